What follows belongs to an exercise in optimizing a design on an open flow for small area, a short achievable clock period and few clock cycles per item; a production flow would make more cautious choices. At most, simulation tests tie the RTL to the original design; equivalence was not proved. Runs are listed by start time; runs that overlapped did not see each other's results, and the first one shown may already differ from the original design. Some runs may be left out. An edit can pass the tests and still lose a function that they never use. Only the layout flow was run in runs 5, 15 and 20; the RTL was not checked for function there. No activity file was given, so power comes from the tool's default toggle rates.

===== design/flow/config.mk =====
export PLATFORM = sky130hd
export DESIGN_NAME = instr_mem_sync
export DESIGN_NICKNAME = instr_mem_sync
export VERILOG_FILES = /design/flow/design.v
export SDC_FILE = /design/flow/constraint.sdc
export NUM_CORES = 4
export LEC_CHECK = 0
export CAP_MARGIN = 20
export CORE_MARGIN = 2
export CORE_UTILIZATION = 40
export SETUP_SLACK_MARGIN = 0.7
export SLEW_MARGIN = 20

===== design/flow/constraint.sdc =====
create_clock -name core_clock -period 3.1 [get_ports {clk}]
set_input_delay 0.6200 -clock core_clock [delete_from_list [all_inputs] [get_ports {clk}]]
set_output_delay 0.6200 -clock core_clock [all_outputs]
set_load 0.01 [all_outputs]

===== design/flow/design.v =====
package imem_pkg;
    localparam logic [31:0] NOP_INSTR = 32'h00000013;
    typedef enum logic {
        INIT,
        READY
    } state_t;
    typedef enum logic [1:0] {
        RD_ZERO,
        RD_RAM,
        RD_DFLT
    } rd_src_t;
    function automatic logic [31:0] word_index(input logic [31:0] addr);
        word_index = addr >> 2;
    endfunction
    function automatic logic addr_ok(input logic [31:0] addr, input logic [31:0] depth);
        addr_ok = (addr[1:0] == 2'b00) && (word_index(addr) < depth);
    endfunction
endpackage
module imem_ram #(
    parameter int DATA_W = 32,
    parameter int DEPTH  = 64,
    parameter int IDX_W  = $clog2(DEPTH)
) (
    input  logic              clk,
    input  logic              we,
    input  logic [IDX_W-1:0]  waddr,
    input  logic [DATA_W-1:0] wdata,
    input  logic              re,
    input  logic [IDX_W-1:0]  raddr,
    output logic [DATA_W-1:0] rdata
);
    logic [DATA_W-1:0] mem [DEPTH];
    always_ff @(posedge clk) begin
        if (re) begin
            rdata <= mem[raddr];
        end
        if (we) begin
            mem[waddr] <= wdata;
        end
    end
endmodule
module instr_mem_sync #(
    parameter int                DATA_W         = 32,
    parameter int                ADDR_W         = 8,
    parameter int                DEPTH          = 64,
    parameter logic [DATA_W-1:0] DEFAULT_INSTR  = DATA_W'(imem_pkg::NOP_INSTR),
    parameter bit                CLEAR_ON_RESET = 1'b1
) (
    input  logic              clk,
    input  logic              rst_n,
    output logic              init_done,
    input  logic              fetch_req,
    input  logic [ADDR_W-1:0] fetch_addr,
    output logic              fetch_ready,
    output logic [DATA_W-1:0] rdata,
    output logic              rvalid,
    output logic              fetch_err,
    input  logic              prog_we,
    input  logic [ADDR_W-1:0] prog_addr,
    input  logic [DATA_W-1:0] prog_wdata,
    output logic              prog_ack
);
    localparam int IDX_W = $clog2(DEPTH);
    imem_pkg::state_t            state_q, state_d;
    logic [IDX_W-1:0]  cnt_q, cnt_d;
    imem_pkg::rd_src_t           rd_src_q;
    logic              rvalid_q;
    logic              prog_ack_q;
    logic              fetch_ok, prog_ok, fetch_acc, prog_acc;
    logic [IDX_W-1:0]  fetch_idx, prog_idx;
    logic              ram_we;
    logic [IDX_W-1:0]  ram_waddr;
    logic [DATA_W-1:0] ram_wdata;
    logic [DATA_W-1:0] ram_rdata;
    assign init_done   = (state_q == imem_pkg::READY);
    assign fetch_ready = init_done;
    assign fetch_ok  = imem_pkg::addr_ok(32'(fetch_addr), DEPTH);
    assign prog_ok   = imem_pkg::addr_ok(32'(prog_addr), DEPTH);
    assign fetch_idx = IDX_W'(imem_pkg::word_index(32'(fetch_addr)));
    assign prog_idx  = IDX_W'(imem_pkg::word_index(32'(prog_addr)));
    assign fetch_acc = fetch_req && init_done;
    assign prog_acc  = prog_we && init_done && !prog_ack_q;
    always_comb begin
        state_d   = state_q;
        cnt_d     = cnt_q;
        ram_we    = 1'b0;
        ram_waddr = prog_idx;
        ram_wdata = prog_wdata;
        case (state_q)
            imem_pkg::INIT: begin
                ram_we    = 1'b1;
                ram_waddr = cnt_q;
                ram_wdata = DEFAULT_INSTR;
                if (cnt_q == IDX_W'(DEPTH - 1)) begin
                    state_d = imem_pkg::READY;
                end else begin
                    cnt_d = cnt_q + 1'b1;
                end
            end
            imem_pkg::READY: begin
                ram_we = prog_acc && prog_ok;
            end
            default: state_d = imem_pkg::INIT;
        endcase
    end
    always_ff @(posedge clk or negedge rst_n) begin
        if (!rst_n) begin
            state_q    <= CLEAR_ON_RESET ? imem_pkg::INIT : imem_pkg::READY;
            cnt_q      <= '0;
            rvalid_q   <= 1'b0;
            rd_src_q   <= imem_pkg::RD_ZERO;
            prog_ack_q <= 1'b0;
        end else begin
            state_q    <= state_d;
            cnt_q      <= cnt_d;
            rvalid_q   <= fetch_acc;
            prog_ack_q <= prog_acc;
            if (fetch_acc) begin
                rd_src_q <= fetch_ok ? imem_pkg::RD_RAM : imem_pkg::RD_DFLT;
            end
        end
    end
    imem_ram #(
        .DATA_W (DATA_W),
        .DEPTH  (DEPTH),
        .IDX_W  (IDX_W)
    ) u_ram (
        .clk   (clk),
        .we    (ram_we),
        .waddr (ram_waddr),
        .wdata (ram_wdata),
        .re    (fetch_acc && fetch_ok),
        .raddr (fetch_idx),
        .rdata (ram_rdata)
    );
    always_comb begin
        rdata = '0;
        case (rd_src_q)
            imem_pkg::RD_RAM:  rdata = ram_rdata;
            imem_pkg::RD_DFLT: rdata = DEFAULT_INSTR;
            default: rdata = '0;
        endcase
    end
    assign rvalid    = rvalid_q;
    assign fetch_err = rvalid_q && (rd_src_q == imem_pkg::RD_DFLT);
    assign prog_ack  = prog_ack_q;
endmodule

===== design/flow/run.sh =====
#!/bin/bash
# synth_recipe.tcl (not shown) runs the flow's synth.tcl, then flattens the netlist and writes it again
# the make line also repeats each setting of config.mk as NAME=value (left out here)
make -C /OpenROAD-flow-scripts/flow DESIGN_CONFIG=/design/flow/config.mk WORK_HOME=/design/flow/orfs CLKGATE_MAP_FILE= SYNTH_SCRIPT=/design/flow/synth_recipe.tcl finish

==> results of run 1 <==
==> metrics by stage <==
stage	utilization, %	TNS [ns]
final	48.6	0
after detailed placement	44.4	-0.166
after global placement	44.4	-0.221
after floorplan	-	0
after CTS	48.1	-0.667
after global routing	48.6	-0.772
==> logic make-up (layout without fill, tap and decap cells) <==
kind of cell	Yosys count	after routing	synth area share, %
DFF	2091	2091	78.1
adders and majority gates	3	3	0.0467
xor gates and xnor gates	4	4	0.0436
other	0	1	0
buffers and inverters	204	964	1.61
and+or+nand+nor	338	338	2.06
muxes	645	645	15.5
AOI/OAI and AO/OA	289	289	2.67
==> placed cells by master (no fill, tap or decap), types with 15 or more instances in the layout <==
| cell type | count |
|---|---|
| and2_4 | 30 |
| buf_12 | 163 |
| o22ai_1 | 50 |
| buf_16 | 15 |
| clkbuf_16 | 222 |
| nand2_1 | 77 |
| clkbuf_1 | 56 |
| nor2_4 | 65 |
| and2_2 | 30 |
| edfxtp_1 | 2080 |
| buf_6 | 49 |
| clkinv_1 | 56 |
| a221oi_1 | 48 |
| clkinv_2 | 33 |
| clkdlybuf4s50_1 | 46 |
| a22oi_1 | 34 |
| a211oi_1 | 22 |
| a22o_1 | 32 |
| a21oi_1 | 37 |
| buf_4 | 269 |
| mux4_2 | 479 |
| nand3_1 | 44 |
| mux2i_1 | 149 |
==> worst paths after layout <==
check                                              endpoint  slack [ns]  depth (start not counted)
worst max register to register  u_ram.mem[13][20]$_DFFE_PP_        0.71                         11
worst min-delay path                   cnt_q[1]$_DFFE_PN0P_        0.16                          2
worst min register to register         prog_ack_q$_DFF_PN0_        0.52                          1
min in group core_clock                prog_ack_q$_DFF_PN0_        0.38                          3
worst max-delay path                               rdata[2]       0.004                          9
max in group asynchronous                 state_q$_DFF_PN0_        2.63                          2
==> metal layers <==
metal | vias up | track usage [%]
met5 | - | 0
met4 | 0 | 6.35
met3 | 307 | 3.34
met2 | 1728 | 34.0
met1 | 22100 | 28.7
li1 | 16400 | -
==> what timing repair did <==
item / 4_1_cts / 5_1_grt
gates cloned: 13 / 18
pin swaps: 16 / 24
setup endpoints to repair: 1508 / 837
gates resized for setup: 259 / 43
setup buffers: 35 / 26
==> power breakdown <==
| group | switching, mW | internal [mW] | leakage, nW |
|---|---|---|---|
| sequential | 0 | 30.6 | 14.7 |
| clock | 10.7 | 13.3 | 3.12 |
| combinational | 0.984 | 0.730 | 8.31 |
| total | 11.7 | 44.7 | 26.1 |
==> worst reg2reg max path, stage by stage, from the launching register on <==
cell	delay (ns)
dfrtp_4	0.48
buf_8	0.14
buf_12	0.13
o32ai_4	0.28
buf_6	0.16
nand3_4	0.08
buf_12	0.16
buf_6	0.12
nor2_4	0.15
buf_12	0.17
buf_12	0.13
buf_16	0.12
==> registers in the layout, summed over array words and instances (netlist names) <==
name and flops:
rvalid_q 1, cnt_q 6, state_q 1, prog_ack_q 1
u_ram.mem 2048, rd_src_q 2, u_ram.rdata 32
==> layout make-up <==
class	instances	area share (%)
Clock buffer	263	5.56
Antenna cell	1	0.00258
Timing Repair Buffer	572	7.49
Sequential cell	2091	64.7
Clock inverter	119	1.05
Multi-Input combinational cell	1279	17.7
Tap cell	2656	3.43
Inverter	10	0.0413
==> impl_results.md, run 1 <==
- Status: finished clean
- Wire per inst: around 31 um
- First-pass GRT wire length: between 300000 and 400000 um
- H-tree levels: 4
- Post-DP HPWL: approximately 120000 um
- Max-cap violations: 0
- Number of fill cells in the layout: ~16000
- Asr flop ratio synth: less than 1%
- Synth cell count leaders: edfxtp_1, mux4_2, mux2i_1
- Setup crit start: rd_src_q[0]$_DFFE_PN0N_
- Worst slew pin tran: ~0.91 ns
- Power Total: 56.3 mW
- Count leader, synth: edfxtp_1
- Final max-slew violation count: 0
- GR Overflow Total: 0
- Vias/cell: 5.79
- Largest net degree at the start of global routing: between 60 and 70
- Area Growth Syn to Fin: 20.7%
- Syn Area/Cell: about 22 um2
- Starting density of the core: 40.3%
- EDFF count, synth: about 2100
- Sink Count: 2091
- Final ANT Viol Nets: 0
- CP Max Fanout: 3
- Pre-CTS setup slack: -0.0764 ns
- Final Setup Violations: 0
- Max rail drop VDD: 0.632 mV
- Gr usage total: approximately 21%
- RSZ-0062 raised after global routing: yes
- Final WL: between 200000 and 250000 um
- Synth warn: 2
- Multi-input gate area: 0.0172 mm2
- Clk latency of the worst-skew pair: ~0.85 ns
- Top sig layer: met4
- Worst path cell trace: buf_6 -> ha_4 -> nor2b_4 -> buf_12 -> buf_12 -> buf_16 -> buf_8 -> and2_4 -> buf_6
- Worst Hold Class: in -> async
- Worst Setup Slack, final: between 0.003 and 0.004 ns
- Total CTS buffers: between 200 and 250
- Critical R2R Launch: state_q$_DFF_PN0_
- Final Hold Fails: 0
- Nature of the critical path endpoint: primary output
- Wire length on met3: between 15000 and 20000 um
- WP buf/inv: 6
- GP Congestion: 0.804
- CP required: 2.48 ns
- Clock Path Buffers: 3
- Die area: 0.205 mm2
- Fin cells: about 7000
- Startpoint Class: flip-flop
- Slowest cell delay on critical path: approximately 0.40 ns
- Drt drc: 0
- Met1 Routed Length: roughly 88000 um
- Leading post-synthesis cells by cell area: edfxtp_1, mux4_2, mux2i_1
- Vias in the first global route: about 40000
- Hold slack: 0.155 ns
- # IOs: 89
- Synth top area share: 77.7%
- Post-synth cell types: 57
- Min Tclk post-route: ~3.1 ns
- Drt pass-1 iters: 5
- Cell Area, Synth: ~0.08 mm2
- Die Wd: 452 um
- Clk pin slew, worst setup/hold paths: about 0.060 ns
- Post-synthesis sequential area ratio: between 70% and 80%
- Post-Synthesis Cells: roughly 3600
- Vias: roughly 40000
- Clock root cell: clkbuf_16
- Share of cells above drive strength 1: between 30% and 40%
- Initial drt markers: 5058
- Worst Clk Skew: between 0.03 and 0.04 ns
- Critical path type: reg -> out
- Crit share post-route: between 90 and 100%
- Max_slew headroom: roughly two fifths
- Power Density: 581 mW/mm2
- FMAX: about 320 MHz
- CORE AREA: 0.200 mm2
- DP Cell Count: ~6500
- Register bit total from synthesis: about 2100
- Area leader, netlist: edfxtp_1
- CP max-delay cell: dfrtp_1
- Leak pwr: 26.1 nW
- Crit-path leading delay family: buffers and inverters
- Arr. time, crit path: around 2.5 ns
- Met2 WL: 108000 um
- Design Area, Final: between 0.09 and 0.1 mm2
- Post-Syn Nets: around 3600
- Initial antenna violation count: 9
- Seq. cell area: 0.0627 mm2
- Synth Flop Type: edfxtp_1
- Post-CTS Hold Buffers: 0
- CTS tree: done
- Dpl cell area: between 0.08 and 0.09 mm2
- Cell Rows: between 150 and 200
- Port bufs: 88
- Die Height: roughly 450 um
- Final nets: about 4200
Testbench counts, summed over its fixed seeds: cycles 13,032, items 12,000.
==> run 2, diff against run 1 <==
==> design/flow/design.v (replaced) <==
package imem_pkg;
    localparam logic [31:0] NOP_INSTR = 32'h00000013;
    typedef enum logic {
        INIT,
        READY
    } state_t;
    typedef enum logic [1:0] {
        RD_ZERO,
        RD_RAM,
        RD_DFLT
    } rd_src_t;
    function automatic logic [31:0] word_index(input logic [31:0] addr);
        word_index = addr >> 2;
    endfunction
    function automatic logic addr_ok(input logic [31:0] addr, input logic [31:0] depth);
        addr_ok = (addr[1:0] == 2'b00) && (word_index(addr) < depth);
    endfunction
endpackage
module imem_ram #(
    parameter int DATA_W = 32
) (
    input  logic                clk,
    input  logic [7:0]          ins,      
    input  logic [DATA_W-1:0]   din,
    input  logic [7:0]          rring,    
    input  logic [7:0]          rpos,     
    output logic [DATA_W-1:0]   rdata     
);
    logic [8*DATA_W-1:0] ring_q [8];
    logic [DATA_W-1:0]   ring_rd [8];
    for (genvar r = 0; r < 8; r++) begin : g_ring
        logic [8*DATA_W-1:0] q;
        always_ff @(posedge clk) begin
            q <= {q[7*DATA_W-1:0], ins[r] ? din : q[8*DATA_W-1 -: DATA_W]};
        end
        always_comb begin
            ring_rd[r] = '0;
            for (int p = 0; p < 8; p++) begin
                ring_rd[r] = ring_rd[r] | (q[p*DATA_W +: DATA_W] & {DATA_W{rpos[p]}});
            end
        end
    end
    always_comb begin
        rdata = '0;
        for (int r = 0; r < 8; r++) begin
            rdata = rdata | (ring_rd[r] & {DATA_W{rring[r]}});
        end
    end
endmodule
module instr_mem_sync #(
    parameter int                DATA_W         = 32,
    parameter int                ADDR_W         = 8,
    parameter int                DEPTH          = 64,
    parameter logic [DATA_W-1:0] DEFAULT_INSTR  = DATA_W'(imem_pkg::NOP_INSTR),
    parameter bit                CLEAR_ON_RESET = 1'b1
) (
    input  logic              clk,
    input  logic              rst_n,
    output logic              init_done,
    input  logic              fetch_req,
    input  logic [ADDR_W-1:0] fetch_addr,
    output logic              fetch_ready,
    output logic [DATA_W-1:0] rdata,
    output logic              rvalid,
    output logic              fetch_err,
    input  logic              prog_we,
    input  logic [ADDR_W-1:0] prog_addr,
    input  logic [DATA_W-1:0] prog_wdata,
    output logic              prog_ack
);
    logic       init_q;       
    logic [2:0] off_q;        
    logic [2:0] offp1_q;      
    logic [2:0] wpos_q;       
    logic [7:0] ins_q;        
    logic       ack_q;
    logic       v1_q, e1_q;   
    logic [7:0] rring_q, rpos_q;
    logic       rvalid_q, err_q;
    logic [DATA_W-1:0] rdata_q;
    logic [DATA_W-1:0] ram_rdata, din;
    logic       fetch_acc, fetch_al, prog_al, prog_go, prog_hit;
    logic [2:0] rpos_idx, fetch_i, prog_i;
    assign fetch_acc = fetch_req && init_q;
    assign fetch_al  = (fetch_addr[1:0] == 2'b00);
    assign prog_al   = (prog_addr[1:0] == 2'b00);
    assign prog_go   = prog_we && init_q && !ack_q;
    assign fetch_i   = {fetch_addr[3:2], fetch_addr[7]};
    assign prog_i    = {prog_addr[3:2], prog_addr[7]};
    assign prog_hit  = (prog_i == wpos_q);
    assign rpos_idx  = offp1_q - fetch_i;
    always_ff @(posedge clk or negedge rst_n) begin
        if (!rst_n) begin
            init_q   <= ~CLEAR_ON_RESET;
            off_q    <= 3'd0;
            offp1_q  <= 3'd1;
            wpos_q   <= 3'd2;
            ins_q    <= {8{CLEAR_ON_RESET}};
            ack_q    <= 1'b0;
            v1_q     <= 1'b0;
            e1_q     <= 1'b0;
            rvalid_q <= 1'b0;
            err_q    <= 1'b0;
        end else begin
            off_q    <= off_q + 3'd1;
            offp1_q  <= offp1_q + 3'd1;
            wpos_q   <= wpos_q + 3'd1;
            if (!init_q) begin
                if (off_q == 3'd7) begin
                    init_q <= 1'b1;
                    ins_q  <= 8'd0;
                end
            end else begin
                for (int r = 0; r < 8; r++) begin
                    ins_q[r] <= prog_go && prog_al && prog_hit && (prog_addr[6:4] == 3'(r));
                end
            end
            ack_q    <= prog_go && (!prog_al || prog_hit);
            v1_q     <= fetch_acc;
            e1_q     <= fetch_acc && !fetch_al;
            rvalid_q <= v1_q;
            err_q    <= e1_q;
        end
    end
    always_ff @(posedge clk) begin
        for (int k = 0; k < 8; k++) begin
            rring_q[k] <= (fetch_addr[6:4] == 3'(k));
            rpos_q[k]  <= fetch_al && (rpos_idx == 3'(k));
        end
        rdata_q <= ram_rdata | (e1_q ? DEFAULT_INSTR : '0);
    end
    assign din = init_q ? prog_wdata : DEFAULT_INSTR;
    imem_ram #(
        .DATA_W (DATA_W)
    ) u_ram (
        .clk   (clk),
        .ins   (ins_q),
        .din   (din),
        .rring (rring_q),
        .rpos  (rpos_q),
        .rdata (ram_rdata)
    );
    assign init_done   = init_q;
    assign fetch_ready = init_q;
    assign rdata       = rdata_q;
    assign rvalid      = rvalid_q;
    assign fetch_err   = err_q;
    assign prog_ack    = ack_q;
endmodule
==> impl_results.md, run 2 <==
- FF-to-FF End: rdata_q[26]$_DFF_P_ (was u_ram.mem[13][20]$_DFFE_PP_)
- Max-cap violations: 0 (unchanged)
- Nature of the critical path endpoint: primary output (unchanged)
- Syn Area/Cell: 13.6 um2 (was 22.5 um2)
- Vias: 35500 (was 40500)
- Largest net degree at the start of global routing: 75 (was 65)
- Synth warn: 3 (was 2)
- Sink Count: 2119 (was 2091)
- Final Hold Fails: 0 (unchanged)
- CTS tree: done (unchanged)
- CP required: 2.48 ns (about the same)
- WP buf/inv: 1 (was 6)
- Most common cell after layout, fill and taps aside: dfxtp_1 (was edfxtp_1)
- Clk pin slew, worst setup/hold paths: 0.07 ns (was 0.06 ns)
- Die area: 0.148 mm2 (was 0.205 mm2)
- Register bit total from synthesis: 2119 (was 2091)
- DP Cell Count: 6022 (was 6516)
- Crit share post-route: 75.3% (was 99.9%)
- Synth Flop Type: dfxtp_1 (was edfxtp_1)
- Post-Synthesis Cells: 4256 (was 3574)
- First-pass GRT wire length: 229000 um (was 303000 um)
- Final WL: 153000 um (was 219000 um)
- Wire per inst: 23.9 um (was 31.4 um)
- EDFF count, synth: 0 (was 2080)
- Worst Hold Class: in -> async (unchanged)
- Drt pass-1 iters: 8 (was 5)
- GR Overflow Total: 0 (unchanged)
- Max_slew headroom: 32.0% (was 39.3%)
- Dpl cell area: 0.0611 mm2 (was 0.0886 mm2)
- Post-CTS Hold Buffers: 0 (unchanged)
- Top Registers: u_ram.g_ring.q (2048), rdata_q (32) (was u_ram.mem (2048), u_ram.rdata (32), cnt_q (6))
- Drt drc: 0 (unchanged)
- Largest Register: u_ram.g_ring.q (was u_ram.mem)
- Cell Area, Synth: 0.0578 mm2 (was 0.0804 mm2)
- Clock Path Buffers: 3 (unchanged)
- Post-synthesis sequential area ratio: 73.6% (was 78.1%)
- Critical path type: reg -> out (unchanged)
- Total CTS buffers: 195 (was 205)
- RSZ-0062 raised after global routing: no (was yes)
- Port bufs: 88 (unchanged)
- Commonest non-fill, non-tap cells in the layout: dfxtp_1, a22oi_1, nand4_1 (was edfxtp_1, mux4_2, buf_4)
- CORE AREA: 0.143 mm2 (was 0.200 mm2)
- Vias/cell: 5.55 (was 5.79)
- Arr. time, crit path: 1.71 ns (was 2.48 ns)
- Max rail drop VDD: 0.535 mV (was 0.632 mV)
- Number of fill cells in the layout: 12600 (was 16000)
- Startpoint Class: flip-flop (unchanged)
- Cell Rows: 139 (was 164)
- Fin cells: 6392 (was 6991)
- Clock root cell: clkbuf_16 (unchanged)
- Worst slew pin tran: 1.02 ns (was 0.907 ns)
- Initial antenna violation count: 5 (was 9)
- GP Congestion: 0.782 (was 0.804)
- Slowest cell delay on critical path: 0.55 ns (was 0.40 ns)
- Final ANT Viol Nets: 0 (unchanged)
- Critical R2R Launch: rpos_q[6]$_DFF_P_ (was state_q$_DFF_PN0_)
- Post-synth cell types: 33 (was 57)
- # IOs: 89 (unchanged)
- Power Density: 773 mW/mm2 (was 581 mW/mm2)
- Area leader, netlist: dfxtp_1 (was edfxtp_1)
- Hold slack: 0.173 ns (was 0.155 ns)
- CP max-delay cell: clkdlybuf4s50_1 (was dfrtp_1)
- Leak pwr: 25.2 nW (was 26.1 nW)
- Min Tclk post-route: 2.33 ns (was 3.10 ns)
- Synth top area share: 72.6% (was 77.7%)
- Final nets: 4377 (was 4214)
- Final core occ: 47.2% (was 48.6%)
- Starting density of the core: 40.3% (about the same)
- FMAX: 428 MHz (was 323 MHz)
- Synth cell count leaders: dfxtp_1, a22oi_1, nand4_1 (was edfxtp_1, mux4_2, mux2i_1)
- Post-Syn Nets: 4314 (was 3629)
- Vias in the first global route: 36800 (was 40600)
- Gr usage total: 20.3% (was 20.8%)
- Post-DP HPWL: 83400 um (was 125000 um)
- Crit-path leading delay family: buffers and inverters (unchanged)
- Final Setup Violations: 0 (unchanged)
- Leading post-synthesis cells by cell area: dfxtp_1, a22oi_1, mux2_2 (was edfxtp_1, mux4_2, mux2i_1)
- H-tree levels: 4 (unchanged)
- Count leader, synth: dfxtp_1 (was edfxtp_1)
- Final max-slew violation count: 0 (unchanged)
- Design Area, Final: 0.0677 mm2 (was 0.0970 mm2)
- Area Growth Syn to Fin: 17.2% (was 20.7%)
- CP Max Fanout: 1 (was 3)
- Die Wd: 384 um (was 452 um)
- Reg-to-reg slack, setup: 0.92 ns (was 0.71 ns)
- Setup TNS: 0 ns (unchanged)
- Worst path cell trace: clkdlybuf4s50_1 (was buf_6 -> ha_4 -> nor2b_4 -> buf_12 -> buf_12 -> buf_16 -> buf_8 -> and2_4 -> buf_6)
- Status: finished clean (unchanged)
- Share of cells above drive strength 1: 15.2% (was 33.5%)
- Die Height: 384 um (was 452 um)
- Worst R2R Path Depth: 5 (was 11)
- Initial drt markers: 3119 (was 5058)
- Worst Clk Skew: 0.0324 ns (was 0.0395 ns)
- Asr flop ratio synth: 1.09% (was 0.526%)
- Clk latency of the worst-skew pair: 0.83 ns (was 0.85 ns)
- Max reg flops: 2048 (unchanged)
[run 2: cell count changes in the layout (fill, tap and decap cells not counted), sizes merged, moves of 50 or more]
cell | before | now
a22oi | 34 | 1146
buf | 506 | 94
clkinv | 96 | 46
dfxtp | 0 | 2096
edfxtp | 2080 | 0
mux2 | 14 | 232
mux2i | 152 | 0
mux4 | 479 | 0
nand2 | 78 | 7
nand4 | 3 | 288
o22ai | 50 | 0
[run 2: metrics by stage]
stage,setup WS [ns],power [mW]
3_3_place_gp,0.569,28.9
3_5_place_dp,0.605,28.9
5_1_grt,0.702,53.9
2_1_floorplan,1.25,28.3
4_1_cts,0.555,52.7
6_report,0.765,52.4
[run 2: cell families after synthesis]
group	synth area share (%)
AOI/OAI and AO/OA	15.3
and+or+nand+nor	3.96
buffers and inverters	2.35
DFF	73.6
muxes	4.52
adders and majority gates	0.143
xor gates and xnor gates	0.121
[run 2: per-layer routing]
metal / GRT usage, % / vias up / routed length (um) / part of all wire, %
met5: 0 / - / 0 / 0
met4: 8.00 / 0 / 4930 / 3.2
met3: 3.60 / 256 / 8820 / 5.8
met2: 31.4 / 1132 / 67900 / 44
met1: 28.3 / 17900 / 71100 / 47
li1: - / 16100 / - / -
[run 2: power by group]
group,switching [mW],internal (mW),total (mW),leakage [nW]
clock,10.3,13.9,24.1,3.26
combinational,0.516,0.222,0.738,4.77
sequential,0.158,27.4,27.5,17.2
[run 2: how the worst max path moves through the flow]
stage | endpoint | slack (ns) | start | depth (start not counted)
2_1_floorplan | rpos_q[0]$_DFF_P_ | 1.25 | fetch_addr[7] | 6
3_3_place_gp | rpos_q[1]$_DFF_P_ | 0.57 | fetch_addr[7] | 7
3_5_place_dp | rpos_q[1]$_DFF_P_ | 0.60 | fetch_addr[7] | 7
4_1_cts | init_done | 0.56 | init_q$_DFF_PN0_ | 1
5_1_grt | rdata[5] | 0.70 | rdata_q[5]$_DFF_P_ | 1
6_report | rvalid | 0.77 | rvalid_q$_DFF_PN0_ | 1
[run 2: cell type report]
cell class	count	area [um2]	share of cell area (%)
antenna	1	2.50	0.00369
clock buffer	298	5820	8.59
clock inverter	68	778	1.15
inverter	9	33.8	0.0499
multi-input combinational	1812	13900	20.5
sequential	2119	42600	63.0
tap	1903	2380	3.51
timing repair buffer	182	2180	3.22
[run 2: timing repair]
action                                  CTS  global route
endpoints found under the setup margin   25             1
setup buffers                             3             0
resized for setup                        40             1
Testbench counts for the RTL of run 2, summed over its fixed seeds: cycles 13,090, items 12,000.
==> run 3, diff against run 2 <==
--- a/design/flow/config.mk
+++ b/design/flow/config.mk
@@ -9,4 +9,4 @@
 export CORE_MARGIN = 2
 export CORE_UTILIZATION = 40
-export SETUP_SLACK_MARGIN = 0.7
+export SETUP_SLACK_MARGIN = 1.5
 export SLEW_MARGIN = 20
==> impl_results.md, run 3 <==
- Status: finished clean (unchanged)
- Design Area, Final: 0.0753 mm2 (was 0.0677 mm2)
- FMAX: 465 MHz (was 428 MHz)
- Starting density of the core: 40.3% (unchanged)
- Post-synthesis sequential area ratio: 73.6% (unchanged)
- Max_slew headroom: 52.5% (was 32.0%)
- CP required: 2.48 ns (about the same)
- Leading post-synthesis cells by cell area: dfxtp_1, a22oi_1, mux2_2 (unchanged)
- Worst Hold Class: in -> async (unchanged)
- Final ANT Viol Nets: 0 (unchanged)
- Fin cells: 6628 (was 6392)
- Setup TNS: 0 ns (unchanged)
- Final nets: 4623 (was 4377)
- Asr flop ratio synth: 1.09% (unchanged)
- RSZ-0062 raised after global routing: yes (was no)
- DP Cell Count: 5999 (was 6022)
- Syn Area/Cell: 13.6 um2 (unchanged)
- GR Overflow Total: 0 (unchanged)
- Top Registers: u_ram.g_ring.q (2048), rdata_q (32) (unchanged)
- Post-Syn Nets: 4314 (unchanged)
- Die area: 0.148 mm2 (unchanged)
- Final Hold Fails: 0 (unchanged)
- Crit path top cell by count: buf_6
- CP Max Fanout: 2 (was 1)
- Dpl cell area: 0.0607 mm2 (was 0.0611 mm2)
- Number of fill cells in the layout: 11600 (was 12600)
- Cell Rows: 139 (unchanged)
- Post-DP HPWL: 82600 um (was 83400 um)
- First-pass GRT wire length: 277000 um (was 229000 um)
- Clk pin slew, worst setup/hold paths: 0.06 ns (was 0.07 ns)
- Most common cell after layout, fill and taps aside: dfxtp_1 (unchanged)
- Vias: 39000 (was 35500)
- Power Density: 703 mW/mm2 (was 773 mW/mm2)
- Area leader, netlist: dfxtp_1 (unchanged)
- Post-synth cell types: 33 (unchanged)
- Worst slew pin tran: 0.710 ns (was 1.02 ns)
- Clk latency of the worst-skew pair: 0.81 ns (was 0.83 ns)
- Multi-input gate area: 0.0161 mm2 (was 0.0139 mm2)
- CTS tree: done (unchanged)
- Share of cells above drive strength 1: 29.9% (was 15.2%)
- Hold slack: 0.253 ns (was 0.173 ns)
- CORE AREA: 0.143 mm2 (unchanged)
- Total CTS buffers: 194 (was 195)
- EDFF count, synth: 0 (unchanged)
- Sink Count: 2119 (unchanged)
- Seq. cell area: 0.0427 mm2 (was 0.0426 mm2)
- Min Tclk post-route: 2.15 ns (was 2.33 ns)
- Die Height: 384 um (unchanged)
- Clock root cell: clkbuf_16 (unchanged)
- CP max-delay cell: dfrtp_4 (was clkdlybuf4s50_1)
- Drt drc: 0 (unchanged)
- Initial antenna violation count: 3 (was 5)
- Commonest non-fill, non-tap cells in the layout: dfxtp_1, a22oi_1, a22oi_2 (was dfxtp_1, a22oi_1, nand4_1)
- Leak pwr: 27.7 nW (was 25.2 nW)
- GP Congestion: 0.770 (was 0.782)
- Synth warn: 3 (unchanged)
- Worst Clk Skew: 0.0234 ns (was 0.0324 ns)
- Register bit total from synthesis: 2119 (unchanged)
- Cell Area, Synth: 0.0578 mm2 (unchanged)
- Synth top area share: 72.6% (unchanged)
- Gr usage total: 25.6% (was 20.3%)
- Critical path type: reg -> out (unchanged)
- Vias/cell: 5.88 (was 5.55)
- Port bufs: 88 (unchanged)
- # IOs: 89 (unchanged)
- Slowest cell delay on critical path: 0.49 ns (was 0.55 ns)
- Die Wd: 384 um (unchanged)
- H-tree levels: 4 (unchanged)
- Area Growth Syn to Fin: 30.3% (was 17.2%)
- Largest Register: u_ram.g_ring.q (unchanged)
- Vias in the first global route: 38900 (was 36800)
- Arr. time, crit path: 1.53 ns (was 1.71 ns)
- Nature of the critical path endpoint: primary output (unchanged)
- WP buf/inv: 2 (was 1)
- Initial drt markers: 4226 (was 3119)
- Final Setup Violations: 0 (unchanged)
- Startpoint Class: flip-flop (unchanged)
- Crit-path leading delay family: flip-flops (was buffers and inverters)
- Worst path cell trace: buf_6 -> buf_6 (was clkdlybuf4s50_1)
- Final WL: 196000 um (was 153000 um)
- Largest net degree at the start of global routing: 72 (was 75)
- Max reg flops: 2048 (unchanged)
- Wire per inst: 29.5 um (was 23.9 um)
- Post-Synthesis Cells: 4256 (unchanged)
- Drt pass-1 iters: 6 (was 8)
- Clock Path Buffers: 3 (unchanged)
- Count leader, synth: dfxtp_1 (unchanged)
- Reg-to-reg slack, setup: 1.17 ns (was 0.92 ns)
- Crit share post-route: 69.3% (was 75.3%)
- Max rail drop VDD: 0.614 mV (was 0.535 mV)
- Max-cap violations: 0 (unchanged)
- Synth Flop Type: dfxtp_1 (unchanged)
- Synth cell count leaders: dfxtp_1, a22oi_1, nand4_1 (unchanged)
- Final max-slew violation count: 0 (unchanged)
run 3: cell counts after synthesis:
Identical to the previous run, type by type.
run 3: worst paths after layout:
kind	start	end	depth (start not counted)
max	init_q$_DFF_PN0_	init_done	2
min	rst_n	ack_q$_DFF_PN0_	1
max reg2reg	rpos_q[3]$_DFF_P_	rdata_q[3]$_DFF_P_	7
min reg2reg	u_ram.g_ring[3].q[59]$_DFF_P_	u_ram.g_ring[3].q[91]$_DFF_P_	0
max in group asynchronous	rst_n	ins_q[4]$_DFFE_PN1P_	2
min in group core_clock	u_ram.g_ring[3].q[59]$_DFF_P_	u_ram.g_ring[3].q[91]$_DFF_P_	0
run 3: cells by family (layout without fill, tap and decap cells):
| kind of cell | Yosys count | after routing | share of synthesized area, % |
|---|---|---|---|
| XOR/XNOR | 8 | 8 | 0.121 |
| AND/OR/NAND/NOR | 381 | 381 | 3.96 |
| adder cells (fa/ha/maj) | 6 | 6 | 0.143 |
| flip-flops | 2119 | 2119 | 73.6 |
| multiplexers | 232 | 232 | 4.52 |
| buffers and inverters | 325 | 793 | 2.35 |
| AO/OA/AOI/OAI | 1185 | 1185 | 15.3 |
| other | 0 | 1 | 0 |
run 3: where the power goes:
group / total (mW) / internal, mW / leakage [nW] / switching (mW)
clock network: 24.1 / 13.7 / 3.22 / 10.4
logic: 1.33 / 0.526 / 7.32 / 0.801
registers: 27.5 / 27.3 / 17.2 / 0.154
run 3: stage by stage:
step / utilization [%] / setup WS [ns] / power (mW)
after floorplan: - / 1.39 / 28.3
after global placement: 42.3 / 0.714 / 28.8
after detailed placement: 42.3 / 0.722 / 28.8
after CTS: 51.5 / 0.905 / 52.9
after global routing: 52.5 / 0.908 / 54.2
final: 52.5 / 0.951 / 52.9
run 3: final cells by class:
type,instances,area share (%)
Sequential cell,2119,56.7
Multi-Input combinational cell,1812,21.4
Timing Repair Buffer,429,10.1
Clock buffer,311,8.05
Tap cell,1903,3.16
Clock inverter,44,0.563
Inverter,9,0.0449
Antenna cell,1,0.00332
run 3: worst reg2reg max path: cells and delay by family (launching register included):
family / cells / cell delay [ns]
AND/OR/NAND/NOR: 2 / 0.49
buffers and inverters: 3 / 0.43
AO/OA/AOI/OAI: 2 / 0.40
flip-flops: 1 / 0.36
run 3: timing repair:
item,CTS,global route
setup buffers,132,19
gates resized for setup,798,181
gates cloned,105,17
setup endpoints to repair,338,105
hold buffers,0,0
pin swaps,287,184
run 3: per-layer routing:
layer	GRT usage, %	share of wire (%)
met4	9.56	3.9
met2	39.0	44
met1	36.4	44
met3	4.44	8.3
met5	0	0
==> run 4, diff against run 3 <==
--- a/design/flow/config.mk
+++ b/design/flow/config.mk
@@ -8,5 +8,6 @@
 export CAP_MARGIN = 20
 export CORE_MARGIN = 2
-export CORE_UTILIZATION = 40
-export SETUP_SLACK_MARGIN = 1.5
+export CORE_UTILIZATION = 65
+export PLACE_DENSITY = 0.75
+export SETUP_SLACK_MARGIN = 0.7
 export SLEW_MARGIN = 20
==> impl_results.md, run 4 <==
- Status: finished clean (unchanged)
- Leak pwr: 24.8 nW (was 27.7 nW)
- Clock root cell: clkbuf_16 (unchanged)
- RSZ-0062 raised after global routing: no (was yes)
- Port bufs: 88 (unchanged)
- Area Growth Syn to Fin: 14.3% (was 30.3%)
- # IOs: 89 (unchanged)
- Setup TNS: 0 ns (unchanged)
- Min Tclk post-route: 2.36 ns (was 2.15 ns)
- Wire per inst: 26.1 um (was 29.5 um)
- Max_slew headroom: 28.6% (was 52.5%)
- Synth cell count leaders: dfxtp_1, a22oi_1, nand4_1 (unchanged)
- Xor and xnor area share after synthesis: 0.121% (unchanged)
- Leading post-synthesis cells by cell area: dfxtp_1, a22oi_1, mux2_2 (unchanged)
- Final WL: 146000 um (was 196000 um)
- GP Congestion: 0.800 (was 0.770)
- CP required: 2.48 ns (about the same)
- Post-synthesis simple-gate area fraction: 3.96% (unchanged)
- Net load switching power: 10.4 mW (was 11.3 mW)
- Crit share post-route: 76.1% (was 69.3%)
- Vias in the first global route: 37300 (was 38900)
- Max rail drop VDD: 0.728 mV (was 0.614 mV)
- Initial drt markers: 3407 (was 4226)
- Total CTS buffers: 187 (was 194)
- Worst Hold Class: in -> async (unchanged)
- Sequential fraction of design power: 53.7% (was 51.9%)
- Power Density: 776 mW/mm2 (was 703 mW/mm2)
- Final Setup Violations: 0 (unchanged)
- Design internal power: 40.8 mW (was 41.6 mW)
- WP buf/inv: 1 (was 2)
- Fin cells: 5606 (was 6628)
- Final ANT Viol Nets: 0 (unchanged)
- Post-DP HPWL: 79300 um (was 82600 um)
- Number of fill cells in the layout: 5460 (was 11600)
- Register bit total from synthesis: 2119 (unchanged)
- Post-synthesis sequential area ratio: 73.6% (unchanged)
- Area leader, netlist: dfxtp_1 (unchanged)
- Top Registers: u_ram.g_ring.q (2048), rdata_q (32) (unchanged)
- Final nets: 4352 (was 4623)
- Post-Syn Nets: 4314 (unchanged)
- Cell Area, Synth: 0.0578 mm2 (unchanged)
- Final max-slew violation count: 0 (unchanged)
- Post-Synthesis Cells: 4256 (unchanged)
- Vias: 35800 (was 39000)
- H-tree levels: 4 (unchanged)
- Worst slew pin tran: 1.07 ns (was 0.710 ns)
- Drt drc: 0 (unchanged)
- Clock power frac: 45.0% (was 45.6%)
- Cell Rows: 109 (was 139)
- Slowest cell delay on critical path: 0.55 ns (was 0.49 ns)
- Die area: 0.0913 mm2 (was 0.148 mm2)
- Sink Count: 2119 (unchanged)
- Arr. time, crit path: 1.74 ns (was 1.53 ns)
- Worst path cell trace: clkdlybuf4s50_1 (was buf_6 -> buf_6)
- First-pass GRT wire length: 222000 um (was 277000 um)
- EDFF count, synth: 0 (unchanged)
- Vias/cell: 6.39 (was 5.88)
- Die Height: 302 um (was 384 um)
- GR Overflow Total: 0 (unchanged)
- Count leader, synth: dfxtp_1 (unchanged)
- Clk pin slew, worst setup/hold paths: 0.06 ns (about the same)
- Share of cells above drive strength 1: 14.3% (was 29.9%)
- Asr flop ratio synth: 1.09% (unchanged)
- Switching share of power: 20.4% (was 21.4%)
- Area fraction in compound gates after synthesis: 15.3% (unchanged)
- Clk latency of the worst-skew pair: 0.78 ns (was 0.81 ns)
- Die Wd: 302 um (was 384 um)
- Largest Register: u_ram.g_ring.q (unchanged)
- Synth warn: 3 (unchanged)
- Max-cap violations: 0 (unchanged)
- CORE AREA: 0.0882 mm2 (was 0.143 mm2)
- Clock Path Buffers: 3 (unchanged)
- Synth top area share: 72.6% (unchanged)
- Initial antenna violation count: 11 (was 3)
- Most common cell after layout, fill and taps aside: dfxtp_1 (unchanged)
- Synth Flop Type: dfxtp_1 (unchanged)
- Drt pass-1 iters: 6 (unchanged)
- Worst Clk Skew: 0.0274 ns (was 0.0234 ns)
- Syn Area/Cell: 13.6 um2 (unchanged)
- Startpoint Class: flip-flop (unchanged)
- Gr usage total: 31.9% (was 25.6%)
- Post-synth cell types: 33 (unchanged)
- CP max-delay cell: clkdlybuf4s50_1 (was dfrtp_4)
- Crit-path leading delay family: buffers and inverters (was flip-flops)
- Multiplexer share of the synthesized area: 4.52% (unchanged)
- Combinational family with the most area after synthesis: compound AO/OA/AOI/OAI gates (unchanged)
- Nature of the critical path endpoint: primary output (unchanged)
- CP Max Fanout: 1 (was 2)
- Max reg flops: 2048 (unchanged)
- Adder-cell share of the synthesized area: 0.143% (unchanged)
- Logic gate share of total power: 1.3% (was 2.5%)
- DP Cell Count: 5269 (was 5999)
- Final Hold Fails: 0 (unchanged)
- Largest net degree at the start of global routing: 83 (was 72)
- Commonest non-fill, non-tap cells in the layout: dfxtp_1, a22oi_1, nand4_1 (was dfxtp_1, a22oi_1, a22oi_2)
- Critical path type: reg -> out (unchanged)
- FMAX: 424 MHz (was 465 MHz)
- CTS tree: done (unchanged)
- Starting density of the core: 65.5% (was 40.3%)
run 4: power by group through the flow:
| stage | sequential [mW] | combinational [mW] | clock [mW] |
|---|---|---|---|
| after detailed placement | 28.1 | 0.649 | 0 |
| after global routing | 27.5 | 0.685 | 24.4 |
| after CTS | 27.5 | 0.653 | 23.2 |
| after global placement | 28.1 | 0.648 | 0 |
| after floorplan | 28.0 | 0.328 | 0 |
| final | 27.5 | 0.661 | 23.1 |
run 4: metal layers:
metal / vias to the layer above / track usage (%) / wire [um]
li1: 16000 / - / -
met3: 297 / 5.47 / 9730
met5: - / 0 / 0
met1: 18000 / 43.0 / 62900
met2: 1478 / 50.9 / 68200
met4: 0 / 13.8 / 5510
run 4: path summary, 6_finish.rpt:
kind / start / endpoint / slack [ns] / cells past startpoint
hold reg to reg: u_ram.g_ring[1].q[110]$_DFF_P_ / u_ram.g_ring[1].q[142]$_DFF_P_ / 0.33 / 0
setup reg to reg: rpos_q[3]$_DFF_P_ / rdata_q[26]$_DFF_P_ / 0.89 / 6
min in group core_clock: u_ram.g_ring[1].q[110]$_DFF_P_ / u_ram.g_ring[1].q[142]$_DFF_P_ / 0.33 / 0
max in group asynchronous: rst_n / ins_q[5]$_DFFE_PN1P_ / 2.08 / 2
setup / recovery: rdata_q[17]$_DFF_P_ / rdata[17] / 0.74 / 1
hold / removal: rst_n / e1_q$_DFF_PN0_ / 0.32 / 1
run 4: timing repair:
item / 4_1_cts / 5_1_grt
endpoints found under the setup margin: 18 / 1
gates resized for setup: 23 / 1
setup buffers: 1 / 0
hold buffers: 0 / 0
run 4: per-stage QoR:
step | total power [mW] | hold WS (ns) | worst slack (ns) | util (%) | area [um2]
2_1_floorplan | 28.3 | 0.324 | 1.25 | - | 57800
3_3_place_gp | 28.8 | 0.332 | 0.659 | 67.8 | 59800
3_5_place_dp | 28.8 | 0.336 | 0.660 | 67.8 | 59800
4_1_cts | 51.4 | 0.316 | 0.700 | 74.9 | 66000
5_1_grt | 52.6 | 0.339 | 0.703 | 74.9 | 66100
6_report | 51.2 | 0.321 | 0.742 | 74.9 | 66100
run 4: area by class of cell:
type | instances | area [um2] | share of cell area (%)
tap | 1165 | 1460 | 2.21
clock buffer | 280 | 5530 | 8.37
clock inverter | 50 | 651 | 0.985
multi-input combinational | 1812 | 13900 | 21.0
antenna | 6 | 15.0 | 0.0227
sequential | 2119 | 42600 | 64.6
timing repair buffer | 165 | 1830 | 2.77
inverter | 9 | 33.8 | 0.0511
run 4: kinds of logic (layout without fill, tap and decap cells):
group                      Yosys count  in the layout
DFF                               2119           2119
AOI/OAI and AO/OA                 1185           1185
and+or+nand+nor                    381            381
buffers and inverters              325            504
muxes                              232            232
xor gates and xnor gates             8              8
adders and majority gates            6              6
other                                0              6
==> run 5, diff against run 4 <==
--- a/design/flow/design.v
+++ b/design/flow/design.v
@@ -23,9 +23,7 @@
     input  logic [7:0]          ins,      
     input  logic [DATA_W-1:0]   din,
-    input  logic [7:0]          rring,    
-    input  logic [7:0]          rpos,     
+    input  logic [63:0]         rsel,     
     output logic [DATA_W-1:0]   rdata     
 );
-    logic [8*DATA_W-1:0] ring_q [8];
     logic [DATA_W-1:0]   ring_rd [8];
     for (genvar r = 0; r < 8; r++) begin : g_ring
@@ -37,5 +35,5 @@
             ring_rd[r] = '0;
             for (int p = 0; p < 8; p++) begin
-                ring_rd[r] = ring_rd[r] | (q[p*DATA_W +: DATA_W] & {DATA_W{rpos[p]}});
+                ring_rd[r] = ring_rd[r] | (q[p*DATA_W +: DATA_W] & {DATA_W{rsel[8*r+p]}});
             end
         end
@@ -44,5 +42,5 @@
         rdata = '0;
         for (int r = 0; r < 8; r++) begin
-            rdata = rdata | (ring_rd[r] & {DATA_W{rring[r]}});
+            rdata = rdata | ring_rd[r];
         end
     end
@@ -76,5 +74,5 @@
     logic       ack_q;
     logic       v1_q, e1_q;   
-    logic [7:0] rring_q, rpos_q;
+    logic [63:0] rsel_q;
     logic       rvalid_q, err_q;
     logic [DATA_W-1:0] rdata_q;
@@ -124,7 +122,6 @@
     end
     always_ff @(posedge clk) begin
-        for (int k = 0; k < 8; k++) begin
-            rring_q[k] <= (fetch_addr[6:4] == 3'(k));
-            rpos_q[k]  <= fetch_al && (rpos_idx == 3'(k));
+        for (int k = 0; k < 64; k++) begin
+            rsel_q[k] <= fetch_al && (fetch_addr[6:4] == 3'(k / 8)) && (rpos_idx == 3'(k % 8));
         end
         rdata_q <= ram_rdata | (e1_q ? DEFAULT_INSTR : '0);
@@ -137,6 +134,5 @@
         .ins   (ins_q),
         .din   (din),
-        .rring (rring_q),
-        .rpos  (rpos_q),
+        .rsel  (rsel_q),
         .rdata (ram_rdata)
     );
--- a/design/flow/config.mk
+++ b/design/flow/config.mk
@@ -8,6 +8,5 @@
 export CAP_MARGIN = 20
 export CORE_MARGIN = 2
-export CORE_UTILIZATION = 65
-export PLACE_DENSITY = 0.75
+export CORE_UTILIZATION = 40
 export SETUP_SLACK_MARGIN = 0.7
 export SLEW_MARGIN = 20
==> impl_results.md, run 5 <==
- Vias in the first global route: 38000 (was 37300)
- DP Cell Count: 5855 (was 5269)
- Power Density: 791 mW/mm2 (was 776 mW/mm2)
- Final Setup Violations: 0 (unchanged)
- Clock root cell: clkbuf_16 (unchanged)
- Hold Path Cell Cnt: 0
- Synth cell count leaders: dfxtp_1, a22o_1, a221oi_1 (was dfxtp_1, a22oi_1, nand4_1)
- H-tree levels: 4 (unchanged)
- HP Start: u_ram.g_ring[4].q[103]$_DFF_P_
- Leading post-synthesis cells by cell area: dfxtp_1, a22o_1, a221oi_1 (was dfxtp_1, a22oi_1, mux2_2)
- Final WL: 224000 um (was 146000 um)
- Initial drt markers: 6455 (was 3407)
- Synth warn: 3 (unchanged)
- Max rail drop VDD: 0.645 mV (was 0.728 mV)
- GR Overflow Total: 0 (unchanged)
- Die area: 0.149 mm2 (was 0.0913 mm2)
- Drt drc: 0 (unchanged)
- CTS tree: done (unchanged)
- Post-synthesis simple-gate area fraction: 3.07% (was 3.96%)
- Max-cap violations: 0 (unchanged)
- Post-DP HPWL: 110000 um (was 79300 um)
- Max reg flops: 2048 (unchanged)
- Port bufs: 88 (unchanged)
- Clk pin slew, worst setup/hold paths: 0.06 ns (about the same)
- Post-Synthesis Cells: 4065 (was 4256)
- CP required: 2.48 ns (about the same)
- Final nets: 4201 (was 4352)
- Largest Register: u_ram.g_ring.q (unchanged)
- Xor and xnor area share after synthesis: 0.120% (was 0.121%)
- Asr flop ratio synth: 1.06% (was 1.09%)
- Final Hold Fails: 0 (unchanged)
- Sink Count: 2167 (was 2119)
- Critical path type: reg -> out (unchanged)
- Setup TNS: 0 ns (unchanged)
- Combinational family with the most area after synthesis: compound AO/OA/AOI/OAI gates (unchanged)
- FF-to-FF End: rsel_q[26]$_DFF_P_ (was rdata_q[26]$_DFF_P_)
- Critical R2R Launch: offp1_q[0]$_DFF_PN1_ (was rpos_q[3]$_DFF_P_)
- Endpoint, Worst Hold: u_ram.g_ring[4].q[135]$_DFF_P_
- EDFF count, synth: 0 (unchanged)
- # IOs: 89 (unchanged)
- Cell Rows: 140 (was 109)
- Crit-path leading delay family: buffers and inverters (unchanged)
- Vias/cell: 6.26 (was 6.39)
- FMAX: 421 MHz (was 424 MHz)
- Worst R2R Path Depth: 8 (was 6)
- Register bit total from synthesis: 2167 (was 2119)
- Multiplexer share of the synthesized area: 4.47% (was 4.52%)
- CP Max Fanout: 1 (unchanged)
- Number of fill cells in the layout: 12700 (was 5460)
- Starting density of the core: 40.2% (was 65.5%)
- Crit share post-route: 76.6% (was 76.1%)
- Worst slew pin tran: 1.22 ns (was 1.07 ns)
- Count leader, synth: dfxtp_1 (unchanged)
- Post-synthesis sequential area ratio: 74.5% (was 73.6%)
- Reg-to-reg slack, setup: 0.75 ns (was 0.89 ns)
- Fin cells: 6238 (was 5606)
- Post-synth cell types: 35 (was 33)
- Top Registers: u_ram.g_ring.q (2048), rsel_q (64), rdata_q (32) (was u_ram.g_ring.q (2048), rdata_q (32))
- Syn Area/Cell: 14.4 um2 (was 13.6 um2)
- CORE AREA: 0.145 mm2 (was 0.0882 mm2)
- GP Congestion: 0.836 (was 0.800)
- Post-Syn Nets: 4123 (was 4314)
- Vias: 39000 (was 35800)
- Final core occ: 46.8% (was 74.9%)
- Gr usage total: 29.2% (was 31.9%)
- RSZ-0062 raised after global routing: yes (was no)
- Synth top area share: 73.5% (was 72.6%)
- Worst Setup Slack, final: 0.724 ns (was 0.742 ns)
- Max_slew headroom: 18.6% (was 28.6%)
- Total CTS buffers: 199 (was 187)
- Startpoint Class: flip-flop (unchanged)
- Nature of the critical path endpoint: primary output (unchanged)
- Die Height: 386 um (was 302 um)
- Wire per inst: 35.9 um (was 26.1 um)
- Initial antenna violation count: 13 (was 11)
- Synth Flop Type: dfxtp_1 (unchanged)
- Slowest cell delay on critical path: 0.56 ns (was 0.55 ns)
- Worst path cell trace: clkdlybuf4s50_1 (unchanged)
- Largest net degree at the start of global routing: 37 (was 83)
- WP buf/inv: 1 (unchanged)
- Final max-slew violation count: 0 (unchanged)
- Arr. time, crit path: 1.76 ns (was 1.74 ns)
- Share of cells above drive strength 1: 16.2% (was 14.3%)
- Clock Path Buffers: 3 (unchanged)
- Area Growth Syn to Fin: 16.6% (was 14.3%)
- Status: finished clean (unchanged)
- Cell Area, Synth: 0.0584 mm2 (was 0.0578 mm2)
- First-pass GRT wire length: 302000 um (was 222000 um)
- Area fraction in compound gates after synthesis: 15.6% (was 15.3%)
- CP max-delay cell: clkdlybuf4s50_1 (unchanged)
- Die Wd: 386 um (was 302 um)
- Leak pwr: 26.1 nW (was 24.8 nW)
- Drt pass-1 iters: 6 (unchanged)
- Clk latency of the worst-skew pair: 0.81 ns (was 0.78 ns)
- Most common cell after layout, fill and taps aside: dfxtp_1 (unchanged)
- Commonest non-fill, non-tap cells in the layout: dfxtp_1, a22o_1, a221oi_1 (was dfxtp_1, a22oi_1, nand4_1)
- Worst Hold Class: reg -> reg (was in -> async)
- Pre-CTS setup slack: 0.0876 ns (was 0.660 ns)
- Min Tclk post-route: 2.38 ns (was 2.36 ns)
- Worst Clk Skew: 0.0286 ns (was 0.0274 ns)
- Area leader, netlist: dfxtp_1 (unchanged)
- Final ANT Viol Nets: 0 (unchanged)
- Adder-cell share of the synthesized area: 0.141% (was 0.143%)
run 5: changes by cell type in the layout (fill, tap and decap cells not counted), moves of 50 or more:
| cell | change |
|---|---|
| a22o_1 | +492 |
| a22oi_1 | -1108 |
| nand4_1 | -159 |
| nor2_1 | +62 |
| a221oi_1 | +489 |
| dfxtp_4 | +50 |
run 5: report_power, final:
part	internal [mW]	switching, mW
combinational	0.123	0.176
sequential	27.9	0.181
clock	14.8	10.7
total	42.8	11.0
run 5: cell type report:
class                           count  area [um2]  share of cell area, %
Antenna cell                        3        7.51                 0.0110
Clock buffer                      300        6110                   8.97
Clock inverter                     76         810                   1.19
Inverter                            8        30.0                 0.0441
Multi-Input combinational cell   1633       13700                   20.1
Sequential cell                  2167       43800                   64.3
Tap cell                         1917        2400                   3.52
Timing Repair Buffer              134        1280                   1.88
run 5: worst max path at each step:
| stage | start | endpoint | slack [ns] | cells past startpoint |
|---|---|---|---|---|
| floorplan | fetch_addr[7] | rsel_q[62]$_DFF_P_ | 1.02 | 7 |
| global placement | fetch_addr[7] | rsel_q[14]$_DFF_P_ | 0.08 | 8 |
| detailed placement | fetch_addr[7] | rsel_q[6]$_DFF_P_ | 0.09 | 8 |
| CTS | init_q$_DFF_PN0_ | fetch_ready | 0.64 | 1 |
| global route | offp1_q[0]$_DFF_PN1_ | rsel_q[42]$_DFF_P_ | 0.64 | 8 |
| finish | rdata_q[16]$_DFF_P_ | rdata[16] | 0.72 | 1 |
run 5: logic make-up (layout without fill, tap and decap cells):
family | count (synthesis) | after routing
other | 0 | 3
adder cells (fa/ha/maj) | 6 | 6
AO/OA/AOI/OAI | 1058 | 1058
flip-flops | 2167 | 2167
AND/OR/NAND/NOR | 329 | 329
buffers and inverters | 265 | 518
multiplexers | 232 | 232
XOR/XNOR | 8 | 8
run 5: routing by layer:
metal  GRT usage (%)  vias to the layer above  wire, um  share of wire, %
met3            6.78                      572     26800                12
li1                -                    15600         -                 -
met1            41.5                    19800     93200                42
met5               0                        -        13            0.0058
met4            12.4                        2      9350               4.2
met2            42.7                     3059     94600                42
run 5: stage by stage:
| stage | total power [mW] | hold slack, ns | cell area (um2) |
|---|---|---|---|
| CTS | 53.8 | 0.340 | 68100 |
| global placement | 29.0 | 0.332 | 61100 |
| global route | 55.0 | 0.341 | 68100 |
| detailed placement | 29.0 | 0.336 | 61100 |
| finish | 53.9 | 0.336 | 68100 |
| floorplan | 28.8 | 0.324 | 58400 |
run 5: repair_timing:
action	4_1_cts	5_1_grt
endpoints found under the hold margin	13	0
endpoints found under the setup margin	11	33
hold buffers	1	0
resized for setup	13	3
setup buffers	2	1
==> run 6, diff against run 5 <==
--- a/design/flow/design.v
+++ b/design/flow/design.v
@@ -23,7 +23,9 @@
     input  logic [7:0]          ins,      
     input  logic [DATA_W-1:0]   din,
-    input  logic [63:0]         rsel,     
+    input  logic [7:0]          rring,    
+    input  logic [7:0]          rpos,     
     output logic [DATA_W-1:0]   rdata     
 );
+    logic [8*DATA_W-1:0] ring_q [8];
     logic [DATA_W-1:0]   ring_rd [8];
     for (genvar r = 0; r < 8; r++) begin : g_ring
@@ -35,5 +37,5 @@
             ring_rd[r] = '0;
             for (int p = 0; p < 8; p++) begin
-                ring_rd[r] = ring_rd[r] | (q[p*DATA_W +: DATA_W] & {DATA_W{rsel[8*r+p]}});
+                ring_rd[r] = ring_rd[r] | (q[p*DATA_W +: DATA_W] & {DATA_W{rpos[p]}});
             end
         end
@@ -42,5 +44,5 @@
         rdata = '0;
         for (int r = 0; r < 8; r++) begin
-            rdata = rdata | ring_rd[r];
+            rdata = rdata | (ring_rd[r] & {DATA_W{rring[r]}});
         end
     end
@@ -68,17 +70,20 @@
 );
     logic       init_q;       
+    logic       clr_q;        
+    logic       rdy_q;        
     logic [2:0] off_q;        
-    logic [2:0] offp1_q;      
+    logic [7:0] offoh_q;      
     logic [2:0] wpos_q;       
     logic [7:0] ins_q;        
     logic       ack_q;
     logic       v1_q, e1_q;   
-    logic [63:0] rsel_q;
+    logic [7:0] rring_q, rpos_q;
     logic       rvalid_q, err_q;
     logic [DATA_W-1:0] rdata_q;
     logic [DATA_W-1:0] ram_rdata, din;
     logic       fetch_acc, fetch_al, prog_al, prog_go, prog_hit;
-    logic [2:0] rpos_idx, fetch_i, prog_i;
-    assign fetch_acc = fetch_req && init_q;
+    logic [7:0] rpos_oh;
+    logic [2:0] fetch_i, prog_i;
+    assign fetch_acc = fetch_req && rdy_q;
     assign fetch_al  = (fetch_addr[1:0] == 2'b00);
     assign prog_al   = (prog_addr[1:0] == 2'b00);
@@ -87,10 +92,16 @@
     assign prog_i    = {prog_addr[3:2], prog_addr[7]};
     assign prog_hit  = (prog_i == wpos_q);
-    assign rpos_idx  = offp1_q - fetch_i;
+    always_comb begin
+        for (int k = 0; k < 8; k++) begin
+            rpos_oh[k] = offoh_q[3'(fetch_i + 3'(k))];
+        end
+    end
     always_ff @(posedge clk or negedge rst_n) begin
         if (!rst_n) begin
             init_q   <= ~CLEAR_ON_RESET;
+            clr_q    <= CLEAR_ON_RESET;
+            rdy_q    <= ~CLEAR_ON_RESET;
             off_q    <= 3'd0;
-            offp1_q  <= 3'd1;
+            offoh_q  <= 8'b0000_0010;
             wpos_q   <= 3'd2;
             ins_q    <= {8{CLEAR_ON_RESET}};
@@ -102,9 +113,11 @@
         end else begin
             off_q    <= off_q + 3'd1;
-            offp1_q  <= offp1_q + 3'd1;
+            offoh_q  <= {offoh_q[6:0], offoh_q[7]};
             wpos_q   <= wpos_q + 3'd1;
-            if (!init_q) begin
+            rdy_q    <= init_q;
+            if (clr_q) begin
                 if (off_q == 3'd7) begin
                     init_q <= 1'b1;
+                    clr_q  <= 1'b0;
                     ins_q  <= 8'd0;
                 end
@@ -122,10 +135,11 @@
     end
     always_ff @(posedge clk) begin
-        for (int k = 0; k < 64; k++) begin
-            rsel_q[k] <= fetch_al && (fetch_addr[6:4] == 3'(k / 8)) && (rpos_idx == 3'(k % 8));
+        for (int k = 0; k < 8; k++) begin
+            rring_q[k] <= (fetch_addr[6:4] == 3'(k));
+            rpos_q[k]  <= fetch_al && rpos_oh[k];
         end
         rdata_q <= ram_rdata | (e1_q ? DEFAULT_INSTR : '0);
     end
-    assign din = init_q ? prog_wdata : DEFAULT_INSTR;
+    assign din = clr_q ? DEFAULT_INSTR : prog_wdata;
     imem_ram #(
         .DATA_W (DATA_W)
@@ -134,9 +148,10 @@
         .ins   (ins_q),
         .din   (din),
-        .rsel  (rsel_q),
+        .rring (rring_q),
+        .rpos  (rpos_q),
         .rdata (ram_rdata)
     );
     assign init_done   = init_q;
-    assign fetch_ready = init_q;
+    assign fetch_ready = rdy_q;
     assign rdata       = rdata_q;
     assign rvalid      = rvalid_q;
--- a/design/flow/config.mk
+++ b/design/flow/config.mk
@@ -8,5 +8,6 @@
 export CAP_MARGIN = 20
 export CORE_MARGIN = 2
-export CORE_UTILIZATION = 40
-export SETUP_SLACK_MARGIN = 0.7
+export CORE_UTILIZATION = 65
+export PLACE_DENSITY = 0.75
+export SETUP_SLACK_MARGIN = 1.5
 export SLEW_MARGIN = 20
==> impl_results.md, run 6 <==
- Area Growth Syn to Fin: 27.2% (was 16.6%)
- Clk pin slew, worst setup/hold paths: 0.07 ns (was 0.06 ns)
- Clock Path Buffers: 3 (unchanged)
- Final WL: 211000 um (was 224000 um)
- Setup crit start: rring_q[0]$_DFF_P_ (was rdata_q[16]$_DFF_P_)
- Cell Rows: 109 (was 140)
- Crit share post-route: 68.4% (was 76.6%)
- Synth Flop Type: dfxtp_1 (unchanged)
- Top Registers: u_ram.g_ring.q (2048), rdata_q (32) (was u_ram.g_ring.q (2048), rsel_q (64), rdata_q (32))
- Min Tclk post-route: 2.12 ns (was 2.38 ns)
- Area leader, netlist: dfxtp_1 (unchanged)
- Leak pwr: 27.5 nW (was 26.1 nW)
- CORE AREA: 0.0884 mm2 (was 0.145 mm2)
- CP Max Fanout: 12 (was 1)
- # IOs: 89 (unchanged)
- FMAX: 472 MHz (was 421 MHz)
- GP Congestion: 0.802 (was 0.836)
- Die area: 0.0917 mm2 (was 0.149 mm2)
- CTS tree: done (unchanged)
- Max-cap violations: 0 (unchanged)
- Drt drc: 0 (unchanged)
- Critical R2R Launch: rring_q[0]$_DFF_P_ (was offp1_q[0]$_DFF_PN1_)
- Power Total: 51.8 mW (was 53.9 mW)
- Vias/cell: 7.19 (was 6.26)
- Die Wd: 303 um (was 386 um)
- Gr usage total: 42.2% (was 29.2%)
- Sink Count: 2126 (was 2167)
- Total CTS buffers: 185 (was 199)
- Dpl cell area: 0.0602 mm2 (was 0.0611 mm2)
- Port bufs: 88 (unchanged)
- Critical path type: reg -> reg (was reg -> out)
- Worst slew pin tran: 1.06 ns (was 1.22 ns)
- Most common cell after layout, fill and taps aside: dfxtp_1 (unchanged)
- Post-Syn Nets: 4302 (was 4123)
- Count leader, synth: dfxtp_1 (unchanged)
- Initial antenna violation count: 8 (was 13)
- DP Cell Count: 5284 (was 5855)
- Worst Clk Skew: 0.0402 ns (was 0.0286 ns)
- Status: finished clean (unchanged)
- Starting density of the core: 65.7% (was 40.2%)
- Post-synth cell types: 36 (was 35)
- RSZ-0062 raised after global routing: yes (unchanged)
- Post-DP HPWL: 77600 um (was 110000 um)
- Initial drt markers: 6072 (was 6455)
- Final Setup Violations: 0 (unchanged)
- Final max-slew violation count: 0 (unchanged)
- Drt pass-1 iters: 8 (was 6)
- H-tree levels: 4 (unchanged)
- Worst Setup Slack, final: 0.980 ns (was 0.724 ns)
- Arr. time, crit path: 2.76 ns (was 1.76 ns)
- Final nets: 4612 (was 4201)
- First-pass GRT wire length: 283000 um (was 302000 um)
- Largest Register: u_ram.g_ring.q (unchanged)
- Commonest non-fill, non-tap cells in the layout: dfxtp_1, a22oi_1, a22oi_2 (was dfxtp_1, a22o_1, a221oi_1)
- GR Overflow Total: 0 (unchanged)
- Max reg flops: 2048 (unchanged)
- Power Density: 701 mW/mm2 (was 791 mW/mm2)
- Clk latency of the worst-skew pair: 0.82 ns (was 0.81 ns)
- Clock root cell: clkbuf_16 (unchanged)
- Synth cell count leaders: dfxtp_1, a22oi_1, nand4_1 (was dfxtp_1, a22o_1, a221oi_1)
- Synth warn: 3 (unchanged)
- Vias: 42300 (was 39000)
- Synth top area share: 72.3% (was 73.5%)
- Fin cells: 5874 (was 6238)
- Final core occ: 83.6% (was 46.8%)
- Syn Area/Cell: 13.7 um2 (was 14.4 um2)
- Final Hold Fails: 0 (unchanged)
- Startpoint Class: flip-flop (unchanged)
- Die Height: 303 um (was 386 um)
- Share of cells above drive strength 1: 28.7% (was 16.2%)
- CP required: 3.74 ns (was 2.48 ns)
- Largest net degree at the start of global routing: 71 (was 37)
- Design Area, Final: 0.0738 mm2 (was 0.0681 mm2)
- Cell Area, Synth: 0.0580 mm2 (was 0.0584 mm2)
- Nature of the critical path endpoint: flip-flop (was primary output)
- Post-synthesis sequential area ratio: 73.6% (was 74.5%)
- Max_slew headroom: 29.6% (was 18.6%)
- Vias in the first global route: 42000 (was 38000)
- Asr flop ratio synth: 1.41% (was 1.06%)
- EDFF count, synth: 0 (unchanged)
- Leading post-synthesis cells by cell area: dfxtp_1, a22oi_1, mux2_2 (was dfxtp_1, a22o_1, a221oi_1)
- Final ANT Viol Nets: 0 (unchanged)
- Worst Hold Class: in -> async (was reg -> reg)
- Wire per inst: 35.9 um (about the same)
- Pre-CTS setup slack: 0.540 ns (was 0.0876 ns)
- Post-CTS Hold Buffers: 0 (was 1)
- Register bit total from synthesis: 2126 (was 2167)
- Hold slack: 0.224 ns (was 0.336 ns)
- Post-Synthesis Cells: 4245 (was 4065)
- Max rail drop VDD: 0.698 mV (was 0.645 mV)
- Setup TNS: 0 ns (unchanged)
==> run 6: cell count changes after synthesis, moves of 28 or more <==
| cell | change |
|---|---|
| buf_2 | -31 |
| a221oi_1 | -489 |
| or4_1 | -29 |
| nor2_1 | -65 |
| a22o_1 | -492 |
| nand4_1 | +159 |
| a22oi_1 | +1108 |
| and2_1 | -28 |
| dfxtp_1 | -48 |
| clkbuf_1 | +60 |
==> run 6: worst max-delay path, cell delays in order, from the launching register on <==
cell	delay [ns]
dfxtp_2	0.87
buf_4	0.53
a22oi_2	0.15
nand4_1	0.38
==> run 6: cells by family (layout without fill, tap and decap cells) <==
kind of cell	Yosys count	after routing	synth area share (%)
other	0	4	0
DFF	2126	2126	73.6
xor gates and xnor gates	7	7	0.106
AOI/OAI and AO/OA	1189	1189	15.3
and+or+nand+nor	378	378	3.95
buffers and inverters	295	755	2.05
adders and majority gates	5	5	0.108
muxes	245	245	4.90
==> run 6: cell type report <==
type,instances,area [um2]
multi-input cells,1824,16200
fillers,3905,14500
inverters,7,28.8
clock buffers,282,5510
flip-flops and latches,2126,42900
diodes,4,10.0
clock inverters,55,682
repair buffers,411,7120
well taps,1165,1460
==> run 6: layer usage <==
metal	GRT usage, %	vias up	wire, um
li1	-	16700	-
met5	0	-	32
met3	11.6	1109	26500
met2	63.8	3482	91100
met4	28.0	4	18900
met1	53.5	21000	74400
==> run 6: repair_timing <==
| item | CTS | global route |
|---|---|---|
| setup buffers | 109 | 38 |
| resized for setup | 650 | 233 |
| pin swaps | 228 | 176 |
| endpoints found under the setup margin | 336 | 167 |
| cloned | 88 | 14 |
==> run 6: power breakdown <==
| part | total (mW) | leakage, nW | internal [mW] | switching (mW) |
|---|---|---|---|---|
| logic | 0.373 | 7.03 | 0.119 | 0.254 |
| registers | 27.5 | 17.4 | 27.4 | 0.113 |
| clock network | 23.9 | 3.06 | 13.4 | 10.4 |
| total | 51.8 | 27.5 | 40.9 | 10.8 |
==> run 6: worst paths after layout <==
kind	endpoint	slack (ns)	cells past startpoint
worst max register to register	rdata_q[3]$_DFF_P_	0.98	3
worst min-delay path	off_q[1]$_DFF_PN0_	0.22	2
max in group asynchronous	offoh_q[1]$_DFF_PN1_	2.56	2
worst min register to register	u_ram.g_ring[6].q[252]$_DFF_P_	0.32	0
min in group core_clock	u_ram.g_ring[6].q[252]$_DFF_P_	0.32	0
worst max-delay path	rdata_q[3]$_DFF_P_	0.98	3
Testbench counts for the RTL of run 6, summed over its fixed seeds: cycles 13,090, items 12,000.
==> run 7, diff against run 6 <==
--- a/design/flow/config.mk
+++ b/design/flow/config.mk
@@ -10,4 +10,4 @@
 export CORE_UTILIZATION = 65
 export PLACE_DENSITY = 0.75
-export SETUP_SLACK_MARGIN = 1.5
+export SETUP_SLACK_MARGIN = 1.2
 export SLEW_MARGIN = 20
==> impl_results.md, run 7 <==
- Synth warn: 3 (unchanged)
- Max rail drop VDD: 0.614 mV (was 0.698 mV)
- Max_slew headroom: 27.7% (was 29.6%)
- Seq. cell area: 0.0428 mm2 (was 0.0429 mm2)
- Initial antenna violation count: 6 (was 8)
- Clock Path Buffers: 3 (unchanged)
- Vias/cell: 6.50 (was 7.19)
- Crit share post-route: 63.7% (was 68.4%)
- Slowest cell delay on critical path: 0.43 ns (was 0.87 ns)
- Area leader, netlist: dfxtp_1 (unchanged)
- CP Max Fanout: 1 (was 12)
- Min Tclk post-route: 1.97 ns (was 2.12 ns)
- Synth Flop Type: dfxtp_1 (unchanged)
- CTS tree: done (unchanged)
- Synth cell count leaders: dfxtp_1, a22oi_1, nand4_1 (unchanged)
- Wire per inst: 26.9 um (was 35.9 um)
- Area Growth Syn to Fin: 16.1% (was 27.2%)
- Critical path type: reg -> out (was reg -> reg)
- Syn Area/Cell: 13.7 um2 (unchanged)
- CP required: 2.48 ns (was 3.74 ns)
- Vias: 37000 (was 42300)
- Startpoint Class: flip-flop (unchanged)
- Worst slew pin tran: 1.08 ns (was 1.06 ns)
- Post-DP HPWL: 78400 um (was 77600 um)
- Vias in the first global route: 37500 (was 42000)
- Clk latency of the worst-skew pair: 0.80 ns (was 0.82 ns)
- Leak pwr: 25.6 nW (was 27.5 nW)
- Count leader, synth: dfxtp_1 (unchanged)
- H-tree levels: 4 (unchanged)
- GR Overflow Total: 0 (unchanged)
- WP buf/inv: 1 (unchanged)
- Dpl cell area: 0.0602 mm2 (about the same)
- Post-Synthesis Cells: 4245 (unchanged)
- Power Density: 765 mW/mm2 (was 701 mW/mm2)
- Final ANT Viol Nets: 0 (unchanged)
- GP Congestion: 0.808 (was 0.802)
- Clk pin slew, worst setup/hold paths: 0.07 ns (about the same)
- Design Area, Final: 0.0674 mm2 (was 0.0738 mm2)
- FMAX: 507 MHz (was 472 MHz)
- Power Total: 51.6 mW (was 51.8 mW)
- Critical R2R Launch: rpos_q[6]$_DFF_P_ (was rring_q[0]$_DFF_P_)
- Max reg flops: 2048 (unchanged)
- Drt pass-1 iters: 8 (unchanged)
- Most common cell after layout, fill and taps aside: dfxtp_1 (unchanged)
- Post-synthesis sequential area ratio: 73.6% (unchanged)
- Hold slack: 0.213 ns (was 0.224 ns)
- Multi-input gate area: 0.0142 mm2 (was 0.0162 mm2)
- Die Height: 303 um (unchanged)
- Commonest non-fill, non-tap cells in the layout: dfxtp_1, a22oi_1, nand4_1 (was dfxtp_1, a22oi_1, a22oi_2)
- Clock root cell: clkbuf_16 (unchanged)
- Top Registers: u_ram.g_ring.q (2048), rdata_q (32) (unchanged)
- Share of cells above drive strength 1: 16.9% (was 28.7%)
- Final Hold Fails: 0 (unchanged)
- Post-synth cell types: 36 (unchanged)
- Final max-slew violation count: 0 (unchanged)
- Register bit total from synthesis: 2126 (unchanged)
- Synth top area share: 72.3% (unchanged)
- Cell Rows: 109 (unchanged)
- FF-to-FF End: rdata_q[0]$_DFF_P_ (was rdata_q[3]$_DFF_P_)
- Final nets: 4419 (was 4612)
- Post-Syn Nets: 4302 (unchanged)
- CORE AREA: 0.0884 mm2 (unchanged)
- Final Setup Violations: 0 (unchanged)
- EDFF count, synth: 0 (unchanged)
- Sink Count: 2126 (unchanged)
- Final WL: 153000 um (was 211000 um)
- Status: finished clean (unchanged)
- Nature of the critical path endpoint: primary output (was flip-flop)
- Worst R2R Path Depth: 5 (was 3)
- Arr. time, crit path: 1.35 ns (was 2.76 ns)
- Total CTS buffers: 185 (unchanged)
- Port bufs: 88 (unchanged)
- Drt drc: 0 (unchanged)
- Number of fill cells in the layout: 5328 (was 3905)
- RSZ-0062 raised after global routing: yes (unchanged)
- Leading post-synthesis cells by cell area: dfxtp_1, a22oi_1, mux2_2 (unchanged)
- Largest Register: u_ram.g_ring.q (unchanged)
- # IOs: 89 (unchanged)
- Largest net degree at the start of global routing: 74 (was 71)
- First-pass GRT wire length: 226000 um (was 283000 um)
- Die area: 0.0917 mm2 (unchanged)
- Reg-to-reg slack, setup: 1.17 ns (was 0.98 ns)
- CP max-delay cell: dfxtp_4 (was dfxtp_2)
- Initial drt markers: 4076 (was 6072)
- Die Wd: 303 um (unchanged)
- Worst path cell trace: buf_6 (was buf_4 -> a22oi_2 -> nand4_1)
- Worst Clk Skew: 0.0308 ns (was 0.0402 ns)
- Crit-path leading delay family: flip-flops (unchanged)
- Worst Hold Class: in -> async (unchanged)
- Max-cap violations: 0 (unchanged)
- Gr usage total: 32.5% (was 42.2%)
- Cell Area, Synth: 0.0580 mm2 (unchanged)
- Starting density of the core: 65.7% (unchanged)
- Asr flop ratio synth: 1.41% (unchanged)
- Setup TNS: 0 ns (unchanged)
-- run 7: stage by stage --
stage                     setup WS, ns  utilization [%]  instances
final                             1.13             76.3       5686
after global routing              1.10             76.3       5684
after CTS                         1.06             75.7       5653
after detailed placement         0.567             68.1       5295
after global placement           0.564             68.1       5295
after floorplan                   1.21                -       4245
-- run 7: worst max path at each step --
| stage | startpoint | endpoint | slack (ns) | depth (start not counted) |
|---|---|---|---|---|
| final | rdata_q[20]$_DFF_P_ | rdata[20] | 1.13 | 1 |
| after global placement | fetch_addr[2] | rpos_q[1]$_DFF_P_ | 0.56 | 6 |
| after floorplan | fetch_addr[7] | rpos_q[1]$_DFF_P_ | 1.21 | 6 |
| after CTS | rdata_q[20]$_DFF_P_ | rdata[20] | 1.06 | 1 |
| after global routing | rpos_q[2]$_DFF_P_ | rdata_q[2]$_DFF_P_ | 1.10 | 6 |
| after detailed placement | fetch_addr[2] | rpos_q[1]$_DFF_P_ | 0.57 | 6 |
-- run 7: per-layer routing --
metal	up-vias	GRT usage, %	part of all wire [%]
met3	340	5.31	7.7
met1	18700	44.9	43
met2	1761	50.9	45
met4	0	14.3	4.0
met5	-	0	0
li1	16200	-	-
-- run 7: layout make-up --
cell class / instances / area share, %
tap: 1165 / 2.16
antenna: 4 / 0.0148
timing repair buffer: 218 / 3.70
multi-input combinational: 1824 / 21.0
clock inverter: 66 / 1.40
sequential: 2126 / 63.5
inverter: 7 / 0.0390
clock buffer: 276 / 8.13
-- run 7: cell families after synthesis --
group	count (synthesis)	synth area share (%)
mux	245	4.90
simple gates	378	3.95
flops	2126	73.6
xor+xnor	7	0.106
fa+ha+maj	5	0.108
compound gates	1189	15.3
buf+inv	295	2.05
-- run 7: report_power, final --
group,internal (mW),switching (mW)
Sequential,27.4,0.0847
Combinational,0.115,0.215
Clock,13.5,10.2
-- run 7: timing repair --
item | CTS | global route
resized for setup | 215 | 11
cloned | 1 | 4
setup buffers | 15 | 25
pin swaps | 2 | 6
hold buffers | 0 | 0
setup endpoints to repair | 163 | 34
==> run 8, diff against run 7 <==
--- a/design/flow/config.mk
+++ b/design/flow/config.mk
@@ -9,4 +9,5 @@
 export CORE_MARGIN = 2
 export CORE_UTILIZATION = 65
+export CTS_BUF_LIST = sky130_fd_sc_hd__clkbuf_8
 export PLACE_DENSITY = 0.75
 export SETUP_SLACK_MARGIN = 1.2
==> impl_results.md, run 8 <==
- FF-to-FF End: rdata_q[21]$_DFF_P_ (was rdata_q[0]$_DFF_P_)
- Starting density of the core: 65.7% (unchanged)
- Post-Synthesis Cells: 4245 (unchanged)
- Slowest cell delay on critical path: 0.41 ns (was 0.43 ns)
- RSZ-0062 raised after global routing: yes (unchanged)
- Max-cap violations: 0 (unchanged)
- Power Density: 731 mW/mm2 (was 765 mW/mm2)
- Leak pwr: 26.0 nW (was 25.6 nW)
- Worst slew pin tran: 1.05 ns (was 1.08 ns)
- # IOs: 89 (unchanged)
- Fin cells: 5884 (was 5686)
- Final WL: 154000 um (was 153000 um)
- Top Registers: u_ram.g_ring.q (2048), rdata_q (32) (unchanged)
- Worst Setup Slack, final: 0.959 ns (was 1.13 ns)
- Post-Syn Nets: 4302 (unchanged)
- Wire per inst: 26.2 um (was 26.9 um)
- Crit-path leading delay family: flip-flops (unchanged)
- CP max-delay cell: dfrtp_1 (was dfxtp_4)
- GR Overflow Total: 0 (unchanged)
- Most common cell after layout, fill and taps aside: dfxtp_1 (unchanged)
- Synth Flop Type: dfxtp_1 (unchanged)
- Vias: 37400 (was 37000)
- GP Congestion: 0.808 (unchanged)
- Setup TNS: 0 ns (unchanged)
- Commonest non-fill, non-tap cells in the layout: dfxtp_1, a22oi_1, clkbuf_8 (was dfxtp_1, a22oi_1, nand4_1)
- Startpoint Class: flip-flop (unchanged)
- Sink Count: 2126 (unchanged)
- Worst Setup EP: init_done (was rdata[20])
- Worst Hold Class: in -> async (unchanged)
- Total CTS buffers: 315 (was 185)
- Final max-slew violation count: 0 (unchanged)
- Count leader, synth: dfxtp_1 (unchanged)
- Largest net degree at the start of global routing: 74 (unchanged)
- Setup crit start: init_q$_DFFE_PN0P_ (was rdata_q[20]$_DFF_P_)
- Drt pass-1 iters: 6 (was 8)
- Reg-to-reg slack, setup: 1.08 ns (was 1.17 ns)
- CORE AREA: 0.0884 mm2 (unchanged)
- EDFF count, synth: 0 (unchanged)
- Max reg flops: 2048 (unchanged)
- Area leader, netlist: dfxtp_1 (unchanged)
- First-pass GRT wire length: 227000 um (was 226000 um)
- Final nets: 4561 (was 4419)
- Initial drt markers: 3828 (was 4076)
- Asr flop ratio synth: 1.41% (unchanged)
- Seq. cell area: 0.0428 mm2 (about the same)
- Clk latency of the worst-skew pair: 0.97 ns (was 0.80 ns)
- H-tree levels: 5 (was 4)
- Pre-CTS setup slack: 0.567 ns (unchanged)
- Cell Area, Synth: 0.0580 mm2 (unchanged)
- Register bit total from synthesis: 2126 (unchanged)
- Gr usage total: 32.5% (about the same)
- Post-synth cell types: 36 (unchanged)
- Critical path depth in cells: 1 (unchanged)
- Die Wd: 303 um (unchanged)
- Synth top area share: 72.3% (unchanged)
- Share of cells above drive strength 1: 19.5% (was 16.9%)
- Worst path cell trace: buf_2 (was buf_6)
- Final ANT Viol Nets: 0 (unchanged)
- Post-DP HPWL: 78400 um (unchanged)
- DP Cell Count: 5295 (unchanged)
- CP Max Fanout: 2 (was 1)
- Nature of the critical path endpoint: primary output (unchanged)
- CP required: 2.48 ns (about the same)
- Min Tclk post-route: 2.14 ns (was 1.97 ns)
- Final Hold Fails: 0 (unchanged)
- Arr. time, crit path: 1.52 ns (was 1.35 ns)
- Multi-input gate area: 0.0142 mm2 (about the same)
- Synth cell count leaders: dfxtp_1, a22oi_1, nand4_1 (unchanged)
- Leading post-synthesis cells by cell area: dfxtp_1, a22oi_1, mux2_2 (unchanged)
- Die area: 0.0917 mm2 (unchanged)
- CTS tree: done (unchanged)
- Max rail drop VDD: 0.566 mV (was 0.614 mV)
- WP buf/inv: 1 (unchanged)
- Clk pin slew, worst setup/hold paths: 0.06 ns (was 0.07 ns)
- FMAX: 467 MHz (was 507 MHz)
- Initial antenna violation count: 7 (was 6)
- Largest Register: u_ram.g_ring.q (unchanged)
- Vias/cell: 6.36 (was 6.50)
- Drt drc: 0 (unchanged)
- Final Setup Violations: 0 (unchanged)
- Cell Rows: 109 (unchanged)
- Post-synthesis sequential area ratio: 73.6% (unchanged)
- Port bufs: 88 (unchanged)
- Vias in the first global route: 38300 (was 37500)
- Number of fill cells in the layout: 5428 (was 5328)
- Max_slew headroom: 29.6% (was 27.7%)
- Hold slack: 0.0512 ns (was 0.213 ns)
- Critical R2R Launch: rpos_q[3]$_DFF_P_ (was rpos_q[6]$_DFF_P_)
- Area Growth Syn to Fin: 16.0% (was 16.1%)
- Synth warn: 3 (unchanged)
- Status: finished clean (unchanged)
- Critical path type: reg -> out (unchanged)
- Post-CTS Hold Buffers: 0 (unchanged)
- Die Height: 303 um (unchanged)
- Clock root cell: clkbuf_8 (was clkbuf_16)
- Clock Path Buffers: 4 (was 3)
- Worst Clk Skew: 0.0717 ns (was 0.0308 ns)
- Crit share post-route: 69.1% (was 63.7%)
- Syn Area/Cell: 13.7 um2 (unchanged)
- Worst R2R Path Depth: 6 (was 5)
==> run 8: area by class of cell <==
cell class                 instances  share of cell area, %
sequential                      2126                   63.7
clock inverter                   139                  0.952
tap                             1165                   2.17
antenna                            6                 0.0223
multi-input combinational       1824                   21.1
clock buffer                     387                   7.91
timing repair buffer             230                   4.13
inverter                           7                 0.0390
==> run 8: power by group <==
group / switching (mW) / internal [mW] / total, mW / leakage (nW)
registers: 0.0855 / 27.4 / 27.5 / 17.4
clock network: 10.1 / 11.3 / 21.4 / 3.48
logic: 0.216 / 0.115 / 0.331 / 5.13
==> run 8: per-stage QoR <==
step	cell area [um2]	util, %	power (mW)
after global placement	60200	68.1	28.4
after detailed placement	60200	68.1	28.4
after floorplan	58100	-	28.2
after CTS	66600	75.4	49.4
final	67300	76.2	49.2
after global routing	67300	76.2	50.6
==> run 8: cells by family (layout without fill, tap and decap cells) <==
family          Yosys count  count (layout)  share of synthesized area [%]
flops                  2126            2126                           73.6
compound gates         1189            1189                           15.3
simple gates            378             378                           3.95
fa+ha+maj                 5               5                          0.108
mux                     245             245                           4.90
buf+inv                 295             763                           2.05
other cells               0               6                              0
xor+xnor                  7               7                          0.106
==> run 8: timing repair <==
item | CTS | global route
pin swaps | 2 | 12
setup endpoints to repair | 183 | 59
setup buffers | 16 | 32
gates cloned | 3 | 6
gates resized for setup | 222 | 42
==> run 8: how the worst min path moves through the flow <==
stage | start | endpoint | slack, ns | depth (start not counted)
floorplan | rst_n | ack_q$_DFF_PN0_ | 0.32 | 0
CTS | rst_n | e1_q$_DFF_PN0_ | 0.004 | 2
finish | rst_n | wpos_q[0]$_DFF_PN0_ | 0.05 | 2
detailed placement | u_ram.g_ring[7].q[3]$_DFF_P_ | u_ram.g_ring[7].q[35]$_DFF_P_ | 0.34 | 0
global route | rst_n | wpos_q[0]$_DFF_PN0_ | 0.07 | 2
global placement | u_ram.g_ring[2].q[164]$_DFF_P_ | u_ram.g_ring[2].q[196]$_DFF_P_ | 0.33 | 0
==> run 8: routing by layer <==
layer  track usage, %  vias to the layer above  routed length, um
met5                0                        -                  0
met1             44.9                    18700              66500
li1                 -                    16500                  -
met4             14.8                        0               5660
met3             5.94                      349              12400
met2             50.2                     1847              69400
==> run 9, diff against run 8 <==
--- a/design/flow/config.mk
+++ b/design/flow/config.mk
@@ -9,5 +9,6 @@
 export CORE_MARGIN = 2
 export CORE_UTILIZATION = 65
-export CTS_BUF_LIST = sky130_fd_sc_hd__clkbuf_8
+export CTS_CLUSTER_DIAMETER = 60
+export CTS_CLUSTER_SIZE = 30
 export PLACE_DENSITY = 0.75
 export SETUP_SLACK_MARGIN = 1.2
==> impl_results.md, run 9 <==
- Critical path type: reg -> reg (was reg -> out)
- CP max-delay cell: dfxtp_4 (was dfrtp_1)
- DP Cell Count: 5295 (unchanged)
- Leak pwr: 24.0 nW (was 26.0 nW)
- Worst R2R Path Depth: 6 (unchanged)
- Clk latency of the worst-skew pair: 0.71 ns (was 0.97 ns)
- Max reg flops: 2048 (unchanged)
- CP required: 3.58 ns (was 2.48 ns)
- Post-Syn Nets: 4302 (unchanged)
- Port bufs: 88 (unchanged)
- EDFF count, synth: 0 (unchanged)
- Arr. time, crit path: 2.40 ns (was 1.52 ns)
- CORE AREA: 0.0884 mm2 (unchanged)
- Max-cap violations: 0 (unchanged)
- Synth Flop Type: dfxtp_1 (unchanged)
- GR Overflow Total: 0 (unchanged)
- Die Height: 303 um (unchanged)
- Final WL: 148000 um (was 154000 um)
- Power Density: 675 mW/mm2 (was 731 mW/mm2)
- First-pass GRT wire length: 219000 um (was 227000 um)
- Post-synth cell types: 36 (unchanged)
- Final max-slew violation count: 0 (unchanged)
- Slowest cell delay on critical path: 0.41 ns (about the same)
- Synth warn: 3 (unchanged)
- Asr flop ratio synth: 1.41% (unchanged)
- Design internal power: 34.0 mW (was 38.8 mW)
- CTS tree: done (unchanged)
- Post-CTS Hold Buffers: 0 (unchanged)
- Clock root cell: clkbuf_16 (was clkbuf_8)
- Most common cell after layout, fill and taps aside: dfxtp_1 (unchanged)
- Crit-path leading delay family: simple AND/OR/NAND/NOR gates (was flip-flops)
- GP Congestion: 0.808 (unchanged)
- Worst path cell trace: buf_12 -> buf_4 -> a22oi_1 -> nand4_1 -> a22oi_1 -> nand4_1 (was buf_2)
- Sink Count: 2126 (unchanged)
- Worst Hold Class: in -> async (unchanged)
- RSZ-0062 raised after global routing: yes (unchanged)
- WP buf/inv: 2 (was 1)
- Synth top area share: 72.3% (unchanged)
- Clock power frac: 35.9% (was 43.5%)
- Initial drt markers: 3943 (was 3828)
- Drt pass-1 iters: 6 (unchanged)
- Net load switching power: 9.34 mW (was 10.4 mW)
- Syn Area/Cell: 13.7 um2 (unchanged)
- Max rail drop VDD: 0.628 mV (was 0.566 mV)
- Max_slew headroom: 35.6% (was 29.6%)
- Final nets: 4336 (was 4561)
- Vias/cell: 6.53 (was 6.36)
- Fin cells: 5514 (was 5884)
- Area fraction in compound gates after synthesis: 15.3% (unchanged)
- Final Setup Violations: 0 (unchanged)
- Post-Synthesis Cells: 4245 (unchanged)
- Area Growth Syn to Fin: 10.7% (was 16.0%)
- Gr usage total: 31.3% (was 32.5%)
- Synth cell count leaders: dfxtp_1, a22oi_1, nand4_1 (unchanged)
- Largest net degree at the start of global routing: 74 (unchanged)
- Commonest non-fill, non-tap cells in the layout: dfxtp_1, a22oi_1, nand4_1 (was dfxtp_1, a22oi_1, clkbuf_8)
- Clk pin slew, worst setup/hold paths: 0.11 ns (was 0.06 ns)
- Startpoint Class: flip-flop (unchanged)
- Drt drc: 0 (unchanged)
- Final Hold Fails: 0 (unchanged)
- Hold slack: 0.288 ns (was 0.0512 ns)
- Clock Path Buffers: 3 (was 4)
- Share of cells above drive strength 1: 14.7% (was 19.5%)
- Cell Rows: 109 (unchanged)
- Register bit total from synthesis: 2126 (unchanged)
- Post-synthesis simple-gate area fraction: 3.95% (unchanged)
- H-tree levels: 3 (was 5)
- Leading post-synthesis cells by cell area: dfxtp_1, a22oi_1, mux2_2 (unchanged)
- Initial antenna violation count: 7 (unchanged)
- Die Wd: 303 um (unchanged)
- CP Max Fanout: 25 (was 2)
- Setup TNS: 0 ns (unchanged)
- Worst slew pin tran: 0.966 ns (was 1.05 ns)
- Count leader, synth: dfxtp_1 (unchanged)
- Total CTS buffers: 98 (was 315)
- Adder-cell share of the synthesized area: 0.108% (unchanged)
- Vias: 36000 (was 37400)
- Area leader, netlist: dfxtp_1 (unchanged)
- Final ANT Viol Nets: 0 (unchanged)
- Power Total: 43.3 mW (was 49.2 mW)
- Xor and xnor area share after synthesis: 0.106% (unchanged)
- Vias in the first global route: 35900 (was 38300)
- FMAX: 520 MHz (was 467 MHz)
- Logic gate share of total power: 0.8% (was 0.7%)
- Status: finished clean (unchanged)
- Sequential fraction of design power: 63.4% (was 55.8%)
- Post-DP HPWL: 78400 um (unchanged)
- Number of fill cells in the layout: 5816 (was 5428)
- Worst Clk Skew: 0.0243 ns (was 0.0717 ns)
- Min Tclk post-route: 1.92 ns (was 2.14 ns)
- Reg-to-reg slack, setup: 1.18 ns (was 1.08 ns)
- Multiplexer share of the synthesized area: 4.90% (unchanged)
- Starting density of the core: 65.7% (unchanged)
- # IOs: 89 (unchanged)
- Cell Area, Synth: 0.0580 mm2 (unchanged)
- Die area: 0.0917 mm2 (unchanged)
- Switching share of power: 21.6% (was 21.1%)
- Combinational family with the most area after synthesis: compound AO/OA/AOI/OAI gates (unchanged)
- Wire per inst: 26.9 um (was 26.2 um)
- Critical path depth in cells: 6 (was 1)
- Top Registers: u_ram.g_ring.q (2048), rdata_q (32) (unchanged)
- Nature of the critical path endpoint: flip-flop (was primary output)
- Crit share post-route: 62.0% (was 69.1%)
- Largest Register: u_ram.g_ring.q (unchanged)
- Post-synthesis sequential area ratio: 73.6% (unchanged)
run 9: cell counts after synthesis:
Identical to the previous run, type by type.
run 9: path summary, 6_finish.rpt:
kind,startpoint,endpoint
max reg2reg,rpos_q[5]$_DFF_P_,rdata_q[21]$_DFF_P_
min reg2reg,u_ram.g_ring[7].q[111]$_DFF_P_,u_ram.g_ring[7].q[143]$_DFF_P_
min,rst_n,offoh_q[6]$_DFF_PN0_
max in group asynchronous,rst_n,ins_q[5]$_DFFE_PN1N_
min in group core_clock,u_ram.g_ring[7].q[111]$_DFF_P_,u_ram.g_ring[7].q[143]$_DFF_P_
max,rpos_q[5]$_DFF_P_,rdata_q[21]$_DFF_P_
run 9: final cells by class:
| type | count | area [um2] | area share, % |
|---|---|---|---|
| sequential | 2126 | 42800 | 66.7 |
| multi-input combinational | 1824 | 14200 | 22.1 |
| clock buffer | 110 | 2570 | 4.00 |
| timing repair buffer | 222 | 2430 | 3.79 |
| tap | 1165 | 1460 | 2.27 |
| clock inverter | 57 | 701 | 1.09 |
| inverter | 7 | 26.3 | 0.0409 |
| antenna | 3 | 7.51 | 0.0117 |
run 9: kinds of logic (layout without fill, tap and decap cells):
family | Yosys count | after routing
and+or+nand+nor | 378 | 378
other | 0 | 3
adders and majority gates | 5 | 5
buffers and inverters | 295 | 396
DFF | 2126 | 2126
AOI/OAI and AO/OA | 1189 | 1189
xor gates and xnor gates | 7 | 7
muxes | 245 | 245
run 9: per-stage QoR:
step	cell area, um2	utilization (%)	setup slack (ns)
5_1_grt	64200	72.7	1.14
3_3_place_gp	60200	68.1	0.564
3_5_place_dp	60200	68.1	0.567
6_report	64200	72.7	1.18
2_1_floorplan	58100	-	1.21
4_1_cts	63800	72.2	1.14
run 9: repair_timing:
| action | CTS | global route |
|---|---|---|
| gates resized for setup | 181 | 27 |
| pin swaps | 2 | 12 |
| setup buffers | 18 | 26 |
| cloned | 2 | 3 |
| endpoints found under the setup margin | 192 | 27 |
run 9: metal layers:
| layer | GRT usage [%] | routed length (um) |
|---|---|---|
| met5 | 0 | 13 |
| met4 | 10.6 | 5090 |
| met3 | 4.30 | 10400 |
| met2 | 49.0 | 67100 |
| met1 | 45.2 | 65500 |
run 9: power by group through the flow:
| stage | sequential (mW) | combinational, mW | clock, mW |
|---|---|---|---|
| floorplan | 28.1 | 0.0998 | 0 |
| global route | 27.5 | 0.338 | 16.6 |
| CTS | 27.5 | 0.323 | 15.6 |
| global placement | 28.1 | 0.322 | 0 |
| finish | 27.5 | 0.331 | 15.5 |
| detailed placement | 28.1 | 0.322 | 0 |
==> run 10, diff against run 9 <==
--- a/design/flow/config.mk
+++ b/design/flow/config.mk
@@ -10,6 +10,6 @@
 export CORE_UTILIZATION = 65
 export CTS_CLUSTER_DIAMETER = 60
-export CTS_CLUSTER_SIZE = 30
+export CTS_CLUSTER_SIZE = 24
 export PLACE_DENSITY = 0.75
-export SETUP_SLACK_MARGIN = 1.2
+export SETUP_SLACK_MARGIN = 1.3
 export SLEW_MARGIN = 20
==> impl_results.md, run 10 <==
- H-tree levels: 3 (unchanged)
- Worst path cell trace: buf_8 -> buf_4 -> a22oi_1 -> nand4_1 -> a222oi_1 -> nand4_1 (was buf_12 -> buf_4 -> a22oi_1 -> nand4_1 -> a22oi_1 -> nand4_1)
- Adder-cell share of the synthesized area: 0.108% (unchanged)
- Reg-to-reg slack, setup: 1.10 ns (was 1.18 ns)
- Synth Flop Type: dfxtp_1 (unchanged)
- Critical path type: reg -> reg (unchanged)
- Vias in the first global route: 36900 (was 35900)
- EDFF count, synth: 0 (unchanged)
- Asr flop ratio synth: 1.41% (unchanged)
- Hold slack: 0.288 ns (about the same)
- Number of fill cells in the layout: 5272 (was 5816)
- Multiplexer share of the synthesized area: 4.90% (unchanged)
- Min Tclk post-route: 2.00 ns (was 1.92 ns)
- CP Max Fanout: 5 (was 25)
- Initial antenna violation count: 7 (unchanged)
- Post-synthesis simple-gate area fraction: 3.95% (unchanged)
- Gr usage total: 33.4% (was 31.3%)
- CTS tree: done (unchanged)
- Post-Syn Nets: 4302 (unchanged)
- Most common cell after layout, fill and taps aside: dfxtp_1 (unchanged)
- Dpl cell area: 0.0603 mm2 (was 0.0602 mm2)
- Post-DP HPWL: 79400 um (was 78400 um)
- Synth cell count leaders: dfxtp_1, a22oi_1, nand4_1 (unchanged)
- Die Height: 303 um (unchanged)
- Wire per inst: 29.6 um (was 26.9 um)
- GR Overflow Total: 0 (unchanged)
- Arr. time, crit path: 2.55 ns (was 2.40 ns)
- Final nets: 4410 (was 4336)
- Final max-slew violation count: 0 (unchanged)
- CORE AREA: 0.0884 mm2 (unchanged)
- Drt pass-1 iters: 6 (unchanged)
- Count leader, synth: dfxtp_1 (unchanged)
- CP max-delay cell: a222oi_1 (was dfxtp_4)
- Commonest non-fill, non-tap cells in the layout: dfxtp_1, a22oi_1, nand4_1 (unchanged)
- Worst Clk Skew: 0.0276 ns (was 0.0243 ns)
- Post-synthesis sequential area ratio: 73.6% (unchanged)
- Share of cells above drive strength 1: 20.7% (was 14.7%)
- Pre-CTS setup slack: 0.556 ns (was 0.567 ns)
- Clk latency of the worst-skew pair: 0.72 ns (was 0.71 ns)
- Max rail drop VDD: 0.634 mV (was 0.628 mV)
- Area fraction in compound gates after synthesis: 15.3% (unchanged)
- Leak pwr: 24.8 nW (was 24.0 nW)
- Design internal power: 34.9 mW (was 34.0 mW)
- Initial drt markers: 4588 (was 3943)
- Max_slew headroom: 32.5% (was 35.6%)
- Vias/cell: 6.68 (was 6.53)
- Power Density: 659 mW/mm2 (was 675 mW/mm2)
- Largest Register: u_ram.g_ring.q (unchanged)
- Startpoint Class: flip-flop (unchanged)
- Leading post-synthesis cells by cell area: dfxtp_1, a22oi_1, mux2_2 (unchanged)
- Max-cap violations: 0 (unchanged)
- Slowest cell delay on critical path: 0.71 ns (was 0.41 ns)
- Clock root cell: clkbuf_16 (unchanged)
- RSZ-0062 raised after global routing: yes (unchanged)
- Final Setup Violations: 0 (unchanged)
- FMAX: 501 MHz (was 520 MHz)
- Post-synth cell types: 36 (unchanged)
- GP Congestion: 0.799 (was 0.808)
- Total CTS buffers: 110 (was 98)
- Area leader, netlist: dfxtp_1 (unchanged)
- # IOs: 89 (unchanged)
- Worst Setup Slack, final: 1.10 ns (was 1.18 ns)
- Port bufs: 88 (unchanged)
- Top Registers: u_ram.g_ring.q (2048), rdata_q (32) (unchanged)
- Largest net degree at the start of global routing: 76 (was 74)
- Nature of the critical path endpoint: flip-flop (unchanged)
- Sequential fraction of design power: 62.2% (was 63.4%)
- Vias: 37300 (was 36000)
- Worst Hold Class: in -> async (unchanged)
- Drt drc: 0 (unchanged)
- Xor and xnor area share after synthesis: 0.106% (unchanged)
- Crit share post-route: 64.4% (was 62.0%)
- Area Growth Syn to Fin: 15.5% (was 10.7%)
- Post-Synthesis Cells: 4245 (unchanged)
- CP required: 3.66 ns (was 3.58 ns)
- Die Wd: 303 um (unchanged)
- Max reg flops: 2048 (unchanged)
- Syn Area/Cell: 13.7 um2 (unchanged)
- Design Area, Final: 0.0670 mm2 (was 0.0642 mm2)
- Setup TNS: 0 ns (unchanged)
- Final WL: 166000 um (was 148000 um)
- Clk pin slew, worst setup/hold paths: 0.10 ns (was 0.11 ns)
- Synth top area share: 72.3% (unchanged)
- Final Hold Fails: 0 (unchanged)
- Sink Count: 2126 (unchanged)
- Clock power frac: 37.1% (was 35.9%)
- Status: finished clean (unchanged)
- First-pass GRT wire length: 230000 um (was 219000 um)
- Final ANT Viol Nets: 0 (unchanged)
- Switching share of power: 20.9% (was 21.6%)
- Register bit total from synthesis: 2126 (unchanged)
- Cell Rows: 109 (unchanged)
- Die area: 0.0917 mm2 (unchanged)
- Cell Area, Synth: 0.0580 mm2 (unchanged)
- Combinational family with the most area after synthesis: compound AO/OA/AOI/OAI gates (unchanged)
- Starting density of the core: 65.7% (unchanged)
- Net load switching power: 9.25 mW (was 9.34 mW)
- Worst slew pin tran: 1.01 ns (was 0.966 ns)
- Logic gate share of total power: 0.8% (about the same)
- Clock Path Buffers: 3 (unchanged)
- Synth warn: 3 (unchanged)
- Crit path top cell by count: nand4_1
## run 10: worst paths after layout
path	endpoint	cells after the start	start
max reg2reg	rdata_q[0]$_DFF_P_	6	rpos_q[0]$_DFF_P_
min in group core_clock	u_ram.g_ring[5].q[194]$_DFF_P_	0	u_ram.g_ring[5].q[162]$_DFF_P_
max	rdata_q[0]$_DFF_P_	6	rpos_q[0]$_DFF_P_
min reg2reg	u_ram.g_ring[5].q[194]$_DFF_P_	0	u_ram.g_ring[5].q[162]$_DFF_P_
max in group asynchronous	ins_q[1]$_DFFE_PN1N_	2	rst_n
min	err_q$_DFF_PN0_	2	rst_n
## run 10: layer usage
metal,vias up,global-route usage (%),part of all wire [%]
met5,-,0,0
met4,0,13.7,4.7
met3,388,6.21,9.0
met2,1918,51.8,45
met1,18800,46.6,42
li1,16100,-,-
## run 10: power groups by stage
stage,combinational [mW],clock [mW],sequential (mW)
floorplan,0.101,0,28.1
global placement,0.313,0,28.1
detailed placement,0.315,0,28.1
CTS,0.317,16.3,27.4
global route,0.340,17.4,27.5
finish,0.336,16.4,27.5
## run 10: timing repair
| item | CTS | global route |
|---|---|---|
| endpoints found under the setup margin | 93 | 107 |
| setup buffers | 62 | 18 |
| pin swaps | 32 | 124 |
| cloned | 10 | 18 |
| gates resized for setup | 284 | 242 |
| hold buffers | 0 | 0 |
## run 10: logic make-up (layout without fill, tap and decap cells)
family / Yosys count / after routing
AOI/OAI and AO/OA: 1189 / 1189
buffers and inverters: 295 / 466
DFF: 2126 / 2126
adders and majority gates: 5 / 5
xor gates and xnor gates: 7 / 7
and+or+nand+nor: 378 / 378
other: 0 / 3
muxes: 245 / 245
## run 10: stage by stage
step,cells,utilization [%],power (mW)
6_report,5584,75.8,44.2
5_1_grt,5584,75.8,45.2
4_1_cts,5545,73.8,44.1
3_5_place_dp,5298,68.2,28.4
3_3_place_gp,5298,68.2,28.4
2_1_floorplan,4245,-,28.2
## run 10: final cells by class
| cell class | count | area [um2] | area share, % |
|---|---|---|---|
| Clock buffer | 123 | 2890 | 4.32 |
| Inverter | 7 | 28.8 | 0.0429 |
| Tap cell | 1165 | 1460 | 2.17 |
| Timing Repair Buffer | 284 | 4020 | 6.00 |
| Antenna cell | 3 | 7.51 | 0.0112 |
| Multi-Input combinational cell | 1824 | 15200 | 22.6 |
| Sequential cell | 2126 | 42900 | 63.9 |
| Clock inverter | 52 | 601 | 0.896 |
## run 10: critical path, delay by kind of cell (launching register included)
kind / cells / cell delay (ns)
DFF: 1 / 0.39
and+or+nand+nor: 2 / 0.28
AOI/OAI and AO/OA: 2 / 0.87
buffers and inverters: 2 / 0.30
==> run 11, diff against run 10 <==
--- a/design/flow/config.mk
+++ b/design/flow/config.mk
@@ -12,4 +12,4 @@
 export CTS_CLUSTER_SIZE = 24
 export PLACE_DENSITY = 0.75
-export SETUP_SLACK_MARGIN = 1.3
+export SETUP_SLACK_MARGIN = 1.2
 export SLEW_MARGIN = 20
==> impl_results.md, run 11 <==
- Status: finished clean (unchanged)
- Setup TNS: 0 ns (unchanged)
- Commonest non-fill, non-tap cells in the layout: dfxtp_1, a22oi_1, nand4_1 (unchanged)
- Most common cell after layout, fill and taps aside: dfxtp_1 (unchanged)
- CP Max Fanout: 7 (was 5)
- Crit share post-route: 61.6% (was 64.4%)
- Final Setup Violations: 0 (unchanged)
- EDFF count, synth: 0 (unchanged)
- Net load switching power: 8.80 mW (was 9.25 mW)
- Design internal power: 34.1 mW (was 34.9 mW)
- Synth cell count leaders: dfxtp_1, a22oi_1, nand4_1 (unchanged)
- Die area: 0.0917 mm2 (unchanged)
- Drt drc: 0 (unchanged)
- Post-synth cell types: 36 (unchanged)
- Register bit total from synthesis: 2126 (unchanged)
- Worst Clk Skew: 0.0323 ns (was 0.0276 ns)
- Leak pwr: 23.8 nW (was 24.8 nW)
- Clock power frac: 35.3% (was 37.1%)
- Crit path top cell by count: nand4_1 (unchanged)
- CORE AREA: 0.0884 mm2 (unchanged)
- Post-synthesis sequential area ratio: 73.6% (unchanged)
- Power Total: 42.9 mW (was 44.2 mW)
- Syn Area/Cell: 13.7 um2 (unchanged)
- Area Growth Syn to Fin: 10.0% (was 15.5%)
- Arr. time, crit path: 2.37 ns (was 2.55 ns)
- Nature of the critical path endpoint: flip-flop (unchanged)
- Max reg flops: 2048 (unchanged)
- Max_slew headroom: 32.5% (about the same)
- Critical path type: reg -> reg (unchanged)
- Clock root cell: clkbuf_16 (unchanged)
- # IOs: 89 (unchanged)
- Clk pin slew, worst setup/hold paths: 0.09 ns (was 0.10 ns)
- Max-cap violations: 0 (unchanged)
- Sequential fraction of design power: 64.0% (was 62.2%)
- GR Overflow Total: 0 (unchanged)
- Worst slew pin tran: 1.01 ns (about the same)
- RSZ-0062 raised after global routing: yes (unchanged)
- H-tree levels: 3 (unchanged)
- Power Density: 672 mW/mm2 (was 659 mW/mm2)
- Vias/cell: 6.52 (was 6.68)
- Post-Syn Nets: 4302 (unchanged)
- Die Wd: 303 um (unchanged)
- Leading post-synthesis cells by cell area: dfxtp_1, a22oi_1, mux2_2 (unchanged)
- Clock Path Buffers: 3 (unchanged)
- Largest Register: u_ram.g_ring.q (unchanged)
- Crit-path leading delay family: compound AO/OA/AOI/OAI gates (unchanged)
- First-pass GRT wire length: 218000 um (was 230000 um)
- Worst path cell trace: buf_4 -> a22oi_1 -> nand4_1 -> a222oi_1 -> nand4_1 (was buf_8 -> buf_4 -> a22oi_1 -> nand4_1 -> a222oi_1 -> nand4_1)
- Vias in the first global route: 36000 (was 36900)
- Logic gate share of total power: 0.8% (about the same)
- CTS tree: done (unchanged)
- Synth top area share: 72.3% (unchanged)
- Total CTS buffers: 107 (was 110)
- Wire per inst: 26.6 um (was 29.6 um)
- Port bufs: 88 (unchanged)
- Cell Area, Synth: 0.0580 mm2 (unchanged)
- GP Congestion: 0.808 (was 0.799)
- Switching share of power: 20.5% (was 20.9%)
- Area leader, netlist: dfxtp_1 (unchanged)
- FMAX: 524 MHz (was 501 MHz)
- Gr usage total: 31.1% (was 33.4%)
- Synth warn: 3 (unchanged)
- Number of fill cells in the layout: 5886 (was 5272)
- Sink Count: 2126 (unchanged)
- Final WL: 146000 um (was 166000 um)
- Worst Hold Class: in -> async (unchanged)
- Final max-slew violation count: 0 (unchanged)
- Min Tclk post-route: 1.91 ns (was 2.00 ns)
- CP max-delay cell: dfxtp_4 (was a222oi_1)
- Worst Setup Slack, final: 1.19 ns (was 1.10 ns)
- Clk latency of the worst-skew pair: 0.69 ns (was 0.72 ns)
- Largest net degree at the start of global routing: 74 (was 76)
- Vias: 35800 (was 37300)
- Final ANT Viol Nets: 0 (unchanged)
- Drt pass-1 iters: 6 (unchanged)
- Post-Synthesis Cells: 4245 (unchanged)
- Top Registers: u_ram.g_ring.q (2048), rdata_q (32) (unchanged)
- Asr flop ratio synth: 1.41% (unchanged)
- Pre-CTS setup slack: 0.567 ns (was 0.556 ns)
- Starting density of the core: 65.7% (unchanged)
- Final nets: 4327 (was 4410)
- Synth Flop Type: dfxtp_1 (unchanged)
- Slowest cell delay on critical path: 0.43 ns (was 0.71 ns)
- Share of cells above drive strength 1: 13.9% (was 20.7%)
- Count leader, synth: dfxtp_1 (unchanged)
- WP buf/inv: 1 (was 2)
- Max rail drop VDD: 0.708 mV (was 0.634 mV)
- Die Height: 303 um (unchanged)
- Initial antenna violation count: 10 (was 7)
- CP required: 3.56 ns (was 3.66 ns)
- Startpoint Class: flip-flop (unchanged)
- Final Hold Fails: 0 (unchanged)
- Post-DP HPWL: 78400 um (was 79400 um)
- Cell Rows: 109 (unchanged)
- Initial drt markers: 3830 (was 4588)
==> run 11: cell count changes in the layout (fill, tap and decap cells not counted), sizes merged <==
cell	delta
inv	-3
clkinvlp	-3
buf	-73
bufinv	-6
clkinv	-9
clkbuf	-16
bufbuf	-2
clkdlybuf4s15	+9
==> run 11: logic make-up (layout without fill, tap and decap cells) <==
kind of cell               after synthesis  in the layout  synth area share [%]
AOI/OAI and AO/OA                     1189           1189                  15.3
xor gates and xnor gates                 7              7                 0.106
adders and majority gates                5              5                 0.108
buffers and inverters                  295            363                  2.05
DFF                                   2126           2126                  73.6
muxes                                  245            245                  4.90
other                                    0              3                     0
and+or+nand+nor                        378            378                  3.95
==> run 11: metrics by stage <==
stage	area [um2]	util [%]	instances	hold slack, ns
after floorplan	58100	-	4245	0.324
after CTS	63600	71.9	5463	0.282
after global placement	60200	68.1	5295	0.332
after global routing	63900	72.3	5481	0.311
after detailed placement	60200	68.1	5295	0.336
final	63900	72.3	5481	0.304
==> run 11: what timing repair did <==
item,CTS,global route
pin swaps,2,10
setup buffers,14,15
hold buffers,0,0
gates resized for setup,171,22
cloned,2,0
setup endpoints to repair,185,31
==> run 11: power groups by stage <==
stage	clock, mW	combinational [mW]	sequential [mW]
2_1_floorplan	0	0.0998	28.1
3_3_place_gp	0	0.322	28.1
3_5_place_dp	0	0.322	28.1
4_1_cts	15.2	0.323	27.4
5_1_grt	16.2	0.336	27.5
6_report	15.1	0.330	27.5
==> run 11: path summary, 6_finish.rpt <==
kind                                           startpoint                             end  slack, ns  cells after the start
min                                                 rst_n             wpos_q[0]$_DFF_PN0_       0.30                      2
max in group asynchronous                           rst_n                 clr_q$_DFF_PN1_       2.48                      2
max reg2reg                             rpos_q[2]$_DFF_P_              rdata_q[0]$_DFF_P_       1.19                      5
min reg2reg                u_ram.g_ring[4].q[169]$_DFF_P_  u_ram.g_ring[4].q[201]$_DFF_P_       0.33                      0
min in group core_clock    u_ram.g_ring[4].q[169]$_DFF_P_  u_ram.g_ring[4].q[201]$_DFF_P_       0.33                      0
max                                     rpos_q[2]$_DFF_P_              rdata_q[0]$_DFF_P_       1.19                      5
==> run 11: layer usage <==
| metal | GRT usage (%) | part of all wire, % | vias to the layer above |
|---|---|---|---|
| li1 | - | - | 15900 |
| met2 | 48.9 | 46 | 1541 |
| met3 | 3.82 | 6.9 | 285 |
| met5 | 0 | 0 | - |
| met4 | 11.6 | 3.5 | 0 |
| met1 | 44.7 | 44 | 18000 |
==> run 11: final cells by class <==
type	count	area (um2)	share of cell area, %
Antenna cell	3	7.51	0.0118
Clock buffer	121	2780	4.36
Clock inverter	31	330	0.517
Inverter	7	26.3	0.0411
Multi-Input combinational cell	1824	14200	22.2
Sequential cell	2126	42800	67.1
Tap cell	1165	1460	2.28
Timing Repair Buffer	204	2230	3.50
==> run 12, diff against run 11 <==
==> design/flow/flow/run.sh (new file) <==
#!/bin/bash
# The standard layout, with clock tree synthesis told not to add dummy loads.
set -euo pipefail
export CTS_ARGS="-sink_clustering_enable -repair_clock_nets -sink_clustering_size 24 -sink_clustering_max_diameter 60 -dont_use_dummy_load"
bash standard.sh > standard_flow.log 2>&1
==> design/flow/standard.sh (new file) <==
#!/bin/bash
# synth_recipe.tcl (not shown) runs the flow's synth.tcl, then flattens the netlist and writes it again
# the make line also repeats each setting of config.mk as NAME=value (left out here)
make -C /OpenROAD-flow-scripts/flow DESIGN_CONFIG=/design/flow/config.mk WORK_HOME=/design/flow/orfs CLKGATE_MAP_FILE= SYNTH_SCRIPT=/design/flow/synth_recipe.tcl "${@:-finish}"
removed: design/flow/run.sh
==> impl_results.md, run 12 <==
- CORE AREA: 0.0884 mm2 (unchanged)
- GP Congestion: 0.808 (unchanged)
- Final WL: 146000 um (about the same)
- Wire per inst: 26.8 um (was 26.6 um)
- Multi-input gate area: 0.0142 mm2 (about the same)
- Final max-slew violation count: 0 (unchanged)
- GR Overflow Total: 0 (unchanged)
- Die area: 0.0917 mm2 (unchanged)
- Worst Hold Class: reg -> reg (was in -> async)
- Power Total: 41.9 mW (was 42.9 mW)
- Vias in the first global route: 35800 (was 36000)
- FMAX: 512 MHz (was 524 MHz)
- Top Registers: u_ram.g_ring.q (2048), rdata_q (32) (unchanged)
- Die Wd: 303 um (unchanged)
- First-pass GRT wire length: 217000 um (was 218000 um)
- Min Tclk post-route: 1.95 ns (was 1.91 ns)
- Post-Synthesis Cells: 4245 (unchanged)
- Nature of the critical path endpoint: flip-flop (unchanged)
- Clk pin slew, worst setup/hold paths: 0.09 ns (about the same)
- Status: finished clean (unchanged)
- Total CTS buffers: 107 (unchanged)
- Cell Area, Synth: 0.0580 mm2 (unchanged)
- Setup TNS: 0 ns (unchanged)
- Synth warn: 3 (unchanged)
- DP Cell Count: 5295 (unchanged)
- Pre-CTS setup slack: 0.567 ns (unchanged)
- Syn Area/Cell: 13.7 um2 (unchanged)
- Synth cell count leaders: dfxtp_1, a22oi_1, nand4_1 (unchanged)
- Vias: 35600 (was 35800)
- Seq. cell area: 0.0428 mm2 (about the same)
- Area leader, netlist: dfxtp_1 (unchanged)
- Power Density: 660 mW/mm2 (was 672 mW/mm2)
- Clock root cell: clkbuf_16 (unchanged)
- Clk latency of the worst-skew pair: 0.70 ns (was 0.69 ns)
- Number of fill cells in the layout: 5947 (was 5886)
- Initial drt markers: 3968 (was 3830)
- CP Max Fanout: 7 (unchanged)
- Cell Rows: 109 (unchanged)
- Startpoint Class: flip-flop (unchanged)
- RSZ-0062 raised after global routing: yes (unchanged)
- Initial antenna violation count: 8 (was 10)
- Most common cell after layout, fill and taps aside: dfxtp_1 (unchanged)
- Die Height: 303 um (unchanged)
- H-tree levels: 3 (unchanged)
- Drt pass-1 iters: 6 (unchanged)
- Port bufs: 88 (unchanged)
- Vias/cell: 6.54 (was 6.52)
- Final nets: 4335 (was 4327)
- Post-DP HPWL: 78400 um (unchanged)
- Sink Count: 2126 (unchanged)
- Max reg flops: 2048 (unchanged)
- Final ANT Viol Nets: 0 (unchanged)
- Max rail drop VDD: 0.700 mV (was 0.708 mV)
- Largest Register: u_ram.g_ring.q (unchanged)
- Area Growth Syn to Fin: 9.43% (was 10.0%)
- Register bit total from synthesis: 2126 (unchanged)
- Max_slew headroom: 33.5% (was 32.5%)
- Crit share post-route: 63.0% (was 61.6%)
- Commonest non-fill, non-tap cells in the layout: dfxtp_1, a22oi_1, nand4_1 (unchanged)
- CTS tree: done (unchanged)
- Share of cells above drive strength 1: 13.0% (was 13.9%)
- CP required: 3.53 ns (was 3.56 ns)
- Arr. time, crit path: 2.38 ns (was 2.37 ns)
- Synth Flop Type: dfxtp_1 (unchanged)
- Worst slew pin tran: 0.996 ns (was 1.01 ns)
- Worst Clk Skew: 0.0909 ns (was 0.0323 ns)
- Final Hold Fails: 0 (unchanged)
- Max-cap violations: 0 (unchanged)
- Final core occ: 71.9% (was 72.3%)
- EDFF count, synth: 0 (unchanged)
- Fin cells: 5446 (was 5481)
- Worst Setup Slack, final: 1.15 ns (was 1.19 ns)
- Critical path type: reg -> reg (unchanged)
- Largest net degree at the start of global routing: 74 (unchanged)
- Clock Path Buffers: 3 (unchanged)
- Post-synth cell types: 36 (unchanged)
- Gr usage total: 31.0% (was 31.1%)
- Starting density of the core: 65.7% (unchanged)
- Drt drc: 0 (unchanged)
- Post-synthesis sequential area ratio: 73.6% (unchanged)
- Count leader, synth: dfxtp_1 (unchanged)
- # IOs: 89 (unchanged)
- Final Setup Violations: 0 (unchanged)
- Leading post-synthesis cells by cell area: dfxtp_1, a22oi_1, mux2_2 (unchanged)
- Leak pwr: 23.7 nW (was 23.8 nW)
- Asr flop ratio synth: 1.41% (unchanged)
- Synth top area share: 72.3% (unchanged)
- Post-Syn Nets: 4302 (unchanged)
==> run 12: cell count changes in the layout (fill, tap and decap cells not counted), sizes merged <==
| cell | previous run | this run |
|---|---|---|
| dlygate4sd2 | 0 | 1 |
| clkinv | 12 | 0 |
| diode | 3 | 5 |
| bufinv | 1 | 0 |
| clkbuf | 123 | 114 |
| clkinvlp | 4 | 0 |
| inv | 21 | 7 |
| bufbuf | 2 | 1 |
| buf | 140 | 143 |
==> run 12: critical path, cell delays in order (launching register included) <==
cell and delay [ns]:
dfxtp_4 0.39, buf_8 0.15, a22oi_1 0.16, nand4_1 0.10, a222oi_1 0.48, nand4_1 0.41
==> run 12: cells by family (layout without fill, tap and decap cells) <==
family          count (synthesis)  count (layout)  synth area share (%)
flops                        2126            2126                  73.6
compound gates               1189            1189                  15.3
simple gates                  378             378                  3.95
buf+inv                       295             326                  2.05
mux                           245             245                  4.90
xor+xnor                        7               7                 0.106
fa+ha+maj                       5               5                 0.108
other cells                     0               5                     0
==> run 12: layout make-up <==
| type | count | area share, % |
|---|---|---|
| Multi-Input combinational cell | 1824 | 22.3 |
| Inverter | 7 | 0.0414 |
| Antenna cell | 5 | 0.0197 |
| Sequential cell | 2126 | 67.4 |
| Tap cell | 1165 | 2.30 |
| Timing Repair Buffer | 212 | 3.72 |
| Clock buffer | 107 | 4.22 |
==> run 12: report_power, final <==
| part | leakage (nW) | switching [mW] | total (mW) | internal, mW |
|---|---|---|---|---|
| clock network | 1.32 | 7.98 | 14.1 | 6.13 |
| logic | 4.97 | 0.214 | 0.329 | 0.115 |
| registers | 17.4 | 0.0831 | 27.5 | 27.4 |
| total | 23.7 | 8.28 | 41.9 | 33.6 |
==> run 12: stage by stage <==
stage | area [um2] | hold WS, ns
after floorplan | 58100 | 0.324
after global placement | 60200 | 0.332
after detailed placement | 60200 | 0.336
after CTS | 63100 | 0.298
after global routing | 63500 | 0.304
final | 63500 | 0.299
==> run 12: metal layers <==
layer,vias to the layer above,track usage (%),part of all wire [%]
li1,15900,-,-
met1,18000,44.4,44
met2,1457,49.1,45
met3,260,3.90,6.9
met4,0,10.7,3.5
met5,-,0,0
==> run 12: final timing paths <==
kind	start	end	slack, ns	cells after the start
setup reg to reg	rpos_q[6]$_DFF_P_	rdata_q[0]$_DFF_P_	1.15	5
setup / recovery	rpos_q[6]$_DFF_P_	rdata_q[0]$_DFF_P_	1.15	5
hold / removal	u_ram.g_ring[4].q[183]$_DFF_P_	u_ram.g_ring[4].q[215]$_DFF_P_	0.30	0
max in group asynchronous	rst_n	offoh_q[0]$_DFF_PN0_	2.46	2
hold reg to reg	u_ram.g_ring[4].q[183]$_DFF_P_	u_ram.g_ring[4].q[215]$_DFF_P_	0.30	0
min in group asynchronous	rst_n	wpos_q[0]$_DFF_PN0_	0.31	2
==> run 12: what timing repair did <==
action / CTS / global route
setup endpoints to repair: 152 / 18
gates cloned: 1 / 4
pin swaps: 2 / 6
setup buffers: 13 / 21
gates resized for setup: 155 / 22
hold buffers: 0 / 0
==> run 13, diff against run 12 <==
==> design/flow/run.sh (new file) <==
#!/bin/bash
# synth_recipe.tcl (not shown) runs the flow's synth.tcl, then flattens the netlist and writes it again
# the make line also repeats each setting of config.mk as NAME=value (left out here)
make -C /OpenROAD-flow-scripts/flow DESIGN_CONFIG=/design/flow/config.mk WORK_HOME=/design/flow/orfs CLKGATE_MAP_FILE= SYNTH_SCRIPT=/design/flow/synth_recipe.tcl finish
--- a/design/flow/config.mk
+++ b/design/flow/config.mk
@@ -8,8 +8,8 @@
 export CAP_MARGIN = 20
 export CORE_MARGIN = 2
-export CORE_UTILIZATION = 65
+export CORE_UTILIZATION = 75
 export CTS_CLUSTER_DIAMETER = 60
 export CTS_CLUSTER_SIZE = 24
-export PLACE_DENSITY = 0.75
+export PLACE_DENSITY = 0.85
 export SETUP_SLACK_MARGIN = 1.2
 export SLEW_MARGIN = 20
removed: design/flow/flow/run.sh
removed: design/flow/standard.sh
==> impl_results.md, run 13 <==
- Share of cells above drive strength 1: 14.3% (was 13.0%)
- Status: finished clean (unchanged)
- Startpoint Class: flip-flop (unchanged)
- Final Hold Fails: 0 (unchanged)
- Worst path cell trace: buf_8 -> a22oi_1 -> nand4_1 -> a222oi_1 -> nand4_1 (unchanged)
- Post-synth cell types: 36 (unchanged)
- CORE AREA: 0.0771 mm2 (was 0.0884 mm2)
- Leak pwr: 23.9 nW (was 23.7 nW)
- Clock root cell: clkbuf_16 (unchanged)
- Switching share of power: 20.4% (was 19.8%)
- Met3 Use GR: 6.00% (was 3.90%)
- Syn Area/Cell: 13.7 um2 (unchanged)
- Worst Clk Skew: 0.0283 ns (was 0.0909 ns)
- Worst Hold Class: in -> async (was reg -> reg)
- Hold slack: 0.304 ns (was 0.299 ns)
- Clk pin slew, worst setup/hold paths: 0.10 ns (was 0.09 ns)
- Number of fill cells in the layout: 3924 (was 5947)
- Worst Setup EP: rdata_q[0]$_DFF_P_ (unchanged)
- FMAX: 488 MHz (was 512 MHz)
- WP buf/inv: 1 (unchanged)
- Most common cell after layout, fill and taps aside: dfxtp_1 (unchanged)
- DP Cell Count: 5171 (was 5295)
- Post-CTS Hold Buffers: 0 (unchanged)
- Drt pass-1 iters: 8 (was 6)
- Sequential fraction of design power: 64.4% (was 65.5%)
- Logic gate share of total power: 0.7% (was 0.8%)
- Total CTS buffers: 103 (was 107)
- Grt met2 use: 59.0% (was 49.1%)
- EDFF count, synth: 0 (unchanged)
- Reg-to-reg slack, setup: 1.05 ns (was 1.15 ns)
- Max rail drop VDD: 0.522 mV (was 0.700 mV)
- Synth top area share: 72.3% (unchanged)
- Combinational family with the most area after synthesis: compound AO/OA/AOI/OAI gates (unchanged)
- Post-DP HPWL: 81400 um (was 78400 um)
- Net load switching power: 8.69 mW (was 8.28 mW)
- Largest Register: u_ram.g_ring.q (unchanged)
- CTS tree: done (unchanged)
- Clk latency of the worst-skew pair: 0.69 ns (was 0.70 ns)
- Critical R2R Launch: rpos_q[3]$_DFF_P_ (was rpos_q[6]$_DFF_P_)
- Crit share post-route: 66.1% (was 63.0%)
- Crit path top cell by count: nand4_1 (unchanged)
- Post-Syn Nets: 4302 (unchanged)
- CP required: 3.63 ns (was 3.53 ns)
- # IOs: 89 (unchanged)
- First-pass GRT wire length: 227000 um (was 217000 um)
- Die area: 0.0796 mm2 (was 0.0917 mm2)
- Clock Path Buffers: 3 (unchanged)
- Post-synthesis simple-gate area fraction: 3.95% (unchanged)
- Top Registers: u_ram.g_ring.q (2048), rdata_q (32) (unchanged)
- RSZ-0062 raised after global routing: yes (unchanged)
- Synth cell count leaders: dfxtp_1, a22oi_1, nand4_1 (unchanged)
- Post-synthesis sequential area ratio: 73.6% (unchanged)
- Worst slew pin tran: 1.20 ns (was 0.996 ns)
- Max-cap violations: 0 (unchanged)
- Cell Area, Synth: 0.0580 mm2 (unchanged)
- Top Usage Layer GRT: met2 (unchanged)
- Port bufs: 88 (unchanged)
- Area fraction in compound gates after synthesis: 15.3% (unchanged)
- GP Congestion: 0.802 (was 0.808)
- Design Area, Final: 0.0639 mm2 (was 0.0635 mm2)
- Commonest non-fill, non-tap cells in the layout: dfxtp_1, a22oi_1, nand4_1 (unchanged)
- H-tree levels: 3 (unchanged)
- Worst R2R Path Depth: 5 (unchanged)
- Leading post-synthesis cells by cell area: dfxtp_1, a22oi_1, mux2_2 (unchanged)
- Arr. time, crit path: 2.57 ns (was 2.38 ns)
- Vias/cell: 6.96 (was 6.54)
- Met1 usage: 50.6% (was 44.4%)
- Adder-cell share of the synthesized area: 0.108% (unchanged)
- Setup crit start: rpos_q[3]$_DFF_P_ (was rpos_q[6]$_DFF_P_)
- Multiplexer share of the synthesized area: 4.90% (unchanged)
- Initial antenna violation count: 9 (was 8)
- Final ANT Viol Nets: 0 (unchanged)
- GR Overflow Total: 0 (unchanged)
- Dpl cell area: 0.0603 mm2 (was 0.0602 mm2)
- Die Height: 282 um (was 303 um)
- Count leader, synth: dfxtp_1 (unchanged)
- Post-Synthesis Cells: 4245 (unchanged)
- Sink Count: 2126 (unchanged)
- Final WL: 154000 um (was 146000 um)
- Synth Flop Type: dfxtp_1 (unchanged)
- CP Max Fanout: 9 (was 7)
- Initial drt markers: 4550 (was 3968)
- Critical path type: reg -> reg (unchanged)
- Design internal power: 33.9 mW (was 33.6 mW)
- Nature of the critical path endpoint: flip-flop (unchanged)
- Max reg flops: 2048 (unchanged)
- Crit-path leading delay family: compound AO/OA/AOI/OAI gates (unchanged)
- Drt drc: 0 (unchanged)
- Min Tclk post-route: 2.05 ns (was 1.95 ns)
- Vias: 37300 (was 35600)
- Max_slew headroom: 19.8% (was 33.5%)
- Setup TNS: 0 ns (unchanged)
- Gr usage total: 37.4% (was 31.0%)
- Vias in the first global route: 38000 (was 35800)
- Final Setup Violations: 0 (unchanged)
- Area leader, netlist: dfxtp_1 (unchanged)
- Final max-slew violation count: 0 (unchanged)
- Fin cells: 5367 (was 5446)
- Asr flop ratio synth: 1.41% (unchanged)
- Starting density of the core: 75.3% (was 65.7%)
- Power Total: 42.6 mW (was 41.9 mW)
- Register bit total from synthesis: 2126 (unchanged)
- FF-to-FF End: rdata_q[0]$_DFF_P_ (unchanged)
- Area Growth Syn to Fin: 10.1% (was 9.43%)
- Final nets: 4343 (was 4335)
- Synth warn: 3 (unchanged)
- Cell Rows: 102 (was 109)
- Slowest cell delay on critical path: 0.61 ns (was 0.48 ns)
- CP max-delay cell: a222oi_1 (unchanged)
- Wire per inst: 28.7 um (was 26.8 um)
- Clock power frac: 34.8% (was 33.7%)
- Die Wd: 282 um (was 303 um)
- Largest net degree at the start of global routing: 69 (was 74)
- Critical path depth in cells: 5 (unchanged)
- Power Density: 667 mW/mm2 (was 660 mW/mm2)
- Xor and xnor area share after synthesis: 0.106% (unchanged)
-- run 13: cell count changes in the layout (fill, tap and decap cells not counted), moves of 5 or more --
cell / previous run / this run
buf_6: 10 / 1
inv_6: 0 / 9
dfxtp_1: 2062 / 2056
buf_16: 7 / 2
a22oi_1: 1143 / 1134
buf_12: 29 / 50
clkbuf_8: 0 / 5
clkbuf_1: 0 / 6
buf_2: 22 / 28
a22oi_2: 3 / 12
-- run 13: how the worst min path moves through the flow --
stage	to	slack [ns]	cells past startpoint
after floorplan	ack_q$_DFF_PN0_	0.32	0
after global placement	u_ram.g_ring[2].q[170]$_DFF_P_	0.33	0
after detailed placement	u_ram.g_ring[3].q[36]$_DFF_P_	0.34	0
after CTS	offoh_q[7]$_DFF_PN0_	0.30	2
after global routing	rdy_q$_DFF_PN0_	0.33	2
final	rdy_q$_DFF_PN0_	0.30	2
-- run 13: through the flow --
stage,setup WS (ns),util [%]
floorplan,1.21,-
global placement,0.479,78.2
detailed placement,0.544,78.2
CTS,1.07,82.3
global route,1.06,82.9
finish,1.05,82.9
-- run 13: layout make-up --
type                       instances  area [um2]  area share, %
timing repair buffer             224        2540           3.97
clock buffer                     117        2740           4.29
sequential                      2126       42800           67.0
inverter                           7        26.3         0.0411
antenna                            6        15.0         0.0235
clock inverter                    23         216          0.339
tap                             1040        1300           2.04
multi-input combinational       1824       14200           22.3
-- run 13: cell families after synthesis --
kind of cell               count (synthesis)
adders and majority gates                  5
buffers and inverters                    295
DFF                                     2126
muxes                                    245
AOI/OAI and AO/OA                       1189
and+or+nand+nor                          378
xor gates and xnor gates                   7
-- run 13: routing by layer --
metal / wire [um] / up-vias
met1: 61900 / 18800
met4: 7950 / 0
li1: - / 15900
met2: 70300 / 2200
met5: 0 / -
met3: 14100 / 411
-- run 13: power groups by stage --
stage / combinational [mW] / sequential, mW / clock [mW]
4_1_cts: 0.305 / 27.5 / 14.8
3_5_place_dp: 0.304 / 28.1 / 0
6_report: 0.319 / 27.5 / 14.8
2_1_floorplan: 0.0998 / 28.1 / 0
5_1_grt: 0.322 / 27.5 / 15.8
3_3_place_gp: 0.299 / 28.1 / 0
-- run 13: worst register-to-register path, delay by kind of cell (launching register included) --
kind	cells	cell delay, ns
compound gates	2	0.83
buf+inv	1	0.21
flops	1	0.46
simple gates	2	0.38
-- run 13: what timing repair did --
action | CTS | global route
hold endpoints to repair | 0 | 0
resized for setup | 168 | 25
pin swaps | 1 | 7
endpoints found under the setup margin | 82 | 36
gates cloned | 0 | 2
setup buffers | 17 | 31
==> run 14, diff against run 13 <==
--- a/design/flow/config.mk
+++ b/design/flow/config.mk
@@ -8,8 +8,8 @@
 export CAP_MARGIN = 20
 export CORE_MARGIN = 2
-export CORE_UTILIZATION = 75
+export CORE_UTILIZATION = 65
 export CTS_CLUSTER_DIAMETER = 60
 export CTS_CLUSTER_SIZE = 24
-export PLACE_DENSITY = 0.85
-export SETUP_SLACK_MARGIN = 1.2
+export PLACE_DENSITY = 0.75
+export SETUP_SLACK_MARGIN = 1.1
 export SLEW_MARGIN = 20
==> impl_results.md, run 14 <==
- Status: finished clean (unchanged)
- Most common cell after layout, fill and taps aside: dfxtp_1 (unchanged)
- Number of fill cells in the layout: 5859 (was 3924)
- FMAX: 495 MHz (was 488 MHz)
- RSZ-0062 raised after global routing: yes (unchanged)
- Dpl cell area: 0.0602 mm2 (was 0.0603 mm2)
- Final Hold Fails: 0 (unchanged)
- Vias: 35900 (was 37300)
- Critical R2R Launch: rpos_q[0]$_DFF_P_ (was rpos_q[3]$_DFF_P_)
- Commonest non-fill, non-tap cells in the layout: dfxtp_1, a22oi_1, nand4_1 (unchanged)
- CORE AREA: 0.0884 mm2 (was 0.0771 mm2)
- Max reg flops: 2048 (unchanged)
- Syn Area/Cell: 13.7 um2 (unchanged)
- Post-synthesis sequential area ratio: 73.6% (unchanged)
- Drt pass-1 iters: 6 (was 8)
- Final max-slew violation count: 0 (unchanged)
- Worst R2R Path Depth: 5 (unchanged)
- Vias/cell: 6.53 (was 6.96)
- Synth top area share: 72.3% (unchanged)
- Setup TNS: 0 ns (unchanged)
- Final WL: 146000 um (was 154000 um)
- Max rail drop VDD: 0.525 mV (was 0.522 mV)
- CP max-delay cell: dfxtp_4 (was a222oi_1)
- Clk pin slew, worst setup/hold paths: 0.09 ns (was 0.10 ns)
- Power Total: 44.1 mW (was 42.6 mW)
- CTS tree: done (unchanged)
- Arr. time, crit path: 2.49 ns (was 2.57 ns)
- Startpoint Class: flip-flop (unchanged)
- Synth Flop Type: dfxtp_1 (unchanged)
- Slowest cell delay on critical path: 0.50 ns (was 0.61 ns)
- Largest net degree at the start of global routing: 74 (was 69)
- Design Area, Final: 0.0641 mm2 (was 0.0639 mm2)
- CP Max Fanout: 54 (was 9)
- Combinational family with the most area after synthesis: compound AO/OA/AOI/OAI gates (unchanged)
- Sink Count: 2126 (unchanged)
- Die Wd: 303 um (was 282 um)
- Reg-to-reg slack, setup: 1.08 ns (was 1.05 ns)
- Worst path cell trace: buf_12 -> a22oi_1 -> nand4_1 -> a22oi_1 -> nand4_1 (was buf_8 -> a22oi_1 -> nand4_1 -> a222oi_1 -> nand4_1)
- Area fraction in compound gates after synthesis: 15.3% (unchanged)
- Setup crit start: rpos_q[0]$_DFF_P_ (was rpos_q[3]$_DFF_P_)
- Final ANT Viol Nets: 0 (unchanged)
- Die area: 0.0917 mm2 (was 0.0796 mm2)
- Worst slew pin tran: 1.18 ns (was 1.20 ns)
- Asr flop ratio synth: 1.41% (unchanged)
- First-pass GRT wire length: 219000 um (was 227000 um)
- Clock root cell: clkbuf_16 (unchanged)
- Leading post-synthesis cells by cell area: dfxtp_1, a22oi_1, mux2_2 (unchanged)
- Cell Area, Synth: 0.0580 mm2 (unchanged)
- Max-cap violations: 0 (unchanged)
- Port bufs: 88 (unchanged)
- Nature of the critical path endpoint: flip-flop (unchanged)
- Multiplexer share of the synthesized area: 4.90% (unchanged)
- Cell Rows: 109 (was 102)
- Total CTS buffers: 111 (was 103)
- Worst Clk Skew: 0.0315 ns (was 0.0283 ns)
- Clk latency of the worst-skew pair: 0.70 ns (was 0.69 ns)
- Final nets: 4318 (was 4343)
- FF-to-FF End: rdata_q[2]$_DFF_P_ (was rdata_q[0]$_DFF_P_)
- Initial drt markers: 3709 (was 4550)
- Worst Hold Class: in -> async (unchanged)
- Post-DP HPWL: 78300 um (was 81400 um)
- Crit share post-route: 65.2% (was 66.1%)
- Area Growth Syn to Fin: 10.5% (was 10.1%)
- Post-Syn Nets: 4302 (unchanged)
- Initial antenna violation count: 6 (was 9)
- Gr usage total: 31.2% (was 37.4%)
- Top Registers: u_ram.g_ring.q (2048), rdata_q (32) (unchanged)
- Max_slew headroom: 21.3% (was 19.8%)
- Vias in the first global route: 36500 (was 38000)
- Drt drc: 0 (unchanged)
- Die Height: 303 um (was 282 um)
- GR Overflow Total: 0 (unchanged)
- Synth cell count leaders: dfxtp_1, a22oi_1, nand4_1 (unchanged)
- GP Congestion: 0.791 (was 0.802)
- Register bit total from synthesis: 2126 (unchanged)
- Xor and xnor area share after synthesis: 0.106% (unchanged)
- Largest Register: u_ram.g_ring.q (unchanged)
- # IOs: 89 (unchanged)
- CP required: 3.57 ns (was 3.63 ns)
- Min Tclk post-route: 2.02 ns (was 2.05 ns)
- Share of cells above drive strength 1: 13.2% (was 14.3%)
- Post-Synthesis Cells: 4245 (unchanged)
- Synth warn: 3 (unchanged)
- Critical path type: reg -> reg (unchanged)
- Adder-cell share of the synthesized area: 0.108% (unchanged)
- Leak pwr: 24.0 nW (was 23.9 nW)
- Post-synth cell types: 36 (unchanged)
- H-tree levels: 3 (unchanged)
- EDFF count, synth: 0 (unchanged)
- Post-synthesis simple-gate area fraction: 3.95% (unchanged)
- Starting density of the core: 65.7% (was 75.3%)
- Area leader, netlist: dfxtp_1 (unchanged)
- Clock Path Buffers: 3 (unchanged)
- Wire per inst: 26.6 um (was 28.7 um)
- Count leader, synth: dfxtp_1 (unchanged)
- Final Setup Violations: 0 (unchanged)
- Power Density: 688 mW/mm2 (was 667 mW/mm2)
-- run 14: cell counts after synthesis --
No cell type changed its count.
-- run 14: layout make-up --
class	count	area (um2)	share of cell area [%]
timing repair buffer	191	2120	3.30
clock buffer	121	2920	4.55
sequential	2126	42800	66.8
multi-input combinational	1824	14100	22.1
inverter	7	26.3	0.0410
clock inverter	55	623	0.972
tap	1165	1460	2.27
antenna	5	12.5	0.0195
-- run 14: worst max-delay path: cells and delay by family (launching register included) --
family | cells | cell delay [ns]
AO/OA/AOI/OAI | 2 | 0.51
buffers and inverters | 1 | 0.28
AND/OR/NAND/NOR | 2 | 0.44
flip-flops | 1 | 0.50
-- run 14: per-layer routing --
| layer | vias to the layer above | part of all wire (%) | global-route usage, % |
|---|---|---|---|
| met5 | - | 0.012 | 0 |
| met4 | 2 | 2.8 | 9.48 |
| met3 | 231 | 7.4 | 4.71 |
| met2 | 1530 | 45 | 48.9 |
| met1 | 18200 | 45 | 45.0 |
| li1 | 15900 | - | - |
-- run 14: timing repair --
item                       CTS  global route
hold buffers                 0             0
setup buffers                8            12
setup endpoints to repair   92            19
pin swaps                    2             5
cloned                       0             1
resized for setup           80            22
-- run 14: through the flow --
| stage | setup WS, ns | std cells | util, % | hold WS (ns) |
|---|---|---|---|---|
| after floorplan | 1.15 | 4245 | - | 0.324 |
| after global placement | 0.498 | 5292 | 68.1 | 0.332 |
| after detailed placement | 0.542 | 5292 | 68.1 | 0.336 |
| after CTS | 1.03 | 5476 | 72.3 | 0.281 |
| after global routing | 0.997 | 5491 | 72.6 | 0.344 |
| final | 1.08 | 5494 | 72.6 | 0.291 |
-- run 14: cell families after synthesis --
| family | after synthesis |
|---|---|
| DFF | 2126 |
| buffers and inverters | 295 |
| and+or+nand+nor | 378 |
| muxes | 245 |
| xor gates and xnor gates | 7 |
| adders and majority gates | 5 |
| AOI/OAI and AO/OA | 1189 |
-- run 14: worst max path at each step --
| stage | endpoint | slack (ns) | depth (start not counted) |
|---|---|---|---|
| after floorplan | rpos_q[1]$_DFF_P_ | 1.15 | 6 |
| after global placement | rpos_q[1]$_DFF_P_ | 0.50 | 6 |
| after detailed placement | rpos_q[1]$_DFF_P_ | 0.54 | 6 |
| after CTS | rdata[3] | 1.03 | 1 |
| after global routing | rdata_q[0]$_DFF_P_ | 1.0 | 5 |
| final | rdata_q[2]$_DFF_P_ | 1.08 | 5 |
-- run 14: power by group --
part           switching (mW)  internal, mW  total (mW)
sequential              0.109          27.4        27.5
clock                    8.78          7.54        16.3
combinational           0.189         0.111       0.300
==> run 15, diff against run 14 <==
--- a/design/flow/design.v
+++ b/design/flow/design.v
@@ -23,6 +23,7 @@
     input  logic [7:0]          ins,      
     input  logic [DATA_W-1:0]   din,
-    input  logic [7:0]          rring,    
-    input  logic [7:0]          rpos,     
+    input  logic [31:0]         rpos,     
+    input  logic                rodd,     
+    input  logic                reven,    
     output logic [DATA_W-1:0]   rdata     
 );
@@ -37,5 +38,5 @@
             ring_rd[r] = '0;
             for (int p = 0; p < 8; p++) begin
-                ring_rd[r] = ring_rd[r] | (q[p*DATA_W +: DATA_W] & {DATA_W{rpos[p]}});
+                ring_rd[r] = ring_rd[r] | (q[p*DATA_W +: DATA_W] & {DATA_W{rpos[8*(r/2)+p]}});
             end
         end
@@ -44,5 +45,5 @@
         rdata = '0;
         for (int r = 0; r < 8; r++) begin
-            rdata = rdata | (ring_rd[r] & {DATA_W{rring[r]}});
+            rdata = rdata | (ring_rd[r] & {DATA_W{(r % 2 == 1) ? rodd : reven}});
         end
     end
@@ -78,5 +79,6 @@
     logic       ack_q;
     logic       v1_q, e1_q;   
-    logic [7:0] rring_q, rpos_q;
+    logic [31:0] rpos_q;
+    logic       rodd_q, reven_q;
     logic       rvalid_q, err_q;
     logic [DATA_W-1:0] rdata_q;
@@ -135,8 +137,9 @@
     end
     always_ff @(posedge clk) begin
-        for (int k = 0; k < 8; k++) begin
-            rring_q[k] <= (fetch_addr[6:4] == 3'(k));
-            rpos_q[k]  <= fetch_al && rpos_oh[k];
+        for (int k = 0; k < 32; k++) begin
+            rpos_q[k] <= fetch_al && (fetch_addr[6:5] == 2'(k / 8)) && rpos_oh[k % 8];
         end
+        rodd_q  <= fetch_addr[4];
+        reven_q <= !fetch_addr[4];
         rdata_q <= ram_rdata | (e1_q ? DEFAULT_INSTR : '0);
     end
@@ -148,6 +151,7 @@
         .ins   (ins_q),
         .din   (din),
-        .rring (rring_q),
         .rpos  (rpos_q),
+        .rodd  (rodd_q),
+        .reven (reven_q),
         .rdata (ram_rdata)
     );
--- a/design/flow/config.mk
+++ b/design/flow/config.mk
@@ -12,4 +12,4 @@
 export CTS_CLUSTER_SIZE = 24
 export PLACE_DENSITY = 0.75
-export SETUP_SLACK_MARGIN = 1.1
+export SETUP_SLACK_MARGIN = 1.25
 export SLEW_MARGIN = 20
==> impl_results.md, run 15 <==
- Status: finished clean (unchanged)
- Vias/cell: 7.21 (was 6.53)
- Final max-slew violation count: 0 (unchanged)
- Synth Flop Type: dfxtp_1 (unchanged)
- Synth cell count leaders: dfxtp_1, a22oi_1, mux2_2 (was dfxtp_1, a22oi_1, nand4_1)
- Critical path type: reg -> reg (unchanged)
- Area leader, netlist: dfxtp_1 (unchanged)
- Post-DP HPWL: 94700 um (was 78300 um)
- Clk latency of the worst-skew pair: 0.73 ns (was 0.70 ns)
- Post-synthesis sequential area ratio: 74.0% (was 73.6%)
- Final WL: 211000 um (was 146000 um)
- Commonest non-fill, non-tap cells in the layout: dfxtp_1, a22oi_1, mux2_2 (was dfxtp_1, a22oi_1, nand4_1)
- Port bufs: 88 (unchanged)
- FF-to-FF End: rdata_q[0]$_DFF_P_ (was rdata_q[2]$_DFF_P_)
- CTS tree: done (unchanged)
- Crit-path leading delay family: compound AO/OA/AOI/OAI gates (unchanged)
- Nature of the critical path endpoint: flip-flop (unchanged)
- Starting density of the core: 65.7% (about the same)
- Critical R2R Launch: rpos_q[1]$_DFF_P_ (was rpos_q[0]$_DFF_P_)
- Cell Area, Synth: 0.0582 mm2 (was 0.0580 mm2)
- CP max-delay cell: dfxtp_4 (unchanged)
- Register bit total from synthesis: 2144 (was 2126)
- Clk pin slew, worst setup/hold paths: 0.10 ns (was 0.09 ns)
- Share of cells above drive strength 1: 20.0% (was 13.2%)
- Count leader, synth: dfxtp_1 (unchanged)
- H-tree levels: 3 (unchanged)
- Vias: 40800 (was 35900)
- Max_slew headroom: 20.7% (was 21.3%)
- Crit share post-route: 70.0% (was 65.2%)
- Drt drc: 0 (unchanged)
- GP Congestion: 0.866 (was 0.791)
- Total CTS buffers: 110 (was 111)
- Final ANT Viol Nets: 0 (unchanged)
- Area Growth Syn to Fin: 15.3% (was 10.5%)
- Post-synth cell types: 34 (was 36)
- GR Overflow Total: 0 (unchanged)
- Asr flop ratio synth: 1.40% (was 1.41%)
- Slowest cell delay on critical path: 0.49 ns (was 0.50 ns)
- Gr usage total: 43.4% (was 31.2%)
- Top Registers: u_ram.g_ring.q (2048), rdata_q (32), rpos_q (32) (was u_ram.g_ring.q (2048), rdata_q (32))
- WP buf/inv: 1 (unchanged)
- Leading post-synthesis cells by cell area: dfxtp_1, a22oi_1, mux2_2 (unchanged)
- Startpoint Class: flip-flop (unchanged)
- Final nets: 4468 (was 4318)
- Min Tclk post-route: 2.17 ns (was 2.02 ns)
- Die Height: 303 um (about the same)
- Clock Path Buffers: 3 (unchanged)
- Vias in the first global route: 38800 (was 36500)
- RSZ-0062 raised after global routing: yes (unchanged)
- Final Hold Fails: 0 (unchanged)
- Worst R2R Path Depth: 6 (was 5)
- Largest net degree at the start of global routing: 37 (was 74)
- EDFF count, synth: 0 (unchanged)
- Initial drt markers: 7056 (was 3709)
- Synth warn: 3 (unchanged)
- Cell Rows: 109 (unchanged)
- Die area: 0.0920 mm2 (was 0.0917 mm2)
- Worst Clk Skew: 0.0319 ns (was 0.0315 ns)
- Syn Area/Cell: 13.9 um2 (was 13.7 um2)
- Synth top area share: 72.7% (was 72.3%)
- Largest Register: u_ram.g_ring.q (unchanged)
- Sink Count: 2144 (was 2126)
- Die Wd: 303 um (about the same)
- Wire per inst: 37.4 um (was 26.6 um)
- Reg-to-reg slack, setup: 0.93 ns (was 1.08 ns)
- Initial antenna violation count: 13 (was 6)
- Post-Syn Nets: 4252 (was 4302)
- CORE AREA: 0.0886 mm2 (was 0.0884 mm2)
- # IOs: 89 (unchanged)
- Setup TNS: 0 ns (unchanged)
- Post-Synthesis Cells: 4195 (was 4245)
- Worst slew pin tran: 1.19 ns (was 1.18 ns)
- First-pass GRT wire length: 281000 um (was 219000 um)
- Max reg flops: 2048 (unchanged)
- Most common cell after layout, fill and taps aside: dfxtp_1 (unchanged)
- CP required: 3.69 ns (was 3.57 ns)
- Final Setup Violations: 0 (unchanged)
- Max-cap violations: 0 (unchanged)
- Clock root cell: clkbuf_16 (unchanged)
- Arr. time, crit path: 2.77 ns (was 2.49 ns)
- Drt pass-1 iters: 12 (was 6)
- CP Max Fanout: 13 (was 54)
- Worst Hold Class: in -> async (unchanged)
- Worst path cell trace: buf_12 -> a22o_1 -> a221oi_1 -> nand4_1 -> o31ai_1 -> nand3b_1 (was buf_12 -> a22oi_1 -> nand4_1 -> a22oi_1 -> nand4_1)
- FMAX: 461 MHz (was 495 MHz)
run 15: cell count changes in the layout (fill, tap and decap cells not counted), moves of 18 or more:
cell	change
o41ai_2	+45
a22oi_1	-278
nand2_1	+26
nand3_1	+59
a221oi_2	+24
nand4_1	-93
dlygate4sd2_1	-18
buf_2	+23
buf_12	+62
buf_4	+102
a221oi_1	+46
a22o_1	+70
nor2_1	+28
dfxtp_4	+23
run 15: cells by family after synthesis:
logic type / share of synthesized area (%)
AOI/OAI and AO/OA: 15.0
xor gates and xnor gates: 0.105
muxes: 4.93
buffers and inverters: 2.17
adders and majority gates: 0.107
DFF: 74.0
and+or+nand+nor: 3.70
run 15: worst reg2reg max path, cell delays in order (launching register included):
cell and delay (ns):
dfxtp_4 0.49, buf_12 0.27, a22o_1 0.27, a221oi_1 0.32, nand4_1 0.18, o31ai_1 0.38, nand3b_1 0.14
run 15: worst max path at each step:
stage,from,to,slack [ns],cells after the start
2_1_floorplan,fetch_addr[7],rpos_q[1]$_DFF_P_,1.15,6
3_3_place_gp,fetch_addr[7],rpos_q[13]$_DFF_P_,0.64,6
3_5_place_dp,fetch_addr[7],rpos_q[21]$_DFF_P_,0.61,6
4_1_cts,init_q$_DFFE_PN0P_,init_done,1.20,1
5_1_grt,rpos_q[1]$_DFF_P_,rdata_q[0]$_DFF_P_,0.92,6
6_report,rpos_q[1]$_DFF_P_,rdata_q[0]$_DFF_P_,0.93,6
run 15: metrics by stage:
step | instance area (um2) | instances | worst slack, ns | utilization (%) | hold slack (ns)
4_1_cts | 65600 | 5561 | 1.20 | 74.0 | 0.262
3_5_place_dp | 60500 | 5281 | 0.608 | 68.2 | 0.336
2_1_floorplan | 58300 | 4195 | 1.15 | - | 0.324
6_report | 67100 | 5653 | 0.929 | 75.7 | 0.261
3_3_place_gp | 60500 | 5281 | 0.643 | 68.2 | 0.332
5_1_grt | 67100 | 5645 | 0.920 | 75.7 | 0.305
run 15: final cells by class:
class | count | area [um2]
inverter | 7 | 28.8
sequential | 2144 | 43300
multi-input combinational | 1774 | 14400
tap | 1165 | 1460
antenna | 10 | 25.0
clock buffer | 129 | 2970
timing repair buffer | 374 | 4370
clock inverter | 50 | 593
fill | 5402 | 21500
run 15: what timing repair did:
item	CTS	global route
hold buffers	0	0
setup buffers	101	79
cloned	0	3
endpoints found under the setup margin	69	52
resized for setup	199	88
hold endpoints to repair	0	0
pin swaps	0	41
run 15: routing by layer:
layer	share of wire, %	track usage (%)	vias up
li1	-	-	16100
met5	0.082	0	-
met4	7.3	25.6	16
met1	36	58.0	20000
met2	42	63.0	3781
met3	15	12.6	899
Power of run 15 is not shown: the default activity estimate is doubtful for this run.
==> run 16, diff against run 15 <==
--- a/design/flow/design.v
+++ b/design/flow/design.v
@@ -23,7 +23,6 @@
     input  logic [7:0]          ins,      
     input  logic [DATA_W-1:0]   din,
-    input  logic [31:0]         rpos,     
-    input  logic                rodd,     
-    input  logic                reven,    
+    input  logic [7:0]          rring,    
+    input  logic [7:0]          rpos,     
     output logic [DATA_W-1:0]   rdata     
 );
@@ -38,5 +37,5 @@
             ring_rd[r] = '0;
             for (int p = 0; p < 8; p++) begin
-                ring_rd[r] = ring_rd[r] | (q[p*DATA_W +: DATA_W] & {DATA_W{rpos[8*(r/2)+p]}});
+                ring_rd[r] = ring_rd[r] | (q[p*DATA_W +: DATA_W] & {DATA_W{rpos[p]}});
             end
         end
@@ -45,5 +44,5 @@
         rdata = '0;
         for (int r = 0; r < 8; r++) begin
-            rdata = rdata | (ring_rd[r] & {DATA_W{(r % 2 == 1) ? rodd : reven}});
+            rdata = rdata | (ring_rd[r] & {DATA_W{rring[r]}});
         end
     end
@@ -71,5 +70,4 @@
 );
     logic       init_q;       
-    logic       clr_q;        
     logic       rdy_q;        
     logic [2:0] off_q;        
@@ -79,6 +77,5 @@
     logic       ack_q;
     logic       v1_q, e1_q;   
-    logic [31:0] rpos_q;
-    logic       rodd_q, reven_q;
+    logic [7:0] rring_q, rpos_q;
     logic       rvalid_q, err_q;
     logic [DATA_W-1:0] rdata_q;
@@ -102,5 +99,4 @@
         if (!rst_n) begin
             init_q   <= ~CLEAR_ON_RESET;
-            clr_q    <= CLEAR_ON_RESET;
             rdy_q    <= ~CLEAR_ON_RESET;
             off_q    <= 3'd0;
@@ -118,8 +114,7 @@
             wpos_q   <= wpos_q + 3'd1;
             rdy_q    <= init_q;
-            if (clr_q) begin
+            if (!init_q) begin
                 if (off_q == 3'd7) begin
                     init_q <= 1'b1;
-                    clr_q  <= 1'b0;
                     ins_q  <= 8'd0;
                 end
@@ -137,12 +132,11 @@
     end
     always_ff @(posedge clk) begin
-        for (int k = 0; k < 32; k++) begin
-            rpos_q[k] <= fetch_al && (fetch_addr[6:5] == 2'(k / 8)) && rpos_oh[k % 8];
+        for (int k = 0; k < 8; k++) begin
+            rring_q[k] <= (fetch_addr[6:4] == 3'(k));
+            rpos_q[k]  <= fetch_al && rpos_oh[k];
         end
-        rodd_q  <= fetch_addr[4];
-        reven_q <= !fetch_addr[4];
         rdata_q <= ram_rdata | (e1_q ? DEFAULT_INSTR : '0);
     end
-    assign din = clr_q ? DEFAULT_INSTR : prog_wdata;
+    assign din = init_q ? prog_wdata : DEFAULT_INSTR;
     imem_ram #(
         .DATA_W (DATA_W)
@@ -151,10 +145,9 @@
         .ins   (ins_q),
         .din   (din),
+        .rring (rring_q),
         .rpos  (rpos_q),
-        .rodd  (rodd_q),
-        .reven (reven_q),
         .rdata (ram_rdata)
     );
-    assign init_done   = init_q;
+    assign init_done   = rdy_q;
     assign fetch_ready = rdy_q;
     assign rdata       = rdata_q;
==> impl_results.md, run 16 <==
- Pre-CTS setup slack: 0.552 ns (was 0.608 ns)
- Max rail drop VDD: about 0.65 mV
- Multi-input gate area: 0.0141 mm2 (was 0.0144 mm2)
- Die Wd: 303 um (about the same)
- Drt drc: 0 (unchanged)
- Post-Syn Nets: 4332 (was 4252)
- CORE AREA: 0.0886 mm2 (unchanged)
- Die area: 0.0920 mm2 (about the same)
- Max reg flops: 2048 (unchanged)
- Clk latency of the worst-skew pair: 0.71 ns (was 0.73 ns)
- Clk pin slew, worst setup/hold paths: 0.10 ns (about the same)
- CP max-delay cell: dfstp_4 (was dfxtp_4)
- Worst Clk Skew: 0.0319 ns (about the same)
- Wire per inst: 26.8 um (was 37.4 um)
- Nature of the critical path endpoint: flip-flop (unchanged)
- Setup TNS: 0 ns (unchanged)
- Starting density of the core: 65.7% (about the same)
- Synth cell count leaders: dfxtp_1, a22oi_1, nand4_1 (was dfxtp_1, a22oi_1, mux2_2)
- Max-cap violations: 0 (unchanged)
- Vias/cell: 6.50 (was 7.21)
- Sink Count: 2125 (was 2144)
- Post-synthesis sequential area ratio: 73.3% (was 74.0%)
- Cell Area, Synth: 0.0583 mm2 (was 0.0582 mm2)
- Initial drt markers: 3781 (was 7056)
- Gr usage total: 31.4% (was 43.4%)
- EDFF count, synth: 0 (unchanged)
- Slowest cell delay on critical path: 1.28 ns (was 0.49 ns)
- CP required: 3.67 ns (was 3.69 ns)
- GP Congestion: 0.803 (was 0.866)
- RSZ-0062 raised after global routing: yes (unchanged)
- CTS tree: done (unchanged)
- Critical path type: reg -> reg (unchanged)
- Area Growth Syn to Fin: 10.2% (was 15.3%)
- Most common cell after layout, fill and taps aside: dfxtp_1 (unchanged)
- Initial antenna violation count: 14 (was 13)
- Crit-path leading delay family: flip-flops (was compound AO/OA/AOI/OAI gates)
- Power Total: 43.5 mW
- Post-synth cell types: 37 (was 34)
- Drt pass-1 iters: 6 (was 12)
- First-pass GRT wire length: 219000 um (was 281000 um)
- Count leader, synth: dfxtp_1 (unchanged)
- Seq. cell area: 0.0428 mm2 (was 0.0433 mm2)
- Commonest non-fill, non-tap cells in the layout: dfxtp_1, a22oi_1, nand4_1 (was dfxtp_1, a22oi_1, mux2_2)
- Status: finished clean (unchanged)
- FF-to-FF End: u_ram.g_ring[5].q[20]$_DFF_P_ (was rdata_q[0]$_DFF_P_)
- Share of cells above drive strength 1: 14.3% (was 20.0%)
- Final Setup Violations: 0 (unchanged)
- CP Max Fanout: 36 (was 13)
- Worst Hold Class: in -> async (unchanged)
- Crit share post-route: 60.7% (was 70.0%)
- Arr. time, crit path: 2.45 ns (was 2.77 ns)
- Area leader, netlist: dfxtp_1 (unchanged)
- DP Cell Count: 5292 (was 5281)
- Post-DP HPWL: 80000 um (was 94700 um)
- Asr flop ratio synth: 1.36% (was 1.40%)
- Die Height: 303 um (about the same)
- Largest net degree at the start of global routing: 79 (was 37)
- Worst Setup Slack, final: 1.22 ns (was 0.929 ns)
- Synth warn: 3 (unchanged)
- Final WL: 148000 um (was 211000 um)
- Hold slack: 0.283 ns (was 0.261 ns)
- Synth Flop Type: dfxtp_1 (unchanged)
- H-tree levels: 3 (unchanged)
- Leak pwr: 23.8 nW
- Post-Synthesis Cells: 4275 (was 4195)
- Final max-slew violation count: 0 (unchanged)
- # IOs: 89 (unchanged)
- Largest Register: u_ram.g_ring.q (unchanged)
- FMAX: 532 MHz (was 461 MHz)
- Max_slew headroom: 33.2% (was 20.7%)
- Startpoint Class: flip-flop (unchanged)
- Worst path cell trace: mux2_2 (was buf_12 -> a22o_1 -> a221oi_1 -> nand4_1 -> o31ai_1 -> nand3b_1)
- Register bit total from synthesis: 2125 (was 2144)
- Clock Path Buffers: 3 (unchanged)
- Final Hold Fails: 0 (unchanged)
- Vias in the first global route: 35800 (was 38800)
- GR Overflow Total: 0 (unchanged)
- Cell Rows: 109 (unchanged)
- Leading post-synthesis cells by cell area: dfxtp_1, a22oi_1, mux2_2 (unchanged)
- Number of fill cells in the layout: 5850 (was 5402)
- Port bufs: 88 (unchanged)
- Final ANT Viol Nets: 0 (unchanged)
- Clock root cell: clkbuf_16 (unchanged)
- Post-CTS Hold Buffers: 0 (unchanged)
- Final nets: 4329 (was 4468)
- Min Tclk post-route: 1.88 ns (was 2.17 ns)
- Critical R2R Launch: ins_q[5]$_DFFE_PN1P_ (was rpos_q[1]$_DFF_P_)
- WP buf/inv: 0 (was 1)
- Synth top area share: 72.0% (was 72.7%)
- Total CTS buffers: 108 (was 110)
- Reg-to-reg slack, setup: 1.22 ns (was 0.93 ns)
- Vias: 35800 (was 40800)
- Worst R2R Path Depth: 1 (was 6)
- Syn Area/Cell: 13.6 um2 (was 13.9 um2)
- Power Density: approximately 680 mW/mm2
- Fin cells: 5501 (was 5653)
- Worst slew pin tran: 1.00 ns (was 1.19 ns)
- Top Registers: u_ram.g_ring.q (2048), rdata_q (32) (was u_ram.g_ring.q (2048), rdata_q (32), rpos_q (32))
-- run 16: worst max-delay path by stage --
stage / startpoint / end / slack (ns) / cells past startpoint
2_1_floorplan: fetch_addr[7] / rpos_q[1]$_DFF_P_ / 1.25 / 6
3_3_place_gp: fetch_addr[2] / rpos_q[1]$_DFF_P_ / 0.54 / 6
3_5_place_dp: fetch_addr[2] / rpos_q[1]$_DFF_P_ / 0.55 / 6
4_1_cts: rdata_q[10]$_DFF_P_ / rdata[10] / 1.16 / 1
5_1_grt: rdy_q$_DFF_PN0_ / init_done / 1.20 / 1
6_report: ins_q[5]$_DFFE_PN1P_ / u_ram.g_ring[5].q[20]$_DFF_P_ / 1.22 / 1
-- run 16: layout make-up --
type                       count  area share (%)
sequential                  2125            66.7
multi-input combinational   1823            22.0
clock buffer                 124            4.45
timing repair buffer         206            3.73
tap                         1165            2.27
clock inverter                45           0.721
inverter                       8          0.0468
antenna                        5          0.0195
-- run 16: routing by layer --
metal	share of wire [%]	up-vias	track usage (%)	wire, um
met5	0	-	0	0
li1	-	15900	-	-
met4	4.4	0	12.5	6440
met1	42	18000	43.0	62600
met2	46	1524	50.0	67400
met3	7.5	313	5.53	11100
-- run 16: timing repair --
item / in CTS / in global routing
setup endpoints to repair: 88 / 34
pin swaps: 0 / 4
endpoints found under the hold margin: 0 / 0
gates resized for setup: 207 / 14
setup buffers: 12 / 23
-- run 16: logic make-up (layout without fill, tap and decap cells) --
| logic type | after synthesis | in the layout | synth area share, % |
|---|---|---|---|
| compound gates | 1188 | 1188 | 15.2 |
| xor+xnor | 7 | 7 | 0.105 |
| fa+ha+maj | 5 | 5 | 0.107 |
| buf+inv | 327 | 383 | 2.48 |
| flops | 2125 | 2125 | 73.3 |
| mux | 245 | 245 | 4.88 |
| other cells | 0 | 5 | 0 |
| simple gates | 378 | 378 | 3.92 |
-- run 16: where the power goes --
part	total, mW	switching, mW	internal [mW]	leakage, nW
combinational	0.338	0.212	0.126	4.94
clock	15.7	8.62	7.06	1.59
sequential	27.5	0.122	27.4	17.3
-- run 16: stage by stage --
stage | area [um2] | util [%]
6_report | 64200 | 72.4
4_1_cts | 63900 | 72.1
2_1_floorplan | 58300 | -
3_5_place_dp | 60400 | 68.1
3_3_place_gp | 60400 | 68.1
5_1_grt | 64200 | 72.4
Testbench counts for the RTL of run 16, summed over its fixed seeds: cycles 13,082, items 12,000.
==> run 17, diff against run 16 <==
--- a/design/flow/design.v
+++ b/design/flow/design.v
@@ -70,4 +70,5 @@
 );
     logic       init_q;       
+    logic       clr_q;        
     logic       rdy_q;        
     logic [2:0] off_q;        
@@ -99,4 +100,5 @@
         if (!rst_n) begin
             init_q   <= ~CLEAR_ON_RESET;
+            clr_q    <= CLEAR_ON_RESET;
             rdy_q    <= ~CLEAR_ON_RESET;
             off_q    <= 3'd0;
@@ -114,7 +116,8 @@
             wpos_q   <= wpos_q + 3'd1;
             rdy_q    <= init_q;
-            if (!init_q) begin
+            if (clr_q) begin
                 if (off_q == 3'd7) begin
                     init_q <= 1'b1;
+                    clr_q  <= 1'b0;
                     ins_q  <= 8'd0;
                 end
@@ -138,5 +141,5 @@
         rdata_q <= ram_rdata | (e1_q ? DEFAULT_INSTR : '0);
     end
-    assign din = init_q ? prog_wdata : DEFAULT_INSTR;
+    assign din = clr_q ? DEFAULT_INSTR : prog_wdata;
     imem_ram #(
         .DATA_W (DATA_W)
@@ -149,5 +152,5 @@
         .rdata (ram_rdata)
     );
-    assign init_done   = rdy_q;
+    assign init_done   = init_q;
     assign fetch_ready = rdy_q;
     assign rdata       = rdata_q;
==> impl_results.md, run 17 <==
- Reg-to-reg slack, setup: 1.20 ns (was 1.22 ns)
- Max_slew headroom: 14.0% (was 33.2%)
- CP max-delay cell: dfxtp_4 (was dfstp_4)
- Max-cap violations: 0 (unchanged)
- Post-Synthesis Cells: 4245 (was 4275)
- Final nets: 4340 (was 4329)
- Worst slew pin tran: 1.29 ns (was 1.00 ns)
- Starting density of the core: 65.7% (about the same)
- Wire per inst: 26.9 um (was 26.8 um)
- Vias in the first global route: 36300 (was 35800)
- First-pass GRT wire length: 222000 um (was 219000 um)
- Synth cell count leaders: dfxtp_1, a22oi_1, nand4_1 (unchanged)
- Final max-slew violation count: 0 (unchanged)
- Final Setup Violations: 0 (unchanged)
- Die area: 0.0917 mm2 (was 0.0920 mm2)
- CP required: 2.48 ns (was 3.67 ns)
- Post-DP HPWL: 78600 um (was 80000 um)
- Count leader, synth: dfxtp_1 (unchanged)
- Initial drt markers: 3930 (was 3781)
- Syn Area/Cell: 13.7 um2 (was 13.6 um2)
- Setup TNS: 0 ns (unchanged)
- Worst Hold Class: in -> async (unchanged)
- Die Height: 303 um (about the same)
- Arr. time, crit path: 1.28 ns (was 2.45 ns)
- Largest Register: u_ram.g_ring.q (unchanged)
- Status: finished clean (unchanged)
- FMAX: 527 MHz (was 532 MHz)
- Worst path cell trace: buf_6 (was mux2_2)
- Post-synthesis sequential area ratio: 73.6% (was 73.3%)
- RSZ-0062 raised after global routing: yes (unchanged)
- Clock Path Buffers: 3 (unchanged)
- Asr flop ratio synth: 1.41% (was 1.36%)
- Gr usage total: 32.0% (was 31.4%)
- CORE AREA: 0.0884 mm2 (was 0.0886 mm2)
- Area leader, netlist: dfxtp_1 (unchanged)
- Nature of the critical path endpoint: primary output (was flip-flop)
- Synth top area share: 72.3% (was 72.0%)
- # IOs: 89 (unchanged)
- Initial antenna violation count: 10 (was 14)
- Register bit total from synthesis: 2126 (was 2125)
- Final WL: 149000 um (was 148000 um)
- Leading post-synthesis cells by cell area: dfxtp_1, a22oi_1, mux2_2 (unchanged)
- Worst Clk Skew: 0.0383 ns (was 0.0319 ns)
- Commonest non-fill, non-tap cells in the layout: dfxtp_1, a22oi_1, nand4_1 (unchanged)
- Top Registers: u_ram.g_ring.q (2048), rdata_q (32) (unchanged)
- Drt pass-1 iters: 6 (unchanged)
- Crit-path leading delay family: flip-flops (unchanged)
- Power Density: 684 mW/mm2 (was 678 mW/mm2)
- EDFF count, synth: 0 (unchanged)
- Max reg flops: 2048 (unchanged)
- Share of cells above drive strength 1: 14.5% (was 14.3%)
- Slowest cell delay on critical path: 0.41 ns (was 1.28 ns)
- GP Congestion: 0.780 (was 0.803)
- Die Wd: 303 um (about the same)
- Clk latency of the worst-skew pair: 0.74 ns (was 0.71 ns)
- Sink Count: 2126 (was 2125)
- CTS tree: done (unchanged)
- Number of fill cells in the layout: 5816 (was 5850)
- Final Hold Fails: 0 (unchanged)
- Synth warn: 3 (unchanged)
- CP Max Fanout: 1 (was 36)
- Vias/cell: 6.49 (was 6.50)
- GR Overflow Total: 0 (unchanged)
- Cell Rows: 109 (unchanged)
- Vias: 35800 (about the same)
- Min Tclk post-route: 1.90 ns (was 1.88 ns)
- Synth Flop Type: dfxtp_1 (unchanged)
- H-tree levels: 3 (unchanged)
- WP buf/inv: 1 (was 0)
- Hold slack: 0.280 ns (was 0.283 ns)
- Post-synth cell types: 36 (was 37)
- Crit share post-route: 61.2% (was 60.7%)
- Power Total: 44.2 mW (was 43.5 mW)
- Max rail drop VDD: 0.594 mV (was 0.645 mV)
- Critical path type: reg -> out (was reg -> reg)
- Area Growth Syn to Fin: 11.3% (was 10.2%)
- Cell Area, Synth: 0.0580 mm2 (was 0.0583 mm2)
- Clk pin slew, worst setup/hold paths: 0.09 ns (was 0.10 ns)
- Post-Syn Nets: 4302 (was 4332)
- Leak pwr: 24.2 nW (was 23.8 nW)
- Final ANT Viol Nets: 0 (unchanged)
- Post-CTS Hold Buffers: 0 (unchanged)
- Most common cell after layout, fill and taps aside: dfxtp_1 (unchanged)
- Clock root cell: clkbuf_16 (unchanged)
- Port bufs: 88 (unchanged)
- Largest net degree at the start of global routing: 63 (was 79)
- Startpoint Class: flip-flop (unchanged)
- Drt drc: 0 (unchanged)
- Total CTS buffers: 110 (was 108)
[run 17: cell type report]
class	count	area [um2]	share of cell area [%]
clock buffers	124	2910	4.50
multi-input cells	1824	14200	21.9
clock inverters	51	649	1.00
inverters	7	26.3	0.0407
repair buffers	214	2550	3.94
well taps	1165	1460	2.26
flip-flops and latches	2126	42800	66.3
diodes	9	22.5	0.0349
[run 17: power by group]
group	switching, mW	total (mW)	internal, mW
Clock	8.77	16.4	7.64
Sequential	0.0819	27.4	27.4
Combinational	0.215	0.324	0.109
[run 17: cell families after synthesis]
group	Yosys count	share of synthesized area, %
xor gates and xnor gates	7	0.106
adders and majority gates	5	0.108
DFF	2126	73.6
and+or+nand+nor	378	3.95
muxes	245	4.90
AOI/OAI and AO/OA	1189	15.3
buffers and inverters	295	2.05
[run 17: path summary, 6_finish.rpt]
path                                                      from                              to  depth (start not counted)
worst max-delay path                        rdata_q[0]$_DFF_P_                        rdata[0]                          1
worst min-delay path                                     rst_n                 rdy_q$_DFF_PN0_                          2
worst max register to register                 clr_q$_DFF_PN1_    u_ram.g_ring[5].q[9]$_DFF_P_                          2
worst min register to register  u_ram.g_ring[2].q[192]$_DFF_P_  u_ram.g_ring[2].q[224]$_DFF_P_                          0
max in group asynchronous                                rst_n            offoh_q[1]$_DFF_PN1_                          2
min in group core_clock         u_ram.g_ring[2].q[192]$_DFF_P_  u_ram.g_ring[2].q[224]$_DFF_P_                          0
[run 17: what timing repair did]
action | in CTS | in global routing
pin swaps | 1 | 4
gates cloned | 3 | 0
gates resized for setup | 211 | 9
hold endpoints to repair | 0 | 0
setup endpoints to repair | 84 | 47
setup buffers | 27 | 8
[run 17: metrics by stage]
step	std cells	instance area [um2]	utilization [%]	worst slack, ns
after floorplan	4245	58100	-	1.25
after global placement	5298	60400	68.3	0.526
after detailed placement	5298	60400	68.3	0.540
after CTS	5503	64500	72.9	1.15
after global routing	5515	64600	73.1	1.17
final	5520	64600	73.1	1.20
[run 17: routing by layer]
layer / up-vias / wire, um / global-route usage (%)
met4: 2 / 5890 / 12.5
met3: 306 / 12600 / 7.08
met1: 18000 / 65000 / 45.0
met2: 1532 / 65200 / 48.6
li1: 16000 / - / -
met5: - / 14 / 0
Testbench counts for the RTL of run 17, summed over its fixed seeds: cycles 13,090, items 12,000.
==> run 18, diff against run 17 <==
--- a/design/flow/design.v
+++ b/design/flow/design.v
@@ -70,5 +70,4 @@
 );
     logic       init_q;       
-    logic       clr_q;        
     logic       rdy_q;        
     logic [2:0] off_q;        
@@ -100,5 +99,4 @@
         if (!rst_n) begin
             init_q   <= ~CLEAR_ON_RESET;
-            clr_q    <= CLEAR_ON_RESET;
             rdy_q    <= ~CLEAR_ON_RESET;
             off_q    <= 3'd0;
@@ -116,8 +114,7 @@
             wpos_q   <= wpos_q + 3'd1;
             rdy_q    <= init_q;
-            if (clr_q) begin
+            if (!init_q) begin
                 if (off_q == 3'd7) begin
                     init_q <= 1'b1;
-                    clr_q  <= 1'b0;
                     ins_q  <= 8'd0;
                 end
@@ -141,5 +138,5 @@
         rdata_q <= ram_rdata | (e1_q ? DEFAULT_INSTR : '0);
     end
-    assign din = clr_q ? DEFAULT_INSTR : prog_wdata;
+    assign din = init_q ? prog_wdata : DEFAULT_INSTR;
     imem_ram #(
         .DATA_W (DATA_W)
@@ -152,5 +149,5 @@
         .rdata (ram_rdata)
     );
-    assign init_done   = init_q;
+    assign init_done   = rdy_q;
     assign fetch_ready = rdy_q;
     assign rdata       = rdata_q;
--- a/design/flow/config.mk
+++ b/design/flow/config.mk
@@ -12,4 +12,4 @@
 export CTS_CLUSTER_SIZE = 24
 export PLACE_DENSITY = 0.75
-export SETUP_SLACK_MARGIN = 1.25
+export SETUP_SLACK_MARGIN = 1.3
 export SLEW_MARGIN = 20
==> impl_results.md, run 18 <==
- Status: finished clean (unchanged)
- Worst path cell trace: buf_2 (was buf_6)
- Pre-CTS setup slack: 0.558 ns (was 0.540 ns)
- CP max-delay cell: dfrtp_1 (was dfxtp_4)
- Post-Synthesis Cells: 4275 (was 4245)
- Max_slew headroom: 36.9% (was 14.0%)
- WP buf/inv: 1 (unchanged)
- Share of cells above drive strength 1: 14.7% (was 14.5%)
- Adder-cell share of the synthesized area: 0.107% (was 0.108%)
- First-pass GRT wire length: 222000 um (about the same)
- CP Max Fanout: 3 (was 1)
- Synth top area share: 72.0% (was 72.3%)
- Sink Count: 2125 (was 2126)
- Xor and xnor area share after synthesis: 0.105% (was 0.106%)
- Initial drt markers: 3573 (was 3930)
- Synth cell count leaders: dfxtp_1, a22oi_1, nand4_1 (unchanged)
- Post-synthesis sequential area ratio: 73.3% (was 73.6%)
- Count leader, synth: dfxtp_1 (unchanged)
- Setup crit start: rdy_q$_DFF_PN0_ (was rdata_q[0]$_DFF_P_)
- Vias/cell: 6.53 (was 6.49)
- Max-cap violations: 0 (unchanged)
- Multiplexer share of the synthesized area: 4.88% (was 4.90%)
- Register bit total from synthesis: 2125 (was 2126)
- Final Hold Fails: 0 (unchanged)
- RSZ-0062 raised after global routing: yes (unchanged)
- Combinational family with the most area after synthesis: compound AO/OA/AOI/OAI gates (unchanged)
- Critical R2R Launch: ins_q[6]$_DFFE_PN1P_ (was clr_q$_DFF_PN1_)
- Clock root cell: clkbuf_16 (unchanged)
- Syn Area/Cell: 13.6 um2 (was 13.7 um2)
- Starting density of the core: 65.7% (about the same)
- Area leader, netlist: dfxtp_1 (unchanged)
- Clock Path Buffers: 3 (unchanged)
- Nature of the critical path endpoint: primary output (unchanged)
- Wire per inst: 27.2 um (was 26.9 um)
- GR Overflow Total: 0 (unchanged)
- Post-DP HPWL: 78300 um (was 78600 um)
- Top Registers: u_ram.g_ring.q (2048), rdata_q (32) (unchanged)
- Die Wd: 303 um (about the same)
- Min Tclk post-route: 1.90 ns (about the same)
- Initial antenna violation count: 9 (was 10)
- Post-Syn Nets: 4332 (was 4302)
- Design Area, Final: 0.0647 mm2 (was 0.0646 mm2)
- Port bufs: 88 (unchanged)
- DP Cell Count: 5278 (was 5298)
- Final ANT Viol Nets: 0 (unchanged)
- Final WL: 150000 um (was 149000 um)
- # IOs: 89 (unchanged)
- Commonest non-fill, non-tap cells in the layout: dfxtp_1, a22oi_1, nand4_1 (unchanged)
- Clk pin slew, worst setup/hold paths: 0.09 ns (about the same)
- Cell Area, Synth: 0.0583 mm2 (was 0.0580 mm2)
- Leak pwr: 24.0 nW (was 24.2 nW)
- Cell Rows: 109 (unchanged)
- Post-synthesis simple-gate area fraction: 3.92% (was 3.95%)
- Area fraction in compound gates after synthesis: 15.2% (was 15.3%)
- Worst Setup Slack, final: 1.20 ns (about the same)
- Final nets: 4326 (was 4340)
- Leading post-synthesis cells by cell area: dfxtp_1, a22oi_1, mux2_2 (unchanged)
- Setup TNS: 0 ns (unchanged)
- Crit-path leading delay family: flip-flops (unchanged)
- Crit share post-route: 61.4% (was 61.2%)
- Clk latency of the worst-skew pair: 0.72 ns (was 0.74 ns)
- CORE AREA: 0.0886 mm2 (was 0.0884 mm2)
- Dpl cell area: 0.0602 mm2 (was 0.0604 mm2)
- Power Total: 44.4 mW (was 44.2 mW)
- Worst Hold Class: in -> async (unchanged)
- Die Height: 303 um (about the same)
- Max reg flops: 2048 (unchanged)
- Arr. time, crit path: 1.28 ns (about the same)
- Area Growth Syn to Fin: 11.0% (was 11.3%)
- Worst Clk Skew: 0.0300 ns (was 0.0383 ns)
- Hold slack: 0.270 ns (was 0.280 ns)
- Vias: 35900 (was 35800)
- Largest net degree at the start of global routing: 72 (was 63)
- Drt drc: 0 (unchanged)
- Worst slew pin tran: 0.947 ns (was 1.29 ns)
- Final core occ: 72.9% (was 73.1%)
- GP Congestion: 0.801 (was 0.780)
- Post-CTS Hold Buffers: 0 (unchanged)
- Max rail drop VDD: 0.531 mV (was 0.594 mV)
- FMAX: 526 MHz (was 527 MHz)
- Gr usage total: 31.7% (was 32.0%)
- Synth warn: 3 (unchanged)
- Final max-slew violation count: 0 (unchanged)
- Largest Register: u_ram.g_ring.q (unchanged)
- Final Setup Violations: 0 (unchanged)
- Vias in the first global route: 36100 (was 36300)
- CP required: 2.48 ns (about the same)
- Synth Flop Type: dfxtp_1 (unchanged)
- Most common cell after layout, fill and taps aside: dfxtp_1 (unchanged)
- Critical path type: reg -> out (unchanged)
- Total CTS buffers: 110 (unchanged)
- H-tree levels: 3 (unchanged)
- Slowest cell delay on critical path: 0.41 ns (about the same)
- Fin cells: 5503 (was 5520)
- Asr flop ratio synth: 1.36% (was 1.41%)
- Power Density: 687 mW/mm2 (was 684 mW/mm2)
- EDFF count, synth: 0 (unchanged)
- Die area: 0.0920 mm2 (was 0.0917 mm2)
- Startpoint Class: flip-flop (unchanged)
- Post-synth cell types: 37 (was 36)
- Drt pass-1 iters: 8 (was 6)
- CTS tree: done (unchanged)
-- run 18: cell types whose count changed in the layout (fill, tap and decap cells not counted), sizes merged, moves of 3 or more --
cell	delta
and2	+29
nor2b	-27
buf	-12
clkbuf	+3
diode	-4
bufbuf	-3
-- run 18: worst paths after layout --
kind / endpoint / slack [ns] / depth (start not counted)
max in group asynchronous: ins_q[3]$_DFFE_PN1P_ / 2.51 / 2
setup / recovery: fetch_ready / 1.20 / 1
setup reg to reg: u_ram.g_ring[6].q[2]$_DFF_P_ / 1.27 / 1
hold reg to reg: u_ram.g_ring[1].q[182]$_DFF_P_ / 0.33 / 0
min in group core_clock: u_ram.g_ring[1].q[182]$_DFF_P_ / 0.33 / 0
hold / removal: off_q[0]$_DFF_PN0_ / 0.27 / 2
-- run 18: routing by layer --
| metal | wire length [um] | global-route usage [%] |
|---|---|---|
| met1 | 64700 | 44.3 |
| met2 | 68700 | 51.4 |
| met3 | 10400 | 3.69 |
| met4 | 5830 | 11.6 |
| met5 | 9 | 0 |
-- run 18: area by class of cell --
type | instances | area [um2]
repair buffers | 201 | 2480
well taps | 1165 | 1460
multi-input cells | 1823 | 14200
flip-flops and latches | 2125 | 42900
inverters | 8 | 32.5
diodes | 5 | 12.5
fillers | 5803 | 24000
clock buffers | 125 | 2990
clock inverters | 51 | 634
-- run 18: cells by family (layout without fill, tap and decap cells) --
group | count (synthesis) | count (layout)
AO/OA/AOI/OAI | 1188 | 1188
XOR/XNOR | 7 | 7
adder cells (fa/ha/maj) | 5 | 5
buffers and inverters | 327 | 385
flip-flops | 2125 | 2125
multiplexers | 245 | 245
other | 0 | 5
AND/OR/NAND/NOR | 378 | 378
-- run 18: what timing repair did --
item	CTS	global route
hold endpoints to repair	0	0
cloned	0	2
pin swaps	1	5
resized for setup	241	20
setup buffers	21	21
endpoints found under the setup margin	138	60
-- run 18: power by group --
group          total [mW]  leakage [nW]  internal [mW]  switching (mW)
Sequential           27.5          17.3           27.4           0.120
Combinational       0.340          4.94          0.127           0.212
Clock                16.6          1.76           7.79            8.76
Total                44.4          24.0           35.3            9.09
Testbench counts for the RTL of run 18, summed over its fixed seeds: cycles 13,082, items 12,000.
==> run 19, diff against run 18 <==
--- a/design/flow/config.mk
+++ b/design/flow/config.mk
@@ -12,4 +12,4 @@
 export CTS_CLUSTER_SIZE = 24
 export PLACE_DENSITY = 0.75
-export SETUP_SLACK_MARGIN = 1.3
+export SETUP_SLACK_MARGIN = 1.35
 export SLEW_MARGIN = 20
==> impl_results.md, run 19 <==
- Total CTS buffers: 110 (unchanged)
- Worst R2R Path Depth: 2 (was 1)
- Max-cap violations: 0 (unchanged)
- Setup crit start: rdy_q$_DFF_PN0_ (unchanged)
- Share of cells above drive strength 1: 16.8% (was 14.7%)
- Design Area, Final: 0.0656 mm2 (was 0.0647 mm2)
- Final ANT Viol Nets: 0 (unchanged)
- Worst Clk Skew: 0.0208 ns (was 0.0300 ns)
- Asr flop ratio synth: 1.36% (unchanged)
- Power Total: 44.5 mW (was 44.4 mW)
- Die Height: 303 um (unchanged)
- Final nets: 4360 (was 4326)
- Leak pwr: 24.3 nW (was 24.0 nW)
- Worst path cell trace: buf_2 (unchanged)
- Critical R2R Launch: ins_q[1]$_DFFE_PN1P_ (was ins_q[6]$_DFFE_PN1P_)
- Fin cells: 5536 (was 5503)
- # IOs: 89 (unchanged)
- Nature of the critical path endpoint: primary output (unchanged)
- Port bufs: 88 (unchanged)
- Worst slew pin tran: 0.987 ns (was 0.947 ns)
- Synth warn: 3 (unchanged)
- Vias in the first global route: 36200 (was 36100)
- Clock power frac: 37.3% (about the same)
- Startpoint Class: flip-flop (unchanged)
- Design internal power: 35.3 mW (about the same)
- CP required: 2.48 ns (about the same)
- CTS tree: done (unchanged)
- Top Registers: u_ram.g_ring.q (2048), rdata_q (32) (unchanged)
- Power Density: 677 mW/mm2 (was 687 mW/mm2)
- RSZ-0062 raised after global routing: yes (unchanged)
- Net load switching power: 9.15 mW (was 9.09 mW)
- Crit-path leading delay family: flip-flops (unchanged)
- Number of fill cells in the layout: 5613 (was 5803)
- Synth cell count leaders: dfxtp_1, a22oi_1, nand4_1 (unchanged)
- CP max-delay cell: dfrtp_1 (unchanged)
- Clock Path Buffers: 3 (unchanged)
- Vias/cell: 6.62 (was 6.53)
- Gr usage total: 32.2% (was 31.7%)
- Post-synthesis sequential area ratio: 73.3% (unchanged)
- Register bit total from synthesis: 2125 (unchanged)
- Post-Synthesis Cells: 4275 (unchanged)
- Min Tclk post-route: 1.92 ns (was 1.90 ns)
- Largest Register: u_ram.g_ring.q (unchanged)
- Sink Count: 2125 (unchanged)
- Wire per inst: 28.1 um (was 27.2 um)
- WP buf/inv: 1 (unchanged)
- Largest net degree at the start of global routing: 72 (unchanged)
- Post-DP HPWL: 78300 um (unchanged)
- Initial drt markers: 3656 (was 3573)
- FF-to-FF End: u_ram.g_ring[1].q[2]$_DFF_P_ (was u_ram.g_ring[6].q[2]$_DFF_P_)
- Count leader, synth: dfxtp_1 (unchanged)
- FMAX: 521 MHz (was 526 MHz)
- Max rail drop VDD: 0.531 mV (about the same)
- DP Cell Count: 5278 (unchanged)
- Post-synth cell types: 37 (unchanged)
- Commonest non-fill, non-tap cells in the layout: dfxtp_1, a22oi_1, nand4_1 (unchanged)
- Final Setup Violations: 0 (unchanged)
- Clk latency of the worst-skew pair: 0.72 ns (about the same)
- Synth Flop Type: dfxtp_1 (unchanged)
- Critical path depth in cells: 1 (unchanged)
- Die Wd: 303 um (unchanged)
- Clk pin slew, worst setup/hold paths: 0.10 ns (was 0.09 ns)
- Final WL: 155000 um (was 150000 um)
- EDFF count, synth: 0 (unchanged)
- Hold slack: 0.271 ns (was 0.270 ns)
- Die area: 0.0920 mm2 (unchanged)
- CORE AREA: 0.0886 mm2 (unchanged)
- Syn Area/Cell: 13.6 um2 (unchanged)
- H-tree levels: 3 (unchanged)
- Leading post-synthesis cells by cell area: dfxtp_1, a22oi_1, mux2_2 (unchanged)
- Switching share of power: 20.6% (was 20.5%)
- Area Growth Syn to Fin: 12.6% (was 11.0%)
- Slowest cell delay on critical path: 0.43 ns (was 0.41 ns)
- Status: finished clean (unchanged)
- GP Congestion: 0.801 (unchanged)
- Arr. time, crit path: 1.30 ns (was 1.28 ns)
- Max reg flops: 2048 (unchanged)
- Logic gate share of total power: 0.8% (about the same)
- Synth top area share: 72.0% (unchanged)
- Clock root cell: clkbuf_16 (unchanged)
- Sequential fraction of design power: 61.9% (was 62.0%)
- Worst Setup EP: fetch_ready (unchanged)
- Dpl cell area: 0.0602 mm2 (unchanged)
- Final max-slew violation count: 0 (unchanged)
- Initial antenna violation count: 10 (was 9)
- Seq. cell area: 0.0429 mm2 (about the same)
- Final Hold Fails: 0 (unchanged)
- Cell Area, Synth: 0.0583 mm2 (unchanged)
- Drt drc: 0 (unchanged)
- Worst Hold Class: in -> async (unchanged)
- Drt pass-1 iters: 9 (was 8)
- Multi-input gate area: 0.0145 mm2 (was 0.0142 mm2)
- Most common cell after layout, fill and taps aside: dfxtp_1 (unchanged)
- Setup TNS: 0 ns (unchanged)
- Vias: 36600 (was 35900)
- Area leader, netlist: dfxtp_1 (unchanged)
- CP Max Fanout: 3 (unchanged)
- Critical path type: reg -> out (unchanged)
- Reg-to-reg slack, setup: 1.27 ns (about the same)
- GR Overflow Total: 0 (unchanged)
- Cell Rows: 109 (unchanged)
- Max_slew headroom: 34.2% (was 36.9%)
- Crit share post-route: 61.9% (was 61.4%)
- Starting density of the core: 65.7% (unchanged)
- Post-Syn Nets: 4332 (unchanged)
- First-pass GRT wire length: 225000 um (was 222000 um)
run 19: changes by cell type in the layout (fill, tap and decap cells not counted), sizes merged:
| cell | change |
|---|---|
| buf | +28 |
| clkbuf | +5 |
| bufbuf | +1 |
| diode | -1 |
| dlygate4sd2 | +1 |
| dlymetal6s2s | -1 |
run 19: per-stage QoR:
stage	util [%]	setup slack, ns
after floorplan	-	1.26
after global placement	67.9	0.551
after detailed placement	67.9	0.558
after CTS	72.9	1.17
after global routing	74.0	1.16
final	74.0	1.18
run 19: power by group through the flow:
stage / Combinational [mW] / Sequential [mW] / Clock, mW
floorplan: 0.137 / 28.1 / 0
global placement: 0.333 / 28.1 / 0
detailed placement: 0.335 / 28.1 / 0
CTS: 0.335 / 27.5 / 16.7
global route: 0.358 / 27.5 / 17.6
finish: 0.349 / 27.5 / 16.6
run 19: metal layers:
metal	share of wire (%)	wire [um]	global-route usage [%]	vias to the layer above
met5	0.022	34	0	-
met4	4.6	7150	12.6	4
met3	7.2	11200	3.96	366
met2	46	71100	51.6	1696
met1	42	66000	45.0	18500
li1	-	-	-	16000
run 19: cell families (layout without fill, tap and decap cells):
kind of cell,count (synthesis),in the layout,share of synthesized area (%)
muxes,245,245,4.88
adders and majority gates,5,5,0.107
xor gates and xnor gates,7,7,0.105
and+or+nand+nor,378,378,3.92
DFF,2125,2125,73.3
other,0,4,0
AOI/OAI and AO/OA,1188,1188,15.2
buffers and inverters,327,419,2.48
run 19: how the worst min path moves through the flow:
stage                                       start  cells after the start                              to
global route                                rst_n                      2              off_q[2]$_DFF_PN0_
global placement    u_ram.g_ring[2].q[87]$_DFF_P_                      0  u_ram.g_ring[2].q[119]$_DFF_P_
detailed placement  u_ram.g_ring[4].q[62]$_DFF_P_                      0   u_ram.g_ring[4].q[94]$_DFF_P_
finish                                      rst_n                      2              off_q[2]$_DFF_PN0_
CTS                                         rst_n                      2            offoh_q[4]$_DFF_PN0_
floorplan                                   rst_n                      0                 ack_q$_DFF_PN0_
run 19: layout make-up:
type	count	share of cell area, %
inverters	8	0.0496
clock buffers	125	4.55
diodes	4	0.0153
clock inverters	51	0.967
multi-input cells	1823	22.1
flip-flops and latches	2125	65.3
well taps	1165	2.22
repair buffers	235	4.80
run 19: timing repair:
item,4_1_cts,5_1_grt
setup buffers,36,35
endpoints found under the setup margin,211,97
hold buffers,0,0
cloned,2,5
gates resized for setup,248,93
hold endpoints to repair,0,0
pin swaps,2,35
==> run 20, diff against run 19 <==
--- a/design/flow/design.v
+++ b/design/flow/design.v
@@ -71,4 +71,5 @@
     logic       init_q;       
     logic       rdy_q;        
+    logic       fr_q;         
     logic [2:0] off_q;        
     logic [7:0] offoh_q;      
@@ -78,11 +79,12 @@
     logic       v1_q, e1_q;   
     logic [7:0] rring_q, rpos_q;
-    logic       rvalid_q, err_q;
-    logic [DATA_W-1:0] rdata_q;
+    logic       rvalid_q, err_q;      
+    logic       rvalid2_q, err2_q;    
+    logic [DATA_W-1:0] rdata_q, rdata2_q;
     logic [DATA_W-1:0] ram_rdata, din;
     logic       fetch_acc, fetch_al, prog_al, prog_go, prog_hit;
     logic [7:0] rpos_oh;
     logic [2:0] fetch_i, prog_i;
-    assign fetch_acc = fetch_req && rdy_q;
+    assign fetch_acc = fetch_req && fr_q;
     assign fetch_al  = (fetch_addr[1:0] == 2'b00);
     assign prog_al   = (prog_addr[1:0] == 2'b00);
@@ -100,4 +102,7 @@
             init_q   <= ~CLEAR_ON_RESET;
             rdy_q    <= ~CLEAR_ON_RESET;
+            fr_q     <= ~CLEAR_ON_RESET;
+            rvalid2_q <= 1'b0;
+            err2_q   <= 1'b0;
             off_q    <= 3'd0;
             offoh_q  <= 8'b0000_0010;
@@ -114,4 +119,7 @@
             wpos_q   <= wpos_q + 3'd1;
             rdy_q    <= init_q;
+            fr_q     <= rdy_q;
+            rvalid2_q <= rvalid_q;
+            err2_q   <= err_q;
             if (!init_q) begin
                 if (off_q == 3'd7) begin
@@ -137,4 +145,5 @@
         end
         rdata_q <= ram_rdata | (e1_q ? DEFAULT_INSTR : '0);
+        rdata2_q <= rdata_q;
     end
     assign din = init_q ? prog_wdata : DEFAULT_INSTR;
@@ -150,8 +159,8 @@
     );
     assign init_done   = rdy_q;
-    assign fetch_ready = rdy_q;
-    assign rdata       = rdata_q;
-    assign rvalid      = rvalid_q;
-    assign fetch_err   = err_q;
+    assign fetch_ready = fr_q;
+    assign rdata       = rdata2_q;
+    assign rvalid      = rvalid2_q;
+    assign fetch_err   = err2_q;
     assign prog_ack    = ack_q;
 endmodule
--- a/design/flow/config.mk
+++ b/design/flow/config.mk
@@ -12,4 +12,4 @@
 export CTS_CLUSTER_SIZE = 24
 export PLACE_DENSITY = 0.75
-export SETUP_SLACK_MARGIN = 1.35
+export SETUP_SLACK_MARGIN = 1.3
 export SLEW_MARGIN = 20
==> impl_results.md, run 20 <==
- Post-synthesis sequential area ratio: 73.6% (was 73.3%)
- Max_slew headroom: 36.7% (was 34.2%)
- Clock root cell: clkbuf_16 (unchanged)
- Power Density: 687 mW/mm2 (was 677 mW/mm2)
- Syn Area/Cell: 13.7 um2 (was 13.6 um2)
- Wire per inst: 27.6 um (was 28.1 um)
- Cell Rows: 110 (was 109)
- DP Cell Count: 5324 (was 5278)
- Net load switching power: 9.31 mW (was 9.15 mW)
- EDFF count, synth: 0 (unchanged)
- Register bit total from synthesis: 2160 (was 2125)
- Share of cells above drive strength 1: 16.1% (was 16.8%)
- Post-CTS Hold Buffers: 0 (unchanged)
- Final Hold Fails: 0 (unchanged)
- Top Registers: u_ram.g_ring.q (2048), rdata2_q (32), rdata_q (32) (was u_ram.g_ring.q (2048), rdata_q (32))
- Count leader, synth: dfxtp_1 (unchanged)
- Post-synth cell types: 35 (was 37)
- Die area: 0.0932 mm2 (was 0.0920 mm2)
- Asr flop ratio synth: 1.48% (was 1.36%)
- Vias in the first global route: 36400 (was 36200)
- Largest Register: u_ram.g_ring.q (unchanged)
- Die Wd: 305 um (was 303 um)
- Leading post-synthesis cells by cell area: dfxtp_1, a22oi_1, mux2_2 (unchanged)
- Critical path type: reg -> reg (was reg -> out)
- Sequential fraction of design power: 61.7% (was 61.9%)
- FMAX: 521 MHz (about the same)
- Initial drt markers: 4049 (was 3656)
- Largest net degree at the start of global routing: 80 (was 72)
- Clock Path Buffers: 3 (unchanged)
- Worst R2R Path Depth: 2 (unchanged)
- Post-Syn Nets: 4366 (was 4332)
- Final max-slew violation count: 0 (unchanged)
- Cell Area, Synth: 0.0590 mm2 (was 0.0583 mm2)
- RSZ-0062 raised after global routing: yes (unchanged)
- Worst slew pin tran: 0.950 ns (was 0.987 ns)
- Worst Clk Skew: 0.0342 ns (was 0.0208 ns)
- Max-cap violations: 0 (unchanged)
- FF-to-FF End: u_ram.g_ring[5].q[28]$_DFF_P_ (was u_ram.g_ring[1].q[2]$_DFF_P_)
- Synth warn: 3 (unchanged)
- Drt drc: 0 (unchanged)
- Logic gate share of total power: 0.8% (about the same)
- Startpoint Class: flip-flop (unchanged)
- Number of fill cells in the layout: 5836 (was 5613)
- Leak pwr: 24.5 nW (was 24.3 nW)
- CP Max Fanout: 19 (was 3)
- Fin cells: 5586 (was 5536)
- Status: finished clean (unchanged)
- # IOs: 89 (unchanged)
- Synth top area share: 72.2% (was 72.0%)
- GR Overflow Total: 0 (unchanged)
- GP Congestion: 0.786 (was 0.801)
- Starting density of the core: 65.5% (was 65.7%)
- Clk latency of the worst-skew pair: 0.73 ns (was 0.72 ns)
- Worst Hold Class: in -> async (unchanged)
- CP required: 3.71 ns (was 2.48 ns)
- Initial antenna violation count: 12 (was 10)
- Vias: 36400 (was 36600)
- Most common cell after layout, fill and taps aside: dfxtp_1 (unchanged)
- Max rail drop VDD: 0.561 mV (was 0.531 mV)
- Post-Synthesis Cells: 4309 (was 4275)
- Area Growth Syn to Fin: 11.9% (was 12.6%)
- Gr usage total: 31.0% (was 32.2%)
- Worst Setup EP: u_ram.g_ring[5].q[28]$_DFF_P_ (was fetch_ready)
- Design internal power: 36.0 mW (was 35.3 mW)
- Port bufs: 88 (unchanged)
- Multi-input gate area: 0.0144 mm2 (was 0.0145 mm2)
- Synth cell count leaders: dfxtp_1, a22oi_1, nand4_1 (unchanged)
- Crit share post-route: 61.9% (about the same)
- Nature of the critical path endpoint: flip-flop (was primary output)
- Hold slack: 0.287 ns (was 0.271 ns)
- Critical R2R Launch: ins_q[5]$_DFFE_PN1P_ (was ins_q[1]$_DFFE_PN1P_)
- Final ANT Viol Nets: 0 (unchanged)
- H-tree levels: 3 (unchanged)
- Reg-to-reg slack, setup: 1.18 ns (was 1.27 ns)
- Setup crit start: ins_q[5]$_DFFE_PN1P_ (was rdy_q$_DFF_PN0_)
- Post-DP HPWL: 76400 um (was 78300 um)
- Switching share of power: 20.5% (was 20.6%)
- Synth Flop Type: dfxtp_1 (unchanged)
- CORE AREA: 0.0900 mm2 (was 0.0886 mm2)
- First-pass GRT wire length: 222000 um (was 225000 um)
- Final nets: 4387 (was 4360)
- Sink Count: 2160 (was 2125)
- Final core occ: 73.3% (was 74.0%)
- Clock power frac: 37.5% (was 37.3%)
- Vias/cell: 6.52 (was 6.62)
- Final WL: 154000 um (was 155000 um)
- Max reg flops: 2048 (unchanged)
- Die Height: 305 um (was 303 um)
- CTS tree: done (unchanged)
- Final Setup Violations: 0 (unchanged)
- Setup TNS: 0 ns (unchanged)
- Drt pass-1 iters: 6 (was 9)
- Commonest non-fill, non-tap cells in the layout: dfxtp_1, a22oi_1, nand4_1 (unchanged)
- Clk pin slew, worst setup/hold paths: 0.10 ns (about the same)
- Area leader, netlist: dfxtp_1 (unchanged)
- Seq. cell area: 0.0435 mm2 (was 0.0429 mm2)
- Arr. time, crit path: 2.53 ns (was 1.30 ns)
- Total CTS buffers: 112 (was 110)
- Min Tclk post-route: 1.92 ns (about the same)
run 20: kinds of logic after synthesis:
logic type / synth area share (%)
DFF: 73.6
AOI/OAI and AO/OA: 15.0
and+or+nand+nor: 3.88
buffers and inverters: 2.46
muxes: 4.82
xor gates and xnor gates: 0.104
adders and majority gates: 0.106
run 20: layout make-up:
| cell class | instances | share of cell area, % |
|---|---|---|
| Antenna cell | 9 | 0.0341 |
| Clock buffer | 140 | 4.78 |
| Clock inverter | 45 | 0.885 |
| Inverter | 8 | 0.0493 |
| Multi-Input combinational cell | 1823 | 21.9 |
| Sequential cell | 2160 | 66.0 |
| Tap cell | 1176 | 2.23 |
| Timing Repair Buffer | 225 | 4.16 |
run 20: stage by stage:
stage / instance area (um2) / total power [mW] / worst slack, ns
6_report: 66000 / 45.3 / 1.18
5_1_grt: 66000 / 46.4 / 1.20
4_1_cts: 65100 / 45.3 / 1.21
3_5_place_dp: 60900 / 29.0 / 0.534
3_3_place_gp: 60900 / 29.0 / 0.524
2_1_floorplan: 59000 / 28.7 / 1.26
run 20: layer usage:
layer / share of wire [%] / routed length [um] / global-route usage [%]
met5: 0.0078 / 12 / 0
met4: 4.4 / 6700 / 13.5
met3: 7.3 / 11300 / 3.84
met2: 46 / 70200 / 48.9
met1: 43 / 65800 / 43.5
run 20: worst max-delay path, stage by stage (launching register included):
cell and delay [ns]:
dfstp_4 1.07, buf_12 0.33, mux2_2 0.39
run 20: how the worst min path moves through the flow:
| stage | from | end | depth (start not counted) |
|---|---|---|---|
| 6_report | rst_n | wpos_q[0]$_DFF_PN0_ | 2 |
| 5_1_grt | rst_n | offoh_q[5]$_DFF_PN0_ | 2 |
| 4_1_cts | rst_n | wpos_q[0]$_DFF_PN0_ | 2 |
| 3_5_place_dp | rdata_q[31]$_DFF_P_ | rdata2_q[31]$_DFF_P_ | 0 |
| 3_3_place_gp | rdata_q[11]$_DFF_P_ | rdata2_q[11]$_DFF_P_ | 0 |
| 2_1_floorplan | rdata_q[0]$_DFF_P_ | rdata2_q[0]$_DFF_P_ | 0 |
run 20: what timing repair did:
action	4_1_cts	5_1_grt
setup buffers	37	29
pin swaps	4	22
resized for setup	197	81
gates cloned	0	2
setup endpoints to repair	122	94
run 20: power groups by stage:
stage | registers, mW | clock network (mW) | logic [mW]
4_1_cts | 28.0 | 17.0 | 0.342
2_1_floorplan | 28.6 | 0 | 0.137
5_1_grt | 28.0 | 18.1 | 0.363
6_report | 28.0 | 17.0 | 0.355
3_5_place_dp | 28.6 | 0 | 0.346
3_3_place_gp | 28.6 | 0 | 0.344

==> port drivers added, routing unchanged <==
In the flow no input, the clock included, has a driving cell. The finished layouts below were timed again as built, in two steps.
Step 1 assumes that a clkbuf_16 drives the clock port and a buf_2 every other input.
Step 2 also shifts input and output timing later by t, the mid clock arrival at the registers, as if the neighbouring blocks saw the same clock.
a / b / c = ideal ports / drivers / drivers and shift; a / b = the first two.
| run | t, ns | setup WS [ns] | hold slack, ns | latest minus earliest clock arrival (ns) | worst data-port slew with drivers (ns) |
|---|---|---|---|---|---|
| run 1 | 0.917 | 0.004 / -0.073 / -0.079 | 0.155 / 0.106 / 0.516 | 0.053 / 0.053 | 0.05 |
| run 2 | 0.883 | 0.765 / 0.690 / 0.596 | 0.173 / 0.123 / 0.332 | 0.036 / 0.036 | 0.09 |
| run 3 | 0.875 | 0.951 / 0.875 / 0.732 | 0.253 / 0.198 / 0.339 | 0.028 / 0.027 | 0.06 |
| run 4 | 0.835 | 0.742 / 0.676 / 0.653 | 0.321 / 0.290 / 0.333 | 0.033 / 0.033 | 0.20 |
| run 5 | 0.872 | 0.724 / 0.645 / 0.069 | 0.336 / 0.336 / 0.336 | 0.036 / 0.036 | 0.06 |
| run 6 | 0.873 | 0.980 / 0.980 / 0.786 | 0.224 / 0.168 / 0.324 | 0.051 / 0.051 | 0.19 |
| run 7 | 0.859 | 1.126 / 1.054 / 0.526 | 0.213 / 0.163 / 0.330 | 0.032 / 0.031 | 0.19 |
| run 8 | 1.003 | 0.959 / 0.890 / 0.556 | 0.051 / 0.004 / 0.282 | 0.076 / 0.076 | 0.18 |
| run 9 | 0.764 | 1.177 / 1.119 / 0.544 | 0.288 / 0.240 / 0.338 | 0.033 / 0.033 | 0.20 |
| run 10 | 0.779 | 1.103 / 1.103 / 0.685 | 0.288 / 0.243 / 0.341 | 0.030 / 0.030 | 0.20 |
| run 11 | 0.747 | 1.190 / 1.126 / 0.658 | 0.304 / 0.258 / 0.335 | 0.038 / 0.038 | 0.19 |
| run 12 | 0.723 | 1.147 / 1.137 / 0.700 | 0.299 / 0.267 / 0.299 | 0.096 / 0.096 | 0.19 |
| run 13 | 0.750 | 1.052 / 1.043 / 0.640 | 0.304 / 0.256 / 0.341 | 0.037 / 0.037 | 0.18 |
| run 14 | 0.755 | 1.078 / 1.058 / 0.529 | 0.291 / 0.247 / 0.337 | 0.035 / 0.034 | 0.16 |
| run 15 | 0.792 | 0.929 / 0.929 / 0.291 | 0.261 / 0.208 / 0.340 | 0.039 / 0.039 | 0.10 |
| run 16 | 0.754 | 1.219 / 1.169 / 0.684 | 0.283 / 0.241 / 0.335 | 0.038 / 0.038 | 0.22 |
| run 17 | 0.780 | 1.201 / 1.137 / 0.456 | 0.280 / 0.238 / 0.326 | 0.050 / 0.049 | 0.21 |
| run 18 | 0.782 | 1.197 / 1.127 / 0.706 | 0.270 / 0.222 / 0.331 | 0.035 / 0.035 | 0.19 |
| run 19 | 0.780 | 1.182 / 1.109 / 0.729 | 0.271 / 0.221 / 0.336 | 0.027 / 0.027 | 0.18 |
| run 20 | 0.782 | 1.180 / 1.147 / 0.769 | 0.287 / 0.242 / 0.321 | 0.040 / 0.040 | 0.18 |
With both steps, setup timing fails in run 1, where it was met with ideal ports. For run 17, which loses most, drivers alone change the setup slack by -0.064 ns; drivers and shift together by -0.745 ns.
